This is an optimization exercise on Yosys and OpenROAD, whose aim is small area, a short achievable clock period and few clock cycles, not a production implementation.
RTL that was checked went through simulation tests only; none was proved equivalent to the original.
The runs stand in the order in which they began. Some may have run side by side, so a run need not build on the results above it, and the first need not be the original design.
Some runs may be left out. An edit can pass the tests and still lose a function that they never use.
Only the layout flow was run in runs 3 to 9, 11 and 14; the RTL was not checked for function there.
Power is estimated from default activity; no workload was simulated.

$ cat flow/run.sh
#!/bin/bash
# synth_recipe.tcl (not shown) runs the flow's synth.tcl, then flattens the netlist and writes it again
# the make line also repeats each setting of config.mk as NAME=value (left out here)
make -C /OpenROAD-flow-scripts/flow DESIGN_CONFIG=/design/flow/config.mk WORK_HOME=/design/flow/orfs CLKGATE_MAP_FILE= SYNTH_SCRIPT=/design/flow/synth_recipe.tcl finish
$ cat flow/config.mk
export PLATFORM = sky130hd
export DESIGN_NAME = lsu_top
export DESIGN_NICKNAME = lsu_top
export VERILOG_FILES = /design/flow/design.v
export SDC_FILE = /design/flow/constraint.sdc
export NUM_CORES = 4
export LEC_CHECK = 0
export CAP_MARGIN = 20
export CORE_MARGIN = 2
export CORE_UTILIZATION = 40
export SETUP_SLACK_MARGIN = 0.2
export SLEW_MARGIN = 20
$ cat flow/constraint.sdc
create_clock -name core_clock -period 8.0 [get_ports {clk}]
set_input_delay 1.6000 -clock core_clock [delete_from_list [all_inputs] [get_ports {clk}]]
set_output_delay 1.6000 -clock core_clock [all_outputs]
set_load 0.01 [all_outputs]
$ cat flow/design.v
package pipeline;
  localparam int XLEN = 64;
  typedef struct packed {
    logic [2:0]      funct3;
    logic            mm_re;
    logic            mm_we;
    logic            atomic;
    logic [4:0]      funct5;
    logic [XLEN-1:0] mm_addr;
    logic [4:0]      rd_addr;
    logic [XLEN-1:0] data;
  } memory_signals;
endpackage
module lsu #(
  parameter int XLEN = pipeline::XLEN
) (
  input  logic                  clk,
  input  logic                  reset,
  input  logic                  in_valid,
  output logic                  in_ready,
  input  pipeline::memory_signals signals_in,
  output logic                  dbus_req,
  output logic                  dbus_we,
  output logic [XLEN-1:0]       dbus_addr,
  output logic [XLEN/8-1:0]     dbus_sel,
  output logic [XLEN-1:0]       dbus_wdata,
  input  logic                  dbus_ack,
  input  logic [XLEN-1:0]       dbus_rdata,
  output logic                  wb_valid,
  output logic                  wb_we,
  output logic [4:0]            wb_rd_addr,
  output logic [XLEN-1:0]       wb_rd_data,
  output logic                  misaligned
);
  localparam int SB = XLEN / 8;
  localparam int LW = $clog2(SB);
  localparam logic [4:0] F5_LR   = 5'b00010;
  localparam logic [4:0] F5_SC   = 5'b00011;
  localparam logic [4:0] F5_SWAP = 5'b00001;
  localparam logic [4:0] F5_ADD  = 5'b00000;
  localparam logic [4:0] F5_XOR  = 5'b00100;
  localparam logic [4:0] F5_AND  = 5'b01100;
  localparam logic [4:0] F5_OR   = 5'b01000;
  localparam logic [4:0] F5_MIN  = 5'b10000;
  localparam logic [4:0] F5_MAX  = 5'b10100;
  localparam logic [4:0] F5_MINU = 5'b11000;
  localparam logic [4:0] F5_MAXU = 5'b11100;
  typedef enum logic [1:0] {IDLE, BUS, AMO_RD, AMO_WR} state_t;
  state_t           state_q, state_d;
  logic [2:0]       funct3_q, funct3_d;
  logic [4:0]       funct5_q, funct5_d;
  logic [XLEN-1:0]  addr_q, addr_d;
  logic [4:0]       rd_q, rd_d;
  logic [XLEN-1:0]  data_q, data_d;
  logic             we_q, we_d;
  logic             lr_q, lr_d;
  logic             sc_q, sc_d;
  logic [XLEN-1:0]  old_q, old_d;
  logic             resv_valid_q, resv_valid_d;
  logic [XLEN-LW-1:0] resv_tag_q, resv_tag_d;
  logic             wb_valid_q, wb_valid_d;
  logic             wb_we_q, wb_we_d;
  logic [4:0]       wb_rd_addr_q, wb_rd_addr_d;
  logic [XLEN-1:0]  wb_rd_data_q, wb_rd_data_d;
  logic             misaligned_q, misaligned_d;
  logic [LW-1:0]    lane;
  logic [LW+2:0]    shamt;
  logic [SB-1:0]    size_mask;
  logic [XLEN-1:0]  rshift, load_ext;
  logic             sx;
  logic             w_op, lt_s, lt_u;
  logic [XLEN-1:0]  a_s, b_s, a_u, b_u, amo_res, wsrc;
  logic             is_lr, is_sc, is_amo, is_store, is_mem, in_mis, sc_ok;
  assign lane  = addr_q[LW-1:0];
  assign shamt = {lane, 3'b000};
  assign sx    = ~funct3_q[2];
  always_comb begin
    size_mask = '1;
    load_ext  = '0;
    rshift    = dbus_rdata >> shamt;
    case (funct3_q[1:0])
      2'b00: begin
        size_mask = SB'(1);
        load_ext  = {{(XLEN-8){sx & rshift[7]}}, rshift[7:0]};
      end
      2'b01: begin
        size_mask = SB'(3);
        load_ext  = {{(XLEN-16){sx & rshift[15]}}, rshift[15:0]};
      end
      2'b10: begin
        size_mask = SB'(15);
        load_ext  = {{(XLEN-32){sx & rshift[31]}}, rshift[31:0]};
      end
      default: begin
        size_mask = '1;
        load_ext  = rshift;
      end
    endcase
  end
  always_comb begin
    w_op = (funct3_q[1:0] == 2'b10);
    a_s  = w_op ? {{(XLEN-32){old_q[31]}}, old_q[31:0]} : old_q;
    b_s  = w_op ? {{(XLEN-32){data_q[31]}}, data_q[31:0]} : data_q;
    a_u  = w_op ? {{(XLEN-32){1'b0}}, old_q[31:0]} : old_q;
    b_u  = w_op ? {{(XLEN-32){1'b0}}, data_q[31:0]} : data_q;
    lt_s = $signed(a_s) < $signed(b_s);
    lt_u = a_u < b_u;
    case (funct5_q)
      F5_SWAP: amo_res = data_q;
      F5_ADD:  amo_res = old_q + data_q;
      F5_XOR:  amo_res = old_q ^ data_q;
      F5_AND:  amo_res = old_q & data_q;
      F5_OR:   amo_res = old_q | data_q;
      F5_MIN:  amo_res = lt_s ? old_q : data_q;
      F5_MAX:  amo_res = lt_s ? data_q : old_q;
      F5_MINU: amo_res = lt_u ? old_q : data_q;
      F5_MAXU: amo_res = lt_u ? data_q : old_q;
      default: amo_res = old_q;
    endcase
  end
  always_comb begin
    wsrc       = (state_q == AMO_WR) ? amo_res : data_q;
    in_ready   = (state_q == IDLE);
    dbus_req   = (state_q != IDLE);
    dbus_we    = ((state_q == BUS) && we_q) || (state_q == AMO_WR);
    dbus_addr  = dbus_req ? {addr_q[XLEN-1:LW], {LW{1'b0}}} : '0;
    dbus_sel   = dbus_req ? (size_mask << lane) : '0;
    dbus_wdata = dbus_we ? (wsrc << shamt) : '0;
    wb_valid   = wb_valid_q;
    wb_we      = wb_we_q;
    wb_rd_addr = wb_rd_addr_q;
    wb_rd_data = wb_rd_data_q;
    misaligned = misaligned_q;
  end
  always_comb begin
    is_lr    = signals_in.atomic && (signals_in.funct5 == F5_LR);
    is_sc    = signals_in.atomic && (signals_in.funct5 == F5_SC);
    is_amo   = signals_in.atomic && !is_lr && !is_sc;
    is_store = signals_in.mm_we && !signals_in.atomic;
    is_mem   = signals_in.mm_re || signals_in.mm_we || signals_in.atomic;
    sc_ok    = resv_valid_q && (resv_tag_q == signals_in.mm_addr[XLEN-1:LW]);
    case (signals_in.funct3[1:0])
      2'b01:   in_mis = signals_in.mm_addr[0];
      2'b10:   in_mis = |signals_in.mm_addr[1:0];
      2'b11:   in_mis = |signals_in.mm_addr[2:0];
      default: in_mis = 1'b0;
    endcase
  end
  always_comb begin
    state_d      = state_q;
    funct3_d     = funct3_q;
    funct5_d     = funct5_q;
    addr_d       = addr_q;
    rd_d         = rd_q;
    data_d       = data_q;
    we_d         = we_q;
    lr_d         = lr_q;
    sc_d         = sc_q;
    old_d        = old_q;
    resv_valid_d = resv_valid_q;
    resv_tag_d   = resv_tag_q;
    wb_valid_d   = 1'b0;
    wb_we_d      = 1'b0;
    wb_rd_addr_d = wb_rd_addr_q;
    wb_rd_data_d = wb_rd_data_q;
    misaligned_d = 1'b0;
    case (state_q)
      IDLE: begin
        if (in_valid) begin
          funct3_d     = signals_in.funct3;
          funct5_d     = signals_in.funct5;
          addr_d       = signals_in.mm_addr;
          rd_d         = signals_in.rd_addr;
          data_d       = signals_in.data;
          we_d         = is_store || is_sc;
          lr_d         = is_lr;
          sc_d         = is_sc;
          wb_rd_addr_d = signals_in.rd_addr;
          if (is_sc) resv_valid_d = 1'b0;
          if (!is_mem) begin
            wb_valid_d   = 1'b1;
            wb_we_d      = (signals_in.rd_addr != 5'd0);
            wb_rd_data_d = signals_in.data;
          end else if (in_mis) begin
            wb_valid_d   = 1'b1;
            misaligned_d = 1'b1;
            wb_rd_data_d = '0;
          end else if (is_sc && !sc_ok) begin
            wb_valid_d   = 1'b1;
            wb_we_d      = (signals_in.rd_addr != 5'd0);
            wb_rd_data_d = XLEN'(1);
          end else if (is_amo) begin
            state_d = AMO_RD;
          end else begin
            state_d = BUS;
          end
        end
      end
      BUS: begin
        if (dbus_ack) begin
          state_d      = IDLE;
          wb_valid_d   = 1'b1;
          wb_rd_addr_d = rd_q;
          if (we_q) begin
            wb_we_d      = sc_q && (rd_q != 5'd0);
            wb_rd_data_d = '0;
          end else begin
            wb_we_d      = (rd_q != 5'd0);
            wb_rd_data_d = load_ext;
          end
          if (lr_q) begin
            resv_valid_d = 1'b1;
            resv_tag_d   = addr_q[XLEN-1:LW];
          end
        end
      end
      AMO_RD: begin
        if (dbus_ack) begin
          old_d   = load_ext;
          state_d = AMO_WR;
        end
      end
      AMO_WR: begin
        if (dbus_ack) begin
          state_d      = IDLE;
          wb_valid_d   = 1'b1;
          wb_we_d      = (rd_q != 5'd0);
          wb_rd_addr_d = rd_q;
          wb_rd_data_d = old_q;
        end
      end
      default: state_d = IDLE;
    endcase
  end
  always_ff @(posedge clk) begin
    if (reset) begin
      state_q      <= IDLE;
      funct3_q     <= '0;
      funct5_q     <= '0;
      addr_q       <= '0;
      rd_q         <= '0;
      data_q       <= '0;
      we_q         <= 1'b0;
      lr_q         <= 1'b0;
      sc_q         <= 1'b0;
      old_q        <= '0;
      resv_valid_q <= 1'b0;
      resv_tag_q   <= '0;
      wb_valid_q   <= 1'b0;
      wb_we_q      <= 1'b0;
      wb_rd_addr_q <= '0;
      wb_rd_data_q <= '0;
      misaligned_q <= 1'b0;
    end else begin
      state_q      <= state_d;
      funct3_q     <= funct3_d;
      funct5_q     <= funct5_d;
      addr_q       <= addr_d;
      rd_q         <= rd_d;
      data_q       <= data_d;
      we_q         <= we_d;
      lr_q         <= lr_d;
      sc_q         <= sc_d;
      old_q        <= old_d;
      resv_valid_q <= resv_valid_d;
      resv_tag_q   <= resv_tag_d;
      wb_valid_q   <= wb_valid_d;
      wb_we_q      <= wb_we_d;
      wb_rd_addr_q <= wb_rd_addr_d;
      wb_rd_data_q <= wb_rd_data_d;
      misaligned_q <= misaligned_d;
    end
  end
endmodule
module lsu_top (
  input  logic        clk,
  input  logic        reset,
  input  logic        in_valid,
  output logic        in_ready,
  input  logic [2:0]  in_funct3,
  input  logic        in_mm_re,
  input  logic        in_mm_we,
  input  logic        in_atomic,
  input  logic [4:0]  in_funct5,
  input  logic [63:0] in_addr,
  input  logic [4:0]  in_rd_addr,
  input  logic [63:0] in_data,
  output logic        dbus_req,
  output logic        dbus_we,
  output logic [63:0] dbus_addr,
  output logic [7:0]  dbus_sel,
  output logic [63:0] dbus_wdata,
  input  logic        dbus_ack,
  input  logic [63:0] dbus_rdata,
  output logic        wb_valid,
  output logic        wb_we,
  output logic [4:0]  wb_rd_addr,
  output logic [63:0] wb_rd_data,
  output logic        misaligned
);
  pipeline::memory_signals sig;
  assign sig.funct3  = in_funct3;
  assign sig.mm_re   = in_mm_re;
  assign sig.mm_we   = in_mm_we;
  assign sig.atomic  = in_atomic;
  assign sig.funct5  = in_funct5;
  assign sig.mm_addr = in_addr;
  assign sig.rd_addr = in_rd_addr;
  assign sig.data    = in_data;
  lsu u_lsu (
    .clk(clk), .reset(reset), .in_valid(in_valid), .in_ready(in_ready),
    .signals_in(sig), .dbus_req(dbus_req), .dbus_we(dbus_we),
    .dbus_addr(dbus_addr), .dbus_sel(dbus_sel), .dbus_wdata(dbus_wdata),
    .dbus_ack(dbus_ack), .dbus_rdata(dbus_rdata), .wb_valid(wb_valid),
    .wb_we(wb_we), .wb_rd_addr(wb_rd_addr), .wb_rd_data(wb_rd_data),
    .misaligned(misaligned)
  );
endmodule
==> out/qor.txt, run 1 <==
Status: finished clean
Number of global-route vias before repair: 34,294
Yosys reg bits: 344
Slew Viols, Final: 0
CP required: 6.40 ns
CP Cell Sequence: inv_4 > nand2_8 > nor2_4 > buf_12 > a21oi_1 > ha_1 > nand3_1 > or4_1 > or4_4 > or4_4 > a21o_4 > nand3_1 > o21a_1 > buf_12 > a21oi_2 > buf_4 > buf_4 > a221oi_2 > o22ai_1 > a211o_1 > dlygate4sd2_1
Clk slew on worst S/H paths: 0.06 ns
# rows: 100
Worst Setup SP: u_lsu.funct3_q[0]
Inst Count DP: 5,731
Number of synthesis warnings: 1
Slew @ Worst Pin: 1.14 ns
Post-synthesis compound-gate area fraction: 31.7%
TritonCTS clock tree: built
Slew headroom: 24.2%
Die X: 278 um
Routed wire length per instance: 29.4 um
Yosys top cell by area: dfxtp_1
CTS Hold Bufs: 0
Vert. Die Dim: 278 um
Initial antenna violation count: 15
Post-synthesis mux area share: 4.77%
Fin nets: 5,250
WL final: 171,000 um
Worst vdd ir: 171 uV
Final period utilization: 96.3%
Initial DRC count: 5,551
RR Endpoint: u_lsu.wb_rd_data_q[38]
Hold Crit Depth: 2
Worst setup EP type: output pin
Static Leakage: 15.0 nW
GRT Util Overall: 42.1%
Tmin final: 7.71 ns
CP arrival: 6.11 ns
Routability cong.: 1.09
Inserted Clock Buffers: 37
CTS Sinks: 344
Leading cell type in the layout, fill and taps excluded: nand2_1
WS Path Type: flip-flop to output pin
Hold WC Path Type: flip-flop to flip-flop
Ports: 423
FFs w/ async S/R, synth: 0%
XOR/XNOR Fraction of Synth Area: 2.56%
Fmax: 130 MHz
Crit path depth: 21
Crit path largest cell delay: 0.57 ns
Hold Vio Cnt, Final: 0
Remaining Overflow, GRT: 0
Top cells by area, synth: dfxtp_1 (23%), nand2_1 (9.9%), ha_1 (9.3%)
CP delay by family, top: simple AND/OR/NAND/NOR gates
EDFF count, synth: 0
Starting Density: 40.4%
First-pass DRT Iterations: 7
Core ar.: 74,400 um2
Post-synthesis simple-gate area fraction: 21.7%
PnR worst setup slack: 0.292 ns
I/O Buffers: 419
First-pass GRT wire length: 242,000 um
H-Tree Depth: 2
Gate Count Post-Synth: 4,308
Clk Latency, worst-skew pair: 0.55 ns
Adder-cell share of the synthesized area: 9.38%
HPWL Detailed: 134,000 um
Highest-count cells in the layout ignoring fill and taps: nand2_1 (788), a21oi_1 (551), clkdlybuf4s50_1 (398)
Ratio of cells with drive above 1 in the final layout: 12.4%
CP endpoint: dbus_wdata[54]
Area grow syn2layout: 29.3%
Synthesized area: 30,100 um2
Pwr dens: 160 nW/um2
Crit start category: flip-flop
Area of the die: 77,400 um2
Antenna viol nets, final: 0
Post-synth cell types: 95
Max_cap viols: 0
Final Power: 6.24 mW
Register area share after synthesis: 22.9%
RSZ-0062 raised after global routing: no
Root buffer cell: clkbuf_16
Worst hold slack: 0.458 ns
Mean post-synth cell area: 6.98 um2
Routed vias: 37,218
Reg2reg setup slack: 2.97 ns
Main combinational cell family by area after synthesis: compound AO/OA/AOI/OAI gates
Largest net degree at the start of global routing: 158
Predominant post-synthesis flop cell: dfxtp_1
Worst Reg-to-Reg Cells: 14
Finished Layout Cells: 5,816
Slowest-stage cell, CP: a221oi_2
Top cell type's share of synthesized area: 22.9%
TNS Setup: 0 ns
Post-Route Skew: 0.0159 ns
Max clock buf depth: 3
Post-DR vias/cell: 6.40
Worst slack, placed: -0.0803 ns
Worst-path fanout max: 16
Final setup fails: 0
Buffer and inverter count on the worst path: 6
DRC: 0
R2r startpoint: u_lsu.addr_q[0]
==> per-layer routing <==
layer  track usage (%)  up-vias  wire (um)
li1                  -    16518          -
met1              55.8    17674      67900
met2              62.2     2474      70900
met3              11.7      538      21200
met4              21.8       14      10800
met5                 0        -        108
==> final cells by class <==
cell class | instances | area, um2
Fill cell | 7533 | 35500
Multi-Input combinational cell | 3420 | 21500
Timing Repair Buffer | 793 | 7190
Sequential cell | 344 | 6910
Tap cell | 969 | 1210
Clock buffer | 57 | 1120
Inverter | 217 | 817
Clock inverter | 9 | 100
Antenna cell | 7 | 17.5
==> worst min path at each step <==
stage                          from                   end  slack, ns
5_1_grt            u_lsu.addr_q[27]      u_lsu.addr_q[27]       0.48
3_5_place_dp   u_lsu.resv_tag_q[46]  u_lsu.resv_tag_q[46]       0.45
4_1_cts        u_lsu.resv_tag_q[46]  u_lsu.resv_tag_q[46]       0.46
6_report       u_lsu.resv_tag_q[46]  u_lsu.resv_tag_q[46]       0.46
2_1_floorplan  u_lsu.resv_tag_q[10]  u_lsu.resv_tag_q[10]       0.44
3_3_place_gp   u_lsu.resv_tag_q[17]  u_lsu.resv_tag_q[17]       0.44
==> through the flow <==
stage	area [um2]	util (%)
after floorplan	30100	-
after global placement	37100	49.9
after detailed placement	37100	49.9
after CTS	38600	51.9
after global routing	38900	52.3
final	38900	52.3
==> Yosys cell counts, types with 30 or more instances <==
| master | number |
|---|---|
| and2_1 | 84 |
| nor2_1 | 353 |
| xnor2_1 | 52 |
| a21oi_1 | 554 |
| o21ai_0 | 236 |
| nand4_1 | 42 |
| xor2_1 | 36 |
| a21o_1 | 31 |
| dfxtp_1 | 344 |
| ha_1 | 224 |
| a31oi_1 | 32 |
| inv_1 | 213 |
| mux2_2 | 31 |
| nand2_1 | 792 |
| nor3_1 | 52 |
| o211ai_1 | 33 |
| a311oi_1 | 38 |
| a211oi_1 | 129 |
| o22ai_1 | 31 |
| mux2i_1 | 60 |
| a221oi_1 | 103 |
| nand3_1 | 73 |
| a22oi_1 | 30 |
| clkbuf_1 | 292 |
==> flip-flops by register name (all words and copies together) (netlist names) <==
register            flops
u_lsu.resv_tag_q       61
u_lsu.sc_q              1
u_lsu.data_q           64
u_lsu.funct5_q          5
u_lsu.addr_q           64
u_lsu.rd_q              5
u_lsu.wb_rd_data_q     64
u_lsu.we_q              1
u_lsu.resv_valid_q      1
u_lsu.funct3_q          3
u_lsu.wb_rd_addr_q      5
u_lsu.wb_valid_q        1
u_lsu.state_q           2
u_lsu.misaligned_q      1
u_lsu.old_q            64
u_lsu.lr_q              1
u_lsu.wb_we_q           1
==> logic make-up after synthesis <==
| logic type | Yosys count |
|---|---|
| adders and majority gates | 225 |
| and+or+nand+nor | 1515 |
| xor gates and xnor gates | 88 |
| DFF | 344 |
| buffers and inverters | 547 |
| AOI/OAI and AO/OA | 1475 |
| other | 1 |
| muxes | 113 |
==> where the power goes <==
part | internal [mW] | switching [mW] | total, mW
logic | 0.894 | 1.58 | 2.48
clock network | 1.01 | 0.750 | 1.76
registers | 1.84 | 0.162 | 2.00
==> worst reg2reg max path, cell delays in order, from the launching register on <==
cell and delay, ns:
dfxtp_4 0.62, inv_2 0.25, buf_4 0.79, nor2_1 0.13, buf_4 0.29, nand2_1 0.10
o21ai_0 0.18, a21oi_1 0.40, a2111oi_2 0.12, buf_4 0.20, inv_1 0.09, a21o_4 0.51
o21ai_0 0.33, a222oi_1 0.69, a211oi_1 0.16
==> what timing repair did <==
item	4_1_cts	5_1_grt
setup buffers	6	1
resized for setup	62	43
endpoints found under the setup margin	53	51
gates cloned	2	2
pin swaps	14	15
Testbench counts, summed over its fixed seeds: cycles 11,923.
==> inputs of run 2 (changes only) <==
==> flow/design.v (replaced) <==
package pipeline;
  localparam int XLEN = 64;
  typedef struct packed {
    logic [2:0]      funct3;
    logic            mm_re;
    logic            mm_we;
    logic            atomic;
    logic [4:0]      funct5;
    logic [XLEN-1:0] mm_addr;
    logic [4:0]      rd_addr;
    logic [XLEN-1:0] data;
  } memory_signals;
endpackage
module lsu #(
  parameter int XLEN = pipeline::XLEN
) (
  input  logic                  clk,
  input  logic                  reset,
  input  logic                  in_valid,
  output logic                  in_ready,
  input  pipeline::memory_signals signals_in,
  output logic                  dbus_req,
  output logic                  dbus_we,
  output logic [XLEN-1:0]       dbus_addr,
  output logic [XLEN/8-1:0]     dbus_sel,
  output logic [XLEN-1:0]       dbus_wdata,
  input  logic                  dbus_ack,
  input  logic [XLEN-1:0]       dbus_rdata,
  output logic                  wb_valid,
  output logic                  wb_we,
  output logic [4:0]            wb_rd_addr,
  output logic [XLEN-1:0]       wb_rd_data,
  output logic                  misaligned
);
  logic [2:0]  f3;
  logic [4:0]  f5;
  logic [63:0] addr, data;
  logic        amo_wr_q;
  logic [63:0] old_q, res_q;
  logic        resv_valid_q;
  logic [60:0] resv_tag_q;
  logic        is_mem, is_lr, is_sc, is_amo, is_store, is_load, mis, sc_ok, need_bus, accept;
  logic [2:0]  lane;
  logic [63:0] rshift, load_ext, rep;
  assign f3   = signals_in.funct3;
  assign f5   = signals_in.funct5;
  assign addr = signals_in.mm_addr;
  assign data = signals_in.data;
  assign lane = addr[2:0];
  always_comb begin
    is_mem   = signals_in.mm_re | signals_in.mm_we | signals_in.atomic;
    is_lr    = signals_in.atomic & ~signals_in.mm_we;
    is_sc    = signals_in.atomic & ~signals_in.mm_re;
    is_amo   = signals_in.atomic & signals_in.mm_re & signals_in.mm_we;
    is_store = signals_in.mm_we & ~signals_in.atomic;
    is_load  = signals_in.mm_re & ~signals_in.mm_we;
    case (f3[1:0])
      2'b01:   mis = lane[0];
      2'b10:   mis = |lane[1:0];
      2'b11:   mis = |lane[2:0];
      default: mis = 1'b0;
    endcase
    sc_ok    = resv_valid_q & (resv_tag_q == addr[63:3]);
    need_bus = in_valid & is_mem & ~mis & ~(is_sc & ~sc_ok);
    in_ready = ~need_bus | (dbus_ack & (~is_amo | amo_wr_q));
    accept   = in_valid & in_ready;
  end
  always_comb begin
    rshift = dbus_rdata >> {lane, 3'b000};
    case (f3[1:0])
      2'b00:   load_ext = {{56{~f3[2] & rshift[7]}}, rshift[7:0]};
      2'b01:   load_ext = {{48{~f3[2] & rshift[15]}}, rshift[15:0]};
      2'b10:   load_ext = {{32{~f3[2] & rshift[31]}}, rshift[31:0]};
      default: load_ext = rshift;
    endcase
  end
  always_comb begin
    case (f3[1:0])
      2'b00:   rep = {8{data[7:0]}};
      2'b01:   rep = {4{data[15:0]}};
      2'b10:   rep = {2{data[31:0]}};
      default: rep = data;
    endcase
  end
  logic        w_op, minmax, uns, mx, c32, c64, lt_lo, lt_hi, lt_d, pick_lo, pick_hi;
  logic [63:0] b, bx;
  logic [32:0] sum_lo;
  logic [32:0] sum_hi;
  logic [63:0] amo_res;
  always_comb begin
    w_op   = ~f3[0];
    minmax = f5[4];
    uns    = f5[3];
    mx     = f5[2];
    b      = w_op ? {data[31:0], data[31:0]} : data;
    bx     = minmax ? ~b : b;
    sum_lo = {1'b0, dbus_rdata[31:0]} + {1'b0, bx[31:0]} + 33'(minmax);
    c32    = sum_lo[32];
    sum_hi = {1'b0, dbus_rdata[63:32]} + {1'b0, bx[63:32]} + 33'(w_op ? minmax : c32);
    c64    = sum_hi[32];
    lt_lo  = (~uns & (dbus_rdata[31] ^ b[31])) ? dbus_rdata[31] : ~c32;
    lt_hi  = (~uns & (dbus_rdata[63] ^ b[63])) ? dbus_rdata[63] : ~c64;
    lt_d   = lt_hi;
    pick_lo = (w_op ? lt_lo : lt_d) ^ mx;    
    pick_hi = lt_hi ^ mx;
    if (minmax) begin
      amo_res = {pick_hi ? dbus_rdata[63:32] : b[63:32], pick_lo ? dbus_rdata[31:0] : b[31:0]};
    end else if (f5[0]) begin
      amo_res = b;
    end else begin
      case (f5[3:2])
        2'b00:   amo_res = {sum_hi[31:0], sum_lo[31:0]};
        2'b01:   amo_res = dbus_rdata ^ b;
        2'b11:   amo_res = dbus_rdata & b;
        default: amo_res = dbus_rdata | b;
      endcase
    end
  end
  always_comb begin
    dbus_req   = need_bus;
    dbus_we    = is_store | is_sc | (is_amo & amo_wr_q);
    dbus_addr  = {addr[63:3], 3'b000};
    case (f3[1:0])
      2'b00:   dbus_sel = 8'h01 << lane;
      2'b01:   dbus_sel = 8'h03 << lane;
      2'b10:   dbus_sel = 8'h0f << lane;
      default: dbus_sel = 8'hff;
    endcase
    dbus_wdata = amo_wr_q ? res_q : rep;
    wb_valid   = accept;
    wb_rd_addr = signals_in.rd_addr;
    misaligned = is_mem & mis;
    wb_we      = (signals_in.rd_addr != 5'd0) & ~(is_mem & mis) & ~is_store;
    wb_rd_data = ({64{~is_mem}} & data)
               | ({64{is_load & ~mis}} & load_ext)
               | ({64{is_amo & ~mis}} & old_q)
               | {63'd0, is_sc & ~mis & ~sc_ok};
  end
  always_ff @(posedge clk) begin
    if (reset) begin
      amo_wr_q     <= 1'b0;
      resv_valid_q <= 1'b0;
    end else begin
      if (need_bus & is_amo & dbus_ack) amo_wr_q <= ~amo_wr_q;
      if (accept & is_sc) resv_valid_q <= 1'b0;
      if (accept & is_lr & ~mis) resv_valid_q <= 1'b1;
    end
  end
  always_ff @(posedge clk) begin
    if (accept & is_lr & ~mis) resv_tag_q <= addr[63:3];
    if (~amo_wr_q) begin
      old_q <= load_ext;
      res_q <= amo_res;
    end
  end
endmodule
module lsu_top (
  input  logic        clk,
  input  logic        reset,
  input  logic        in_valid,
  output logic        in_ready,
  input  logic [2:0]  in_funct3,
  input  logic        in_mm_re,
  input  logic        in_mm_we,
  input  logic        in_atomic,
  input  logic [4:0]  in_funct5,
  input  logic [63:0] in_addr,
  input  logic [4:0]  in_rd_addr,
  input  logic [63:0] in_data,
  output logic        dbus_req,
  output logic        dbus_we,
  output logic [63:0] dbus_addr,
  output logic [7:0]  dbus_sel,
  output logic [63:0] dbus_wdata,
  input  logic        dbus_ack,
  input  logic [63:0] dbus_rdata,
  output logic        wb_valid,
  output logic        wb_we,
  output logic [4:0]  wb_rd_addr,
  output logic [63:0] wb_rd_data,
  output logic        misaligned
);
  pipeline::memory_signals sig;
  assign sig.funct3  = in_funct3;
  assign sig.mm_re   = in_mm_re;
  assign sig.mm_we   = in_mm_we;
  assign sig.atomic  = in_atomic;
  assign sig.funct5  = in_funct5;
  assign sig.mm_addr = in_addr;
  assign sig.rd_addr = in_rd_addr;
  assign sig.data    = in_data;
  lsu u_lsu (
    .clk(clk), .reset(reset), .in_valid(in_valid), .in_ready(in_ready),
    .signals_in(sig), .dbus_req(dbus_req), .dbus_we(dbus_we),
    .dbus_addr(dbus_addr), .dbus_sel(dbus_sel), .dbus_wdata(dbus_wdata),
    .dbus_ack(dbus_ack), .dbus_rdata(dbus_rdata), .wb_valid(wb_valid),
    .wb_we(wb_we), .wb_rd_addr(wb_rd_addr), .wb_rd_data(wb_rd_data),
    .misaligned(misaligned)
  );
endmodule
==> run 2 against run 1 <==
  * Core utilization decreased by 1.4 points
  * Combinational power fell by 25%
  * Clock skew is 0.0027 ns lower
  * Count of clock-buffer cells in the layout is 39 lower
  * Still clean on timing, DRC and antenna
==> out/qor.txt, run 2 <==
Worst vdd ir: 186 uV
Slowest-stage cell, CP: clkdlybuf4s50_1
HPWL Detailed: 79,400 um
Pwr dens: 152 nW/um2
Post-DR vias/cell: 6.14
CP required: 8.23 ns
CTS Sinks: 191
Routability cong.: 1.00
Worst-path fanout max: 32
Final period utilization: 92.8%
Routed vias: 22,011
Slew @ Worst Pin: 1.15 ns
First-pass GRT wire length: 142,000 um
First-pass DRT Iterations: 9
Synthesized area: 21,100 um2
Final Power: 4.06 mW
Slew headroom: 23.1%
CP delay by family, top: compound AO/OA/AOI/OAI gates
Fmax: 135 MHz
Post-CTS setup buffer count: 0
DRC: 0
M1 WL: 40,200 um
Initial antenna violation count: 5
TritonCTS clock tree: built
Largest net degree at the start of global routing: 90
Fillers: 4,994
Hold Path Origin: u_lsu.resv_valid_q
Clk slew on worst S/H paths: 0.08 ns
Fin nets: 3,291
Remaining Overflow, GRT: 0
FFs w/ async S/R, synth: 0%
Gate Count Post-Synth: 2,567
Max clock buf depth: 2
Number of global-route vias before repair: 20,723
Die X: 234 um
Top cell type's share of synthesized area: 26.9%
Yosys reg bits: 191
Top cells by count, synth: nand2_1 (347), o21ai_0 (284), inv_1 (198), ha_1 (195), edfxtp_1 (189)
Slew Viols, Final: 0
Top Metal Used: met5
CTS Hold Bufs: 0
EDFF count, synth: 189
H-Tree Depth: 4
Routed wl met2: 44,400 um
Most frequent cell after synthesis: nand2_1
Initial DRC count: 2,571
Number of synthesis warnings: 1
WS Path Type: primary input to flip-flop
Crit start category: primary input
Routed wire length per instance: 28.2 um
Root buffer cell: clkbuf_16
Top cells by area, synth: edfxtp_1 (27%), ha_1 (12%), o21ai_0 (6.7%)
WL final: 101,000 um
Crit path largest cell delay: 0.60 ns
Ports: 423
GRT Util Overall: 36.2%
Predominant post-synthesis flop cell: edfxtp_1
Clk Latency, worst-skew pair: 0.51 ns
Inserted Clock Buffers: 17
Highest-count cells in the layout ignoring fill and taps: clkdlybuf4s50_1 (410), nand2_1 (347), o21ai_0 (283)
Hold Vio Cnt, Final: 0
Worst setup EP type: flip-flop
Area grow syn2layout: 26.1%
Largest regs: u_lsu.old_q x64, u_lsu.res_q x64, u_lsu.resv_tag_q x61
I/O Buffers: 418
Static Leakage: 11.1 nW
Status: finished clean
Ratio of cells with drive above 1 in the final layout: 8.36%
Starting Density: 40.4%
Final setup fails: 0
Area of the die: 54,700 um2
Hold WC Path Type: flip-flop to flip-flop
Antenna viol nets, final: 0
Worst hold slack: 0.547 ns
Vert. Die Dim: 234 um
CTS resizes: 0
Core ar.: 52,300 um2
Buffer and inverter count on the worst path: 6
Routed wl met3: 11,100 um
Max_cap viols: 0
Post-synth cell types: 87
Post-Route Skew: 0.0132 ns
Yosys top cell by area: edfxtp_1
RSZ-0062 raised after global routing: no
Mean post-synth cell area: 8.23 um2
Register area share after synthesis: 27.1%
# rows: 84
Leading cell type in the layout, fill and taps excluded: clkdlybuf4s50_1
Worst Setup SP: in_data[0]
CP arrival: 7.65 ns
R2r startpoint: u_lsu.resv_tag_q[38]
Tmin final: 7.43 ns
## run 2: routing by layer
layer	up-vias	GRT usage, %
li1	9901	-
met3	218	9.62
met2	1434	55.6
met5	-	0
met4	2	17.9
met1	10456	46.9
## run 2: path summary, 6_finish.rpt
path	endpoint	slack, ns	cells past startpoint
worst max register to register	u_lsu.resv_valid_q	4.32	11
worst min-delay path	u_lsu.resv_valid_q	0.55	2
worst min register to register	u_lsu.resv_valid_q	0.55	2
worst max-delay path	u_lsu.res_q[39]	0.57	28
## run 2: report_power, final
group	switching [mW]	internal, mW	leakage, nW	total [mW]
combinational	1.09	0.776	8.83	1.87
clock	0.473	0.441	0.282	0.915
sequential	0.0418	1.23	1.99	1.27
## run 2: logic make-up after synthesis
kind of cell | after synthesis | synth area share [%]
other cells | 1 | 0.0178
xor+xnor | 164 | 6.87
fa+ha+maj | 198 | 11.8
compound gates | 867 | 27.5
simple gates | 613 | 12.5
flops | 191 | 27.1
buf+inv | 456 | 9.46
mux | 77 | 4.67
## run 2: worst reg2reg max path: stages (launching register included)
cell	delay, ns
edfxtp_1	0.39
xnor2_1	0.39
nand4_1	0.21
nor4_1	0.34
nand2_1	0.09
o31ai_1	0.30
nor4bb_1	0.59
a21boi_0	0.31
and3_2	0.29
buf_4	0.36
a21oi_1	0.24
nor2_1	0.05
## run 2: cell type report
class	count	area [um2]	area share, %
timing repair buffer	548	5240	19.7
clock buffer	18	429	1.61
tap	688	861	3.23
antenna	2	5.00	0.0188
inverter	201	759	2.85
multi-input combinational	1922	13500	50.6
clock inverter	14	149	0.559
sequential	191	5720	21.5
## run 2: per-stage QoR
stage	cells	utilization, %	area, um2	setup TNS [ns]	setup WS [ns]
4_1_cts	3581	50.8	26600	0	0.428
3_5_place_dp	3549	49.7	26000	-0.0747	-0.0747
5_1_grt	3584	50.9	26600	0	0.233
2_1_floorplan	2569	-	21100	0	0.241
3_3_place_gp	3549	49.7	26000	0	0.111
6_report	3584	50.9	26600	0	0.573
Testbench counts for the RTL of run 2, summed over its fixed seeds: cycles 8,236.
==> inputs of run 3 (changes only) <==
--- a/flow/design.v
+++ b/flow/design.v
@@ -41,7 +41,7 @@
   logic [60:0] resv_tag_q;
   logic        is_mem, is_lr, is_sc, is_amo, is_store, is_load, mis, sc_ok, need_bus, accept;
   logic [2:0]  lane;
-  logic [63:0] rshift, load_ext, rep;
+  logic [63:0] load_ext, rep;
   assign f3   = signals_in.funct3;
   assign f5   = signals_in.funct5;
   assign addr = signals_in.mm_addr;
@@ -65,14 +65,23 @@
     in_ready = ~need_bus | (dbus_ack & (~is_amo | amo_wr_q));
     accept   = in_valid & in_ready;
   end
-  always_comb begin
-    rshift = dbus_rdata >> {lane, 3'b000};
-    case (f3[1:0])
-      2'b00:   load_ext = {{56{~f3[2] & rshift[7]}}, rshift[7:0]};
-      2'b01:   load_ext = {{48{~f3[2] & rshift[15]}}, rshift[15:0]};
-      2'b10:   load_ext = {{32{~f3[2] & rshift[31]}}, rshift[31:0]};
-      default: load_ext = rshift;
-    endcase
+  logic [7:0]  ld_b0, ld_b1;
+  logic [15:0] ld_h1;
+  logic        ld_sign, ld_fill;
+  always_comb begin
+    ld_b0 = dbus_rdata[{lane, 3'b000} +: 8];
+    ld_b1 = dbus_rdata[{lane[2:1], 4'b1000} +: 8];
+    ld_h1 = lane[2] ? dbus_rdata[63:48] : dbus_rdata[31:16];
+    case (f3[1:0])
+      2'b00:   ld_sign = ld_b0[7];
+      2'b01:   ld_sign = ld_b1[7];
+      default: ld_sign = ld_h1[15];
+    endcase
+    ld_fill  = ~f3[2] & ld_sign;
+    load_ext = {(f3[1:0] == 2'b11) ? dbus_rdata[63:32] : {32{ld_fill}},
+                f3[1]              ? ld_h1             : {16{ld_fill}},
+                (f3[1:0] != 2'b00) ? ld_b1             : {8{ld_fill}},
+                ld_b0};
   end
   always_comb begin
     case (f3[1:0])
@@ -82,10 +91,9 @@
       default: rep = data;
     endcase
   end
-  logic        w_op, minmax, uns, mx, c32, c64, lt_lo, lt_hi, lt_d, pick_lo, pick_hi;
+  logic        w_op, minmax, uns, mx, ga, gb, c32, c64, lt_lo, lt_hi, pick_lo, pick_hi;
   logic [63:0] b, bx;
-  logic [32:0] sum_lo;
-  logic [32:0] sum_hi;
+  logic [66:0] sum;
   logic [63:0] amo_res;
   always_comb begin
     w_op   = ~f3[0];
@@ -94,14 +102,15 @@
     mx     = f5[2];
     b      = w_op ? {data[31:0], data[31:0]} : data;
     bx     = minmax ? ~b : b;
-    sum_lo = {1'b0, dbus_rdata[31:0]} + {1'b0, bx[31:0]} + 33'(minmax);
-    c32    = sum_lo[32];
-    sum_hi = {1'b0, dbus_rdata[63:32]} + {1'b0, bx[63:32]} + 33'(w_op ? minmax : c32);
-    c64    = sum_hi[32];
+    ga     = w_op ? minmax : 1'b1;
+    gb     = w_op ? minmax : 1'b0;
+    sum    = {1'b0, dbus_rdata[63:32], ga, dbus_rdata[31:0], 1'b1}
+           + {1'b0, bx[63:32], gb, bx[31:0], minmax};
+    c32    = sum[33] ^ ga ^ gb;
+    c64    = sum[66];
     lt_lo  = (~uns & (dbus_rdata[31] ^ b[31])) ? dbus_rdata[31] : ~c32;
     lt_hi  = (~uns & (dbus_rdata[63] ^ b[63])) ? dbus_rdata[63] : ~c64;
-    lt_d   = lt_hi;
-    pick_lo = (w_op ? lt_lo : lt_d) ^ mx;    
+    pick_lo = (w_op ? lt_lo : lt_hi) ^ mx;    
     pick_hi = lt_hi ^ mx;
     if (minmax) begin
       amo_res = {pick_hi ? dbus_rdata[63:32] : b[63:32], pick_lo ? dbus_rdata[31:0] : b[31:0]};
@@ -109,7 +118,7 @@
       amo_res = b;
     end else begin
       case (f5[3:2])
-        2'b00:   amo_res = {sum_hi[31:0], sum_lo[31:0]};
+        2'b00:   amo_res = {sum[65:34], sum[32:1]};
         2'b01:   amo_res = dbus_rdata ^ b;
         2'b11:   amo_res = dbus_rdata & b;
         default: amo_res = dbus_rdata | b;
--- a/flow/config.mk
+++ b/flow/config.mk
@@ -8,5 +8,5 @@
 export CAP_MARGIN = 20
 export CORE_MARGIN = 2
 export CORE_UTILIZATION = 40
-export SETUP_SLACK_MARGIN = 0.2
+export SETUP_SLACK_MARGIN = 4.5
 export SLEW_MARGIN = 20
==> run 3 against run 2 <==
  * Still clean on timing, DRC and antenna
  * Combinational power increased by about 50%
  * First-iteration DRC count increased by 61%
  * Setup slack improved by 1.9 ns
  * Hold slack got worse by 0.0087 ns
  * Register-to-register slack improved by 0.84 ns
  * Critical path depth decreased by 15
  * Die area increased by 0.94%
  * Synthesized cell count increased by 0.58%
  * Critical path type is now primary input to output pin
  * Largest power group unchanged
==> out/qor.txt, run 3 <==
Clk slew on worst S/H paths: 0.07 ns
CTS Hold Bufs: 0
TritonCTS clock tree: built
GRT Util Overall: 42.0%
Pwr dens: 151 nW/um2
R2r startpoint: u_lsu.resv_tag_q[5]
Final setup fails: 0
Slew @ Worst Pin: 1.20 ns
Most frequent cell after synthesis: nand2_1
Top cell type's share of synthesized area: 26.6%
Worst-path fanout max: 5
Number of global-route vias before repair: 23,373
Post-synthesis compound-gate area fraction: 26.2%
Dpl cell area: 26,000 um2
Buffer and inverter count on the worst path: 6
I/O Buffers: 418
Tmin final: 5.49 ns
Worst Reg-to-Reg Cells: 11
Register area share after synthesis: 26.8%
CP delay by family, top: simple AND/OR/NAND/NOR gates
Post-DR vias/cell: 6.53
Clk Latency, worst-skew pair: 0.49 ns
Antenna viol nets, final: 0
Routed wire length per instance: 31.9 um
Starting Density: 40.5%
Fillers: 4,317
Worst setup EP type: output pin
Slew Viols, Final: 0
Post-synthesis simple-gate area fraction: 11.4%
# rows: 84
Reg2reg setup slack: 5.16 ns
XOR/XNOR Fraction of Synth Area: 6.94%
First-pass GRT wire length: 169,000 um
Routability cong.: 1.00
Slowest-stage cell, CP: a222oi_1
Final period utilization: 68.6%
H-Tree Depth: 4
Worst Setup SP: in_funct3[0]
Max_cap viols: 0
Static Leakage: 14.6 nW
CP arrival: 3.89 ns
EDFF count, synth: 189
Slew headroom: 19.6%
WL final: 124,000 um
Predominant post-synthesis flop cell: edfxtp_1
First-pass DRT Iterations: 10
Design area: 33,000 um2
Crit start category: primary input
Mean post-synth cell area: 8.26 um2
Hold Crit Endpoint: u_lsu.resv_valid_q
Max clock buf depth: 2
Yosys top cell by area: edfxtp_1
Area of the die: 55,200 um2
Number of synthesis warnings: 1
Hold Path Origin: u_lsu.resv_valid_q
Synthesized area: 21,300 um2
Adder-cell share of the synthesized area: 11.6%
Initial DRC count: 4,137
Routed vias: 25,318
HPWL Detailed: 82,600 um
Top cells by area, synth: edfxtp_1 (27%), ha_1 (12%), nand2_1 (5.2%)
CP required: 6.40 ns
Area grow syn2layout: 54.9%
Fin nets: 3,579
Hold Vio Cnt, Final: 0
Worst vdd ir: 184 uV
Largest regs: u_lsu.old_q x64, u_lsu.res_q x64, u_lsu.resv_tag_q x61
Leading cell type in the layout, fill and taps excluded: buf_6
RR Endpoint: u_lsu.resv_tag_q[34]
Initial antenna violation count: 14
Die X: 235 um
Vert. Die Dim: 235 um
Ratio of cells with drive above 1 in the final layout: 40.2%
RSZ-0062 raised after global routing: yes
Largest net degree at the start of global routing: 86
Register area: 5720 um2
Highest-count cells in the layout ignoring fill and taps: buf_6 (235), buf_4 (231), nand2_1 (228)
Ports: 423
CP Cell Sequence: buf_12 > clkinvlp_4 > buf_6 > ha_4 > or2_4 > nor2_4 > nor3_4 > nor2_4 > and2_4 > buf_6 > a222oi_1 > inv_1 > buf_2
Remaining Overflow, GRT: 0
Core ar.: 52,700 um2
CTS Sinks: 191
Root buffer cell: clkbuf_16
TNS Setup: 0 ns
Post-synthesis mux area share: 6.57%
Hold Crit Depth: 2
Fmax: 182 MHz
WS Path Type: primary input to output pin
Crit path largest cell delay: 0.62 ns
Area of the multi-input gates: 16,300 um2
Yosys reg bits: 191
Inserted Clock Buffers: 17
Post-synth cell types: 82
FFs w/ async S/R, synth: 0%
Main combinational cell family by area after synthesis: compound AO/OA/AOI/OAI gates
Post-Route Skew: 0.0148 ns
Status: finished clean
Hold WC Path Type: flip-flop to flip-flop
Top cells by count, synth: nand2_1 (296), inv_1 (233), a21oi_1 (216), o21ai_0 (209), ha_1 (197)
DRC: 0
Gate Count Post-Synth: 2,582
-- run 3: changes by cell type after synthesis, sizes merged, moves of 34 or more --
cell   previous run  this run
a21o             37        81
o21ai           285       211
nand2           347       296
a221o            50         8
a21oi           175       216
inv             199       233
a22oi            22        59
-- run 3: what timing repair did --
item / in CTS / in global routing
gates resized for setup: 2112 / 312
hold endpoints to repair: 0 / 0
pin swaps: 206 / 161
setup buffers: 220 / 89
gates cloned: 42 / 4
setup endpoints to repair: 390 / 271
-- run 3: logic make-up after synthesis --
| logic type | Yosys count |
|---|---|
| AOI/OAI and AO/OA | 853 |
| and+or+nand+nor | 554 |
| buffers and inverters | 519 |
| adders and majority gates | 197 |
| DFF | 191 |
| xor gates and xnor gates | 166 |
| muxes | 101 |
| other | 1 |
-- run 3: worst max path at each step --
| stage | to | depth (start not counted) | slack, ns |
|---|---|---|---|
| after floorplan | u_lsu.res_q[30] | 19 | 2.65 |
| after global placement | wb_rd_data[27] | 12 | 1.17 |
| after detailed placement | wb_rd_data[27] | 12 | 1.18 |
| after CTS | wb_valid | 10 | 2.62 |
| after global routing | wb_rd_data[27] | 13 | 2.53 |
| final | wb_rd_data[27] | 13 | 2.51 |
-- run 3: cell type report --
| cell class | instances | area share [%] |
|---|---|---|
| multi-input cells | 1885 | 49.3 |
| repair buffers | 841 | 26.0 |
| flip-flops and latches | 191 | 17.3 |
| inverters | 234 | 2.93 |
| well taps | 688 | 2.61 |
| clock buffers | 17 | 1.29 |
| clock inverters | 15 | 0.451 |
| diodes | 6 | 0.0455 |
-- run 3: through the flow --
step / std cells / worst slack (ns) / utilization, % / hold slack [ns] / power, mW
finish: 3877 / 2.51 / 62.7 / 0.538 / 4.98
global route: 3872 / 2.53 / 62.7 / 0.576 / 5.11
CTS: 3778 / 2.62 / 58.8 / 0.494 / 4.60
detailed placement: 3484 / 1.18 / 49.3 / 0.477 / 3.20
global placement: 3484 / 1.17 / 49.3 / 0.482 / 3.19
floorplan: 2584 / 2.65 / - / 0.450 / 2.43
-- run 3: routing by layer --
| metal | global-route usage [%] | vias to the layer above | wire, um |
|---|---|---|---|
| met5 | 0.346 | - | 88 |
| met4 | 29.4 | 8 | 11100 |
| met3 | 13.7 | 504 | 17300 |
| met2 | 61.2 | 2133 | 51700 |
| met1 | 52.3 | 12122 | 43500 |
| li1 | - | 10551 | - |
-- run 3: tightest hold or removal path, cell delays in order (launching register included) --
cell and delay, ns:
dfxtp_1 0.33, a21oi_2 0.11, nor2_1 0.05
-- run 3: where the power goes --
| part | internal, mW | switching (mW) |
|---|---|---|
| logic | 1.24 | 1.56 |
| clock network | 0.441 | 0.470 |
| registers | 1.23 | 0.0389 |
| total | 2.91 | 2.07 |
==> inputs of run 4 (changes only) <==
--- a/flow/config.mk
+++ b/flow/config.mk
@@ -8,5 +8,5 @@
 export CAP_MARGIN = 20
 export CORE_MARGIN = 2
 export CORE_UTILIZATION = 40
-export SETUP_SLACK_MARGIN = 4.5
+export SETUP_SLACK_MARGIN = 3.5
 export SLEW_MARGIN = 20
==> run 4 against run 3 <==
  * Critical path type unchanged
  * Sequential cell count unchanged
  * Sequential share of layout area increased by 0.17 points
  * Synthesized cell count unchanged
  * Combinational power hardly changed
  * Wire length down 1.5%
  * Clock skew increased by 0.0028 ns
  * Still clean on timing, DRC and antenna
==> out/qor.txt, run 4 <==
WS Path Type: primary input to output pin
TritonCTS clock tree: built
Root buffer cell: clkbuf_16
Largest net degree at the start of global routing: 102
# rows: 84
Hold Vio Cnt, Final: 0
Initial DRC count: 3,831
Die X: 235 um
Yosys reg bits: 191
Crit start category: primary input
Post-Route Skew: 0.0176 ns
Clk slew on worst S/H paths: 0.07 ns
Final setup fails: 0
Inst Count DP: 3,482
Largest regs: u_lsu.old_q x64, u_lsu.res_q x64, u_lsu.resv_tag_q x61
Inserted Clock Buffers: 17
Routed wire length per instance: 32.0 um
Predominant post-synthesis flop cell: edfxtp_1
Remaining Overflow, GRT: 0
Worst Setup SP: in_funct3[0]
Register area share after synthesis: 26.8%
Area grow syn2layout: 53.3%
CP arrival: 4.16 ns
Number of global-route vias before repair: 22,748
Vert. Die Dim: 235 um
Worst hold slack: 0.523 ns
Final Power: 4.88 mW
CTS Hold Bufs: 0
GRT Util Overall: 41.4%
Finished Layout Cells: 3,812
Status: finished clean
Hold WC Path Type: flip-flop to flip-flop
Starting Density: 40.5%
Fmax: 174 MHz
EDFF count, synth: 189
H-Tree Depth: 4
First-pass DRT Iterations: 13
Post-DR vias/cell: 6.55
First-pass GRT wire length: 166,000 um
Slew headroom: 16.3%
CP required: 6.40 ns
PnR worst setup slack: 2.24 ns
Ports: 423
WL final: 122,000 um
Final period utilization: 72.0%
CP endpoint: dbus_wdata[49]
Ratio of cells with drive above 1 in the final layout: 33.8%
Yosys top cell by area: edfxtp_1
R2r startpoint: u_lsu.amo_wr_q
Worst vdd ir: 123 uV
Mean post-synth cell area: 8.26 um2
Post-synth cell types: 82
Area of the die: 55,200 um2
Fin nets: 3,511
Initial antenna violation count: 12
RSZ-0062 raised after global routing: yes
Slew Viols, Final: 0
Top cells by area, synth: edfxtp_1 (27%), ha_1 (12%), nand2_1 (5.2%)
Worst-path fanout max: 7
DRC: 0
Antenna viol nets, final: 0
Core ar.: 52,700 um2
TNS Setup: 0 ns
Max clock buf depth: 2
Top cells by count, synth: nand2_1 (296), inv_1 (233), a21oi_1 (216), o21ai_0 (209), ha_1 (197)
Worst slack, placed: 1.08 ns
Top cell type's share of synthesized area: 26.6%
Pwr dens: 149 nW/um2
Most frequent cell after synthesis: nand2_1
Gate Count Post-Synth: 2,582
Slew @ Worst Pin: 1.26 ns
Routability cong.: 1.03
Synthesized area: 21,300 um2
I/O Buffers: 418
CTS Sinks: 191
Clk Latency, worst-skew pair: 0.46 ns
RR Endpoint: u_lsu.resv_tag_q[3]
Worst setup EP type: output pin
HPWL Detailed: 82,900 um
Static Leakage: 14.4 nW
Reg2reg setup slack: 4.72 ns
Hold Crit Depth: 2
Tmin final: 5.76 ns
FFs w/ async S/R, synth: 0%
Leading cell type in the layout, fill and taps excluded: nand2_1
Highest-count cells in the layout ignoring fill and taps: nand2_1 (230), inv_1 (214), buf_4 (189), edfxtp_1 (189), ha_1 (149)
Number of synthesis warnings: 1
Routed vias: 24,967
Max_cap viols: 0
Worst Reg-to-Reg Cells: 6
==> run 4: cell types whose count changed in the layout (fill, tap and decap cells not counted), moves of 10 or more <==
cell	delta
buf_2	-76
buf_4	-42
buf_6	-105
clkbuf_2	+13
clkdlybuf4s50_1	+105
dlygate4sd2_1	+16
dlymetal6s2s_1	+38
o21ai_2	-10
==> run 4: logic make-up after synthesis <==
family | after synthesis | synth area share, %
AO/OA/AOI/OAI | 853 | 26.2
AND/OR/NAND/NOR | 554 | 11.4
buffers and inverters | 519 | 10.5
adder cells (fa/ha/maj) | 197 | 11.6
flip-flops | 191 | 26.8
XOR/XNOR | 166 | 6.94
multiplexers | 101 | 6.57
other | 1 | 0.0176
==> run 4: through the flow <==
| stage | instance area, um2 | util (%) |
|---|---|---|
| 2_1_floorplan | 21800 | - |
| 3_3_place_gp | 25800 | 49.0 |
| 3_5_place_dp | 25800 | 49.0 |
| 4_1_cts | 30600 | 58.2 |
| 5_1_grt | 32700 | 62.1 |
| 6_report | 32700 | 62.1 |
==> run 4: power by group <==
group | switching [mW] | internal [mW] | leakage, nW
clock | 0.422 | 0.426 | 0.261
sequential | 0.0372 | 1.23 | 1.95
combinational | 1.55 | 1.21 | 12.2
total | 2.01 | 2.87 | 14.4
==> run 4: how the worst min path moves through the flow <==
stage | from | to | slack [ns]
floorplan | u_lsu.resv_valid_q | u_lsu.resv_valid_q | 0.45
global placement | u_lsu.resv_valid_q | u_lsu.resv_valid_q | 0.50
detailed placement | u_lsu.resv_valid_q | u_lsu.resv_valid_q | 0.52
CTS | u_lsu.resv_valid_q | u_lsu.resv_valid_q | 0.54
global route | u_lsu.resv_valid_q | u_lsu.resv_valid_q | 0.58
finish | u_lsu.resv_valid_q | u_lsu.resv_valid_q | 0.52
==> run 4: worst max-delay path: stages <==
cell        delay (ns)
buf_12            0.11
clkinvlp_4        0.10
buf_12            0.15
ha_4              0.18
buf_6             0.11
buf_6             0.10
buf_8             0.13
nor2b_4           0.15
buf_6             0.14
buf_6             0.11
a222oi_1          0.91
a21oi_1           0.14
buf_2             0.20
==> run 4: area by class of cell <==
cell class / count / area (um2)
timing repair buffer: 784 / 8360
clock inverter: 14 / 118
antenna: 10 / 25.0
tap: 688 / 861
fill: 4377 / 20000
inverter: 234 / 920
clock buffer: 17 / 425
sequential: 191 / 5720
multi-input combinational: 1874 / 16300
==> run 4: per-layer routing <==
metal	global-route usage (%)	up-vias	wire length, um
li1	-	10402	-
met1	51.4	11847	43600
met2	60.7	2188	50800
met3	15.1	520	17400
met4	25.9	10	9890
met5	1.73	-	184
==> run 4: what timing repair did <==
item | in CTS | in global routing
setup endpoints to repair | 268 | 201
setup buffers | 170 | 81
pin swaps | 174 | 166
gates resized for setup | 1256 | 416
cloned | 31 | 7
==> inputs of run 5 (changes only) <==
--- a/flow/design.v
+++ b/flow/design.v
@@ -36,10 +36,16 @@
   logic [4:0]  f5;
   logic [63:0] addr, data;
   logic        amo_wr_q;
-  logic [63:0] old_q, res_q;
+  logic [63:0] res_q;
+  logic        sc_seen_q, sc_ok_q;
+  logic        wb_valid_q, wb_we_q, misaligned_q;
+  logic [4:0]  wb_rd_addr_q;
+  logic [63:0] wb_data_q;
   logic        resv_valid_q;
   logic [60:0] resv_tag_q;
-  logic        is_mem, is_lr, is_sc, is_amo, is_store, is_load, mis, sc_ok, need_bus, accept;
+  logic        is_mem, is_lr, is_sc, is_amo, is_store, is_load, mis, sc_ok, sc_wait, sc_pass;
+  logic        need_bus, accept;
+  logic [63:0] wb_data_d;
   logic [2:0]  lane;
   logic [63:0] load_ext, rep;
   assign f3   = signals_in.funct3;
@@ -61,8 +67,10 @@
       default: mis = 1'b0;
     endcase
     sc_ok    = resv_valid_q & (resv_tag_q == addr[63:3]);
-    need_bus = in_valid & is_mem & ~mis & ~(is_sc & ~sc_ok);
-    in_ready = ~need_bus | (dbus_ack & (~is_amo | amo_wr_q));
+    sc_wait  = is_sc & ~mis & ~sc_seen_q;
+    sc_pass  = sc_seen_q & sc_ok_q;
+    need_bus = in_valid & is_mem & ~mis & (~is_sc | sc_pass);
+    in_ready = ~sc_wait & (~need_bus | (dbus_ack & (~is_amo | amo_wr_q)));
     accept   = in_valid & in_ready;
   end
   logic [7:0]  ld_b0, ld_b1;
@@ -91,37 +99,55 @@
       default: rep = data;
     endcase
   end
-  logic        w_op, minmax, uns, mx, ga, gb, c32, c64, lt_lo, lt_hi, pick_lo, pick_hi;
-  logic [63:0] b, bx;
-  logic [66:0] sum;
-  logic [63:0] amo_res;
-  always_comb begin
-    w_op   = ~f3[0];
-    minmax = f5[4];
-    uns    = f5[3];
-    mx     = f5[2];
-    b      = w_op ? {data[31:0], data[31:0]} : data;
-    bx     = minmax ? ~b : b;
-    ga     = w_op ? minmax : 1'b1;
-    gb     = w_op ? minmax : 1'b0;
-    sum    = {1'b0, dbus_rdata[63:32], ga, dbus_rdata[31:0], 1'b1}
-           + {1'b0, bx[63:32], gb, bx[31:0], minmax};
-    c32    = sum[33] ^ ga ^ gb;
-    c64    = sum[66];
-    lt_lo  = (~uns & (dbus_rdata[31] ^ b[31])) ? dbus_rdata[31] : ~c32;
-    lt_hi  = (~uns & (dbus_rdata[63] ^ b[63])) ? dbus_rdata[63] : ~c64;
+  logic        w_op, minmax, uns, mx, is_add, is_swap, ga, gb, c32, c64;
+  logic        lt_lo, lt_hi, pick_lo, pick_hi;
+  logic [63:0] b, bx, ap, ag, cin_bit, amo_res;
+  logic [65:0] pa, pb, pp, pg, gg, gp;
+  always_comb begin
+    w_op    = ~f3[0];
+    minmax  = f5[4];
+    uns     = f5[3];
+    mx      = f5[2];
+    is_swap = ~f5[4] & f5[0];
+    is_add  = ~f5[4] & ~f5[0] & (f5[3:2] == 2'b00);
+    b       = w_op ? {data[31:0], data[31:0]} : data;
+    bx      = minmax ? ~b : b;
+    ga      = w_op ? minmax : 1'b1;
+    gb      = w_op ? minmax : 1'b0;
+    pa      = {dbus_rdata[63:32], ga, dbus_rdata[31:0], 1'b1};
+    pb      = {bx[63:32], gb, bx[31:0], minmax};
+    pp      = pa ^ pb;
+    pg      = pa & pb;
+    gg = pg;
+    gp = pp;
+    for (int d = 1; d < 66; d = d * 2)
+      for (int k = 2 * d - 1; k < 66; k = k + 2 * d) begin
+        gg[k] = gg[k] | (gp[k] & gg[k - d]);
+        gp[k] = gp[k] & gp[k - d];
+      end
+    for (int d = 32; d >= 1; d = d / 2)
+      for (int k = 3 * d - 1; k < 66; k = k + 2 * d) begin
+        gg[k] = gg[k] | (gp[k] & gg[k - d]);
+        gp[k] = gp[k] & gp[k - d];
+      end
+    c32     = gg[32];
+    c64     = gg[65];
+    ap      = {pp[65:34], pp[32:1]};
+    ag      = {pg[65:34], pg[32:1]};
+    cin_bit = {gg[64:33], gg[31:0]};
+    lt_lo   = (~uns & (dbus_rdata[31] ^ b[31])) ? dbus_rdata[31] : ~c32;
+    lt_hi   = (~uns & (dbus_rdata[63] ^ b[63])) ? dbus_rdata[63] : ~c64;
     pick_lo = (w_op ? lt_lo : lt_hi) ^ mx;    
     pick_hi = lt_hi ^ mx;
     if (minmax) begin
       amo_res = {pick_hi ? dbus_rdata[63:32] : b[63:32], pick_lo ? dbus_rdata[31:0] : b[31:0]};
-    end else if (f5[0]) begin
+    end else if (is_swap) begin
       amo_res = b;
     end else begin
       case (f5[3:2])
-        2'b00:   amo_res = {sum[65:34], sum[32:1]};
-        2'b01:   amo_res = dbus_rdata ^ b;
-        2'b11:   amo_res = dbus_rdata & b;
-        default: amo_res = dbus_rdata | b;
+        2'b11:   amo_res = ag;
+        2'b10:   amo_res = ap | ag;
+        default: amo_res = ap ^ (cin_bit & {64{is_add}});
       endcase
     end
   end
@@ -136,30 +162,38 @@
       default: dbus_sel = 8'hff;
     endcase
     dbus_wdata = amo_wr_q ? res_q : rep;
-    wb_valid   = accept;
-    wb_rd_addr = signals_in.rd_addr;
-    misaligned = is_mem & mis;
-    wb_we      = (signals_in.rd_addr != 5'd0) & ~(is_mem & mis) & ~is_store;
-    wb_rd_data = ({64{~is_mem}} & data)
-               | ({64{is_load & ~mis}} & load_ext)
-               | ({64{is_amo & ~mis}} & old_q)
-               | {63'd0, is_sc & ~mis & ~sc_ok};
+    wb_valid   = wb_valid_q;
+    wb_we      = wb_we_q;
+    wb_rd_addr = wb_rd_addr_q;
+    misaligned = misaligned_q;
+    wb_rd_data = wb_data_q;
+    wb_data_d  = ({64{~is_mem}} & data)
+               | ({64{(is_load | is_amo) & ~mis}} & load_ext)
+               | {63'd0, is_sc & ~mis & ~sc_ok_q};
   end
   always_ff @(posedge clk) begin
     if (reset) begin
       amo_wr_q     <= 1'b0;
       resv_valid_q <= 1'b0;
+      sc_seen_q    <= 1'b0;
+      wb_valid_q   <= 1'b0;
     end else begin
       if (need_bus & is_amo & dbus_ack) amo_wr_q <= ~amo_wr_q;
+      sc_seen_q  <= in_valid & is_sc & ~accept;
+      wb_valid_q <= accept;
       if (accept & is_sc) resv_valid_q <= 1'b0;
       if (accept & is_lr & ~mis) resv_valid_q <= 1'b1;
     end
   end
   always_ff @(posedge clk) begin
     if (accept & is_lr & ~mis) resv_tag_q <= addr[63:3];
+    sc_ok_q      <= sc_ok;
+    wb_we_q      <= (signals_in.rd_addr != 5'd0) & ~(is_mem & mis) & ~is_store;
+    wb_rd_addr_q <= signals_in.rd_addr;
+    misaligned_q <= is_mem & mis;
     if (~amo_wr_q) begin
-      old_q <= load_ext;
-      res_q <= amo_res;
+      wb_data_q <= wb_data_d;
+      res_q     <= amo_res;
     end
   end
 endmodule
--- a/flow/config.mk
+++ b/flow/config.mk
@@ -8,5 +8,5 @@
 export CAP_MARGIN = 20
 export CORE_MARGIN = 2
 export CORE_UTILIZATION = 40
-export SETUP_SLACK_MARGIN = 3.5
+export SETUP_SLACK_MARGIN = 4.2
 export SLEW_MARGIN = 20
==> run 5 against run 4 <==
  * Global-route usage is 1.8 points lower
  * Synthesized area is 11% lower
  * Critical endpoint is now dbus_wdata[28]
  * Final cell count is 11% lower
  * Maximum frequency is 14% higher
  * Still clean
  * Sequential cell count is 10 higher
  * Count of clock-buffer cells in the layout is 17 higher
  * First-iteration DRC count is 29% lower
  * Sequential share of layout area is 2.7 points higher
  * Cell area is 10% lower
==> out/qor.txt, run 5 <==
Status: finished clean
CP delay by family, top: buffers and inverters
Routed vias: 21,312
FFs w/ async S/R, synth: 0%
Predominant post-synthesis flop cell: edfxtp_1
XOR/XNOR Fraction of Synth Area: 7.03%
Final core occ: 61.9%
Largest regs: u_lsu.res_q x64, u_lsu.wb_data_q x64, u_lsu.resv_tag_q x61
Final Power: 4.65 mW
First-pass GRT wire length: 142,000 um
Worst Setup SP: in_funct3[0]
Initial antenna violation count: 2
Post-DR vias/cell: 6.26
Hold Crit Depth: 2
Worst setup EP type: output pin
Post-synthesis compound-gate area fraction: 23.8%
Antenna viol nets, final: 0
Static Leakage: 12.3 nW
Met2 usage: 60.0%
Synthesized area: 19,100 um2
DRC: 0
Buffer and inverter count on the worst path: 9
Ratio of cells with drive above 1 in the final layout: 31.0%
Post-Route Skew: 0.0274 ns
Register area share after synthesis: 31.0%
Worst vdd ir: 146 uV
Yosys top cell by area: edfxtp_1
Routed wire length per instance: 30.4 um
Inserted Clock Buffers: 27
TritonCTS clock tree: built
Post-synthesis mux area share: 7.63%
GRT Util Overall: 39.6%
Tmin final: 5.05 ns
WS Path Type: primary input to output pin
EDFF count, synth: 189
CP Cell Sequence: buf_12 > buf_12 > buf_12 > ha_4 > buf_4 > buf_6 > buf_12 > or2_4 > buf_12 > buf_6 > a21oi_2 > o21ai_2 > buf_2
RR Endpoint: u_lsu.resv_tag_q[28]
Routability cong.: 1.02
Ports: 423
Final setup fails: 0
Reg2reg setup slack: 5.19 ns
Worst Reg-to-Reg Cells: 10
Gate Count Post-Synth: 2,234
Leading cell type in the layout, fill and taps excluded: nand2_1
Pwr dens: 158 nW/um2
Remaining Overflow, GRT: 0
# rows: 80
Slew Viols, Final: 0
Hold Path Origin: u_lsu.resv_valid_q
Die X: 222 um
Post-synth cell types: 86
Most used routing layer: met2
Number of synthesis warnings: 1
Hold WC Path Type: flip-flop to flip-flop
Cell mode on critical path: buf_12
Slew @ Worst Pin: 1.30 ns
Area of the die: 49,400 um2
Worst hold slack: 0.504 ns
First-pass DRT Iterations: 7
Met1 usage: 51.0%
Slowest-stage cell, CP: or2_4
Core ar.: 47,400 um2
HPWL Detailed: 73,700 um
Yosys reg bits: 201
Fmax: 198 MHz
Post-synthesis simple-gate area fraction: 12.5%
Most frequent cell after synthesis: nand2_1
CP required: 6.40 ns
Crit start category: primary input
Fin nets: 3,116
TNS Setup: 0 ns
Starting Density: 40.2%
Hold Crit Endpoint: u_lsu.resv_valid_q
Main combinational cell family by area after synthesis: compound AO/OA/AOI/OAI gates
I/O Buffers: 418
Fillers: 4,089
WL final: 104,000 um
Hold Vio Cnt, Final: 0
Top cells by count, synth: nand2_1 (211), edfxtp_1 (189), inv_1 (177), a21oi_1 (174)
Mean post-synth cell area: 8.54 um2
CP arrival: 3.45 ns
CTS Sinks: 201
Top cell type's share of synthesized area: 29.8%
Final period utilization: 63.2%
Number of global-route vias before repair: 19,656
Adder-cell share of the synthesized area: 8.73%
Highest-count cells in the layout ignoring fill and taps: nand2_1 (201), edfxtp_1 (189), buf_4 (188)
Root buffer cell: clkbuf_16
R2r startpoint: u_lsu.amo_wr_q
Crit path largest cell delay: 0.28 ns
Largest net degree at the start of global routing: 71
Initial DRC count: 2,730
Worst-path fanout max: 7
Slew headroom: 12.9%
Area grow syn2layout: 54.1%
RSZ-0062 raised after global routing: yes
Met3 usage: 11.3%
Clk Latency, worst-skew pair: 0.57 ns
CTS Hold Bufs: 0
Vert. Die Dim: 222 um
H-Tree Depth: 1
Clk slew on worst S/H paths: 0.05 ns
Max clock buf depth: 3
Max_cap viols: 0
Top cells by area, synth: edfxtp_1 (30%), ha_1 (8.7%), mux2i_1 (4.6%)
==> run 5: cells by family (layout without fill, tap and decap cells) <==
| family | after synthesis | count (layout) |
|---|---|---|
| AO/OA/AOI/OAI | 687 | 687 |
| adder cells (fa/ha/maj) | 133 | 133 |
| flip-flops | 201 | 201 |
| other | 1 | 4 |
| XOR/XNOR | 153 | 153 |
| AND/OR/NAND/NOR | 536 | 536 |
| buffers and inverters | 400 | 955 |
| multiplexers | 123 | 123 |
==> run 5: area by class of cell <==
type | count | area [um2] | area share (%)
Clock inverter | 15 | 208 | 0.707
Antenna cell | 1 | 2.50 | 0.00852
Sequential cell | 201 | 5920 | 20.1
Clock buffer | 34 | 712 | 2.42
Multi-Input combinational cell | 1635 | 13600 | 46.4
Tap cell | 615 | 769 | 2.62
Inverter | 179 | 721 | 2.45
Timing Repair Buffer | 727 | 7410 | 25.2
==> run 5: worst register-to-register path: stages (launching register included) <==
cell and delay (ns):
dfxtp_4 0.51, buf_8 0.46, o21a_1 0.23, o22ai_1 0.09, nand2_2 0.11, buf_4 0.11
buf_4 0.10, nand2_2 0.06, or4_4 0.44, clkinvlp_4 0.15, clkbuf_16 0.24
==> run 5: power breakdown <==
part	leakage, nW	total, mW	switching [mW]	internal (mW)
clock	0.446	1.31	0.524	0.789
combinational	9.73	2.02	1.11	0.913
sequential	2.09	1.31	0.0358	1.28
==> run 5: worst max-delay path by stage <==
stage | end | cells past startpoint
finish | dbus_wdata[28] | 13
global placement | u_lsu.res_q[10] | 13
detailed placement | u_lsu.res_q[10] | 13
CTS | dbus_wdata[50] | 10
floorplan | u_lsu.res_q[39] | 16
global route | dbus_wdata[48] | 12
==> run 5: routing by layer <==
metal,up-vias,share of wire (%)
met5,-,0.022
met1,10332,38
li1,9180,-
met2,1489,43
met3,307,12
met4,4,6.6
==> run 5: metrics by stage <==
step	worst slack, ns	std cells	instance area [um2]
2_1_floorplan	2.90	2236	20200
3_3_place_gp	1.20	3124	24300
3_5_place_dp	1.25	3124	24300
4_1_cts	3.02	3344	27800
5_1_grt	2.91	3406	29400
6_report	2.95	3407	29400
==> run 5: repair_timing <==
item / 4_1_cts / 5_1_grt
cloned: 8 / 7
setup buffers: 163 / 55
gates resized for setup: 1003 / 215
setup endpoints to repair: 317 / 259
pin swaps: 101 / 116
==> inputs of run 6 (changes only) <==
--- a/flow/config.mk
+++ b/flow/config.mk
@@ -8,5 +8,5 @@
 export CAP_MARGIN = 20
 export CORE_MARGIN = 2
 export CORE_UTILIZATION = 40
-export SETUP_SLACK_MARGIN = 4.2
+export SETUP_SLACK_MARGIN = 3.5
 export SLEW_MARGIN = 20
==> run 6 against run 5 <==
  * Final cell count up 0.23%
  * Die area unchanged
  * Setup slack better by 0.11 ns
  * Critical path depth down 2
==> out/qor.txt, run 6 <==
Slew @ Worst Pin: 1.06 ns
Slew headroom: 29.2%
Remaining Overflow, GRT: 0
Final setup fails: 0
Static Leakage: 11.8 nW
Routed vias: 21,635
Hold WC Path Type: flip-flop to flip-flop
TNS Setup: 0 ns
CTS Hold Bufs: 0
RSZ-0062 raised after global routing: yes
Mean post-synth cell area: 8.54 um2
Yosys top cell by area: edfxtp_1
Inserted Clock Buffers: 28
Switching Share: 36.7%
Post-Route Skew: 0.0117 ns
Area grow syn2layout: 52.0%
Status: finished clean
I/O Buffers: 418
Final core occ: 61.1%
Clk Latency, worst-skew pair: 0.59 ns
Number of global-route vias before repair: 20,315
DRC: 0
Largest regs: u_lsu.res_q x64, u_lsu.wb_data_q x64, u_lsu.resv_tag_q x61
Yosys reg bits: 201
Ports: 423
Initial antenna violation count: 9
CP arrival: 5.27 ns
EDFF count, synth: 189
Int Pwr: 2.90 mW
Worst-path fanout max: 6
Number of synthesis warnings: 1
Gate Count Post-Synth: 2,234
Die X: 222 um
Fin nets: 3,117
Largest net degree at the start of global routing: 75
Top cell type's share of synthesized area: 29.8%
Ratio of cells with drive above 1 in the final layout: 29.6%
Fmax: 202 MHz
Sequential power share: 28.7%
Core ar.: 47,400 um2
Area of the die: 49,400 um2
Root buffer cell: clkbuf_16
Top cells by area, synth: edfxtp_1 (30%), ha_1 (8.7%), mux2i_1 (4.6%)
Initial DRC count: 2,906
HPWL Detailed: 71,900 um
Max_cap viols: 0
Tmin final: 4.95 ns
Crit start category: primary input
Post-DR vias/cell: 6.34
Leading cell type in the layout, fill and taps excluded: clkdlybuf4s50_1
Clock power frac: 27.0%
Top cells by count, synth: nand2_1 (211), edfxtp_1 (189), inv_1 (177), a21oi_1 (174)
Max clock buf depth: 3
Vert. Die Dim: 222 um
Synthesized area: 19,100 um2
GRT Util Overall: 40.4%
Design area: 29,000 um2
Post-synth cell types: 86
Predominant post-synthesis flop cell: edfxtp_1
Combinational power share: 44.3%
Finished Layout Cells: 3,415
WL final: 104,000 um
First-pass GRT wire length: 145,000 um
Hold Vio Cnt, Final: 0
First-pass DRT Iterations: 8
Dpl cell area: 23,800 um2
CP required: 8.32 ns
Slew Viols, Final: 0
TritonCTS clock tree: built
Pwr dens: 158 nW/um2
Routed wire length per instance: 30.5 um
Highest-count cells in the layout ignoring fill and taps: clkdlybuf4s50_1 (255), buf_4 (210), nand2_1 (202)
Worst slack, placed: 1.19 ns
Antenna viol nets, final: 0
Worst vdd ir: 159 uV
H-Tree Depth: 1
PnR worst setup slack: 3.05 ns
Most frequent cell after synthesis: nand2_1
Worst setup EP type: flip-flop
Clk slew on worst S/H paths: 0.06 ns
Worst hold slack: 0.490 ns
Psw: 1.68 mW
FFs w/ async S/R, synth: 0%
CTS Sinks: 201
Final Power: 4.58 mW
Routability cong.: 1.03
WS Path Type: primary input to flip-flop
Starting Density: 40.2%
Register area share after synthesis: 31.0%
Inst Count DP: 3,116
Final period utilization: 61.9%
# rows: 80
[run 6: cell counts after synthesis]
Identical to the previous run, type by type.
[run 6: cells by family (layout without fill, tap and decap cells)]
group                      Yosys count  count (layout)  synth area share, %
AOI/OAI and AO/OA                  687             687                 23.8
xor gates and xnor gates           153             153                 7.03
adders and majority gates          133             133                 8.73
buffers and inverters              400             957                 9.24
DFF                                201             201                 31.0
muxes                              123             123                 7.63
other                                1               9               0.0197
and+or+nand+nor                    536             537                 12.5
[run 6: timing repair]
item / CTS / global route
cloned: 11 / 1
endpoints found under the setup margin: 257 / 143
hold endpoints to repair: 0 / 0
setup buffers: 172 / 57
resized for setup: 768 / 185
pin swaps: 134 / 87
[run 6: worst paths after layout]
check / start / end / slack (ns) / depth (start not counted)
worst max-delay path: dbus_rdata[56] / u_lsu.res_q[25] / 3.05 / 11
worst min-delay path: u_lsu.resv_valid_q / u_lsu.resv_valid_q / 0.49 / 2
worst max register to register: u_lsu.amo_wr_q / u_lsu.resv_tag_q[53] / 4.68 / 9
worst min register to register: u_lsu.resv_valid_q / u_lsu.resv_valid_q / 0.49 / 2
[run 6: metal layers]
layer  vias up  global-route usage (%)  wire length [um]
met5         -                       0                10
met4         2                    26.5              8370
met3       353                    12.9             13000
met2      1583                    60.9             44600
met1     10507                    49.7             38000
li1       9190                       -                 -
[run 6: power groups by stage]
stage,combinational [mW],sequential (mW),clock [mW]
after floorplan,0.866,1.34,0
after global placement,1.50,1.33,0
after global routing,2.11,1.32,1.28
after CTS,1.85,1.31,1.25
final,2.03,1.31,1.24
after detailed placement,1.52,1.33,0
[run 6: cell type report]
cell class | instances | area (um2)
Sequential cell | 201 | 5920
Tap cell | 615 | 769
Antenna cell | 6 | 15.0
Multi-Input combinational cell | 1636 | 13700
Fill cell | 4119 | 18500
Clock inverter | 17 | 130
Inverter | 179 | 696
Clock buffer | 35 | 758
Timing Repair Buffer | 726 | 7040
[run 6: critical path, stage by stage]
cell	delay, ns
clkdlybuf4s15_1	0.64
inv_1	0.20
ha_4	0.34
nand4_1	0.21
or3_4	0.49
o311a_4	0.34
a21oi_4	0.20
o32a_1	0.34
nand2_4	0.11
a211o_4	0.42
a221o_1	0.37
==> inputs of run 7 (changes only) <==
--- a/flow/design.v
+++ b/flow/design.v
@@ -35,24 +35,22 @@
   logic [2:0]  f3;
   logic [4:0]  f5;
   logic [63:0] addr, data;
-  logic        amo_wr_q;
-  logic [63:0] res_q;
-  logic        sc_seen_q, sc_ok_q;
-  logic        wb_valid_q, wb_we_q, misaligned_q;
-  logic [4:0]  wb_rd_addr_q;
-  logic [63:0] wb_data_q;
-  logic        resv_valid_q;
-  logic [60:0] resv_tag_q;
-  logic        is_mem, is_lr, is_sc, is_amo, is_store, is_load, mis, sc_ok, sc_wait, sc_pass;
-  logic        need_bus, accept;
-  logic [63:0] wb_data_d;
   logic [2:0]  lane;
-  logic [63:0] load_ext, rep;
   assign f3   = signals_in.funct3;
   assign f5   = signals_in.funct5;
   assign addr = signals_in.mm_addr;
   assign data = signals_in.data;
   assign lane = addr[2:0];
+  logic        amo_cmp_q, amo_wr_q;
+  logic [63:0] res_q;
+  logic        sc_seen_q, sc_ok_q;
+  logic        resv_valid_q;
+  logic [60:0] resv_tag_q;
+  logic        wb_valid_q, wb_we_q, misaligned_q;
+  logic [4:0]  wb_rd_addr_q;
+  logic [63:0] wb_data_q;
+  logic        is_mem, is_lr, is_sc, is_amo, is_store, is_load, mis, sc_ok, sc_wait, sc_pass;
+  logic        need_bus, accept, amo_alu, amo_rd_ack;
   always_comb begin
     is_mem   = signals_in.mm_re | signals_in.mm_we | signals_in.atomic;
     is_lr    = signals_in.atomic & ~signals_in.mm_we;
@@ -66,16 +64,19 @@
       2'b11:   mis = |lane[2:0];
       default: mis = 1'b0;
     endcase
+    amo_alu  = f5[4] | (f5[3:2] == 2'b00 & ~f5[0]);
     sc_ok    = resv_valid_q & (resv_tag_q == addr[63:3]);
     sc_wait  = is_sc & ~mis & ~sc_seen_q;
     sc_pass  = sc_seen_q & sc_ok_q;
-    need_bus = in_valid & is_mem & ~mis & (~is_sc | sc_pass);
-    in_ready = ~sc_wait & (~need_bus | (dbus_ack & (~is_amo | amo_wr_q)));
+    need_bus = in_valid & is_mem & ~mis & (~is_sc | sc_pass) & ~amo_cmp_q;
+    in_ready = ~sc_wait & ~amo_cmp_q & (~need_bus | (dbus_ack & (~is_amo | amo_wr_q)));
     accept   = in_valid & in_ready;
+    amo_rd_ack = need_bus & is_amo & ~amo_wr_q & dbus_ack;
   end
   logic [7:0]  ld_b0, ld_b1;
   logic [15:0] ld_h1;
   logic        ld_sign, ld_fill;
+  logic [63:0] load_ext;
   always_comb begin
     ld_b0 = dbus_rdata[{lane, 3'b000} +: 8];
     ld_b1 = dbus_rdata[{lane[2:1], 4'b1000} +: 8];
@@ -91,6 +92,7 @@
                 (f3[1:0] != 2'b00) ? ld_b1             : {8{ld_fill}},
                 ld_b0};
   end
+  logic [63:0] rep;
   always_comb begin
     case (f3[1:0])
       2'b00:   rep = {8{data[7:0]}};
@@ -99,57 +101,30 @@
       default: rep = data;
     endcase
   end
-  logic        w_op, minmax, uns, mx, is_add, is_swap, ga, gb, c32, c64;
-  logic        lt_lo, lt_hi, pick_lo, pick_hi;
-  logic [63:0] b, bx, ap, ag, cin_bit, amo_res;
-  logic [65:0] pa, pb, pp, pg, gg, gp;
-  always_comb begin
-    w_op    = ~f3[0];
-    minmax  = f5[4];
-    uns     = f5[3];
-    mx      = f5[2];
-    is_swap = ~f5[4] & f5[0];
-    is_add  = ~f5[4] & ~f5[0] & (f5[3:2] == 2'b00);
-    b       = w_op ? {data[31:0], data[31:0]} : data;
-    bx      = minmax ? ~b : b;
-    ga      = w_op ? minmax : 1'b1;
-    gb      = w_op ? minmax : 1'b0;
-    pa      = {dbus_rdata[63:32], ga, dbus_rdata[31:0], 1'b1};
-    pb      = {bx[63:32], gb, bx[31:0], minmax};
-    pp      = pa ^ pb;
-    pg      = pa & pb;
-    gg = pg;
-    gp = pp;
-    for (int d = 1; d < 66; d = d * 2)
-      for (int k = 2 * d - 1; k < 66; k = k + 2 * d) begin
-        gg[k] = gg[k] | (gp[k] & gg[k - d]);
-        gp[k] = gp[k] & gp[k - d];
-      end
-    for (int d = 32; d >= 1; d = d / 2)
-      for (int k = 3 * d - 1; k < 66; k = k + 2 * d) begin
-        gg[k] = gg[k] | (gp[k] & gg[k - d]);
-        gp[k] = gp[k] & gp[k - d];
-      end
-    c32     = gg[32];
-    c64     = gg[65];
-    ap      = {pp[65:34], pp[32:1]};
-    ag      = {pg[65:34], pg[32:1]};
-    cin_bit = {gg[64:33], gg[31:0]};
-    lt_lo   = (~uns & (dbus_rdata[31] ^ b[31])) ? dbus_rdata[31] : ~c32;
-    lt_hi   = (~uns & (dbus_rdata[63] ^ b[63])) ? dbus_rdata[63] : ~c64;
-    pick_lo = (w_op ? lt_lo : lt_hi) ^ mx;    
-    pick_hi = lt_hi ^ mx;
-    if (minmax) begin
-      amo_res = {pick_hi ? dbus_rdata[63:32] : b[63:32], pick_lo ? dbus_rdata[31:0] : b[31:0]};
-    end else if (is_swap) begin
-      amo_res = b;
-    end else begin
-      case (f5[3:2])
-        2'b11:   amo_res = ag;
-        2'b10:   amo_res = ap | ag;
-        default: amo_res = ap ^ (cin_bit & {64{is_add}});
-      endcase
-    end
+  logic        w_op, minmax, uns, mx, c32, c64, lt, pick;
+  logic [63:0] logic_res, logic_out, a, b, bx, r, alu_out;
+  logic [65:0] sum;
+  always_comb begin
+    w_op   = ~f3[0];
+    minmax = f5[4];
+    uns    = f5[3];
+    mx     = f5[2];
+    if (f5[0])                    logic_res = data;
+    else if (f5[3:2] == 2'b01)    logic_res = load_ext ^ data;
+    else if (f5[3:2] == 2'b11)    logic_res = load_ext & data;
+    else                          logic_res = load_ext | data;
+    logic_out = w_op ? {logic_res[31:0], logic_res[31:0]} : logic_res;
+    a      = wb_data_q;
+    b      = res_q;
+    bx     = minmax ? ~b : b;
+    sum    = {a, 1'b1} + {bx, minmax};
+    c32    = sum[33] ^ a[32] ^ bx[32];
+    c64    = sum[65];
+    if (w_op) lt = (~uns & (a[31] ^ b[31])) ? a[31] : ~c32;
+    else      lt = (~uns & (a[63] ^ b[63])) ? a[63] : ~c64;
+    pick   = lt ^ mx;    
+    r      = minmax ? (pick ? a : b) : sum[64:1];
+    alu_out = w_op ? {r[31:0], r[31:0]} : r;
   end
   always_comb begin
     dbus_req   = need_bus;
@@ -167,18 +142,19 @@
     wb_rd_addr = wb_rd_addr_q;
     misaligned = misaligned_q;
     wb_rd_data = wb_data_q;
-    wb_data_d  = ({64{~is_mem}} & data)
-               | ({64{(is_load | is_amo) & ~mis}} & load_ext)
-               | {63'd0, is_sc & ~mis & ~sc_ok_q};
   end
   always_ff @(posedge clk) begin
     if (reset) begin
+      amo_cmp_q    <= 1'b0;
       amo_wr_q     <= 1'b0;
       resv_valid_q <= 1'b0;
       sc_seen_q    <= 1'b0;
       wb_valid_q   <= 1'b0;
     end else begin
-      if (need_bus & is_amo & dbus_ack) amo_wr_q <= ~amo_wr_q;
+      amo_cmp_q  <= amo_rd_ack & amo_alu;
+      if (amo_rd_ack & ~amo_alu) amo_wr_q <= 1'b1;
+      if (amo_cmp_q) amo_wr_q <= 1'b1;
+      if (need_bus & is_amo & amo_wr_q & dbus_ack) amo_wr_q <= 1'b0;
       sc_seen_q  <= in_valid & is_sc & ~accept;
       wb_valid_q <= accept;
       if (accept & is_sc) resv_valid_q <= 1'b0;
@@ -191,10 +167,12 @@
     wb_we_q      <= (signals_in.rd_addr != 5'd0) & ~(is_mem & mis) & ~is_store;
     wb_rd_addr_q <= signals_in.rd_addr;
     misaligned_q <= is_mem & mis;
-    if (~amo_wr_q) begin
-      wb_data_q <= wb_data_d;
-      res_q     <= amo_res;
-    end
+    if (~amo_cmp_q & ~amo_wr_q)
+      wb_data_q <= ({64{~is_mem}} & data)
+                 | ({64{(is_load | is_amo) & ~mis}} & load_ext)
+                 | {63'd0, is_sc & ~mis & ~sc_ok_q};
+    if (amo_cmp_q)      res_q <= alu_out;
+    else if (~amo_wr_q) res_q <= amo_alu ? data : logic_out;
   end
 endmodule
 module lsu_top (
--- a/flow/config.mk
+++ b/flow/config.mk
@@ -8,5 +8,5 @@
 export CAP_MARGIN = 20
 export CORE_MARGIN = 2
 export CORE_UTILIZATION = 40
-export SETUP_SLACK_MARGIN = 3.5
+export SETUP_SLACK_MARGIN = 4.4
 export SLEW_MARGIN = 20
==> run 7 against run 6 <==
  * Non-clock buffer count down 74
  * Register-to-register slack lost 1.3 ns
  * Setup slack worse by 0.28 ns
  * Maximum frequency down 5.3%
  * Total power rose by 17%
  * Critical path type unchanged
  * Synthesized area grew 14%
  * Cell area is 6.9% higher
  * Critical path depth is 7 higher
  * Die area is 13% higher
  * Largest power group unchanged
  * Critical endpoint is now u_lsu.res_q[35]
==> out/qor.txt, run 7 <==
EDFF count, synth: 189
Max_cap viols: 0
Worst-path fanout max: 5
CP arrival: 5.50 ns
Status: finished clean
Post-synth cell types: 82
Area of the die: 56,000 um2
RR Endpoint: u_lsu.res_q[35]
CP required: 8.27 ns
Top cell type's share of synthesized area: 26.2%
Largest net degree at the start of global routing: 65
Synthesized area: 21,600 um2
CTS Hold Bufs: 0
DRC: 0
Clk slew on worst S/H paths: 0.06 ns
TNS Setup: 0 ns
Initial DRC count: 2,964
Reg2reg setup slack: 3.35 ns
Clk Latency, worst-skew pair: 0.58 ns
CP delay by family, top: compound AO/OA/AOI/OAI gates
Initial antenna violation count: 4
Hold Crit Depth: 2
Crit path largest cell delay: 0.36 ns
Slew @ Worst Pin: 0.961 ns
Final core occ: 57.7%
Max clock buf depth: 3
Routability cong.: 0.997
Largest regs: u_lsu.res_q x64, u_lsu.wb_data_q x64, u_lsu.resv_tag_q x61
Sequential power share: 26.0%
Vert. Die Dim: 237 um
Number of synthesis warnings: 1
Leading cell type in the layout, fill and taps excluded: nand2_1
Switching Share: 41.7%
Worst Reg-to-Reg Cells: 17
GRT Util Overall: 37.5%
Core ar.: 53,700 um2
Static Leakage: 13.3 nW
Crit start category: primary input
Yosys top cell by area: edfxtp_1
Gate Count Post-Synth: 2,567
Mean post-synth cell area: 8.43 um2
Post-Route Skew: 0.0293 ns
Cell mode on critical path: o211ai_1
Worst setup EP type: flip-flop
Top cells by area, synth: edfxtp_1 (26%), ha_1 (11%), o21ai_0 (6.3%)
Hold Crit Endpoint: u_lsu.resv_valid_q
Psw: 2.23 mW
Hold Vio Cnt, Final: 0
Final setup fails: 0
Inserted Clock Buffers: 24
TritonCTS clock tree: built
Final period utilization: 65.3%
Most frequent cell after synthesis: nand2_1
Yosys reg bits: 202
Register area share after synthesis: 27.4%
RSZ-0062 raised after global routing: yes
Routed wire length per instance: 29.5 um
Ratio of cells with drive above 1 in the final layout: 30.4%
Starting Density: 40.3%
Pwr dens: 173 nW/um2
Hold Path Origin: u_lsu.resv_valid_q
Ports: 423
FFs w/ async S/R, synth: 0%
Fin nets: 3,419
Buffer and inverter count on the worst path: 5
Int Pwr: 3.12 mW
Post-DR vias/cell: 6.28
CP Cell Sequence: buf_16 > xor2_1 > ha_1 > o211ai_1 > o211ai_1 > a32oi_2 > buf_4 > a211o_1 > o211ai_1 > mux2i_1 > nor4_4 > buf_6 > xor2_4 > buf_12 > buf_16 > mux2_4 > o21ai_4 > a211oi_2
R2r startpoint: u_lsu.res_q[0]
# rows: 85
Slowest-stage cell, CP: ha_1
Root buffer cell: clkbuf_16
Die X: 237 um
Combinational power share: 52.5%
Area grow syn2layout: 43.2%
Remaining Overflow, GRT: 0
Tmin final: 5.23 ns
WS Path Type: primary input to flip-flop
Clock power frac: 21.5%
Routed vias: 23,399
First-pass GRT wire length: 154,000 um
Predominant post-synthesis flop cell: edfxtp_1
Top cells by count, synth: nand2_1 (294), o21ai_0 (272), a21oi_1 (203), ha_1 (196), inv_1 (192)
Slew headroom: 34.1%
First-pass DRT Iterations: 6
Slew Viols, Final: 0
Fmax: 191 MHz
WL final: 110,000 um
Antenna viol nets, final: 0
Number of global-route vias before repair: 21,993
Worst vdd ir: 113 uV
H-Tree Depth: 1
Worst hold slack: 0.514 ns
CTS Sinks: 202
HPWL Detailed: 82,900 um
I/O Buffers: 418
Highest-count cells in the layout ignoring fill and taps: nand2_1 (266), edfxtp_1 (189), inv_1 (181)
Hold WC Path Type: flip-flop to flip-flop
==> run 7: per-layer routing <==
layer	track usage, %	wire, um	vias to the layer above
li1	-	-	10203
met1	50.4	44300	11408
met2	56.8	47200	1493
met3	6.57	11100	293
met4	21.2	7420	2
met5	0	13	-
==> run 7: cells by family after synthesis <==
group / count (synthesis) / share of synthesized area [%]
AO/OA/AOI/OAI: 835 / 24.5
adder cells (fa/ha/maj): 196 / 11.3
buffers and inverters: 434 / 8.79
XOR/XNOR: 164 / 6.72
multiplexers: 180 / 9.66
flip-flops: 202 / 27.4
other: 1 / 0.0173
AND/OR/NAND/NOR: 555 / 11.5
==> run 7: power groups by stage <==
stage                     sequential [mW]  clock (mW)  combinational, mW
after floorplan                      1.34           0               1.31
after global placement               1.39           0               2.16
after detailed placement             1.39           0               2.18
after CTS                            1.38        1.16               2.60
after global routing                 1.39        1.19               2.93
final                                1.39        1.15               2.81
==> run 7: cell type report <==
class	count	area, um2
Antenna cell	2	5.00
Clock buffer	27	612
Clock inverter	17	186
Fill cell	4737	22700
Inverter	193	782
Multi-Input combinational cell	1938	16200
Sequential cell	202	5940
Tap cell	696	871
Timing Repair Buffer	652	6430
==> run 7: worst max path at each step <==
| stage | start | endpoint | slack (ns) | depth (start not counted) |
|---|---|---|---|---|
| after CTS | in_funct5[4] | u_lsu.res_q[35] | 2.86 | 18 |
| after detailed placement | in_funct5[4] | u_lsu.res_q[60] | 0.88 | 15 |
| after floorplan | in_funct5[4] | u_lsu.res_q[32] | 2.30 | 18 |
| final | in_funct5[4] | u_lsu.res_q[35] | 2.77 | 18 |
| after global routing | in_funct5[4] | u_lsu.res_q[38] | 2.67 | 18 |
| after global placement | in_funct5[4] | u_lsu.res_q[60] | 0.94 | 16 |
==> run 7: worst register-to-register path, delay by kind of cell, from the launching register on <==
family	cells	cell delay, ns
compound gates	7	1.49
buf+inv	4	0.67
flops	1	0.55
mux	2	0.49
xor+xnor	2	0.46
simple gates	1	0.36
fa+ha+maj	1	0.33
==> run 7: timing repair <==
item                        CTS  global route
gates resized for setup    1254           164
setup endpoints to repair   362           286
setup buffers               130            47
cloned                       18             7
pin swaps                   121            91
==> run 7: metrics by stage <==
stage	cell area, um2	total power, mW	worst slack (ns)	cells
finish	31000	5.35	2.77	3727
global route	31000	5.51	2.67	3726
CTS	29900	5.14	2.86	3671
detailed placement	26500	3.58	0.881	3479
global placement	26500	3.56	0.936	3479
floorplan	22700	2.65	2.30	2569
==> inputs of run 8 (changes only) <==
--- a/flow/config.mk
+++ b/flow/config.mk
@@ -8,5 +8,5 @@
 export CAP_MARGIN = 20
 export CORE_MARGIN = 2
 export CORE_UTILIZATION = 40
-export SETUP_SLACK_MARGIN = 4.4
+export SETUP_SLACK_MARGIN = 3.8
 export SLEW_MARGIN = 20
==> run 8 against run 7 <==
  * Register-to-register slack improved by 0.19 ns
  * Still clean
  * Clock skew decreased by 0.0043 ns
  * Global-route usage decreased by 0.30 points
  * Non-clock buffer count increased by 6
  * Wire length decreased by 0.17%
  * Total power increased by 3.0%
  * Clock power increased by 3%
  * Synthesized cell count unchanged
==> out/qor.txt, run 8 <==
Hold WC Path Type: flip-flop to flip-flop
Crit path largest cell delay: 0.41 ns
Number of synthesis warnings: 1
Synthesized area: 21,600 um2
GRT Util Overall: 37.2%
Slowest-stage cell, CP: ha_1
Fin nets: 3,424
Static Leakage: 13.3 nW
Die X: 237 um
Largest regs: u_lsu.res_q x64, u_lsu.wb_data_q x64, u_lsu.resv_tag_q x61
Worst Setup SP: in_funct5[4]
Gate Count Post-Synth: 2,567
Yosys top cell by area: edfxtp_1
Area grow syn2layout: 45.6%
Hold Crit Depth: 2
EDFF count, synth: 189
Final core occ: 58.7%
Fmax: 197 MHz
Worst vdd ir: 137 uV
# rows: 85
Slew headroom: 29.5%
Inserted Clock Buffers: 24
Core ar.: 53,700 um2
Ratio of cells with drive above 1 in the final layout: 28.3%
I/O Buffers: 418
Largest net degree at the start of global routing: 86
FFs w/ async S/R, synth: 0%
Area of the die: 56,000 um2
Final period utilization: 63.6%
Yosys reg bits: 202
Clk slew on worst S/H paths: 0.07 ns
Initial antenna violation count: 3
WS Path Type: primary input to flip-flop
Hold Vio Cnt, Final: 0
Root buffer cell: clkbuf_16
Clk Latency, worst-skew pair: 0.58 ns
Hold Crit Endpoint: u_lsu.resv_valid_q
Most frequent cell after synthesis: nand2_1
Routed wire length per instance: 29.4 um
First-pass GRT wire length: 153,000 um
Most used routing layer: met2
Mean post-synth cell area: 8.43 um2
Met2 usage: 55.8%
H-Tree Depth: 1
Slew @ Worst Pin: 1.06 ns
Top cells by count, synth: nand2_1 (294), o21ai_0 (272), a21oi_1 (203), ha_1 (196), inv_1 (192)
CP Cell Sequence: buf_16 > buf_16 > buf_12 > xor2_1 > ha_1 > a21o_1 > a21o_1 > a221o_1 > nand2_1 > a21oi_1 > nor4_4 > buf_6 > xor2_4 > buf_12 > buf_8 > mux2_4 > a21oi_4 > a22oi_1
Reg2reg setup slack: 3.54 ns
Routability cong.: 1.02
Top cell type's share of synthesized area: 26.2%
Top cells by area, synth: edfxtp_1 (26%), ha_1 (11%), o21ai_0 (6.3%)
RR Endpoint: u_lsu.res_q[17]
Slew Viols, Final: 0
Final setup fails: 0
Register area share after synthesis: 27.4%
Antenna viol nets, final: 0
Met1 usage: 49.7%
Post-DR vias/cell: 6.27
Crit start category: primary input
Ports: 423
Met3 usage: 6.94%
CTS Sinks: 202
Predominant post-synthesis flop cell: edfxtp_1
CTS Hold Bufs: 0
Hold Path Origin: u_lsu.resv_valid_q
HPWL Detailed: 81,400 um
Routed vias: 23,389
Max clock buf depth: 3
DRC: 0
Worst Reg-to-Reg Cells: 17
Worst-path fanout max: 27
Pwr dens: 175 nW/um2
Status: finished clean
First-pass DRT Iterations: 6
Leading cell type in the layout, fill and taps excluded: nand2_1
R2r startpoint: u_lsu.res_q[25]
Worst setup EP type: flip-flop
Tmin final: 5.09 ns
# diodes: 0
WL final: 110,000 um
TritonCTS clock tree: built
Highest-count cells in the layout ignoring fill and taps: nand2_1 (261), clkdlybuf4s50_1 (231), edfxtp_1 (189)
Max_cap viols: 0
CP required: 8.30 ns
CP delay by family, top: compound AO/OA/AOI/OAI gates
Initial DRC count: 3,103
Number of global-route vias before repair: 21,921
Post-Route Skew: 0.0250 ns
CP arrival: 5.39 ns
Post-synth cell types: 82
Starting Density: 40.3%
RSZ-0062 raised after global routing: yes
Remaining Overflow, GRT: 0
TNS Setup: 0 ns
Vert. Die Dim: 237 um
Buffer and inverter count on the worst path: 6
run 8: logic make-up (layout without fill, tap and decap cells):
group                    count (synthesis)  in the layout  synth area share [%]
AO/OA/AOI/OAI                          835            838                  24.5
XOR/XNOR                               164            165                  6.72
adder cells (fa/ha/maj)                196            196                  11.3
buffers and inverters                  434            894                  8.79
flip-flops                             202            202                  27.4
multiplexers                           180            180                  9.66
other                                    1              3                0.0173
AND/OR/NAND/NOR                        555            555                  11.5
run 8: timing repair:
action,CTS,global route
cloned,17,2
resized for setup,914,200
setup buffers,138,52
setup endpoints to repair,357,160
pin swaps,167,111
run 8: how the worst max path moves through the flow:
stage,to,slack [ns],cells past startpoint
global route,u_lsu.res_q[60],2.87,18
detailed placement,u_lsu.res_q[60],0.94,15
global placement,u_lsu.res_q[60],0.98,17
CTS,u_lsu.res_q[35],2.98,18
floorplan,u_lsu.res_q[32],2.30,18
finish,u_lsu.res_q[17],2.91,18
run 8: worst min-delay path: stages, from the launching register on:
cell and delay, ns:
dfxtp_1 0.32, o21ai_0 0.07, a21oi_1 0.07
run 8: stage by stage:
step	instances	instance area (um2)	setup WS, ns	hold WS (ns)	total power [mW]
CTS	3675	30200	2.98	0.510	5.23
global route	3729	31500	2.87	0.549	5.66
detailed placement	3477	26200	0.938	0.492	3.54
global placement	3477	26200	0.980	0.472	3.52
finish	3729	31500	2.91	0.512	5.51
floorplan	2569	22300	2.30	0.444	2.63
run 8: area by class of cell:
type | instances | area (um2)
multi-input cells | 1937 | 16500
well taps | 696 | 871
clock inverters | 16 | 224
fillers | 4607 | 22200
flip-flops and latches | 202 | 5940
repair buffers | 658 | 6560
clock buffers | 27 | 612
inverters | 193 | 764
run 8: metal layers:
layer  wire, um  part of all wire, %  vias up
met2      46300                   42     1632
li1           -                    -    10201
met4       8310                  7.6        6
met3      12200                   11      303
met5         44                0.040        -
met1      42900                   39    11247
run 8: where the power goes:
group,switching [mW],internal [mW]
clock network,0.507,0.688
logic,1.64,1.28
registers,0.144,1.25
total,2.29,3.22
==> inputs of run 9 (changes only) <==
--- a/flow/design.v
+++ b/flow/design.v
@@ -43,6 +43,7 @@
   assign lane = addr[2:0];
   logic        amo_cmp_q, amo_wr_q;
   logic [63:0] res_q;
+  logic [5:0]  op_q;
   logic        sc_seen_q, sc_ok_q;
   logic        resv_valid_q;
   logic [60:0] resv_tag_q;
@@ -50,7 +51,7 @@
   logic [4:0]  wb_rd_addr_q;
   logic [63:0] wb_data_q;
   logic        is_mem, is_lr, is_sc, is_amo, is_store, is_load, mis, sc_ok, sc_wait, sc_pass;
-  logic        need_bus, accept, amo_alu, amo_rd_ack;
+  logic        need_bus, accept, amo_rd_ack;
   always_comb begin
     is_mem   = signals_in.mm_re | signals_in.mm_we | signals_in.atomic;
     is_lr    = signals_in.atomic & ~signals_in.mm_we;
@@ -58,13 +59,7 @@
     is_amo   = signals_in.atomic & signals_in.mm_re & signals_in.mm_we;
     is_store = signals_in.mm_we & ~signals_in.atomic;
     is_load  = signals_in.mm_re & ~signals_in.mm_we;
-    case (f3[1:0])
-      2'b01:   mis = lane[0];
-      2'b10:   mis = |lane[1:0];
-      2'b11:   mis = |lane[2:0];
-      default: mis = 1'b0;
-    endcase
-    amo_alu  = f5[4] | (f5[3:2] == 2'b00 & ~f5[0]);
+    mis      = (lane[0] & (f3[1] | f3[0])) | (lane[1] & f3[1]) | (lane[2] & f3[1] & f3[0]);
     sc_ok    = resv_valid_q & (resv_tag_q == addr[63:3]);
     sc_wait  = is_sc & ~mis & ~sc_seen_q;
     sc_pass  = sc_seen_q & sc_ok_q;
@@ -92,51 +87,48 @@
                 (f3[1:0] != 2'b00) ? ld_b1             : {8{ld_fill}},
                 ld_b0};
   end
-  logic [63:0] rep;
-  always_comb begin
+  logic [63:0] src, rep;
+  always_comb begin
+    src = amo_wr_q ? res_q : data;
     case (f3[1:0])
-      2'b00:   rep = {8{data[7:0]}};
-      2'b01:   rep = {4{data[15:0]}};
-      2'b10:   rep = {2{data[31:0]}};
-      default: rep = data;
+      2'b00:   rep = {8{src[7:0]}};
+      2'b01:   rep = {4{src[15:0]}};
+      2'b10:   rep = {2{src[31:0]}};
+      default: rep = src;
     endcase
   end
   logic        w_op, minmax, uns, mx, c32, c64, lt, pick;
-  logic [63:0] logic_res, logic_out, a, b, bx, r, alu_out;
+  logic [63:0] a, b, bx, r;
   logic [65:0] sum;
   always_comb begin
-    w_op   = ~f3[0];
-    minmax = f5[4];
-    uns    = f5[3];
-    mx     = f5[2];
-    if (f5[0])                    logic_res = data;
-    else if (f5[3:2] == 2'b01)    logic_res = load_ext ^ data;
-    else if (f5[3:2] == 2'b11)    logic_res = load_ext & data;
-    else                          logic_res = load_ext | data;
-    logic_out = w_op ? {logic_res[31:0], logic_res[31:0]} : logic_res;
+    minmax = op_q[4];
+    uns    = op_q[3];
+    mx     = op_q[2];
+    w_op   = op_q[5];
     a      = wb_data_q;
-    b      = res_q;
-    bx     = minmax ? ~b : b;
+    bx     = res_q;
+    b      = bx ^ {64{minmax}};
     sum    = {a, 1'b1} + {bx, minmax};
     c32    = sum[33] ^ a[32] ^ bx[32];
     c64    = sum[65];
     if (w_op) lt = (~uns & (a[31] ^ b[31])) ? a[31] : ~c32;
     else      lt = (~uns & (a[63] ^ b[63])) ? a[63] : ~c64;
     pick   = lt ^ mx;    
-    r      = minmax ? (pick ? a : b) : sum[64:1];
-    alu_out = w_op ? {r[31:0], r[31:0]} : r;
+    if (minmax)                     r = pick ? a : b;
+    else if (op_q[0])               r = b;
+    else if (op_q[3:2] == 2'b00)    r = sum[64:1];
+    else if (op_q[3:2] == 2'b01)    r = a ^ b;
+    else if (op_q[3:2] == 2'b11)    r = a & b;
+    else                            r = a | b;
   end
   always_comb begin
     dbus_req   = need_bus;
     dbus_we    = is_store | is_sc | (is_amo & amo_wr_q);
     dbus_addr  = {addr[63:3], 3'b000};
-    case (f3[1:0])
-      2'b00:   dbus_sel = 8'h01 << lane;
-      2'b01:   dbus_sel = 8'h03 << lane;
-      2'b10:   dbus_sel = 8'h0f << lane;
-      default: dbus_sel = 8'hff;
-    endcase
-    dbus_wdata = amo_wr_q ? res_q : rep;
+    for (int k = 0; k < 8; k++)
+      dbus_sel[k] = ((k[2] == lane[2]) | (f3[1] & f3[0])) & ((k[1] == lane[1]) | f3[1])
+                  & ((k[0] == lane[0]) | f3[1] | f3[0]);
+    dbus_wdata = rep;
     wb_valid   = wb_valid_q;
     wb_we      = wb_we_q;
     wb_rd_addr = wb_rd_addr_q;
@@ -151,8 +143,7 @@
       sc_seen_q    <= 1'b0;
       wb_valid_q   <= 1'b0;
     end else begin
-      amo_cmp_q  <= amo_rd_ack & amo_alu;
-      if (amo_rd_ack & ~amo_alu) amo_wr_q <= 1'b1;
+      amo_cmp_q  <= amo_rd_ack;
       if (amo_cmp_q) amo_wr_q <= 1'b1;
       if (need_bus & is_amo & amo_wr_q & dbus_ack) amo_wr_q <= 1'b0;
       sc_seen_q  <= in_valid & is_sc & ~accept;
@@ -171,8 +162,9 @@
       wb_data_q <= ({64{~is_mem}} & data)
                  | ({64{(is_load | is_amo) & ~mis}} & load_ext)
                  | {63'd0, is_sc & ~mis & ~sc_ok_q};
-    if (amo_cmp_q)      res_q <= alu_out;
-    else if (~amo_wr_q) res_q <= amo_alu ? data : logic_out;
+    op_q         <= {~f3[0], f5};
+    if (amo_cmp_q)      res_q <= r;
+    else if (~amo_wr_q) res_q <= data ^ {64{f5[4]}};
   end
 endmodule
 module lsu_top (
--- a/flow/config.mk
+++ b/flow/config.mk
@@ -8,5 +8,5 @@
 export CAP_MARGIN = 20
 export CORE_MARGIN = 2
 export CORE_UTILIZATION = 40
-export SETUP_SLACK_MARGIN = 3.8
+export SETUP_SLACK_MARGIN = 3.7
 export SLEW_MARGIN = 20
==> run 9 against run 8 <==
  * Still clean on timing, DRC and antenna
  * Synthesized area rose by 2.5%
  * Combinational power is 26% lower
  * Setup slack gained 0.60 ns
  * Sequential share of layout area increased by 1.2 points
==> out/qor.txt, run 9 <==
Status: finished clean
RSZ-0062 raised after global routing: yes
Gate Count Post-Synth: 2,660
Finished Layout Cells: 3,850
Remaining Overflow, GRT: 0
Worst setup EP type: output pin
Routed wire length per instance: 28.4 um
Hold WC Path Type: flip-flop to flip-flop
Worst Reg-to-Reg Cells: 13
Tmin final: 4.49 ns
FFs w/ async S/R, synth: 0%
# rows: 86
Core ar.: 55,000 um2
WS Path Type: primary input to output pin
Inserted Clock Buffers: 27
Static Leakage: 12.5 nW
GRT Util Overall: 36.2%
Predominant post-synthesis flop cell: edfxtp_1
Switching Share: 39.9%
Psw: 1.91 mW
Post-synth cell types: 87
Largest net degree at the start of global routing: 96
Top cell type's share of synthesized area: 25.6%
R2r startpoint: u_lsu.wb_data_q[31]
Antenna viol nets, final: 0
Register area share after synthesis: 27.2%
Vert. Die Dim: 240 um
First-pass GRT wire length: 152,000 um
TNS Setup: 0 ns
Number of global-route vias before repair: 22,143
Clock power frac: 26.1%
Initial DRC count: 3,241
CTS Sinks: 207
Ports: 423
Yosys top cell by area: edfxtp_1
Worst-path fanout max: 4
PnR worst setup slack: 3.51 ns
Area of the die: 57,400 um2
Slew headroom: 14.5%
Ratio of cells with drive above 1 in the final layout: 18.6%
TritonCTS clock tree: built
WL final: 109,000 um
Post-DR vias/cell: 6.23
Dpl cell area: 26,500 um2
Starting Density: 40.4%
Synthesized area: 22,200 um2
H-Tree Depth: 1
Slew Viols, Final: 0
Register area: 6050 um2
Int Pwr: 2.88 mW
Final setup fails: 0
Area grow syn2layout: 35.8%
HPWL Detailed: 73,900 um
CP required: 6.40 ns
Final core occ: 54.8%
Highest-count cells in the layout ignoring fill and taps: nand2_1 (255), clkdlybuf4s50_1 (234), o21ai_0 (215)
Initial antenna violation count: 15
Post-Route Skew: 0.0214 ns
Routed vias: 23,972
Sequential power share: 28.9%
DRC: 0
CP arrival: 2.89 ns
Area of the multi-input gates: 15,400 um2
Mean post-synth cell area: 8.34 um2
Hold Path Origin: u_lsu.resv_valid_q
Root buffer cell: clkbuf_16
Worst hold slack: 0.494 ns
Clk slew on worst S/H paths: 0.06 ns
Worst slack, placed: 2.01 ns
Pwr dens: 159 nW/um2
Top cells by count, synth: nand2_1 (263), o21ai_0 (237), inv_1 (206), nor2_1 (195), ha_1 (192)
Leading cell type in the layout, fill and taps excluded: nand2_1
Worst Setup SP: in_funct3[0]
Fillers: 4,976
Top cells by area, synth: edfxtp_1 (26%), ha_1 (11%), xor2_1 (6.4%)
Worst vdd ir: 174 uV
Routability cong.: 1.00
Crit start category: primary input
Final period utilization: 56.2%
First-pass DRT Iterations: 7
Hold Crit Depth: 2
Fmax: 223 MHz
Yosys reg bits: 207
Final Power: 4.79 mW
Number of synthesis warnings: 1
Most frequent cell after synthesis: nand2_1
Slew @ Worst Pin: 1.28 ns
Max clock buf depth: 3
I/O Buffers: 418
EDFF count, synth: 189
Largest regs: u_lsu.res_q x64, u_lsu.wb_data_q x64, u_lsu.resv_tag_q x61
Hold Vio Cnt, Final: 0
Fin nets: 3,482
Clk Latency, worst-skew pair: 0.61 ns
Combinational power share: 44.9%
Max_cap viols: 0
Design area: 30,100 um2
Inst Count DP: 3,622
Die X: 240 um
## run 9: path summary, 6_finish.rpt
kind	endpoint	slack (ns)
worst max-delay path	dbus_wdata[32]	3.51
worst max register to register	u_lsu.res_q[60]	3.68
worst min register to register	u_lsu.resv_valid_q	0.49
worst min-delay path	u_lsu.resv_valid_q	0.49
## run 9: logic make-up (layout without fill, tap and decap cells)
family | count (synthesis) | count (layout) | synth area share (%)
XOR/XNOR | 233 | 233 | 9.34
flip-flops | 207 | 207 | 27.2
AO/OA/AOI/OAI | 759 | 759 | 21.5
adder cells (fa/ha/maj) | 193 | 193 | 10.9
other | 1 | 7 | 0.0169
multiplexers | 154 | 154 | 8.71
AND/OR/NAND/NOR | 666 | 668 | 13.5
buffers and inverters | 447 | 881 | 8.78
## run 9: power groups by stage
| stage | clock, mW | sequential (mW) | combinational, mW |
|---|---|---|---|
| after CTS | 1.26 | 1.38 | 1.99 |
| after detailed placement | 0 | 1.41 | 1.71 |
| after global routing | 1.28 | 1.39 | 2.26 |
| after floorplan | 0 | 1.37 | 1.04 |
| final | 1.25 | 1.39 | 2.15 |
| after global placement | 0 | 1.41 | 1.67 |
## run 9: final cells by class
cell class,count,area share (%)
clock buffers,33,2.32
clock inverters,17,0.515
well taps,748,3.11
repair buffers,624,20.1
diodes,4,0.0332
multi-input cells,2010,51.1
flip-flops and latches,207,20.1
inverters,207,2.68
## run 9: worst max-delay path, cell delays in order
cell	delay (ns)
buf_12	0.08
buf_12	0.11
clkinvlp_4	0.14
buf_6	0.16
nor2_4	0.21
buf_6	0.13
buf_6	0.12
nor2_4	0.04
a21oi_4	0.16
buf_6	0.13
## run 9: layer usage
layer	global-route usage [%]	share of wire, %
met5	0	0.091
met4	24.1	7.9
met3	10.2	13
met2	54.0	42
met1	45.5	37
## run 9: timing repair
| action | 4_1_cts | 5_1_grt |
|---|---|---|
| pin swaps | 41 | 46 |
| gates cloned | 12 | 2 |
| setup buffers | 111 | 49 |
| setup endpoints to repair | 258 | 141 |
| hold buffers | 0 | 0 |
| gates resized for setup | 639 | 191 |
==> inputs of run 10 (changes only) <==
--- a/flow/design.v
+++ b/flow/design.v
@@ -98,8 +98,8 @@
     endcase
   end
   logic        w_op, minmax, uns, mx, c32, c64, lt, pick;
-  logic [63:0] a, b, bx, r;
-  logic [65:0] sum;
+  logic [63:0] a, b, bx, r, hx, hc;
+  logic [64:0] pa, pb, pp, pg, gg, gp;
   always_comb begin
     minmax = op_q[4];
     uns    = op_q[3];
@@ -108,18 +108,35 @@
     a      = wb_data_q;
     bx     = res_q;
     b      = bx ^ {64{minmax}};
-    sum    = {a, 1'b1} + {bx, minmax};
-    c32    = sum[33] ^ a[32] ^ bx[32];
-    c64    = sum[65];
+    pa     = {a, 1'b1};
+    pb     = {bx, minmax};
+    pp     = pa ^ pb;
+    pg     = pa & pb;
+    gg     = pg;
+    gp     = pp;
+    for (int d = 1; d < 65; d = d * 2)
+      for (int k = 2 * d - 1; k < 65; k = k + 2 * d) begin
+        gg[k] = gg[k] | (gp[k] & gg[k - d]);
+        gp[k] = gp[k] & gp[k - d];
+      end
+    for (int d = 32; d >= 1; d = d / 2)
+      for (int k = 3 * d - 1; k < 65; k = k + 2 * d) begin
+        gg[k] = gg[k] | (gp[k] & gg[k - d]);
+        gp[k] = gp[k] & gp[k - d];
+      end
+    hx     = pp[64:1];    
+    hc     = pg[64:1];    
+    c32    = gg[32];
+    c64    = gg[64];
     if (w_op) lt = (~uns & (a[31] ^ b[31])) ? a[31] : ~c32;
     else      lt = (~uns & (a[63] ^ b[63])) ? a[63] : ~c64;
     pick   = lt ^ mx;    
     if (minmax)                     r = pick ? a : b;
     else if (op_q[0])               r = b;
-    else if (op_q[3:2] == 2'b00)    r = sum[64:1];
-    else if (op_q[3:2] == 2'b01)    r = a ^ b;
-    else if (op_q[3:2] == 2'b11)    r = a & b;
-    else                            r = a | b;
+    else if (op_q[3:2] == 2'b00)    r = hx ^ gg[63:0];
+    else if (op_q[3:2] == 2'b01)    r = hx;
+    else if (op_q[3:2] == 2'b11)    r = hc;
+    else                            r = hx | hc;
   end
   always_comb begin
     dbus_req   = need_bus;
==> flow/flow/run.sh (new file) <==
#!/bin/bash
# The standard layout (standard.sh: the standard flow's own ORFS flow and synthesis, unchanged), with the
# port buffers that placement inserts made sky130_fd_sc_hd__buf_1 instead of the default cell.
set -euo pipefail
export BUFFER_PORTS_ARGS="-buffer_cell sky130_fd_sc_hd__buf_1"
bash standard.sh > standard_flow.log 2>&1
==> flow/standard.sh (new file) <==
#!/bin/bash
# synth_recipe.tcl (not shown) runs the flow's synth.tcl, then flattens the netlist and writes it again
# the make line also repeats each setting of config.mk as NAME=value (left out here)
make -C /OpenROAD-flow-scripts/flow DESIGN_CONFIG=/design/flow/config.mk WORK_HOME=/design/flow/orfs CLKGATE_MAP_FILE= SYNTH_SCRIPT=/design/flow/synth_recipe.tcl "${@:-finish}"
--- a/flow/config.mk
+++ b/flow/config.mk
@@ -7,6 +7,6 @@
 export LEC_CHECK = 0
 export CAP_MARGIN = 20
 export CORE_MARGIN = 2
-export CORE_UTILIZATION = 40
+export CORE_UTILIZATION = 55
 export SETUP_SLACK_MARGIN = 3.7
 export SLEW_MARGIN = 20
removed: flow/run.sh
==> run 10 against run 9 <==
  * Setup slack lost 0.41 ns
  * Hold slack gained 0.0088 ns
  * First-iteration DRC count shrank 30%
  * Maximum frequency shrank 8.3%
  * Wire length shrank 27%
  * Cell area shrank 19%
  * Combinational power shrank 29%
  * Core utilization grew 16 points
  * Total power shrank 14%
  * Final cell count shrank 19%
  * Largest cell class unchanged
==> out/qor.txt, run 10 <==
Die X: 192 um
Post-synth cell types: 59
Starting Density: 56.1%
CP required: 8.31 ns
Predominant post-synthesis flop cell: edfxtp_1
Worst setup EP type: flip-flop
Remaining Overflow, GRT: 0
Area grow syn2layout: 25.6%
RSZ-0062 raised after global routing: yes
Final setup fails: 0
Routability cong.: 0.927
Clk Latency, worst-skew pair: 0.57 ns
DRC: 0
Post-DR vias/cell: 6.23
# rows: 68
Fmax: 204 MHz
Yosys top cell by area: edfxtp_1
CP arrival: 5.21 ns
WL final: 80,100 um
Worst hold slack: 0.503 ns
CP delay by family, top: compound AO/OA/AOI/OAI gates
CTS Sinks: 207
EDFF count, synth: 189
Pwr dens: 170 nW/um2
Mean post-synth cell area: 8.83 um2
Crit path largest cell delay: 0.43 ns
First-pass GRT wire length: 113,000 um
Slowest-stage cell, CP: edfxtp_1
Final core occ: 70.5%
Gate Count Post-Synth: 2,201
Vert. Die Dim: 192 um
Slew @ Worst Pin: 1.04 ns
Max clock buf depth: 3
Fin nets: 3,002
Routed vias: 19,368
Final Power: 4.14 mW
I/O Buffers: 418
Inserted Clock Buffers: 27
Number of synthesis warnings: 1
WS Path Type: flip-flop to flip-flop
Core ar.: 34,600 um2
Post-Route Skew: 0.0305 ns
Yosys reg bits: 207
Final period utilization: 61.2%
Ratio of cells with drive above 1 in the final layout: 18.4%
Largest regs: u_lsu.res_q x64, u_lsu.wb_data_q x64, u_lsu.resv_tag_q x61
Register area share after synthesis: 31.1%
Most frequent cell after synthesis: nand2_1
Status: finished clean
Dpl cell area: 20,900 um2
Initial antenna violation count: 5
GRT Util Overall: 41.6%
Synthesized area: 19,400 um2
Leading cell type in the layout, fill and taps excluded: buf_1
Area of the multi-input gates: 12,400 um2
Area of the die: 36,900 um2
Inst Count DP: 2,896
Slew Viols, Final: 0
First-pass DRT Iterations: 6
TritonCTS clock tree: built
Buffer and inverter count on the worst path: 2
PnR worst setup slack: 3.10 ns
Fillers: 2,751
CP Cell Sequence: inv_1 > ha_4 > o211ai_1 > a21oi_4 > o21ai_4 > o21ai_2 > a21o_1 > a31o_4 > a221o_1 > a41oi_2 > a211o_1 > fa_2 > o21a_1 > nor2_2 > o31a_4 > xor2_4 > buf_8 > mux2i_1 > a21oi_1 > mux2_4
Number of global-route vias before repair: 17,963
TNS Setup: 0 ns
CTS Hold Bufs: 0
FFs w/ async S/R, synth: 0%
Top cells by area, synth: edfxtp_1 (29%), ha_1 (8.2%), mux2i_1 (6.5%)
Worst vdd ir: 194 uV
Worst-path fanout max: 4
Crit start category: flip-flop
Highest-count cells in the layout ignoring fill and taps: buf_1 (370), nand2_1 (253), edfxtp_1 (189)
Worst slack, placed: 2.13 ns
Antenna viol nets, final: 0
Register area: 6050 um2
Design area: 24,400 um2
Top cell type's share of synthesized area: 29.2%
Max_cap viols: 0
Slew headroom: 30.9%
HPWL Detailed: 53,600 um
Top cells by count, synth: nand2_1 (263), inv_1 (205), edfxtp_1 (189), nor2_1 (189), o21ai_0 (149)
H-Tree Depth: 1
Ports: 423
Hold Vio Cnt, Final: 0
Tmin final: 4.90 ns
Hold WC Path Type: flip-flop to flip-flop
Routed wire length per instance: 25.8 um
Largest net degree at the start of global routing: 84
Clk slew on worst S/H paths: 0.07 ns
Initial DRC count: 2,261
Root buffer cell: clkbuf_16
Finished Layout Cells: 3,109
Static Leakage: 9.83 nW
## run 10: cell count changes in the layout (fill, tap and decap cells not counted), moves of 30 or more
cell and change:
o21ai_0 -94, o211ai_1 +103, ha_1 -57, fa_1 +30
buf_2 -36, xor2_1 -96, o21ai_1 +31, dlygate4sd2_1 -51
mux2i_1 +35, buf_1 +370, a21oi_1 -68, o22ai_1 -32
clkdlybuf4s50_1 -234
## run 10: layout make-up
cell class | instances | area share, %
clock buffer | 37 | 2.92
clock inverter | 13 | 0.600
timing repair inverter | 1 | 0.0308
timing repair buffer | 598 | 15.2
tap | 455 | 2.33
multi-input combinational | 1587 | 50.8
inverter | 207 | 3.25
sequential | 207 | 24.8
antenna | 4 | 0.0410
## run 10: where the power goes
group / internal (mW) / switching (mW)
registers: 1.27 / 0.101
clock network: 0.719 / 0.522
logic: 0.668 / 0.864
## run 10: logic make-up after synthesis
family	count (synthesis)	share of synthesized area [%]
AO/OA/AOI/OAI	565	18.4
XOR/XNOR	140	6.31
adder cells (fa/ha/maj)	161	11.6
buffers and inverters	411	9.28
flip-flops	207	31.1
multiplexers	188	12.1
other	1	0.0193
AND/OR/NAND/NOR	528	11.2
## run 10: routing by layer
layer | share of wire [%] | GRT usage [%] | vias to the layer above | routed length, um
li1 | - | - | 8549 | -
met4 | 7.5 | 25.5 | 2 | 6030
met2 | 45 | 65.0 | 1274 | 35700
met3 | 11 | 9.76 | 312 | 8890
met5 | 0.016 | 0 | - | 13
met1 | 37 | 52.3 | 9231 | 29400
## run 10: tightest hold or removal path, stage by stage (launching register included)
cell and delay, ns:
dfxtp_1 0.32, o21ai_0 0.07, a21oi_1 0.07
## run 10: what timing repair did
| action | 4_1_cts | 5_1_grt |
|---|---|---|
| pin swaps | 39 | 33 |
| endpoints found under the setup margin | 222 | 137 |
| setup buffers | 94 | 45 |
| cloned | 17 | 3 |
| gates resized for setup | 185 | 134 |
## run 10: worst paths after layout
| check | start | to | slack [ns] | cells after the start |
|---|---|---|---|---|
| min reg2reg | u_lsu.resv_valid_q | u_lsu.resv_valid_q | 0.50 | 2 |
| min | u_lsu.resv_valid_q | u_lsu.resv_valid_q | 0.50 | 2 |
| max | u_lsu.wb_data_q[2] | u_lsu.res_q[63] | 3.10 | 20 |
| max reg2reg | u_lsu.wb_data_q[2] | u_lsu.res_q[63] | 3.10 | 20 |
Testbench counts for the RTL of run 10, summed over its fixed seeds: cycles 8,991.
==> inputs of run 11 (changes only) <==
--- a/flow/design.v
+++ b/flow/design.v
@@ -63,8 +63,13 @@
     sc_ok    = resv_valid_q & (resv_tag_q == addr[63:3]);
     sc_wait  = is_sc & ~mis & ~sc_seen_q;
     sc_pass  = sc_seen_q & sc_ok_q;
-    need_bus = in_valid & is_mem & ~mis & (~is_sc | sc_pass) & ~amo_cmp_q;
-    in_ready = ~sc_wait & ~amo_cmp_q & (~need_bus | (dbus_ack & (~is_amo | amo_wr_q)));
+    need_bus = in_valid & ~amo_cmp_q & ~mis
+             & (signals_in.mm_re | (signals_in.mm_we & (~signals_in.atomic | sc_pass)));
+    in_ready = ~amo_cmp_q & (~is_mem | mis
+             | (dbus_ack & (~signals_in.atomic | (signals_in.mm_re & ~signals_in.mm_we)
+                            | (~signals_in.mm_re & sc_seen_q)
+                            | (signals_in.mm_re & signals_in.mm_we & amo_wr_q)))
+             | (signals_in.atomic & ~signals_in.mm_re & sc_seen_q & ~sc_ok_q));
     accept   = in_valid & in_ready;
     amo_rd_ack = need_bus & is_amo & ~amo_wr_q & dbus_ack;
   end
@@ -89,17 +94,18 @@
   end
   logic [63:0] src, rep;
   always_comb begin
-    src = amo_wr_q ? res_q : data;
     case (f3[1:0])
-      2'b00:   rep = {8{src[7:0]}};
-      2'b01:   rep = {4{src[15:0]}};
-      2'b10:   rep = {2{src[31:0]}};
-      default: rep = src;
+      2'b00:   rep = {8{data[7:0]}};
+      2'b01:   rep = {4{data[15:0]}};
+      2'b10:   rep = {2{data[31:0]}};
+      default: rep = data;
     endcase
+    src = amo_wr_q ? res_q : rep;
   end
   logic        w_op, minmax, uns, mx, c32, c64, lt, pick;
   logic [63:0] a, b, bx, r, hx, hc;
-  logic [64:0] pa, pb, pp, pg, gg, gp;
+  logic [64:0] pa, pb, pp, pg;
+  logic [65:0] sum;
   always_comb begin
     minmax = op_q[4];
     uns    = op_q[3];
@@ -112,31 +118,20 @@
     pb     = {bx, minmax};
     pp     = pa ^ pb;
     pg     = pa & pb;
-    gg     = pg;
-    gp     = pp;
-    for (int d = 1; d < 65; d = d * 2)
-      for (int k = 2 * d - 1; k < 65; k = k + 2 * d) begin
-        gg[k] = gg[k] | (gp[k] & gg[k - d]);
-        gp[k] = gp[k] & gp[k - d];
-      end
-    for (int d = 32; d >= 1; d = d / 2)
-      for (int k = 3 * d - 1; k < 65; k = k + 2 * d) begin
-        gg[k] = gg[k] | (gp[k] & gg[k - d]);
-        gp[k] = gp[k] & gp[k - d];
-      end
+    sum    = pa + pb;
     hx     = pp[64:1];    
     hc     = pg[64:1];    
-    c32    = gg[32];
-    c64    = gg[64];
+    c32    = sum[33] ^ pp[33];
+    c64    = sum[65];
     if (w_op) lt = (~uns & (a[31] ^ b[31])) ? a[31] : ~c32;
     else      lt = (~uns & (a[63] ^ b[63])) ? a[63] : ~c64;
-    pick   = lt ^ mx;    
-    if (minmax)                     r = pick ? a : b;
-    else if (op_q[0])               r = b;
-    else if (op_q[3:2] == 2'b00)    r = hx ^ gg[63:0];
-    else if (op_q[3:2] == 2'b01)    r = hx;
-    else if (op_q[3:2] == 2'b11)    r = hc;
-    else                            r = hx | hc;
+    pick   = minmax & (lt ^ mx);    
+    r      = ({64{minmax | op_q[0]}} & b)
+           | ({64{~minmax & ~op_q[0] & (op_q[3:2] == 2'b00)}} & sum[64:1])
+           | ({64{~minmax & ~op_q[0] & (op_q[3:2] == 2'b01)}} & hx)
+           | ({64{~minmax & ~op_q[0] & op_q[3]}} & hc)
+           | ({64{~minmax & ~op_q[0] & (op_q[3:2] == 2'b10)}} & hx);
+    r      = pick ? a : r;
   end
   always_comb begin
     dbus_req   = need_bus;
@@ -145,7 +140,7 @@
     for (int k = 0; k < 8; k++)
       dbus_sel[k] = ((k[2] == lane[2]) | (f3[1] & f3[0])) & ((k[1] == lane[1]) | f3[1])
                   & ((k[0] == lane[0]) | f3[1] | f3[0]);
-    dbus_wdata = rep;
+    dbus_wdata = src;
     wb_valid   = wb_valid_q;
     wb_we      = wb_we_q;
     wb_rd_addr = wb_rd_addr_q;
@@ -180,7 +175,7 @@
                  | ({64{(is_load | is_amo) & ~mis}} & load_ext)
                  | {63'd0, is_sc & ~mis & ~sc_ok_q};
     op_q         <= {~f3[0], f5};
-    if (amo_cmp_q)      res_q <= r;
+    if (amo_cmp_q)      res_q <= w_op ? {r[31:0], r[31:0]} : r;
     else if (~amo_wr_q) res_q <= data ^ {64{f5[4]}};
   end
 endmodule
--- a/flow/config.mk
+++ b/flow/config.mk
@@ -7,6 +7,7 @@
 export LEC_CHECK = 0
 export CAP_MARGIN = 20
 export CORE_MARGIN = 2
-export CORE_UTILIZATION = 55
+export CORE_UTILIZATION = 70
 export SETUP_SLACK_MARGIN = 3.7
 export SLEW_MARGIN = 20
+export TNS_END_PERCENT = 5
==> run 11 against run 10 <==
  * The run now fails in global routing (5_1_grt)
  * Synthesized cell count is 4.8% higher
  * Synthesized area is 2.9% lower
==> out/qor.txt, run 11 <==
Yosys top cell by area: edfxtp_1
Worst slack, placed: 2.31 ns
Number of synthesis warnings: 1
Post-synth cell types: 77
GRT Util Overall: 82.7%
H-Tree Depth: 1
CTS Hold Bufs: 0
Worst EP Category: top-level output
Top cells by count, synth: nand2_1 (265), a21oi_1 (245), o21ai_0 (212), nor2_1 (198), edfxtp_1 (189)
Root buffer cell: clkbuf_16
Vert. Die Dim: 168 um
HPWL Detailed: 64,700 um
Max clock buf depth: 3
Remaining Overflow, GRT: 12
Top cell type's share of synthesized area: 30.1%
CTS Sinks: 207
Inst Count DP: 2,848
Die X: 168 um
FFs w/ async S/R, synth: 0%
Status: stopped before the end
Largest net degree at the start of global routing: 112
Routability cong.: 1.09
Yosys reg bits: 207
Error msg: [ERROR GRT-0232] Routing congestion too high. Check the congestion heatmap in the GUI.
Inserted Clock Buffers: 22
# rows: 60
Gate Count Post-Synth: 2,307
Predominant post-synthesis flop cell: edfxtp_1
GR repair worst EP: dbus_wdata[43]
I/O Buffers: 418
Fail Step: global routing (5_1_grt)
EDFF count, synth: 189
Most frequent cell after synthesis: nand2_1
Synthesized area: 18,900 um2
Ports: 423
Top cells by area, synth: edfxtp_1 (30%), a21oi_1 (6.5%), o21ai_0 (5.6%)
Register area share after synthesis: 32.0%
Starting Density: 70.6%
Mean post-synth cell area: 8.18 um2
## run 11: worst min-delay path by stage
stage | start | to | slack [ns] | cells past startpoint
after floorplan | u_lsu.resv_valid_q | u_lsu.sc_ok_q | 0.53 | 4
after CTS | u_lsu.resv_tag_q[33] | u_lsu.sc_ok_q | 0.63 | 3
after global placement | u_lsu.resv_tag_q[13] | u_lsu.sc_ok_q | 0.56 | 3
after detailed placement | u_lsu.resv_tag_q[13] | u_lsu.sc_ok_q | 0.60 | 3
## run 11: what timing repair did
item | CTS
gates resized for setup | 81
setup buffers | 11
gates cloned | 5
endpoints found under the setup margin | 189
pin swaps | 8
hold endpoints to repair | 0
## run 11: kinds of logic after synthesis
kind of cell,after synthesis,synth area share (%)
AO/OA/AOI/OAI,837,28.3
buffers and inverters,285,7.25
other,1,0.0199
flip-flops,207,32.0
AND/OR/NAND/NOR,693,16.5
XOR/XNOR,121,5.62
adder cells (fa/ha/maj),65,4.35
multiplexers,98,5.93
## run 11: routing by layer
| layer | GRT overflow | GRT usage, % |
|---|---|---|
| met2 | 3 | 93.7 |
| met3 | 2 | 72.4 |
| met1 | 2 | 83.4 |
| met4 | 4 | 80.1 |
| met5 | 1 | 57.2 |
## run 11: power by group through the flow
| stage | clock (mW) | sequential, mW | combinational (mW) |
|---|---|---|---|
| floorplan | 0 | 1.34 | 0.784 |
| global placement | 0 | 1.40 | 1.13 |
| detailed placement | 0 | 1.40 | 1.16 |
| CTS | 1.03 | 1.38 | 1.22 |
## run 11: per-stage QoR
step / hold WS [ns] / total power [mW] / cell area (um2)
after CTS: 0.627 / 3.63 / 21000
after floorplan: 0.526 / 2.13 / 18900
after global placement: 0.563 / 2.53 / 19900
after detailed placement: 0.604 / 2.57 / 19900
==> inputs of run 12 (changes only) <==
--- a/flow/design.v
+++ b/flow/design.v
@@ -63,13 +63,8 @@
     sc_ok    = resv_valid_q & (resv_tag_q == addr[63:3]);
     sc_wait  = is_sc & ~mis & ~sc_seen_q;
     sc_pass  = sc_seen_q & sc_ok_q;
-    need_bus = in_valid & ~amo_cmp_q & ~mis
-             & (signals_in.mm_re | (signals_in.mm_we & (~signals_in.atomic | sc_pass)));
-    in_ready = ~amo_cmp_q & (~is_mem | mis
-             | (dbus_ack & (~signals_in.atomic | (signals_in.mm_re & ~signals_in.mm_we)
-                            | (~signals_in.mm_re & sc_seen_q)
-                            | (signals_in.mm_re & signals_in.mm_we & amo_wr_q)))
-             | (signals_in.atomic & ~signals_in.mm_re & sc_seen_q & ~sc_ok_q));
+    need_bus = in_valid & is_mem & ~mis & (~is_sc | sc_pass) & ~amo_cmp_q;
+    in_ready = ~sc_wait & ~amo_cmp_q & (~need_bus | (dbus_ack & (~is_amo | amo_wr_q)));
     accept   = in_valid & in_ready;
     amo_rd_ack = need_bus & is_amo & ~amo_wr_q & dbus_ack;
   end
@@ -94,13 +89,13 @@
   end
   logic [63:0] src, rep;
   always_comb begin
+    src = amo_wr_q ? res_q : data;
     case (f3[1:0])
-      2'b00:   rep = {8{data[7:0]}};
-      2'b01:   rep = {4{data[15:0]}};
-      2'b10:   rep = {2{data[31:0]}};
-      default: rep = data;
+      2'b00:   rep = {8{src[7:0]}};
+      2'b01:   rep = {4{src[15:0]}};
+      2'b10:   rep = {2{src[31:0]}};
+      default: rep = src;
     endcase
-    src = amo_wr_q ? res_q : rep;
   end
   logic        w_op, minmax, uns, mx, c32, c64, lt, pick;
   logic [63:0] a, b, bx, r, hx, hc;
@@ -140,7 +135,7 @@
     for (int k = 0; k < 8; k++)
       dbus_sel[k] = ((k[2] == lane[2]) | (f3[1] & f3[0])) & ((k[1] == lane[1]) | f3[1])
                   & ((k[0] == lane[0]) | f3[1] | f3[0]);
-    dbus_wdata = src;
+    dbus_wdata = rep;
     wb_valid   = wb_valid_q;
     wb_we      = wb_we_q;
     wb_rd_addr = wb_rd_addr_q;
@@ -175,7 +170,7 @@
                  | ({64{(is_load | is_amo) & ~mis}} & load_ext)
                  | {63'd0, is_sc & ~mis & ~sc_ok_q};
     op_q         <= {~f3[0], f5};
-    if (amo_cmp_q)      res_q <= w_op ? {r[31:0], r[31:0]} : r;
+    if (amo_cmp_q)      res_q <= r;
     else if (~amo_wr_q) res_q <= data ^ {64{f5[4]}};
   end
 endmodule
--- a/flow/config.mk
+++ b/flow/config.mk
@@ -7,7 +7,7 @@
 export LEC_CHECK = 0
 export CAP_MARGIN = 20
 export CORE_MARGIN = 2
-export CORE_UTILIZATION = 70
+export CORE_UTILIZATION = 55
 export SETUP_SLACK_MARGIN = 3.7
 export SLEW_MARGIN = 20
 export TNS_END_PERCENT = 5
==> run 12 against run 11 <==
  * The run now finishes clean
  * Synthesized cell count fell by 2.8%
  * Synthesized area rose by 0.58%
==> out/qor.txt, run 12 <==
TritonCTS clock tree: built
Post-Route Skew: 0.0212 ns
Top cell type's share of synthesized area: 29.9%
XOR/XNOR Fraction of Synth Area: 5.49%
First-pass GRT wire length: 123,000 um
Largest net degree at the start of global routing: 75
Number of synthesis warnings: 1
Switching Share: 37.7%
Met3 usage: 15.9%
Design area: 21,900 um2
Starting Density: 55.4%
FFs w/ async S/R, synth: 0%
Core ar.: 34,300 um2
Status: finished clean
Predominant post-synthesis flop cell: edfxtp_1
Largest regs: u_lsu.res_q x64, u_lsu.wb_data_q x64, u_lsu.resv_tag_q x61
TNS Setup: 0 ns
Register area: 6050 um2
Sequential power share: 35.8%
CP Cell Sequence: buf_12 > bufbuf_16 > nand2_1 > o21ai_0 > o21ai_0 > buf_1
Mean post-synth cell area: 8.47 um2
Clk slew on worst S/H paths: 0.06 ns
Ratio of cells with drive above 1 in the final layout: 8.93%
Final Power: 3.90 mW
Clk Latency, worst-skew pair: 0.60 ns
Die X: 190 um
Highest-count cells in the layout ignoring fill and taps: buf_1 (405), nand2_1 (249), a21oi_1 (214)
Final setup fails: 0
Slew headroom: 26.9%
First-pass DRT Iterations: 6
Clock power frac: 32.5%
Main combinational cell family by area after synthesis: compound AO/OA/AOI/OAI gates
Crit start category: primary input
Psw: 1.47 mW
Ports: 423
Worst vdd ir: 184 uV
Root buffer cell: clkbuf_16
Met1 usage: 61.8%
Combinational power share: 31.7%
CTS Sinks: 207
Post-synth cell types: 86
Static Leakage: 8.13 nW
Yosys top cell by area: edfxtp_1
Synthesized area: 19,000 um2
Fillers: 3,023
CP required: 6.40 ns
Leading cell type in the layout, fill and taps excluded: buf_1
Tmin final: 4.45 ns
RSZ-0062 raised after global routing: yes
Gate Count Post-Synth: 2,242
Slew Viols, Final: 0
GRT Util Overall: 46.3%
Area of the die: 36,000 um2
# rows: 68
Area of the multi-input gates: 11,900 um2
Cell mode on critical path: o21ai_0
Dpl cell area: 20,200 um2
Worst setup EP type: output pin
Routability cong.: 1.05
Routed vias: 20,947
CP arrival: 2.85 ns
WL final: 87,700 um
Slowest-stage cell, CP: o21ai_0
I/O Buffers: 418
Most used routing layer: met2
Finished Layout Cells: 3,019
PnR worst setup slack: 3.55 ns
Final period utilization: 55.6%
Post-synthesis compound-gate area fraction: 28.4%
Initial antenna violation count: 22
Worst-path fanout max: 23
HPWL Detailed: 65,200 um
Max_cap viols: 0
EDFF count, synth: 189
Most frequent cell after synthesis: nand2_1
WS Path Type: primary input to output pin
Fin nets: 2,799
CTS Hold Bufs: 0
Top cells by count, synth: nand2_1 (250), a21oi_1 (222), nor2_1 (197), edfxtp_1 (189), o21ai_0 (180)
DRC: 0
Int Pwr: 2.43 mW
Hold WC Path Type: flip-flop to flip-flop
Top cells by area, synth: edfxtp_1 (30%), a21oi_1 (5.9%), mux2i_1 (5.4%)
Area grow syn2layout: 15.6%
Routed wire length per instance: 29.0 um
Hold Vio Cnt, Final: 0
Vert. Die Dim: 190 um
Post-synthesis mux area share: 8.19%
Adder-cell share of the synthesized area: 4.32%
Inst Count DP: 2,914
Slew @ Worst Pin: 1.10 ns
Yosys reg bits: 207
Met2 usage: 65.5%
Initial DRC count: 2,928
Post-synthesis simple-gate area fraction: 15.2%
Fmax: 225 MHz
Pwr dens: 178 nW/um2
Antenna viol nets, final: 0
Worst slack, placed: 2.47 ns
Max clock buf depth: 3
Inserted Clock Buffers: 26
H-Tree Depth: 1
Number of global-route vias before repair: 18,599
Post-DR vias/cell: 6.94
Crit path largest cell delay: 0.36 ns
Register area share after synthesis: 31.8%
Remaining Overflow, GRT: 0
Final core occ: 64.0%
Worst hold slack: 0.535 ns
==> run 12: changes by cell type after synthesis, sizes merged, moves of 16 or more <==
| cell | change |
|---|---|
| o31ai | +17 |
| xnor2 | -16 |
| nand2b | +27 |
| mux2i | +39 |
| o22ai | +22 |
| clkbuf | -19 |
| o211ai | -16 |
| nor2b | -34 |
| a21oi | -22 |
| o21ai | -22 |
==> run 12: path summary, 6_finish.rpt <==
path              slack (ns)          startpoint                  to  cells past startpoint
hold reg to reg         0.53  u_lsu.resv_valid_q  u_lsu.resv_valid_q                      2
hold / removal          0.53  u_lsu.resv_valid_q  u_lsu.resv_valid_q                      2
setup / recovery        3.55        in_funct3[1]      dbus_wdata[58]                      6
setup reg to reg        3.57  u_lsu.wb_data_q[8]     u_lsu.res_q[15]                     12
==> run 12: worst max-delay path: cells and delay by family <==
kind	cells	cell delay (ns)
buffers and inverters	3	0.66
AO/OA/AOI/OAI	2	0.45
AND/OR/NAND/NOR	1	0.12
==> run 12: cell type report <==
class,count,share of cell area (%)
multi-input cells,1781,54.2
inverters,30,0.564
clock inverters,9,0.576
well taps,455,2.59
flip-flops and latches,207,27.6
repair buffers,476,10.8
diodes,22,0.251
clock buffers,39,3.52
==> run 12: power groups by stage <==
stage	logic, mW	clock network, mW	registers [mW]
finish	1.24	1.27	1.40
global route	1.31	1.30	1.39
CTS	1.18	1.25	1.38
detailed placement	1.13	0	1.40
global placement	1.11	0	1.40
floorplan	0.772	0	1.35
==> run 12: cell families after synthesis <==
family | count (synthesis)
buffers and inverters | 256
XOR/XNOR | 119
AO/OA/AOI/OAI | 813
multiplexers | 139
flip-flops | 207
AND/OR/NAND/NOR | 642
adder cells (fa/ha/maj) | 65
other | 1
==> run 12: metal layers <==
layer  vias to the layer above  share of wire, %  wire, um
met2                      1787                42     36400
li1                       9014                 -         -
met5                         -             0.025        22
met1                      9834                36     31600
met3                       308                16     14000
met4                         4               6.5      5690
==> run 12: repair_timing <==
action                                  in CTS  in global routing
endpoints found under the setup margin      84                 86
pin swaps                                    6                  4
setup buffers                               22                  6
resized for setup                           54                 31
cloned                                       6                  1
Testbench counts for the RTL of run 12, summed over its fixed seeds: cycles 8,991.
==> inputs of run 13 (changes only) <==
--- a/flow/config.mk
+++ b/flow/config.mk
@@ -7,7 +7,7 @@
 export LEC_CHECK = 0
 export CAP_MARGIN = 20
 export CORE_MARGIN = 2
-export CORE_UTILIZATION = 55
+export CORE_UTILIZATION = 60
 export SETUP_SLACK_MARGIN = 3.7
 export SLEW_MARGIN = 20
-export TNS_END_PERCENT = 5
+export TNS_END_PERCENT = 0
==> run 13 against run 12 <==
  * Non-clock buffer count down 1
  * Global-route usage up 4.2 points
  * Register-to-register slack better by 0.09 ns
  * Count of clock-buffer cells in the layout down 11
  * Critical endpoint is now dbus_wdata[30]
  * Largest cell class unchanged
  * Largest power group unchanged
==> out/qor.txt, run 13 <==
Status: finished clean
Pwr dens: 183 nW/um2
XOR/XNOR Fraction of Synth Area: 5.49%
DRC: 0
Worst vdd ir: 241 uV
H-Tree Depth: 1
Leading cell type in the layout, fill and taps excluded: buf_1
EDFF count, synth: 189
Initial antenna violation count: 21
First-pass GRT wire length: 124,000 um
Largest regs: u_lsu.res_q x64, u_lsu.wb_data_q x64, u_lsu.resv_tag_q x61
Clk Latency, worst-skew pair: 0.59 ns
Top cell type's share of synthesized area: 29.9%
Max clock buf depth: 3
CP arrival: 2.90 ns
Worst hold slack: 0.601 ns
HPWL Detailed: 64,600 um
Slew headroom: 27.8%
Inserted Clock Buffers: 26
Crit start category: primary input
Adder-cell share of the synthesized area: 4.32%
Routability cong.: 1.07
Slew Viols, Final: 0
Fmax: 222 MHz
Largest net degree at the start of global routing: 77
Slew @ Worst Pin: 1.08 ns
Register area share after synthesis: 31.8%
Core ar.: 31,400 um2
Remaining Overflow, GRT: 0
Area of the die: 33,100 um2
Yosys top cell by area: edfxtp_1
Final setup fails: 0
Post-Route Skew: 0.0178 ns
Routed wire length per instance: 29.6 um
Max_cap viols: 0
I/O Buffers: 418
Top cells by area, synth: edfxtp_1 (30%), a21oi_1 (5.9%), mux2i_1 (5.4%)
Vert. Die Dim: 182 um
Die X: 182 um
Post-synthesis mux area share: 8.19%
Top cells by count, synth: nand2_1 (250), a21oi_1 (222), nor2_1 (197), edfxtp_1 (189), o21ai_0 (180)
Worst slack, placed: 2.35 ns
Most frequent cell after synthesis: nand2_1
Inst Count DP: 2,864
Final core occ: 69.8%
# rows: 65
Starting Density: 60.5%
RSZ-0062 raised after global routing: yes
Mean post-synth cell area: 8.47 um2
Post-synthesis simple-gate area fraction: 15.2%
Yosys reg bits: 207
Ports: 423
Predominant post-synthesis flop cell: edfxtp_1
Fin nets: 2,798
PnR worst setup slack: 3.50 ns
Routed vias: 21,474
Synthesized area: 19,000 um2
GRT Util Overall: 50.5%
CP required: 6.40 ns
Met1 usage: 66.1%
Met3 usage: 17.0%
Root buffer cell: clkbuf_16
Worst setup EP type: output pin
CTS Sinks: 207
Post-DR vias/cell: 7.24
Worst-path fanout max: 4
Post-synth cell types: 86
TritonCTS clock tree: built
Highest-count cells in the layout ignoring fill and taps: buf_1 (402), nand2_1 (249), a21oi_1 (212)
Gate Count Post-Synth: 2,242
Tmin final: 4.50 ns
TNS Setup: 0 ns
Ratio of cells with drive above 1 in the final layout: 8.98%
CTS Hold Bufs: 0
Most used routing layer: met2
Number of global-route vias before repair: 19,150
Met2 usage: 71.5%
Hold WC Path Type: flip-flop to flip-flop
WL final: 87,800 um
Clk slew on worst S/H paths: 0.06 ns
Reg2reg setup slack: 3.66 ns
Final period utilization: 56.2%
First-pass DRT Iterations: 9
Main combinational cell family by area after synthesis: compound AO/OA/AOI/OAI gates
Antenna viol nets, final: 0
WS Path Type: primary input to output pin
Post-synthesis compound-gate area fraction: 28.4%
Area grow syn2layout: 15.5%
FFs w/ async S/R, synth: 0%
Finished Layout Cells: 2,964
Initial DRC count: 3,723
Hold Vio Cnt, Final: 0
Number of synthesis warnings: 1
Static Leakage: 8.18 nW
-- run 13: cell counts after synthesis --
No cell type changed its count.
-- run 13: worst paths after layout --
| kind | from | cells past startpoint | to |
|---|---|---|---|
| max | in_data[14] | 6 | dbus_wdata[30] |
| min | u_lsu.resv_tag_q[24] | 3 | u_lsu.sc_ok_q |
| max reg2reg | u_lsu.op_q[4] | 11 | u_lsu.res_q[47] |
| min reg2reg | u_lsu.resv_tag_q[24] | 3 | u_lsu.sc_ok_q |
-- run 13: critical path, cell delays in order --
cell and delay [ns]:
buf_1 0.33, mux2i_1 0.19, nand2_1 0.11, o21ai_0 0.09, a21boi_1 0.38, buf_1 0.20
-- run 13: through the flow --
| stage | cell area [um2] | power (mW) |
|---|---|---|
| global placement | 20200 | 2.50 |
| CTS | 21700 | 3.91 |
| detailed placement | 20200 | 2.53 |
| finish | 21900 | 4.02 |
| global route | 21900 | 4.10 |
| floorplan | 19000 | 2.12 |
-- run 13: what timing repair did --
| action | in CTS | in global routing |
|---|---|---|
| setup buffers | 17 | 6 |
| pin swaps | 4 | 2 |
| setup endpoints to repair | 147 | 106 |
| gates resized for setup | 56 | 21 |
| gates cloned | 6 | 2 |
-- run 13: report_power, final --
group / switching [mW] / leakage, nW / internal (mW) / total [mW]
clock: 0.532 / 0.472 / 0.854 / 1.39
combinational: 0.807 / 5.56 / 0.432 / 1.24
sequential: 0.130 / 2.15 / 1.27 / 1.40
-- run 13: cell families after synthesis --
group	count (synthesis)
mux	139
compound gates	813
flops	207
other cells	1
fa+ha+maj	65
buf+inv	256
simple gates	642
xor+xnor	119
-- run 13: area by class of cell --
class | instances | area (um2)
multi-input cells | 1781 | 11900
fillers | 2534 | 9470
flip-flops and latches | 207 | 6050
repair buffers | 475 | 2360
clock buffers | 28 | 658
well taps | 402 | 503
clock inverters | 19 | 322
inverters | 30 | 124
diodes | 22 | 55.1
-- run 13: per-layer routing --
layer / part of all wire [%] / wire (um)
met3: 17 / 14700
met5: 0 / 0
met2: 41 / 35800
met1: 35 / 30400
met4: 7.9 / 6930
==> inputs of run 14 (changes only) <==
--- a/flow/design.v
+++ b/flow/design.v
@@ -44,13 +44,12 @@
   logic        amo_cmp_q, amo_wr_q;
   logic [63:0] res_q;
   logic [5:0]  op_q;
-  logic        sc_seen_q, sc_ok_q;
   logic        resv_valid_q;
   logic [60:0] resv_tag_q;
   logic        wb_valid_q, wb_we_q, misaligned_q;
   logic [4:0]  wb_rd_addr_q;
   logic [63:0] wb_data_q;
-  logic        is_mem, is_lr, is_sc, is_amo, is_store, is_load, mis, sc_ok, sc_wait, sc_pass;
+  logic        is_mem, is_lr, is_sc, is_amo, is_store, is_load, mis, sc_ok;
   logic        need_bus, accept, amo_rd_ack;
   always_comb begin
     is_mem   = signals_in.mm_re | signals_in.mm_we | signals_in.atomic;
@@ -61,10 +60,8 @@
     is_load  = signals_in.mm_re & ~signals_in.mm_we;
     mis      = (lane[0] & (f3[1] | f3[0])) | (lane[1] & f3[1]) | (lane[2] & f3[1] & f3[0]);
     sc_ok    = resv_valid_q & (resv_tag_q == addr[63:3]);
-    sc_wait  = is_sc & ~mis & ~sc_seen_q;
-    sc_pass  = sc_seen_q & sc_ok_q;
-    need_bus = in_valid & is_mem & ~mis & (~is_sc | sc_pass) & ~amo_cmp_q;
-    in_ready = ~sc_wait & ~amo_cmp_q & (~need_bus | (dbus_ack & (~is_amo | amo_wr_q)));
+    need_bus = in_valid & is_mem & ~mis & (~is_sc | sc_ok) & ~amo_cmp_q;
+    in_ready = ~amo_cmp_q & (~need_bus | (dbus_ack & (~is_amo | amo_wr_q)));
     accept   = in_valid & in_ready;
     amo_rd_ack = need_bus & is_amo & ~amo_wr_q & dbus_ack;
   end
@@ -147,13 +144,11 @@
       amo_cmp_q    <= 1'b0;
       amo_wr_q     <= 1'b0;
       resv_valid_q <= 1'b0;
-      sc_seen_q    <= 1'b0;
       wb_valid_q   <= 1'b0;
     end else begin
       amo_cmp_q  <= amo_rd_ack;
       if (amo_cmp_q) amo_wr_q <= 1'b1;
       if (need_bus & is_amo & amo_wr_q & dbus_ack) amo_wr_q <= 1'b0;
-      sc_seen_q  <= in_valid & is_sc & ~accept;
       wb_valid_q <= accept;
       if (accept & is_sc) resv_valid_q <= 1'b0;
       if (accept & is_lr & ~mis) resv_valid_q <= 1'b1;
@@ -161,14 +156,13 @@
   end
   always_ff @(posedge clk) begin
     if (accept & is_lr & ~mis) resv_tag_q <= addr[63:3];
-    sc_ok_q      <= sc_ok;
     wb_we_q      <= (signals_in.rd_addr != 5'd0) & ~(is_mem & mis) & ~is_store;
     wb_rd_addr_q <= signals_in.rd_addr;
     misaligned_q <= is_mem & mis;
     if (~amo_cmp_q & ~amo_wr_q)
       wb_data_q <= ({64{~is_mem}} & data)
                  | ({64{(is_load | is_amo) & ~mis}} & load_ext)
-                 | {63'd0, is_sc & ~mis & ~sc_ok_q};
+                 | {63'd0, is_sc & ~mis & ~sc_ok};
     op_q         <= {~f3[0], f5};
     if (amo_cmp_q)      res_q <= r;
     else if (~amo_wr_q) res_q <= data ^ {64{f5[4]}};
--- a/flow/config.mk
+++ b/flow/config.mk
@@ -7,7 +7,7 @@
 export LEC_CHECK = 0
 export CAP_MARGIN = 20
 export CORE_MARGIN = 2
-export CORE_UTILIZATION = 60
+export CORE_UTILIZATION = 55
 export SETUP_SLACK_MARGIN = 3.7
 export SLEW_MARGIN = 20
-export TNS_END_PERCENT = 0
+export TNS_END_PERCENT = 5
==> run 14 against run 13 <==
  * Non-clock buffer count decreased by 19
  * Hold slack improved by 0.0015 ns
  * Combinational power decreased by 5%
  * Critical path type unchanged
  * Critical endpoint is now in_ready
  * Largest power group unchanged
  * Highest routed layer is now met5
==> out/qor.txt, run 14 <==
Inserted Clock Buffers: 26
Die X: 188 um
Met2 usage: 66.6%
TritonCTS clock tree: built
Most frequent cell after synthesis: nand2_1
Number of global-route vias before repair: 17,849
TNS Setup: 0 ns
Worst-path fanout max: 4
Fin nets: 2,743
CTS Sinks: 205
Antenna viol nets, final: 0
Yosys reg bits: 205
Fmax: 191 MHz
Slew Viols, Final: 0
Yosys top cell by area: edfxtp_1
Met3 usage: 13.9%
Core ar.: 33,400 um2
Top cells by area, synth: edfxtp_1 (31%), a21oi_1 (6.5%), mux2i_1 (5.3%)
Fillers: 2,984
Largest regs: u_lsu.res_q x64, u_lsu.wb_data_q x64, u_lsu.resv_tag_q x61
Final setup fails: 0
Worst setup EP type: output pin
CP required: 6.40 ns
FFs w/ async S/R, synth: 0%
Post-DR vias/cell: 6.81
Inst Count DP: 2,870
Top cell type's share of synthesized area: 30.5%
Largest net degree at the start of global routing: 80
Highest-count cells in the layout ignoring fill and taps: buf_1 (395), nand2_1 (242), a21oi_1 (238)
Area grow syn2layout: 14.2%
Static Leakage: 7.95 nW
Number of synthesis warnings: 1
Max clock buf depth: 3
Design area: 21,200 um2
Final period utilization: 65.3%
Ratio of cells with drive above 1 in the final layout: 8.37%
First-pass DRT Iterations: 7
Clk slew on worst S/H paths: 0.06 ns
GRT Util Overall: 45.2%
RSZ-0062 raised after global routing: yes
Hold Vio Cnt, Final: 0
Worst hold slack: 0.602 ns
Synthesized area: 18,600 um2
Remaining Overflow, GRT: 0
Post-synth cell types: 84
H-Tree Depth: 1
Mean post-synth cell area: 8.42 um2
Root buffer cell: clkbuf_16
Met1 usage: 60.8%
Status: finished clean
Vert. Die Dim: 188 um
Leading cell type in the layout, fill and taps excluded: buf_1
HPWL Detailed: 62,500 um
Register area share after synthesis: 32.3%
Routed vias: 20,037
Crit start category: primary input
Routed wire length per instance: 28.5 um
Most used routing layer: met2
First-pass GRT wire length: 119,000 um
Post-Route Skew: 0.0211 ns
Hold WC Path Type: flip-flop to flip-flop
Top cells by count, synth: nand2_1 (243), a21oi_1 (240), edfxtp_1 (189), nor2_1 (178), o21ai_0 (152)
Area of the die: 35,300 um2
EDFF count, synth: 189
Dpl cell area: 19,900 um2
Max_cap viols: 0
Initial DRC count: 2,891
Worst vdd ir: 184 uV
Routability cong.: 1.08
CP arrival: 3.63 ns
I/O Buffers: 418
WL final: 83,900 um
Pwr dens: 178 nW/um2
Finished Layout Cells: 2,944
Predominant post-synthesis flop cell: edfxtp_1
Slew @ Worst Pin: 1.05 ns
# rows: 67
Starting Density: 55.6%
WS Path Type: primary input to output pin
Ports: 423
Initial antenna violation count: 11
Final Power: 3.77 mW
Clk Latency, worst-skew pair: 0.60 ns
Tmin final: 5.23 ns
Slew headroom: 29.7%
Gate Count Post-Synth: 2,209
DRC: 0
run 14: final cells by class:
| class | count | area [um2] | area share [%] |
|---|---|---|---|
| Antenna cell | 10 | 25.0 | 0.118 |
| Clock buffer | 31 | 669 | 3.15 |
| Clock inverter | 17 | 181 | 0.854 |
| Inverter | 50 | 188 | 0.884 |
| Multi-Input combinational cell | 1727 | 11600 | 54.5 |
| Sequential cell | 205 | 6010 | 28.3 |
| Tap cell | 448 | 561 | 2.64 |
| Timing Repair Buffer | 456 | 2040 | 9.62 |
run 14: critical path, stage by stage:
cell	delay, ns
buf_8	0.10
xor2_4	0.15
nor4_4	0.39
nand3_2	0.19
a2111oi_4	0.38
a21oi_2	0.14
nor4b_4	0.41
a21oi_2	0.09
buf_2	0.19
run 14: cells by family (layout without fill, tap and decap cells):
family          count (synthesis)  in the layout  synth area share [%]
mux                           135            136                  8.20
simple gates                  622            623                  15.1
flops                         205            205                  32.3
compound gates                794            794                  27.8
buf+inv                       281            554                  7.24
xor+xnor                      106            106                  4.99
fa+ha+maj                      65             65                  4.42
other cells                     1             13                0.0202
run 14: timing repair:
action | 4_1_cts | 5_1_grt
hold buffers | 0 | 0
pin swaps | 19 | 19
setup buffers | 4 | 8
gates resized for setup | 46 | 31
cloned | 2 | 2
setup endpoints to repair | 136 | 134
run 14: metal layers:
layer  wire length [um]  part of all wire, %
met2              35700                   43
met4               4540                  5.4
met3              12400                   15
met1              31200                   37
met5                 13                0.015
run 14: metrics by stage:
| stage | util, % | worst slack, ns |
|---|---|---|
| global placement | 59.4 | 2.38 |
| detailed placement | 59.4 | 2.42 |
| finish | 63.5 | 2.77 |
| floorplan | - | 3.25 |
| global route | 63.5 | 2.70 |
| CTS | 62.8 | 2.83 |
run 14: path summary, 6_finish.rpt:
kind / start / to / slack (ns) / cells past startpoint
setup / recovery: in_addr[44] / in_ready / 2.77 / 9
hold / removal: u_lsu.resv_valid_q / u_lsu.resv_valid_q / 0.60 / 3
setup reg to reg: u_lsu.op_q[4] / u_lsu.res_q[42] / 3.55 / 11
hold reg to reg: u_lsu.resv_valid_q / u_lsu.resv_valid_q / 0.60 / 3
run 14: where the power goes:
part | internal, mW | switching (mW) | leakage [nW] | total [mW]
Sequential | 1.25 | 0.126 | 2.13 | 1.38
Clock | 0.694 | 0.526 | 0.409 | 1.22
Combinational | 0.403 | 0.773 | 5.41 | 1.18
==> inputs of run 15 (changes only) <==
--- a/flow/design.v
+++ b/flow/design.v
@@ -43,13 +43,15 @@
   assign lane = addr[2:0];
   logic        amo_cmp_q, amo_wr_q;
   logic [63:0] res_q;
+  logic        pick_q;
   logic [5:0]  op_q;
+  logic        sc_seen_q, sc_ok_q;
   logic        resv_valid_q;
   logic [60:0] resv_tag_q;
   logic        wb_valid_q, wb_we_q, misaligned_q;
   logic [4:0]  wb_rd_addr_q;
   logic [63:0] wb_data_q;
-  logic        is_mem, is_lr, is_sc, is_amo, is_store, is_load, mis, sc_ok;
+  logic        is_mem, is_lr, is_sc, is_amo, is_store, is_load, mis, sc_ok, sc_wait, sc_pass;
   logic        need_bus, accept, amo_rd_ack;
   always_comb begin
     is_mem   = signals_in.mm_re | signals_in.mm_we | signals_in.atomic;
@@ -60,8 +62,10 @@
     is_load  = signals_in.mm_re & ~signals_in.mm_we;
     mis      = (lane[0] & (f3[1] | f3[0])) | (lane[1] & f3[1]) | (lane[2] & f3[1] & f3[0]);
     sc_ok    = resv_valid_q & (resv_tag_q == addr[63:3]);
-    need_bus = in_valid & is_mem & ~mis & (~is_sc | sc_ok) & ~amo_cmp_q;
-    in_ready = ~amo_cmp_q & (~need_bus | (dbus_ack & (~is_amo | amo_wr_q)));
+    sc_wait  = is_sc & ~mis & ~sc_seen_q;
+    sc_pass  = sc_seen_q & sc_ok_q;
+    need_bus = in_valid & is_mem & ~mis & (~is_sc | sc_pass) & ~amo_cmp_q;
+    in_ready = ~sc_wait & ~amo_cmp_q & (~need_bus | (dbus_ack & (~is_amo | amo_wr_q)));
     accept   = in_valid & in_ready;
     amo_rd_ack = need_bus & is_amo & ~amo_wr_q & dbus_ack;
   end
@@ -86,7 +90,7 @@
   end
   logic [63:0] src, rep;
   always_comb begin
-    src = amo_wr_q ? res_q : data;
+    src = ~amo_wr_q ? data : (pick_q ? wb_data_q : res_q);
     case (f3[1:0])
       2'b00:   rep = {8{src[7:0]}};
       2'b01:   rep = {4{src[15:0]}};
@@ -117,13 +121,12 @@
     c64    = sum[65];
     if (w_op) lt = (~uns & (a[31] ^ b[31])) ? a[31] : ~c32;
     else      lt = (~uns & (a[63] ^ b[63])) ? a[63] : ~c64;
-    pick   = minmax & (lt ^ mx);    
+    pick   = minmax & (lt ^ mx);
     r      = ({64{minmax | op_q[0]}} & b)
            | ({64{~minmax & ~op_q[0] & (op_q[3:2] == 2'b00)}} & sum[64:1])
            | ({64{~minmax & ~op_q[0] & (op_q[3:2] == 2'b01)}} & hx)
            | ({64{~minmax & ~op_q[0] & op_q[3]}} & hc)
            | ({64{~minmax & ~op_q[0] & (op_q[3:2] == 2'b10)}} & hx);
-    r      = pick ? a : r;
   end
   always_comb begin
     dbus_req   = need_bus;
@@ -144,11 +147,13 @@
       amo_cmp_q    <= 1'b0;
       amo_wr_q     <= 1'b0;
       resv_valid_q <= 1'b0;
+      sc_seen_q    <= 1'b0;
       wb_valid_q   <= 1'b0;
     end else begin
       amo_cmp_q  <= amo_rd_ack;
       if (amo_cmp_q) amo_wr_q <= 1'b1;
       if (need_bus & is_amo & amo_wr_q & dbus_ack) amo_wr_q <= 1'b0;
+      sc_seen_q  <= in_valid & is_sc & ~accept;
       wb_valid_q <= accept;
       if (accept & is_sc) resv_valid_q <= 1'b0;
       if (accept & is_lr & ~mis) resv_valid_q <= 1'b1;
@@ -156,15 +161,17 @@
   end
   always_ff @(posedge clk) begin
     if (accept & is_lr & ~mis) resv_tag_q <= addr[63:3];
+    sc_ok_q      <= sc_ok;
     wb_we_q      <= (signals_in.rd_addr != 5'd0) & ~(is_mem & mis) & ~is_store;
     wb_rd_addr_q <= signals_in.rd_addr;
     misaligned_q <= is_mem & mis;
     if (~amo_cmp_q & ~amo_wr_q)
       wb_data_q <= ({64{~is_mem}} & data)
                  | ({64{(is_load | is_amo) & ~mis}} & load_ext)
-                 | {63'd0, is_sc & ~mis & ~sc_ok};
+                 | {63'd0, is_sc & ~mis & ~sc_ok_q};
     op_q         <= {~f3[0], f5};
     if (amo_cmp_q)      res_q <= r;
+    if (amo_cmp_q)      pick_q <= pick;
     else if (~amo_wr_q) res_q <= data ^ {64{f5[4]}};
   end
 endmodule
==> run 15 against run 14 <==
  * Synthesized cell count is 4.4% higher
  * Sequential power is 4% lower
  * Combinational power hardly changed
  * Via count is 3.3% higher
  * Total power is 2.5% higher
  * Critical path type is now flip-flop to output pin
  * Highest routed layer unchanged
==> out/qor.txt, run 15 <==
Max_cap viols: 0
Max clock buf depth: 3
CTS Hold Bufs: 0
Slew Viols, Final: 0
Worst slack, placed: 2.64 ns
Slowest-stage cell, CP: edfxtp_1
Fin nets: 2,871
Hold Crit Depth: 2
M1 WL: 30,900 um
Design area: 21,600 um2
Antenna viol nets, final: 0
Hold Crit Endpoint: u_lsu.resv_valid_q
Routed wl met3: 11,100 um
Register area share after synthesis: 29.8%
Final Power: 3.87 mW
Routed wire length per instance: 27.5 um
Initial antenna violation count: 23
Gate Count Post-Synth: 2,307
Hold WC Path Type: flip-flop to flip-flop
Root buffer cell: clkbuf_16
First-pass GRT wire length: 119,000 um
Cell mode on critical path: o21ai_0
Tmin final: 4.49 ns
Top cells by count, synth: o21ai_0 (274), nand2_1 (252), a21oi_1 (243), nor2_1 (210), clkbuf_1 (128)
Number of synthesis warnings: 1
Core ar.: 32,500 um2
WS Path Type: flip-flop to output pin
Post-Route Skew: 0.0180 ns
Largest net degree at the start of global routing: 76
Mean post-synth cell area: 7.89 um2
RSZ-0062 raised after global routing: yes
Status: finished clean
Starting Density: 55.9%
Worst hold slack: 0.500 ns
Worst vdd ir: 203 uV
GRT Util Overall: 46.9%
Reg2reg setup slack: 3.64 ns
Final setup fails: 0
Inserted Clock Buffers: 27
Post-DR vias/cell: 6.73
Slew @ Worst Pin: 1.12 ns
Slew headroom: 25.3%
Remaining Overflow, GRT: 0
Ports: 423
Fmax: 223 MHz
Routed wl met2: 36,600 um
Area grow syn2layout: 18.7%
Initial DRC count: 3,119
CTS Sinks: 208
Most frequent cell after synthesis: o21ai_0
Largest regs: u_lsu.res_q x64, u_lsu.wb_data_q x64, u_lsu.resv_tag_q x61
Ratio of cells with drive above 1 in the final layout: 9.41%
Routed vias: 20,694
First-pass DRT Iterations: 6
Routability cong.: 1.07
RR Endpoint: u_lsu.res_q[21]
Crit path largest cell delay: 0.43 ns
Worst setup EP type: output pin
Top Metal Used: met5
Dpl cell area: 19,500 um2
EDFF count, synth: 126
Hold Vio Cnt, Final: 0
Top cells by area, synth: edfxtp_1 (21%), dfxtp_1 (9.0%), o21ai_0 (7.5%)
FFs w/ async S/R, synth: 0%
I/O Buffers: 418
Buffer and inverter count on the worst path: 3
CP arrival: 2.89 ns
Fillers: 2,934
CP Cell Sequence: buf_12 > buf_8 > mux2i_1 > nand2_1 > o21ai_0 > o21ai_0 > buf_1
Leading cell type in the layout, fill and taps excluded: buf_1
Hold Path Origin: u_lsu.resv_valid_q
R2r startpoint: u_lsu.op_q[4]
Top cell type's share of synthesized area: 20.8%
PnR worst setup slack: 3.51 ns
Yosys reg bits: 208
# rows: 66
Synthesized area: 18,200 um2
Yosys top cell by area: edfxtp_1
Crit start category: flip-flop
Predominant post-synthesis flop cell: edfxtp_1
Clk slew on worst S/H paths: 0.07 ns
H-Tree Depth: 1
TNS Setup: 0 ns
HPWL Detailed: 61,200 um
Clk Latency, worst-skew pair: 0.59 ns
Area of the die: 34,500 um2
TritonCTS clock tree: built
Vert. Die Dim: 186 um
Static Leakage: 8.35 nW
Worst Reg-to-Reg Cells: 11
DRC: 0
Post-synth cell types: 84
WL final: 84,600 um
Final period utilization: 56.1%
Highest-count cells in the layout ignoring fill and taps: buf_1 (394), nand2_1 (248), o21ai_0 (246)
CP required: 6.40 ns
Pwr dens: 179 nW/um2
CP delay by family, top: buffers and inverters
Number of global-route vias before repair: 18,372
Worst-path fanout max: 33
Die X: 186 um
==> run 15: cell types whose count changed in the layout (fill, tap and decap cells not counted), moves of 25 or more <==
cell      before  now
o22ai_1       36   10
dfxtp_1       12   78
edfxtp_1     189  126
o21ai_0      151  246
nor2_1       175  200
xnor2_1       31   80
xor2_1        69   42
==> run 15: cell type report <==
type	instances	area (um2)	share of cell area, %
Inverter	50	203	0.938
Antenna cell	20	50.0	0.232
Timing Repair Buffer	491	2620	12.1
Clock buffer	34	702	3.25
Multi-Input combinational cell	1816	11800	54.6
Clock inverter	16	245	1.14
Tap cell	442	553	2.56
Sequential cell	208	5440	25.2
==> run 15: per-layer routing <==
metal  vias up  GRT usage (%)
met4         2           27.7
li1       9057              -
met5         -              0
met1      9702           60.2
met2      1651           70.1
met3       282           13.2
==> run 15: worst max path at each step <==
stage,start,to,slack (ns),depth (start not counted)
2_1_floorplan,u_lsu.amo_wr_q,u_lsu.wb_data_q[0],3.63,5
3_3_place_gp,in_funct3[1],dbus_wdata[45],2.66,8
3_5_place_dp,in_funct3[1],dbus_wdata[45],2.64,8
4_1_cts,in_data[0],dbus_wdata[48],3.46,7
5_1_grt,in_data[0],dbus_wdata[24],3.51,8
6_report,u_lsu.pick_q,dbus_wdata[32],3.51,7
==> run 15: tightest hold or removal path, cell delays in order (launching register included) <==
cell	delay (ns)
dfxtp_1	0.31
o21ai_0	0.07
a21oi_1	0.07
==> run 15: logic make-up after synthesis <==
family / share of synthesized area [%]
AOI/OAI and AO/OA: 29.1
other: 0.0206
xor gates and xnor gates: 5.87
buffers and inverters: 7.35
adders and majority gates: 4.51
DFF: 29.8
muxes: 7.70
and+or+nand+nor: 15.6
==> run 15: metrics by stage <==
stage	utilization, %	cells
global route	66.4	3076
global placement	59.8	2962
floorplan	-	2309
detailed placement	59.8	2962
finish	66.4	3077
CTS	64.6	3037
==> run 15: power by group <==
| part | total (mW) | internal (mW) | switching [mW] |
|---|---|---|---|
| sequential | 1.33 | 1.22 | 0.113 |
| clock | 1.36 | 0.817 | 0.539 |
| combinational | 1.18 | 0.429 | 0.756 |
| total | 3.87 | 2.46 | 1.41 |
==> run 15: what timing repair did <==
item,in CTS,in global routing
gates resized for setup,77,97
gates cloned,7,4
setup endpoints to repair,98,68
endpoints found under the hold margin,0,0
pin swaps,5,11
setup buffers,18,16
Testbench counts for the RTL of run 15, summed over its fixed seeds: cycles 8,991.
==> inputs of run 16 (changes only) <==
--- a/flow/config.mk
+++ b/flow/config.mk
@@ -8,6 +8,6 @@
 export CAP_MARGIN = 20
 export CORE_MARGIN = 2
 export CORE_UTILIZATION = 55
-export SETUP_SLACK_MARGIN = 3.7
+export SETUP_SLACK_MARGIN = 4.0
 export SLEW_MARGIN = 20
-export TNS_END_PERCENT = 5
+export TNS_END_PERCENT = 20
==> run 16 against run 15 <==
  * Sequential share of layout area decreased by 0.46 points
  * Setup slack improved by 0.071 ns
  * Cell area increased by 1.8%
  * Combinational power increased by 3%
  * Synthesized area unchanged
  * Via count increased by 0.84%
  * Register-to-register slack improved by 0.31 ns
  * Total power about the same
  * Critical path depth increased by 1
  * Clock skew decreased by 0.0017 ns
  * Highest routed layer unchanged
  * Synthesized cell count unchanged
  * Sequential power about the same
  * Critical endpoint is now dbus_wdata[58]
==> out/qor.txt, run 16 <==
Status: finished clean
Final period utilization: 55.3%
FFs w/ async S/R, synth: 0%
Hold Vio Cnt, Final: 0
Slew Viols, Final: 0
EDFF count, synth: 126
GRT Util Overall: 46.8%
Worst setup EP type: output pin
Ratio of cells with drive above 1 in the final layout: 12.1%
Gate Count Post-Synth: 2,307
DRC: 0
Leading cell type in the layout, fill and taps excluded: buf_1
Predominant post-synthesis flop cell: edfxtp_1
First-pass DRT Iterations: 11
Switching Share: 36.8%
Inst Count DP: 2,956
H-Tree Depth: 1
Most frequent cell after synthesis: o21ai_0
Synthesized area: 18,200 um2
Initial DRC count: 3,383
Starting Density: 55.9%
Combinational power share: 31.4%
Worst vdd ir: 262 uV
Post-DR vias/cell: 6.76
Ports: 423
Worst slack, placed: 2.79 ns
Area of the die: 34,500 um2
CP Cell Sequence: clkbuf_16 > buf_12 > buf_12 > o211ai_1 > o21ai_1 > nand2_1 > o21ai_0 > buf_1
Clk Latency, worst-skew pair: 0.59 ns
HPWL Detailed: 60,000 um
Crit start category: primary input
Hold WC Path Type: flip-flop to flip-flop
TritonCTS clock tree: built
WS Path Type: primary input to output pin
Int Pwr: 2.44 mW
Inserted Clock Buffers: 27
Hold Crit Depth: 2
Remaining Overflow, GRT: 0
RSZ-0062 raised after global routing: yes
Number of synthesis warnings: 1
Top cell type's share of synthesized area: 20.8%
Worst-path fanout max: 11
Yosys top cell by area: edfxtp_1
Slew headroom: 34.7%
Worst Reg-to-Reg Cells: 11
Area grow syn2layout: 20.9%
CP arrival: 2.82 ns
Mean post-synth cell area: 7.89 um2
Largest net degree at the start of global routing: 87
Slowest-stage cell, CP: o211ai_1
Pwr dens: 176 nW/um2
Cell mode on critical path: buf_12
Register area: 5440 um2
Crit path largest cell delay: 0.26 ns
Tmin final: 4.42 ns
Initial antenna violation count: 18
Fmax: 226 MHz
CTS Sinks: 208
First-pass GRT wire length: 119,000 um
Clk slew on worst S/H paths: 0.06 ns
Max_cap viols: 0
Finished Layout Cells: 3,085
Post-synth cell types: 84
Max clock buf depth: 3
WL final: 84,600 um
Slew @ Worst Pin: 0.979 ns
Yosys reg bits: 208
Core ar.: 32,500 um2
Static Leakage: 8.56 nW
Routed vias: 20,867
Post-Route Skew: 0.0163 ns
RR Endpoint: u_lsu.res_q[36]
TNS Setup: 0 ns
Top cells by area, synth: edfxtp_1 (21%), dfxtp_1 (9.0%), o21ai_0 (7.5%)
CP required: 6.40 ns
PnR worst setup slack: 3.58 ns
Buffer and inverter count on the worst path: 4
Reg2reg setup slack: 3.95 ns
Hold Path Origin: u_lsu.resv_valid_q
Largest regs: u_lsu.res_q x64, u_lsu.wb_data_q x64, u_lsu.resv_tag_q x61
Psw: 1.42 mW
Root buffer cell: clkbuf_16
Routed wire length per instance: 27.4 um
Number of global-route vias before repair: 18,436
Sequential power share: 34.4%
Antenna viol nets, final: 0
Clock power frac: 34.2%
Register area share after synthesis: 29.8%
# rows: 66
Hold Crit Endpoint: u_lsu.resv_valid_q
Final setup fails: 0
Vert. Die Dim: 186 um
Top cells by count, synth: o21ai_0 (274), nand2_1 (252), a21oi_1 (243), nor2_1 (210), clkbuf_1 (128)
Routability cong.: 1.05
Die X: 186 um
Fillers: 2,802
Fin nets: 2,882
R2r startpoint: u_lsu.wb_data_q[0]
Highest-count cells in the layout ignoring fill and taps: buf_1 (364), nand2_1 (243), o21ai_0 (231)
CP delay by family, top: buffers and inverters
I/O Buffers: 418
CTS Hold Bufs: 0
Area of the multi-input gates: 12,000 um2
## run 16: metrics by stage
step                hold slack [ns]  power (mW)  utilization (%)  cell area, um2
floorplan                     0.448        2.02                -           18200
global placement              0.473        2.38             59.8           19400
detailed placement            0.483        2.40             59.8           19400
CTS                           0.499        3.77             66.2           21500
global route                  0.518        3.96             67.6           22000
finish                        0.494        3.87             67.6           22000
## run 16: worst max path at each step
stage / from / to / slack [ns] / cells past startpoint
2_1_floorplan: in_funct3[1] / dbus_wdata[38] / 3.74 / 5
3_3_place_gp: in_addr[2] / in_ready / 2.86 / 7
3_5_place_dp: in_addr[2] / in_ready / 2.79 / 7
4_1_cts: in_funct3[1] / dbus_wdata[43] / 3.64 / 9
5_1_grt: in_funct3[1] / dbus_wdata[47] / 3.59 / 9
6_report: in_funct3[1] / dbus_wdata[58] / 3.58 / 8
## run 16: worst min-delay path, cell delays in order, from the launching register on
cell and delay [ns]:
dfxtp_1 0.31, o21ai_0 0.07, a21oi_1 0.07
## run 16: power by group through the flow
stage / Clock [mW] / Combinational (mW) / Sequential [mW]
floorplan: 0 / 0.715 / 1.31
global placement: 0 / 1.05 / 1.33
detailed placement: 0 / 1.06 / 1.34
CTS: 1.31 / 1.14 / 1.32
global route: 1.34 / 1.29 / 1.33
finish: 1.32 / 1.22 / 1.33
## run 16: layer usage
metal | share of wire [%] | track usage [%] | vias to the layer above
met5 | 0.014 | 0 | -
met4 | 7.2 | 27.9 | 2
met3 | 14 | 13.5 | 312
met2 | 42 | 67.9 | 1656
met1 | 37 | 61.6 | 9819
li1 | - | - | 9078
## run 16: logic make-up after synthesis
| kind of cell | count (synthesis) | synth area share, % |
|---|---|---|
| compound gates | 850 | 29.1 |
| xor+xnor | 122 | 5.87 |
| fa+ha+maj | 65 | 4.51 |
| buf+inv | 286 | 7.35 |
| flops | 208 | 29.8 |
| mux | 128 | 7.70 |
| other cells | 1 | 0.0206 |
| simple gates | 647 | 15.6 |
## run 16: cell type report
| cell class | instances | share of cell area [%] |
|---|---|---|
| Timing Repair Buffer | 502 | 13.0 |
| Tap cell | 442 | 2.51 |
| Multi-Input combinational cell | 1815 | 54.4 |
| Clock buffer | 34 | 3.33 |
| Timing Repair inverter | 1 | 0.0341 |
| Inverter | 50 | 0.921 |
| Clock inverter | 16 | 0.899 |
| Sequential cell | 208 | 24.7 |
| Antenna cell | 17 | 0.193 |
## run 16: repair_timing
item,CTS,global route
setup buffers,31,17
setup endpoints to repair,183,96
pin swaps,10,12
cloned,14,0
gates resized for setup,175,92
==> inputs of run 17 (changes only) <==
--- a/flow/config.mk
+++ b/flow/config.mk
@@ -8,6 +8,8 @@
 export CAP_MARGIN = 20
 export CORE_MARGIN = 2
 export CORE_UTILIZATION = 55
-export SETUP_SLACK_MARGIN = 4.0
+export CTS_BUF_LIST = sky130_fd_sc_hd__clkbuf_8
+export CTS_CLUSTER_SIZE = 40
+export SETUP_SLACK_MARGIN = 3.7
 export SLEW_MARGIN = 20
-export TNS_END_PERCENT = 20
+export TNS_END_PERCENT = 5
==> run 17 against run 16 <==
  * Die area did not move
  * Sequential cell count stayed put
  * Largest power group unchanged
  * Critical path depth decreased by 2
  * First-iteration DRC count shrank 9.7%
  * Wire length down 0.35%
  * Final cell count is 0.58% higher
  * Count of clock-buffer cells in the layout up 10
  * Sequential share of layout area rose by 0.57 points
  * Register-to-register slack got worse by 0.31 ns
  * Still clean
  * Synthesized cell count unchanged
==> out/qor.txt, run 17 <==
Status: finished clean
Post-synthesis compound-gate area fraction: 29.1%
H-Tree Depth: 2
Most frequent cell after synthesis: o21ai_0
Routed wire length per instance: 27.2 um
Clk slew on worst S/H paths: 0.05 ns
Top cells by area, synth: edfxtp_1 (21%), dfxtp_1 (9.0%), o21ai_0 (7.5%)
Pwr dens: 170 nW/um2
Number of global-route vias before repair: 18,488
Worst setup EP type: output pin
Largest net degree at the start of global routing: 76
CP required: 6.40 ns
Predominant post-synthesis flop cell: edfxtp_1
Initial DRC count: 3,056
Core ar.: 32,500 um2
CTS Sinks: 208
Antenna viol nets, final: 0
Gate Count Post-Synth: 2,307
I/O Buffers: 418
CP arrival: 2.91 ns
Slew Viols, Final: 0
GRT Util Overall: 46.7%
Post-Route Skew: 0.0291 ns
Mean post-synth cell area: 7.89 um2
First-pass DRT Iterations: 6
Ratio of cells with drive above 1 in the final layout: 10.2%
# rows: 66
Vert. Die Dim: 186 um
Worst vdd ir: 227 uV
RSZ-0062 raised after global routing: yes
Root buffer cell: clkbuf_8
Slew headroom: 24.4%
Register area share after synthesis: 29.8%
FFs w/ async S/R, synth: 0%
Static Leakage: 8.39 nW
Dpl cell area: 19,500 um2
Slowest-stage cell, CP: o21ai_0
Worst-path fanout max: 3
HPWL Detailed: 61,200 um
Yosys reg bits: 208
Fin nets: 2,888
Final period utilization: 56.3%
Register area: 5440 um2
CP Cell Sequence: buf_1 > o21ai_0 > o21ai_4 > nor2_1 > a21oi_2 > clkbuf_2
PnR worst setup slack: 3.49 ns
Area of the die: 34,500 um2
Fillers: 2,937
Yosys top cell by area: edfxtp_1
Final setup fails: 0
Fmax: 222 MHz
Area of the multi-input gates: 11,800 um2
Area grow syn2layout: 18.2%
Number of synthesis warnings: 1
Crit path largest cell delay: 0.55 ns
WL final: 84,300 um
Buffer and inverter count on the worst path: 2
Leading cell type in the layout, fill and taps excluded: buf_1
DRC: 0
Max_cap viols: 0
Starting Density: 55.9%
Tmin final: 4.51 ns
Design area: 21,500 um2
Adder-cell share of the synthesized area: 4.51%
Ports: 423
Max clock buf depth: 3
CTS Hold Bufs: 0
Hold Vio Cnt, Final: 0
Clk Latency, worst-skew pair: 0.61 ns
Final Power: 3.66 mW
Synthesized area: 18,200 um2
Post-DR vias/cell: 6.67
Hold WC Path Type: flip-flop to flip-flop
Die X: 186 um
First-pass GRT wire length: 119,000 um
Slew @ Worst Pin: 1.13 ns
Top cell type's share of synthesized area: 20.8%
Routability cong.: 1.07
Largest regs: u_lsu.res_q x64, u_lsu.wb_data_q x64, u_lsu.resv_tag_q x61
CP delay by family, top: compound AO/OA/AOI/OAI gates
Highest-count cells in the layout ignoring fill and taps: buf_1 (392), o21ai_0 (248), nand2_1 (247)
Inserted Clock Buffers: 42
XOR/XNOR Fraction of Synth Area: 5.87%
EDFF count, synth: 126
Worst slack, placed: 2.64 ns
TritonCTS clock tree: built
TNS Setup: 0 ns
Initial antenna violation count: 20
Top cells by count, synth: o21ai_0 (274), nand2_1 (252), a21oi_1 (243), nor2_1 (210), clkbuf_1 (128)
Main combinational cell family by area after synthesis: compound AO/OA/AOI/OAI gates
WS Path Type: primary input to output pin
Remaining Overflow, GRT: 0
Post-synthesis simple-gate area fraction: 15.6%
Routed vias: 20,712
Crit start category: primary input
Post-synth cell types: 84
Post-synthesis mux area share: 7.70%
## run 17: cell counts after synthesis
Identical to the previous run, type by type.
## run 17: power breakdown
group / switching, mW / internal, mW
combinational: 0.754 / 0.430
sequential: 0.113 / 1.22
clock: 0.535 / 0.611
total: 1.40 / 2.26
## run 17: repair_timing
action / 4_1_cts / 5_1_grt
pin swaps: 5 / 6
resized for setup: 80 / 94
setup buffers: 18 / 18
gates cloned: 7 / 4
endpoints found under the setup margin: 88 / 65
## run 17: stage by stage
stage               instances  utilization, %  hold WS [ns]
floorplan                2309               -         0.448
global placement         2962            59.8         0.473
detailed placement       2962            59.8         0.484
CTS                      3062            64.3         0.497
global route             3102            66.1         0.540
finish                   3103            66.1         0.497
## run 17: per-layer routing
metal / part of all wire, % / global-route usage, % / wire length [um]
met4: 7.6 / 30.9 / 6430
met5: 0.021 / 0 / 18
met2: 43 / 68.8 / 36000
met1: 37 / 59.9 / 31300
met3: 13 / 12.7 / 10600
## run 17: kinds of logic (layout without fill, tap and decap cells)
| kind of cell | Yosys count | in the layout |
|---|---|---|
| compound gates | 850 | 850 |
| simple gates | 647 | 648 |
| buf+inv | 286 | 618 |
| flops | 208 | 208 |
| mux | 128 | 128 |
| xor+xnor | 122 | 122 |
| fa+ha+maj | 65 | 65 |
| other cells | 1 | 22 |
## run 17: worst register-to-register path: cells and delay by family (launching register included)
kind / cells / cell delay [ns]
DFF: 1 / 0.78
buffers and inverters: 1 / 0.45
adders and majority gates: 1 / 0.48
and+or+nand+nor: 1 / 0.20
muxes: 1 / 0.12
AOI/OAI and AO/OA: 7 / 2.19
## run 17: path summary, 6_finish.rpt
| path | cells past startpoint | end | slack, ns | from |
|---|---|---|---|---|
| max | 6 | dbus_wdata[42] | 3.49 | in_data[10] |
| min | 2 | u_lsu.resv_valid_q | 0.50 | u_lsu.resv_valid_q |
| max reg2reg | 11 | u_lsu.res_q[21] | 3.64 | u_lsu.op_q[4] |
| min reg2reg | 2 | u_lsu.resv_valid_q | 0.50 | u_lsu.resv_valid_q |
## run 17: cell type report
cell class	count	area share (%)
well taps	442	2.57
multi-input cells	1816	54.9
clock buffers	44	2.82
clock inverters	31	1.04
diodes	19	0.221
flip-flops and latches	208	25.3
inverters	50	0.943
repair buffers	493	12.3
==> inputs of run 18 (changes only) <==
--- a/flow/config.mk
+++ b/flow/config.mk
@@ -10,6 +10,7 @@
 export CORE_UTILIZATION = 55
 export CTS_BUF_LIST = sky130_fd_sc_hd__clkbuf_8
 export CTS_CLUSTER_SIZE = 40
+export PLACE_DENSITY = 0.72
 export SETUP_SLACK_MARGIN = 3.7
 export SLEW_MARGIN = 20
 export TNS_END_PERCENT = 5
==> run 18 against run 17 <==
  * Still clean on timing, DRC and antenna
  * First-iteration DRC count is 8.0% lower
  * Maximum frequency is 2.2% lower
  * Sequential power hardly changed
  * Synthesized area stayed put
  * Critical endpoint is now dbus_wdata[58]
==> out/qor.txt, run 18 <==
Status: finished clean
Static Leakage: 8.23 nW
Mean post-synth cell area: 7.89 um2
Fillers: 2,937
Die X: 186 um
RR Endpoint: u_lsu.res_q[61]
First-pass GRT wire length: 117,000 um
Antenna viol nets, final: 0
PnR worst setup slack: 3.39 ns
Largest net degree at the start of global routing: 94
CP Cell Sequence: buf_1 > o21ai_0 > nand2_1 > o21ai_0 > o21ai_1 > buf_1
Top Metal Used: met5
WL final: 82,000 um
Number of synthesis warnings: 1
CP delay by family, top: compound AO/OA/AOI/OAI gates
Hold Crit Depth: 2
GRT Util Overall: 45.9%
Post-Route Skew: 0.0352 ns
Switching Share: 38.3%
Worst Reg-to-Reg Cells: 12
HPWL Detailed: 59,300 um
Yosys top cell by area: edfxtp_1
Buffer and inverter count on the worst path: 2
Yosys reg bits: 208
Hold Path Origin: u_lsu.resv_valid_q
Tmin final: 4.61 ns
M1 WL: 30,000 um
Sequential power share: 36.7%
TNS Setup: 0 ns
Ratio of cells with drive above 1 in the final layout: 9.40%
Synthesized area: 18,200 um2
Area grow syn2layout: 16.6%
Slew headroom: 32.6%
DRC: 0
Psw: 1.37 mW
Ports: 423
EDFF count, synth: 126
Slowest-stage cell, CP: o21ai_0
Slew @ Worst Pin: 1.00 ns
Routed wl met2: 35,700 um
Initial DRC count: 2,810
Worst setup EP type: output pin
WS Path Type: primary input to output pin
Highest-count cells in the layout ignoring fill and taps: buf_1 (396), o21ai_0 (253), nand2_1 (251)
Top cell type's share of synthesized area: 20.8%
Top cells by count, synth: o21ai_0 (274), nand2_1 (252), a21oi_1 (243), nor2_1 (210), clkbuf_1 (128)
Final period utilization: 57.6%
Leading cell type in the layout, fill and taps excluded: buf_1
Routed vias: 20,431
Area of the die: 34,500 um2
Core ar.: 32,500 um2
TritonCTS clock tree: built
Clk slew on worst S/H paths: 0.06 ns
First-pass DRT Iterations: 6
Inserted Clock Buffers: 41
Crit path largest cell delay: 0.62 ns
Max_cap viols: 0
Max clock buf depth: 3
Routed wl met3: 9990 um
Reg2reg setup slack: 3.56 ns
Slew Viols, Final: 0
Routability cong.: 1.01
Routed wire length per instance: 26.5 um
Most frequent cell after synthesis: o21ai_0
Final setup fails: 0
Remaining Overflow, GRT: 0
CP required: 6.40 ns
Hold Vio Cnt, Final: 0
Clock power frac: 30.9%
FFs w/ async S/R, synth: 0%
Register area share after synthesis: 29.8%
Worst-path fanout max: 3
Fmax: 217 MHz
R2r startpoint: u_lsu.op_q[4]
Predominant post-synthesis flop cell: edfxtp_1
Post-DR vias/cell: 6.60
Vert. Die Dim: 186 um
# rows: 66
Root buffer cell: clkbuf_8
Worst hold slack: 0.486 ns
Combinational power share: 32.5%
Top cells by area, synth: edfxtp_1 (21%), dfxtp_1 (9.0%), o21ai_0 (7.5%)
Crit start category: primary input
Clk Latency, worst-skew pair: 0.64 ns
CP arrival: 3.01 ns
Post-synth cell types: 84
I/O Buffers: 418
Fin nets: 2,881
H-Tree Depth: 2
Pwr dens: 169 nW/um2
Largest regs: u_lsu.res_q x64, u_lsu.wb_data_q x64, u_lsu.resv_tag_q x61
Int Pwr: 2.21 mW
Final Power: 3.59 mW
Gate Count Post-Synth: 2,307
Number of global-route vias before repair: 18,458
Worst vdd ir: 177 uV
Worst slack, placed: 2.42 ns
CTS Sinks: 208
Starting Density: 55.9%
Initial antenna violation count: 17
Hold WC Path Type: flip-flop to flip-flop
CTS Hold Bufs: 0
RSZ-0062 raised after global routing: yes
Hold Crit Endpoint: u_lsu.resv_valid_q
==> run 18: what timing repair did <==
action / 4_1_cts / 5_1_grt
cloned: 7 / 1
setup buffers: 25 / 8
pin swaps: 5 / 2
resized for setup: 114 / 25
endpoints found under the hold margin: 0 / 0
setup endpoints to repair: 151 / 70
==> run 18: kinds of logic after synthesis <==
group / Yosys count / synth area share [%]
muxes: 128 / 7.70
other: 1 / 0.0206
buffers and inverters: 286 / 7.35
AOI/OAI and AO/OA: 850 / 29.1
DFF: 208 / 29.8
adders and majority gates: 65 / 4.51
xor gates and xnor gates: 122 / 5.87
and+or+nand+nor: 647 / 15.6
==> run 18: through the flow <==
step,cells,util [%],cell area (um2)
after floorplan,2309,-,18200
after global placement,2962,59.8,19500
after detailed placement,2962,59.8,19500
after CTS,3070,64.6,21000
after global routing,3093,65.2,21200
final,3096,65.2,21200
==> run 18: worst min-delay path, stage by stage (launching register included) <==
cell and delay (ns):
dfxtp_1 0.31, o21ai_0 0.07, a21oi_1 0.07
==> run 18: power groups by stage <==
stage	Combinational, mW	Sequential, mW	Clock [mW]
after floorplan	0.713	1.31	0
after global placement	1.04	1.33	0
after detailed placement	1.06	1.33	0
after CTS	1.11	1.31	1.11
after global routing	1.24	1.32	1.15
final	1.16	1.31	1.11
==> run 18: metal layers <==
metal	up-vias	track usage, %
li1	9088	-
met1	9632	56.8
met2	1413	68.6
met3	294	12.5
met4	4	33.9
met5	-	0
==> run 18: worst max path at each step <==
stage,end,from,cells past startpoint
2_1_floorplan,u_lsu.wb_data_q[0],u_lsu.amo_wr_q,5
3_3_place_gp,dbus_wdata[50],in_funct3[1],8
3_5_place_dp,dbus_wdata[46],in_funct3[0],8
4_1_cts,dbus_wdata[47],in_funct3[1],10
5_1_grt,dbus_wdata[55],in_funct3[1],10
6_report,dbus_wdata[58],in_data[26],6
==> run 18: cell type report <==
| cell class | instances | area, um2 | area share [%] |
|---|---|---|---|
| Multi-Input combinational cell | 1815 | 11700 | 55.2 |
| Sequential cell | 208 | 5440 | 25.6 |
| Timing Repair Buffer | 487 | 2460 | 11.6 |
| Clock buffer | 47 | 647 | 3.05 |
| Tap cell | 442 | 553 | 2.61 |
| Inverter | 50 | 199 | 0.938 |
| Clock inverter | 29 | 156 | 0.737 |
| Antenna cell | 17 | 42.5 | 0.200 |
| Timing Repair inverter | 1 | 7.51 | 0.0354 |

-- re-timing with driven ports --
No port has a modelled driver above. Below, the same layouts with a new extraction and two added sets of constraints. Step 1 assumes that a clkbuf_16 drives the clock port and a buf_2 every other input. Step 2, shift: input delay + t, output delay - t, t = (earliest + latest rising clock arrival at the registers) / 2. This alone moves slack from input paths to output paths. a / b / c = no drivers / after step 1 / after step 2; a / b = the first two.
| run | shift t [ns] | setup WS [ns] | worst setup path after step 2 | latest minus earliest clock arrival (ns) |
|---|---|---|---|---|
| run 1 | 0.605 | 0.292 / 0.228 / 0.833 | register to output | 0.017 / 0.017 |
| run 2 | 0.560 | 0.573 / 0.587 / 0.027 | input to register | 0.018 / 0.018 |
| run 3 | 0.542 | 2.511 / 2.429 / 2.175 | input to register | 0.017 / 0.017 |
| run 4 | 0.514 | 2.239 / 2.173 / 2.064 | input to register | 0.019 / 0.020 |
| run 5 | 0.624 | 2.947 / 2.901 / 2.372 | input to register | 0.034 / 0.034 |
| run 6 | 0.637 | 3.052 / 2.877 / 2.294 | input to register | 0.024 / 0.024 |
| run 7 | 0.622 | 2.773 / 2.554 / 1.932 | input to register | 0.030 / 0.030 |
| run 8 | 0.617 | 2.913 / 2.572 / 1.955 | input to register | 0.025 / 0.025 |
| run 9 | 0.664 | 3.508 / 3.427 / 3.238 | input to register | 0.022 / 0.022 |
| run 10 | 0.613 | 3.102 / 3.102 / 3.102 | register to register | 0.031 / 0.031 |
| run 12 | 0.649 | 3.555 / 3.495 / 3.495 | input to output | 0.023 / 0.023 |
| run 13 | 0.640 | 3.502 / 3.383 / 3.282 | input to register | 0.018 / 0.018 |
| run 14 | 0.649 | 2.774 / 2.730 / 2.730 | input to output | 0.021 / 0.021 |
| run 15 | 0.637 | 3.509 / 3.455 / 3.189 | input to register | 0.018 / 0.017 |
| run 16 | 0.643 | 3.580 / 3.509 / 3.504 | input to register | 0.017 / 0.017 |
| run 17 | 0.651 | 3.492 / 3.443 / 3.236 | input to register | 0.030 / 0.030 |
| run 18 | 0.678 | 3.392 / 3.320 / 3.320 | input to output | 0.035 / 0.035 |
After both steps setup and hold are still met in every run listed. For run 8, which loses most, drivers alone change the setup slack by -0.341 ns; drivers and shift together by -0.958 ns.
